This design comes from an exercise in tuning for small area, a short achievable clock period and few clock cycles per item on the open sky130 flow, not from production work.
At most, simulation tests tie the RTL to the original design; equivalence was not proved.
Order is by start time. A run may have started before the one above it ended, and the first run may already hold edits.
Some runs may be left out. An edit can pass the tests and still lose a function that they never use.
For runs 2 to 5 and 12, only the layout was checked, not whether the RTL still works.
No activity file was given, so power comes from the tool's default toggle rates.

==> flow/design.v <==
module cpu16_core #(
  parameter logic [11:0] RESET_PC = 12'h000
) (
  input  logic        CLOCK_50,
  input  logic        reset,
  input  logic [15:0] inst,
  output logic [11:0] pc,
  output logic        retire,
  output logic        halted,
  input  logic [3:0]  dbg_sel,
  output logic [15:0] dbg_data
);
  logic [15:0] regs [1:15];
  logic [15:0] hi;
  logic        running;       
  logic [11:0] dpc;           
  logic        ev, ewen, ebr;
  logic [3:0]  eop, erd;
  logic [15:0] ea, eb;
  wire [3:0] op = inst[15:12];
  wire [3:0] aaddr = (op == 4'hB) ? inst[11:8] : inst[7:4];
  wire [3:0] baddr = halted ? dbg_sel : inst[3:0];
  logic [15:0] rfa, rfb, res;
  always_comb begin
    rfa = '0;
    rfb = '0;
    for (int i = 1; i < 16; i++) begin
      if (aaddr == 4'(i)) rfa = regs[i];
      if (baddr == 4'(i)) rfb = regs[i];
    end
  end
  assign dbg_data = rfb;
  wire e_taken = ebr && ea == 16'd0;
  wire d_ok = running && !e_taken;
  wire [15:0] a_v = (ewen && erd == aaddr) ? res : rfa;
  wire [15:0] b_r = (ewen && erd == inst[3:0]) ? res : rfb;
  logic [15:0] b_v;
  always_comb begin
    case (op)
      4'h6, 4'h7, 4'hB: b_v = {8'd0, inst[7:0]};
      4'h8:             b_v = {12'd0, inst[3:0]};
      4'hD:             b_v = {{8{inst[7]}}, inst[7:0]};
      default:          b_v = b_r;
    endcase
  end
  wire d_wen = (op <= 4'hA || op == 4'hD) && inst[11:8] != 4'd0;
  always_comb begin
    if (reset)                               pc = RESET_PC;
    else if (e_taken)                        pc = {4'h0, eb[7:0]};
    else if (!running || op == 4'hF)         pc = dpc;
    else if (op == 4'hC)                     pc = inst[11:0];
    else if (op == 4'hB && inst[11:8] == 4'd0) pc = {4'h0, inst[7:0]};
    else                                     pc = dpc + 12'd1;
  end
  wire [31:0] prod = ea * eb;
  always_comb begin
    case (eop)
      4'h0, 4'h8: res = ea + eb;
      4'h1:       res = ea - eb;
      4'h2:       res = ea & eb;
      4'h3:       res = ea | eb;
      4'h4:       res = ea ^ eb;
      4'h5:       res = {15'd0, $signed(ea) < $signed(eb)};
      4'h6:       res = ea << eb[3:0];
      4'h7:       res = ea >> eb[3:0];
      4'h9:       res = prod[15:0];
      4'hA:       res = hi;
      default:    res = eb;
    endcase
  end
  assign retire = ev;
  always_ff @(posedge CLOCK_50) begin
    if (reset) begin
      running <= 1'b1;
      dpc     <= RESET_PC;
      ev      <= 1'b0;
      ewen    <= 1'b0;
      ebr     <= 1'b0;
      halted  <= 1'b0;
      hi      <= '0;
    end else begin
      dpc  <= pc;
      ev   <= d_ok;
      ewen <= d_ok && d_wen;
      ebr  <= d_ok && op == 4'hB && inst[11:8] != 4'd0;
      if (d_ok && op == 4'hF) running <= 1'b0;
      if (ev && eop == 4'h9) hi <= prod[31:16];
      if (ev && eop == 4'hF) halted <= 1'b1;
    end
  end
  always_ff @(posedge CLOCK_50) begin
    eop <= op;
    erd <= inst[11:8];
    ea  <= a_v;
    eb  <= b_v;
  end
  always_ff @(posedge CLOCK_50) begin
    for (int i = 1; i < 16; i++) begin
      if (reset) regs[i] <= '0;
      else if (ewen && erd == 4'(i)) regs[i] <= res;
    end
  end
endmodule
==> flow/run.sh <==
#!/bin/bash
# synth_recipe.tcl (not shown) runs the flow's synth.tcl, then flattens the netlist and writes it again
# the make line also repeats each setting of config.mk as NAME=value (left out here)
make -C /OpenROAD-flow-scripts/flow DESIGN_CONFIG=/design/flow/config.mk WORK_HOME=/design/flow/orfs CLKGATE_MAP_FILE= SYNTH_SCRIPT=/design/flow/synth_recipe.tcl finish
==> flow/config.mk <==
export PLATFORM = sky130hd
export DESIGN_NAME = cpu16_core
export DESIGN_NICKNAME = cpu16_core
export VERILOG_FILES = /design/flow/design.v
export SDC_FILE = /design/flow/constraint.sdc
export NUM_CORES = 4
export LEC_CHECK = 0
export CAP_MARGIN = 20
export CORE_MARGIN = 2
export CORE_UTILIZATION = 40
export SLEW_MARGIN = 20
==> flow/constraint.sdc <==
create_clock -name core_clock -period 10.0 [get_ports {CLOCK_50}]
set_input_delay 2.0000 -clock core_clock [delete_from_list [all_inputs] [get_ports {CLOCK_50}]]
set_output_delay 2.0000 -clock core_clock [all_outputs]
set_load 0.01 [all_outputs]
==> results.ini, run 1 <==
[cells_and_area]
final_cell_mix=nand2_1 (665), nor2_1 (368), dfxtp_1 (310), a21oi_1 (302), inv_1 (294)
final_common_cell=nand2_1
multi_input_area_mm2=0.01871
fin_nets=3826
fin_cells=4354
regArea_mm2=0.006270
syn_to_final_growth_pct=8.696
final_util_pct=43.92
fillers=6838
drive_above_1_share_pct=5.720

[floorplan]
dieHeight_um=264.5
coreArea_mm2=0.06716
dieArea_mm2=0.06994
row_count=95
io_pins=52
initial_core_util_pct=40.41
fp.dieW_um=264.5

[worst_setup_path]
critical_path_required_ps=8000
cp_cell_sequence=clkdlybuf4s50_1, nor3b_1, or2_0, nand2_1, nor2_1, a21oi_1, a211oi_1, o21ai_0, clkdlybuf4s50_1
worstSetupEndpointType=output port
crit_type=primary input to output port
start_kind=primary input
crit_buf_inv=2
crit_slowest_cell=or2_0
slowest_delay_ps=880
crit_fanout=15
cp.arrival_ps=6090
critPathTopFamily=simple AND/OR/NAND/NOR gates
cpMostUsedCell=clkdlybuf4s50_1

[pwr]
p_leak_nw=11.34
peakVddDrop_mv=0.1186
internal_power_mw=2.463
p_comb_share_pct=36.0
power.density_mw_per_mm2=139.4
swShare_pct=40.13
p_switching_mw=1.650
clkPwrFrac_pct=31.5
seqPwrFrac_pct=32.4

[clocking]
htreeDepth=2
cts_inserted_buffers=35
cts_sinks=313
clk_pin_slew_ps=60
clock-root-buffer=clkbuf_16
ctsResizeCount=0
tritoncts=done
clk_path_buf_depth=3
clk_latency_ps=570
ctsHoldBuffers=0
post-cts-setup-buffer-count=0

[placement]
place_ws_ps=2115
post-place-cells=4289
io_buffer_count=51
hpwl_mm=88.05
gp_congestion=1.061

[global_route]
antenna_found_initial=2
grt_max_degree=138
grt_pass1_wl_mm=176.0
grt_pass1_vias=25937
grt.overflow.total=0
grt_usage_pct=33.78

[timing]
slew_violations=0
rsz0062_at_grt=no
finalClockSkew_ps=23.65
fin_tns_setup_ps=0
setup_viol=0
fmax_ghz=0.1235
finalCritPeriodShare_pct=80.94
slew_headroom_pct=21.85
timing_hold_violations_final=0
worst_slack_ps=1906
worst_pin_slew_ps=1166
finalCriticalPeriod_ps=8094

[synth]
yosys.area.top_type=dfxtp_1
avgSynthCellArea_um2=7.672
synthCells=3537
async_flop_share_pct=0
ys_ff_latch=313
netlist_area_mm2=0.02714
synthFlopType=dfxtp_1
yosysWarnings=2
synth_cell_type_count=94
synth_top_area_share_pct=23.09
synthTopCellsByArea=dfxtp_1 (23%), fa_1 (14%), nand2_1 (9.2%)
synth_enable_flop_cells=0
ys_seq_area_share_pct=23.09
syn-num-nets=3910

[hold_path]
hold_class=flip-flop to flip-flop

[route]
viasPerCell=6.216
routed_wl_mm=120.0
ant_nets=0
vias=27063
drt_iter0_drc=3838
drc_errors=0
drtPass1Iterations=9
routedWlPerCell_um=27.56

[job]
drv_cap=0

[status]
status=no timing/DRC/antenna violations

[through the flow]
stage	total power [mW]	hold slack [ps]	area, um^2
global route	4.267	493.2	29500
detailed placement	2.794	451.5	28360
global placement	2.792	444.1	28350
floorplan	2.239	431.3	27140
finish	4.113	463.2	29500
CTS	4.085	463.1	29490
[logic make-up after synthesis]
family	count (synthesis)	share of synthesized area, %
AND/OR/NAND/NOR	1354	21.68
AO/OA/AOI/OAI	868	21.92
buffers and inverters	562	8.207
adder cells (fa/ha/maj)	351	21.58
flip-flops	313	23.09
multiplexers	54	2.393
XOR/XNOR	35	1.130
[cell usage after synthesis, types with 12 or more instances]
cell and number:
nand4_1 20, and2_1 16, mux2i_1 33, a21oi_1 302, a22oi_1 55, or3_1 14, nor3b_1 13, ha_1 156
and3_1 12, a22o_1 24, nand3b_1 20, a221o_1 25, a221oi_1 43, nand2_1 666, o221ai_1 14, a31oi_1 33
buf_2 52, nand2b_1 22, a21o_1 20, a222oi_1 47, mux2_2 12, nor2b_1 16, o41ai_1 16, nor3_1 79
o21ai_0 76, nor2_1 370, nor4_1 15, o211ai_1 21, dfxtp_1 313, inv_1 294, o22ai_1 31, xnor2_1 24
nand3_1 45, o21ai_1 22, a211oi_1 22, clkbuf_1 185, fa_1 195
[registers in the layout, summed over array words and instances (netlist names)]
| register | cells |
|---|---|
| ea | 16 |
| ev | 1 |
| regs | 240 |
| eop | 4 |
| ebr | 1 |
| hi | 16 |
| running | 1 |
| halted | 1 |
| ewen | 1 |
| eb | 16 |
| dpc | 12 |
| erd | 4 |
[power by group through the flow]
stage / clock network, mW / registers, mW / logic (mW)
floorplan: 0 / 1.33 / 0.907
CTS: 1.31 / 1.33 / 1.44
finish: 1.30 / 1.33 / 1.48
global route: 1.36 / 1.33 / 1.57
detailed placement: 0 / 1.36 / 1.44
global placement: 0 / 1.36 / 1.43
[cell type report]
class                   count  area share, %
flip-flops and latches    313          21.26
multi-input cells        2662          63.43
clock inverters            10         0.3818
repair buffers            135          3.886
clock buffers              53          3.436
diodes                      2        0.01697
inverters                 306          3.894
well taps                 873          3.703
[routing by layer]
| layer | track usage, % | part of all wire [%] |
|---|---|---|
| met1 | 42.21 | 39 |
| met2 | 53.29 | 45 |
| met3 | 4.477 | 7.9 |
| met4 | 25.48 | 8.8 |
| met5 | 0 | 0 |
[final timing paths]
| kind | to | slack [ps] | cells past startpoint | startpoint |
|---|---|---|---|---|
| setup / recovery | dbg_data[8] | 1910 | 9 | inst[1] |
| setup reg to reg | eb[15] | 2600 | 20 | ea[6] |
| hold / removal | hi[0] | 460 | 2 | hi[0] |
| hold reg to reg | hi[0] | 460 | 2 | hi[0] |
[worst register-to-register path, stage by stage (launching register included)]
cell	delay, ps
dfxtp_1	870
ha_1	570
fa_1	490
inv_1	80
fa_1	430
fa_1	520
inv_1	60
fa_1	510
fa_1	510
inv_1	50
fa_1	470
inv_1	50
ha_1	360
o21ai_0	110
a21oi_1	190
nor2_1	70
a21oi_1	160
mux2i_1	460
a21oi_1	220
a41oi_4	790
a221o_1	370
Testbench counts, summed over its fixed seeds: cycles 11,937, instrs 10,943.
==> run 2, diff against run 1 <==
==> flow/design.v (replaced) <==
module cpu16_core #(
  parameter logic [11:0] RESET_PC = 12'h000
) (
  input  logic        CLOCK_50,
  input  logic        reset,
  input  logic [15:0] inst,
  output logic [11:0] pc,
  output logic        retire,
  output logic        halted,
  input  logic [3:0]  dbg_sel,
  output logic [15:0] dbg_data
);
  logic [15:0] regs [1:15];
  logic [15:1] vld;            
  logic [15:0] hi;
  logic [7:0]  plo;
  logic        running;       
  logic        mul2;          
  logic [11:0] dpc;           
  logic        ev, ewen, ebr, emul1, emul2, ehalt;
  logic [3:0]  eop, erd;
  logic [15:0] ea, eb;
  wire [3:0] op = inst[15:12];
  wire [3:0] aaddr = (op == 4'hB) ? inst[11:8] : inst[7:4];
  wire [3:0] baddr = halted ? dbg_sel : inst[3:0];
  logic [15:0] rfa, rfb, res;
  always_comb begin
    rfa = '0;
    rfb = '0;
    for (int i = 1; i < 16; i++) begin
      if (aaddr == 4'(i) && vld[i]) rfa = regs[i];
      if (baddr == 4'(i) && vld[i]) rfb = regs[i];
    end
  end
  assign dbg_data = rfb;
  wire e_taken = ebr && ea == 16'd0;
  wire d_ok = running && !e_taken;
  wire d_mul1 = op == 4'h9 && !mul2;
  wire [15:0] a_v = (ewen && erd == aaddr) ? res : rfa;
  wire [15:0] b_r = (ewen && erd == inst[3:0]) ? res : rfb;
  logic [15:0] b_v;
  always_comb begin
    case (op)
      4'h6, 4'h7, 4'hB: b_v = {8'd0, inst[7:0]};
      4'h8:             b_v = {12'd0, inst[3:0]};
      4'hD:             b_v = {{8{inst[7]}}, inst[7:0]};
      default:          b_v = b_r;
    endcase
  end
  wire d_wen = (op <= 4'hA || op == 4'hD) && inst[11:8] != 4'd0 && !d_mul1;
  always_comb begin
    if (reset)                                 pc = RESET_PC;
    else if (e_taken)                          pc = {4'h0, eb[7:0]};
    else if (!running || op == 4'hF || d_mul1) pc = dpc;
    else if (op == 4'hC)                       pc = inst[11:0];
    else if (op == 4'hB && inst[11:8] == 4'd0) pc = {4'h0, inst[7:0]};
    else                                       pc = dpc + 12'd1;
  end
  wire [7:0]  mb = emul2 ? eb[15:8] : eb[7:0];
  wire [15:0] macc = emul2 ? hi : 16'd0;
  wire [23:0] prod = ea * mb + {8'd0, macc};
  wire        sub = eop == 4'h1 || eop == 4'h5;
  wire [15:0] sum = ea + (sub ? ~eb : eb) + {15'd0, sub};
  wire        lt = (ea[15] ^ eb[15]) ? ea[15] : sum[15];
  wire        shr = eop == 4'h7;
  logic [15:0] sh_in, sh, sh_rev;
  always_comb begin
    for (int i = 0; i < 16; i++) sh_in[i] = shr ? ea[15 - i] : ea[i];
    sh = sh_in << eb[3:0];
    for (int i = 0; i < 16; i++) sh_rev[i] = sh[15 - i];
  end
  always_comb begin
    case (eop)
      4'h0, 4'h1, 4'h8: res = sum;
      4'h2:       res = ea & eb;
      4'h3:       res = ea | eb;
      4'h4:       res = ea ^ eb;
      4'h5:       res = {15'd0, lt};
      4'h6:       res = sh;
      4'h7:       res = sh_rev;
      4'h9:       res = {prod[7:0], plo};
      4'hA:       res = hi;
      default:    res = eb;
    endcase
  end
  assign retire = ev;
  always_ff @(posedge CLOCK_50) begin
    if (reset) begin
      running <= 1'b1;
      mul2    <= 1'b0;
      dpc     <= RESET_PC;
      ev      <= 1'b0;
      ewen    <= 1'b0;
      ebr     <= 1'b0;
      emul1   <= 1'b0;
      emul2   <= 1'b0;
      ehalt   <= 1'b0;
      halted  <= 1'b0;
      hi      <= '0;
    end else begin
      dpc   <= pc;
      ev    <= d_ok && !d_mul1;
      ewen  <= d_ok && d_wen;
      ebr   <= d_ok && op == 4'hB && inst[11:8] != 4'd0;
      emul1 <= d_ok && d_mul1;
      emul2 <= d_ok && op == 4'h9 && mul2;
      ehalt <= d_ok && op == 4'hF;
      if (d_ok) mul2 <= d_mul1;
      if (d_ok && op == 4'hF) running <= 1'b0;
      if (emul1 || emul2) hi <= prod[23:8];
      if (ehalt) halted <= 1'b1;
    end
  end
  always_ff @(posedge CLOCK_50) begin
    eop <= op;
    erd <= inst[11:8];
    ea  <= a_v;
    eb  <= b_v;
    if (emul1) plo <= prod[7:0];
  end
  always_ff @(posedge CLOCK_50) begin
    for (int i = 1; i < 16; i++) begin
      if (ewen && erd == 4'(i)) regs[i] <= res;
      if (reset) vld[i] <= 1'b0;
      else if (ewen && erd == 4'(i)) vld[i] <= 1'b1;
    end
  end
endmodule
==> results.ini, run 2 <==
[status]
status=no timing/DRC/antenna violations

[synth]
synthFlopType=edfxtp_1
yosysWarnings=2
synth_enable_flop_cells=248
syn-num-nets=2600
synth_fa_ha_area_share_pct=13.58
yosys.area_share.simple_pct=16.49
ys_seq_area_share_pct=39.92
async_flop_share_pct=0
netlist_area_mm2=0.02327
ys_ff_latch=340
yosys.area.top_type=edfxtp_1
yosys-top-cells-count=nor2_1 (249), edfxtp_1 (248), nand2_1 (233)
avgSynthCellArea_um2=9.751
synth_comb_area_leader=compound AO/OA/AOI/OAI gates
synth-xor-area-share_pct=1.694
synth_cell_type_count=91
synth_compound_area_share_pct=19.51
synthTopCellsByArea=edfxtp_1 (32%), fa_1 (8.7%), dfxtp_1 (7.9%)
synth_top_area_share_pct=32.01
yosysMostFrequentCell=nor2_1
synthCells=2386
synth.mux.area_fraction_pct=3.189

[worst_setup_path]
reg2reg_slack_ps=3480
crit_fanout=14
critical_path_required_ps=8000
crit_type=primary input to output port
crit_slowest_cell=clkdlybuf4s50_1
cp_cell_sequence=clkdlybuf4s50_1, nor4b_1, mux2_2, and2_1, a22oi_1, a221o_1, a41o_1, a2111oi_4, clkdlybuf4s50_1
slowest_delay_ps=910
r2r_start=eb[2]
cp.arrival_ps=6050
worstSetupEndpointType=output port
critPathTopFamily=buffers and inverters
critPathLaunch=inst[0]
crit_buf_inv=2
cpMostUsedCell=clkdlybuf4s50_1
start_kind=primary input

[global_route]
grt.overflow.total=0
antenna_found_initial=0
grt_pass1_vias=20027
grt_max_degree=55
grt_pass1_wl_mm=134.3
grt_usage_pct=30.15

[job]
drv_cap=0

[floorplan]
coreArea_mm2=0.05759
io_pins=52
dieArea_mm2=0.06011
initial_core_util_pct=40.40
fp.dieW_um=245.2
row_count=88
dieHeight_um=245.2

[pwr]
peakVddDrop_mv=0.1453
clkPwrFrac_pct=44.2
power.density_mw_per_mm2=135.5
seqPwrFrac_pct=44.7
internal_power_mw=2.599
swShare_pct=26.72
p_comb_share_pct=11.1
p_leak_nw=9.876
p_switching_mw=0.9475

[clocking]
tritoncts=done
cts_inserted_buffers=40
ctsHoldBuffers=0
clk_path_buf_depth=3
htreeDepth=2
clk_pin_slew_ps=60
post-cts-setup-buffer-count=0
ctsResizeCount=0
clock-root-buffer=clkbuf_16
cts_sinks=340
clk_latency_ps=590

[timing]
rsz0062_at_grt=no
setup_viol=0
finalCriticalPeriod_ps=8045
worst_pin_slew_ps=1076
slew_violations=0
finalClockSkew_ps=27.34
timing_hold_violations_final=0
fin_tns_setup_ps=0
slew_headroom_pct=28.23
finalCritPeriodShare_pct=80.45
fmax_ghz=0.1243

[cells_and_area]
syn_to_final_growth_pct=12.47
fin_nets=2625
fin_cells=3208
antenna_cells=0
fillers=5509
final_cell_mix=edfxtp_1 (248), nor2_1 (247), nand2_1 (233), inv_1 (187), a21oi_1 (107)
largest_reg_flops=240
largest-register=regs
final_common_cell=edfxtp_1
drive_above_1_share_pct=8.923

[route]
routedWlPerCell_um=28.43
routed_wl_mm=91.21
drtPass1Iterations=11
vias=20591
drc_errors=0
drt_iter0_drc=2557
viasPerCell=6.419
ant_nets=0

[placement]
io_buffer_count=51
post-place-cells=3134
gp_congestion=0.9752
hpwl_mm=66.89

[hold_path]
hp-start=ehalt
hold_class=flip-flop to flip-flop

-- run 2: power by group through the flow --
stage	Clock, mW	Sequential [mW]	Combinational (mW)
2_1_floorplan	0	1.60	0.234
3_5_place_dp	0	1.61	0.382
4_1_cts	1.58	1.58	0.384
5_1_grt	1.64	1.59	0.420
6_report	1.57	1.59	0.394
3_3_place_gp	0	1.61	0.377
-- run 2: layer usage --
layer	share of wire [%]	vias to the layer above	track usage [%]
met4	5.5	0	14.89
met5	0	-	0
met3	8.8	261	5.117
met2	46	1225	48.32
met1	40	10183	39.43
li1	-	8922	-
-- run 2: path summary, 6_finish.rpt --
path                      end  depth (start not counted)
setup reg to reg       hi[15]                         21
hold / removal         halted                          2
hold reg to reg        halted                          2
setup / recovery  dbg_data[1]                          9
-- run 2: metrics by stage --
step	power (mW)	instance area [um^2]	util, %	hold WS, ps	setup slack [ps]
3_3_place_gp	1.992	24770	43.02	423.3	2086
4_1_cts	3.552	26160	45.43	455.3	2026
5_1_grt	3.647	26170	45.44	492.6	1804
6_report	3.546	26170	45.44	438.3	1955
2_1_floorplan	1.833	23270	-	411.4	3782
3_5_place_dp	1.997	24780	43.03	430.6	2042
-- run 2: tightest hold or removal path, delay by kind of cell, from the launching register on --
kind	cells	cell delay, ps
simple gates	2	100
flops	1	310
-- run 2: cells by family after synthesis --
logic type | count (synthesis)
AOI/OAI and AO/OA | 640
xor gates and xnor gates | 45
adders and majority gates | 192
buffers and inverters | 334
DFF | 340
muxes | 48
and+or+nand+nor | 787
-- run 2: cell type report --
cell class | count | area [um^2] | share of cell area [%]
Tap cell | 765 | 957.2 | 3.658
Sequential cell | 340 | 9289 | 35.50
Clock inverter | 28 | 331.6 | 1.267
Inverter | 193 | 724.4 | 2.768
Timing Repair Buffer | 124 | 1054 | 4.026
Multi-Input combinational cell | 1712 | 12760 | 48.75
Clock buffer | 46 | 1055 | 4.031
==> run 3, diff against run 2 <==
--- a/flow/design.v
+++ b/flow/design.v
@@ -13,4 +13,5 @@
   logic [15:0] regs [1:15];
   logic [15:1] vld;            
+  logic [15:1] nz;             
   logic [15:0] hi;
   logic [7:0]  plo;
@@ -35,4 +36,15 @@
   assign dbg_data = rfb;
   wire e_taken = ebr && ea == 16'd0;
+  wire [3:0] rc = inst[11:8];
+  wire d_bz = op == 4'hB && rc != 4'd0;
+  wire e_hit = ewen && erd == rc;
+  wire d_bz_late = e_hit && emul2;
+  logic nz_rc;
+  always_comb begin
+    nz_rc = 1'b0;
+    for (int i = 1; i < 16; i++) if (rc == 4'(i)) nz_rc = nz[i];
+  end
+  wire d_zero = e_hit ? res_fast == 16'd0 : !nz_rc;
+  wire d_bz_taken = d_bz && !d_bz_late && d_zero;
   wire d_ok = running && !e_taken;
   wire d_mul1 = op == 4'h9 && !mul2;
@@ -54,5 +66,5 @@
     else if (!running || op == 4'hF || d_mul1) pc = dpc;
     else if (op == 4'hC)                       pc = inst[11:0];
-    else if (op == 4'hB && inst[11:8] == 4'd0) pc = {4'h0, inst[7:0]};
+    else if (op == 4'hB && (rc == 4'd0 || d_bz_taken)) pc = {4'h0, inst[7:0]};
     else                                       pc = dpc + 12'd1;
   end
@@ -70,16 +82,18 @@
     for (int i = 0; i < 16; i++) sh_rev[i] = sh[15 - i];
   end
+  logic [15:0] res_fast;
+  assign res = emul2 ? {prod[7:0], plo} : res_fast;
+  wire res_nz = emul2 ? (prod[7:0] != 8'd0 || plo != 8'd0) : res_fast != 16'd0;
   always_comb begin
     case (eop)
-      4'h0, 4'h1, 4'h8: res = sum;
-      4'h2:       res = ea & eb;
-      4'h3:       res = ea | eb;
-      4'h4:       res = ea ^ eb;
-      4'h5:       res = {15'd0, lt};
-      4'h6:       res = sh;
-      4'h7:       res = sh_rev;
-      4'h9:       res = {prod[7:0], plo};
-      4'hA:       res = hi;
-      default:    res = eb;
+      4'h0, 4'h1, 4'h8: res_fast = sum;
+      4'h2:       res_fast = ea & eb;
+      4'h3:       res_fast = ea | eb;
+      4'h4:       res_fast = ea ^ eb;
+      4'h5:       res_fast = {15'd0, lt};
+      4'h6:       res_fast = sh;
+      4'h7:       res_fast = sh_rev;
+      4'hA:       res_fast = hi;
+      default:    res_fast = eb;
     endcase
   end
@@ -102,5 +116,5 @@
       ev    <= d_ok && !d_mul1;
       ewen  <= d_ok && d_wen;
-      ebr   <= d_ok && op == 4'hB && inst[11:8] != 4'd0;
+      ebr   <= d_ok && d_bz && d_bz_late;
       emul1 <= d_ok && d_mul1;
       emul2 <= d_ok && op == 4'h9 && mul2;
@@ -122,6 +136,11 @@
     for (int i = 1; i < 16; i++) begin
       if (ewen && erd == 4'(i)) regs[i] <= res;
-      if (reset) vld[i] <= 1'b0;
-      else if (ewen && erd == 4'(i)) vld[i] <= 1'b1;
+      if (reset) begin
+        vld[i] <= 1'b0;
+        nz[i]  <= 1'b0;
+      end else if (ewen && erd == 4'(i)) begin
+        vld[i] <= 1'b1;
+        nz[i]  <= res_nz;
+      end
     end
   end
--- a/flow/config.mk
+++ b/flow/config.mk
@@ -9,3 +9,4 @@
 export CORE_MARGIN = 2
 export CORE_UTILIZATION = 40
+export SETUP_SLACK_MARGIN = 4.5
 export SLEW_MARGIN = 20
==> results.ini, run 3 <==
[global_route]
grt_usage_pct=29.39
grt_max_degree=64
antenna_found_initial=4
grt.overflow.total=0
grt_pass1_wl_mm=131.2
grt_pass1_vias=20403

[timing]
slew_headroom_pct=29.27
setup_viol=0
fmax_ghz=0.1390
slew_violations=0
worst_pin_slew_ps=1040
finalCriticalPeriod_ps=7195
fin_tns_setup_ps=0
finalCritPeriodShare_pct=71.95
rsz0062_at_grt=yes
timing_hold_violations_final=0
worst_slack_ps=2805
finalClockSkew_ps=35.14

[synth]
synth_cell_type_count=87
synthCells=2381
synth_fa_ha_area_share_pct=13.67
synth_comb_area_leader=compound AO/OA/AOI/OAI gates
yosys-top-cells-count=nand2_1 (263), edfxtp_1 (248), nor2_1 (200)
syn-num-nets=2595
ys_ff_latch=355
synth.mux.area_fraction_pct=3.145
yosys.area_share.simple_pct=14.90
yosysMostFrequentCell=nand2_1
synth_top_area_share_pct=32.22
yosys.area.top_type=edfxtp_1
ys_seq_area_share_pct=41.49
async_flop_share_pct=0
yosysWarnings=2
netlist_area_mm2=0.02311
synthTopCellsByArea=edfxtp_1 (32%), dfxtp_1 (9.3%), fa_1 (8.7%)
synthFlopType=edfxtp_1
synth-xor-area-share_pct=2.084
synth_compound_area_share_pct=19.06
synth_enable_flop_cells=248
avgSynthCellArea_um2=9.707

[worst_setup_path]
worstReg2RegEnd=hi[13]
cp.arrival_ps=5190
r2r_start=eb[1]
worstSetupEndpointType=output port
reg2reg_slack_ps=4320
start_kind=flip-flop
crit_type=flip-flop to output port
critical_path_required_ps=8000
ff2ff_path_depth=25
crit_fanout=6

[clocking]
htreeDepth=2
ctsHoldBuffers=0
clk_latency_ps=600
clock-root-buffer=clkbuf_16
clk_pin_slew_ps=60
cts_sinks=355
cts_inserted_buffers=40
tritoncts=done
clk_path_buf_depth=3

[cells_and_area]
largest_reg_flops=240
fin_nets=2745
multi_input_area_mm2=0.01355
drive_above_1_share_pct=21.90
final_cell_mix=nand2_1 (259), edfxtp_1 (248), nor2_1 (188), buf_4 (159), inv_1 (156)
largest-register=regs
regArea_mm2=0.009619
final_common_cell=nand2_1
fillers=5111
syn_to_final_growth_pct=24.54
final_util_pct=50.18

[pwr]
power.density_mw_per_mm2=128.9
p_total_mw=3.710
p_comb_share_pct=14.1
peakVddDrop_mv=0.1419
swShare_pct=27.05
seqPwrFrac_pct=44.4
p_switching_mw=1.003
p_leak_nw=10.83
clkPwrFrac_pct=41.5
internal_power_mw=2.707

[placement]
place_ws_ps=1730
io_buffer_count=51
gp_congestion=0.9973
hpwl_mm=57.57

[hold_path]
hold_class=flip-flop to flip-flop
min_path_cells=2
hold_end=halted
hp-start=ehalt

[route]
vias=21064
routedWlPerCell_um=27.15
routed_wl_mm=90.34
drtPass1Iterations=7
drc_errors=0
ant_nets=0
drt_iter0_drc=2810
viasPerCell=6.329

[floorplan]
dieArea_mm2=0.05972
io_pins=52
dieHeight_um=244.4
initial_core_util_pct=40.29
row_count=88
coreArea_mm2=0.05737
fp.dieW_um=244.4

[status]
status=no timing/DRC/antenna violations

[job]
drv_cap=0

## run 3: cell types whose count changed after synthesis, moves of 22 or more
cell      delta
nor2_1      -49
a22oi_1     +44
nand2_1     +30
and3_1      +27
o22ai_1     -50
nand3_1     +22
nand2b_1    +25
o21ai_0     +49
## run 3: routing by layer
| metal | track usage (%) | part of all wire, % | up-vias |
|---|---|---|---|
| li1 | - | - | 9034 |
| met1 | 38.37 | 39 | 10361 |
| met2 | 46.37 | 45 | 1347 |
| met3 | 5.773 | 9.9 | 316 |
| met4 | 15.19 | 5.8 | 6 |
| met5 | 0 | 0.045 | - |
## run 3: per-stage QoR
stage,hold WS (ps),std cells,cell area (um^2)
2_1_floorplan,411.4,2381,23410
3_3_place_gp,438.4,3089,24620
3_5_place_dp,440.0,3089,24630
4_1_cts,461.8,3252,27650
5_1_grt,487.7,3327,28780
6_report,460.3,3328,28780
## run 3: worst max path at each step
| stage | from | endpoint | slack [ps] | cells after the start |
|---|---|---|---|---|
| after floorplan | eop[0] | pc[5] | 3880 | 18 |
| after global placement | inst[2] | dbg_data[11] | 1960 | 9 |
| after detailed placement | inst[2] | dbg_data[11] | 1730 | 9 |
| after CTS | eop[3] | pc[1] | 2900 | 19 |
| after global routing | eop[3] | pc[3] | 2670 | 19 |
| final | eop[3] | pc[3] | 2810 | 19 |
## run 3: power by group through the flow
stage               combinational [mW]  clock (mW)  sequential, mW
floorplan                        0.265           0            1.66
global placement                 0.406           0            1.68
detailed placement               0.409           0            1.68
CTS                              0.475        1.55            1.65
global route                     0.553        1.60            1.65
finish                           0.523        1.54            1.65
## run 3: logic make-up (layout without fill, tap and decap cells)
logic type / Yosys count / after routing
compound gates: 635 / 635
simple gates: 747 / 750
xor+xnor: 55 / 55
other cells: 0 / 1
mux: 60 / 60
fa+ha+maj: 192 / 192
buf+inv: 337 / 515
flops: 355 / 355
## run 3: final cells by class
cell class	count	share of cell area, %
inverter	175	2.378
clock inverter	18	0.6825
sequential	355	33.42
timing repair buffer	267	9.085
antenna	1	0.008694
tap	765	3.325
clock buffer	55	4.030
multi-input combinational	1692	47.07
## run 3: timing repair
action,4_1_cts,5_1_grt
resized for setup,223,224
setup buffers,82,73
cloned,8,2
endpoints found under the setup margin,120,57
endpoints found under the hold margin,0,0
pin swaps,52,114
## run 3: worst max-delay path, stage by stage, from the launching register on
cell	delay, ps
dfxtp_4	350
buf_12	120
or3b_4	470
xnor2_4	190
fa_2	350
a21o_1	230
a221oi_4	260
buf_4	170
xnor2_2	90
a2111oi_2	350
o211ai_1	200
a2111o_1	360
nor4b_4	260
and4bb_4	310
o21ai_4	100
buf_6	160
buf_6	110
and3_4	170
nor4_4	190
buf_2	170
==> run 4, diff against run 3 <==
==> flow/design.v: back to that of run 2 <==
--- a/flow/config.mk
+++ b/flow/config.mk
@@ -8,5 +8,6 @@
 export CAP_MARGIN = 20
 export CORE_MARGIN = 2
-export CORE_UTILIZATION = 40
-export SETUP_SLACK_MARGIN = 4.5
+export CORE_UTILIZATION = 60
+export CTS_BUF_LIST = sky130_fd_sc_hd__clkbuf_4
+export SETUP_SLACK_MARGIN = 3.9
 export SLEW_MARGIN = 20
==> results.ini, run 4 <==
[status]
status=no timing/DRC/antenna violations

[timing]
finalCriticalPeriod_ps=6323
rsz0062_at_grt=yes
slew_violations=0
setup_viol=0
slew_headroom_pct=17.64
worst_slack_ps=3677
finalClockSkew_ps=123.7
timing_hold_violations_final=0
worst_pin_slew_ps=1234
fin_tns_setup_ps=0
fmax_ghz=0.1581
finalCritPeriodShare_pct=63.23

[clocking]
cts_inserted_buffers=89
clk_pin_slew_ps=70
clk_path_buf_depth=3
clock-root-buffer=clkbuf_4
tritoncts=done
cts_sinks=340
clk_latency_ps=890
htreeDepth=3

[worst_setup_path]
crit_fanout=10
critical_path_required_ps=8000
start_kind=primary input
worstSetupEndpointType=output port
worstReg2RegEnd=hi[15]
r2r_start=eb[2]
critPathLaunch=inst[1]
cp.arrival_ps=4320
ff2ff_path_depth=19
crit_type=primary input to output port
timing.critical_path.to=dbg_data[1]
reg2reg_slack_ps=4100

[cells_and_area]
syn_to_final_growth_pct=16.22
final_cell_mix=edfxtp_1 (248), nor2_1 (242), nand2_1 (226), inv_1 (182), buf_4 (146)
drive_above_1_share_pct=19.00
largest-register=regs
final_common_cell=edfxtp_1
fin_nets=2775
final_area_mm2=0.02704
fillers=2916
largest_reg_flops=240

[hold_path]
hold_class=flip-flop to flip-flop

[placement]
placed_area_mm2=0.02440
gp_congestion=1.032
place_ws_ps=2259
io_buffer_count=51
hpwl_mm=63.48

[global_route]
antenna_found_initial=2
grt_pass1_wl_mm=133.9
grt_pass1_vias=21597
grt.overflow.total=0
grt_usage_pct=44.23
grt_max_degree=55

[synth]
yosysMostFrequentCell=nor2_1
avgSynthCellArea_um2=9.751
async_flop_share_pct=0
netlist_area_mm2=0.02327
yosys-top-cells-count=nor2_1 (249), edfxtp_1 (248), nand2_1 (233)
yosys.area.top_type=edfxtp_1
synth_top_area_share_pct=32.01
synth_enable_flop_cells=248
synth_cell_type_count=91
synthCells=2386
syn-num-nets=2600
yosysWarnings=2
ys_ff_latch=340
synthTopCellsByArea=edfxtp_1 (32%), fa_1 (8.7%), dfxtp_1 (7.9%)
synthFlopType=edfxtp_1
ys_seq_area_share_pct=39.92

[floorplan]
dieHeight_um=200.9
io_pins=52
initial_core_util_pct=60.48
dieArea_mm2=0.04037
fp.dieW_um=200.9
coreArea_mm2=0.03847
row_count=72

[route]
drtPass1Iterations=6
vias=22346
drt_iter0_drc=3566
ant_nets=0
drc_errors=0
routedWlPerCell_um=28.71
routed_wl_mm=90.64
viasPerCell=7.078

[pwr]
peakVddDrop_mv=0.1614
power.density_mw_per_mm2=120.0
p_leak_nw=10.67

[job]
drv_cap=0

-- run 4: cells by family (layout without fill, tap and decap cells) --
logic type,after synthesis,in the layout,synth area share (%)
buf+inv,334,584,5.614
simple gates,787,788,16.49
flops,340,340,39.92
xor+xnor,45,45,1.694
compound gates,640,640,19.51
fa+ha+maj,192,192,13.58
mux,48,48,3.189
other cells,0,2,0
-- run 4: layout make-up --
type | instances | area, um^2 | area share, %
diodes | 2 | 5.005 | 0.01851
multi-input cells | 1713 | 13260 | 49.02
flip-flops and latches | 340 | 9295 | 34.37
well taps | 518 | 648.1 | 2.397
repair buffers | 224 | 1952 | 7.218
clock buffers | 127 | 953.4 | 3.526
inverters | 193 | 728.2 | 2.693
clock inverters | 40 | 203.9 | 0.7542
-- run 4: timing repair --
| action | in CTS | in global routing |
|---|---|---|
| pin swaps | 40 | 34 |
| gates resized for setup | 243 | 78 |
| hold buffers | 0 | 0 |
| hold endpoints to repair | 0 | 0 |
| setup buffers | 62 | 39 |
| endpoints found under the setup margin | 79 | 75 |
| gates cloned | 2 | 3 |
-- run 4: stage by stage --
stage	cells	util (%)	hold slack (ps)	power (mW)
6_report	3157	70.30	467.3	3.245
5_1_grt	3157	70.30	520.7	3.347
4_1_cts	3113	68.53	470.0	3.217
3_5_place_dp	2882	63.44	433.4	1.985
3_3_place_gp	2882	63.44	428.3	1.977
2_1_floorplan	2386	-	411.4	1.833
-- run 4: worst min-delay path by stage --
| stage | end | from | cells after the start | slack, ps |
|---|---|---|---|---|
| 2_1_floorplan | halted | ehalt | 2 | 410 |
| 3_3_place_gp | halted | ehalt | 2 | 430 |
| 3_5_place_dp | halted | ehalt | 2 | 430 |
| 4_1_cts | halted | ehalt | 2 | 470 |
| 5_1_grt | halted | ehalt | 2 | 520 |
| 6_report | halted | ehalt | 2 | 470 |
-- run 4: critical path, stage by stage --
cell       delay (ps)
buf_12            120
and3b_1           260
o22ai_1           240
buf_6             180
buf_4             140
buf_4             110
o21ai_0            70
a221o_1           280
a41o_1            280
a2111oi_4         420
buf_2             210
-- run 4: per-layer routing --
metal	track usage [%]	up-vias	part of all wire, %
met3	11.14	506	12
li1	-	9289	-
met2	69.55	1971	45
met1	53.83	10580	34
met4	30.32	0	8.5
met5	0	-	0
-- run 4: power breakdown --
group          switching [mW]  leakage [nW]  internal [mW]
Sequential             0.0406          3.02           1.55
Clock                   0.623         0.686          0.619
Combinational           0.272          6.96          0.136
Total                   0.936          10.7           2.31
==> run 5, diff against run 4 <==
--- a/flow/config.mk
+++ b/flow/config.mk
@@ -8,6 +8,5 @@
 export CAP_MARGIN = 20
 export CORE_MARGIN = 2
-export CORE_UTILIZATION = 60
-export CTS_BUF_LIST = sky130_fd_sc_hd__clkbuf_4
+export CORE_UTILIZATION = 40
 export SETUP_SLACK_MARGIN = 3.9
 export SLEW_MARGIN = 20
==> results.ini, run 5 <==
[route]
routed_wl_mm=94.78
drtPass1Iterations=8
routedWlPerCell_um=28.57
ant_nets=0
drc_errors=0
vias=21395
viasPerCell=6.448
drt_iter0_drc=2533

[cells_and_area]
regArea_mm2=0.009290
final_cell_mix=edfxtp_1 (248), nor2_1 (244), nand2_1 (226), inv_1 (182), buf_4 (154)
fillers=5361
largest_reg_flops=240
fin_nets=2735
multi_input_area_mm2=0.01335
antenna_cells=0
drive_above_1_share_pct=17.27
final_common_cell=edfxtp_1
largest-register=regs
syn_to_final_growth_pct=19.33

[synth]
synthCells=2386
yosys-top-cells-count=nor2_1 (249), edfxtp_1 (248), nand2_1 (233)
ys_seq_area_share_pct=39.92
ys_ff_latch=340
synthFlopType=edfxtp_1
yosysWarnings=2
yosys.area.top_type=edfxtp_1
netlist_area_mm2=0.02327
synthTopCellsByArea=edfxtp_1 (32%), fa_1 (8.7%), dfxtp_1 (7.9%)
synth_cell_type_count=91
yosysMostFrequentCell=nor2_1
syn-num-nets=2600
synth_enable_flop_cells=248
async_flop_share_pct=0
avgSynthCellArea_um2=9.751
synth_top_area_share_pct=32.01

[worst_setup_path]
crit_buf_inv=5
crit_fanout=6
critical_path_required_ps=8000
start_kind=primary input
critPathTopFamily=compound AO/OA/AOI/OAI gates
crit_type=primary input to output port
cp.arrival_ps=4260
cp_cell_sequence=buf_12, or3b_4, and2_4, a21o_1, and2_4, buf_6, buf_6, buf_4, a211oi_4, a2111oi_4, o21ai_2, buf_2
worstSetupEndpointType=output port
slowest_delay_ps=410
crit_slowest_cell=or3b_4

[timing]
fmax_ghz=0.1598
finalClockSkew_ps=33.32
timing_hold_violations_final=0
finalCritPeriodShare_pct=62.58
finalCriticalPeriod_ps=6258
slew_violations=0
whs_ps=467.0
fin_tns_setup_ps=0
setup_viol=0
worst_pin_slew_ps=1148
worst_slack_ps=3742
slew_headroom_pct=23.34
rsz0062_at_grt=yes

[global_route]
grt_pass1_vias=20690
grt_pass1_wl_mm=137.8
grt.overflow.total=0
grt_max_degree=55
grt_usage_pct=30.97
antenna_found_initial=0

[floorplan]
dieArea_mm2=0.06011
io_pins=52
coreArea_mm2=0.05759
dieHeight_um=245.2
row_count=88
fp.dieW_um=245.2
initial_core_util_pct=40.40

[clocking]
clk_pin_slew_ps=60
ctsHoldBuffers=0
cts_sinks=340
tritoncts=done
clk_latency_ps=600
clock-root-buffer=clkbuf_16
cts_inserted_buffers=40
htreeDepth=2
clk_path_buf_depth=3

[hold_path]
hold_class=flip-flop to flip-flop

[pwr]
p_leak_nw=10.75
power.density_mw_per_mm2=129.7
peakVddDrop_mv=0.1327
seqPwrFrac_pct=44.1
p_comb_share_pct=11.5
p_switching_mw=0.9745
clkPwrFrac_pct=44.4
swShare_pct=27.06
internal_power_mw=2.627
p_total_mw=3.601

[placement]
place_ws_ps=2045
gp_congestion=1.009
io_buffer_count=51
hpwl_mm=66.87

[status]
status=no timing/DRC/antenna violations

[job]
drv_cap=0

==> run 5: path summary, 6_finish.rpt <==
kind / from / end / slack [ps] / cells past startpoint
worst max-delay path: inst[2] / dbg_data[9] / 3740 / 12
worst min-delay path: mul2 / emul2 / 470 / 2
worst min register to register: mul2 / emul2 / 470 / 2
worst max register to register: eb[0] / eb[14] / 4090 / 22
==> run 5: worst reg2reg max path, stage by stage (launching register included) <==
cell	delay [ps]
dfxtp_1	330
buf_6	250
inv_1	70
buf_4	230
o21ai_1	160
buf_4	250
nand2_1	120
fa_1	520
inv_1	50
fa_1	490
inv_1	50
fa_1	480
fa_1	490
inv_1	40
ha_1	340
o21a_1	240
a21oi_1	170
a221oi_2	360
o21ai_0	140
a21oi_1	240
a32oi_1	150
buf_4	230
a221o_1	360
==> run 5: area by class of cell <==
type,instances,share of cell area (%)
Clock buffer,46,3.835
Clock inverter,28,1.361
Inverter,193,2.618
Multi-Input combinational cell,1712,48.10
Sequential cell,340,33.46
Tap cell,765,3.448
Timing Repair Buffer,234,7.175
==> run 5: power groups by stage <==
stage | Sequential [mW] | Combinational [mW] | Clock, mW
6_report | 1.59 | 0.413 | 1.60
5_1_grt | 1.59 | 0.439 | 1.68
4_1_cts | 1.59 | 0.394 | 1.61
3_5_place_dp | 1.62 | 0.381 | 0
3_3_place_gp | 1.62 | 0.376 | 0
2_1_floorplan | 1.60 | 0.235 | 0
==> run 5: cells by family (layout without fill, tap and decap cells) <==
kind of cell / count (synthesis) / in the layout / share of synthesized area (%)
AO/OA/AOI/OAI: 640 / 640 / 19.51
XOR/XNOR: 45 / 45 / 1.694
adder cells (fa/ha/maj): 192 / 192 / 13.58
buffers and inverters: 334 / 501 / 5.614
flip-flops: 340 / 340 / 39.92
multiplexers: 48 / 48 / 3.189
AND/OR/NAND/NOR: 787 / 787 / 16.49
==> run 5: what timing repair did <==
item | in CTS | in global routing
endpoints found under the setup margin | 45 | 63
resized for setup | 285 | 65
cloned | 1 | 2
setup buffers | 73 | 31
pin swaps | 46 | 43
==> run 5: per-layer routing <==
layer  track usage (%)  part of all wire [%]  vias to the layer above
li1                  -                     -                     9162
met1             39.02                    39                    10530
met2             50.49                    47                     1377
met3             5.850                   8.9                      326
met4             16.27                   5.9                        0
met5                 0                     0                        -
==> run 5: per-stage QoR <==
stage | utilization [%] | cells | instance area [um^2]
after global routing | 48.21 | 3318 | 27760
after CTS | 47.25 | 3285 | 27210
after detailed placement | 43.04 | 3137 | 24790
after global placement | 43.04 | 3137 | 24790
after floorplan | - | 2386 | 23270
final | 48.21 | 3318 | 27760
==> run 6, diff against run 5 <==
--- a/flow/design.v
+++ b/flow/design.v
@@ -43,4 +43,5 @@
     case (op)
       4'h6, 4'h7, 4'hB: b_v = {8'd0, inst[7:0]};
+      4'h9:             b_v = mul2 ? {b_r[7:0], b_r[15:8]} : b_r;
       4'h8:             b_v = {12'd0, inst[3:0]};
       4'hD:             b_v = {{8{inst[7]}}, inst[7:0]};
@@ -57,5 +58,5 @@
     else                                       pc = dpc + 12'd1;
   end
-  wire [7:0]  mb = emul2 ? eb[15:8] : eb[7:0];
+  wire [7:0]  mb = eb[7:0];    
   wire [15:0] macc = emul2 ? hi : 16'd0;
   wire [23:0] prod = ea * mb + {8'd0, macc};
==> results.ini, run 6 <==
[synth]
netlist_area_mm2=0.02268
synthFlopType=edfxtp_1
synth_enable_flop_cells=248
yosysWarnings=2
yosys-top-cells-count=edfxtp_1 (248), nand2_1 (216), nor2_1 (207)
synth_top_area_share_pct=32.83
yosysMostFrequentCell=edfxtp_1
yosys.area.top_type=edfxtp_1
async_flop_share_pct=0
syn-num-nets=2468
synthTopCellsByArea=edfxtp_1 (33%), fa_1 (8.9%), dfxtp_1 (8.1%)
ys_seq_area_share_pct=40.95
avgSynthCellArea_um2=10.06
synth_cell_type_count=81
ys_ff_latch=340
synthCells=2254

[clocking]
htreeDepth=2
cts_inserted_buffers=39
clk_pin_slew_ps=60
ctsHoldBuffers=0
clock-root-buffer=clkbuf_16
cts_sinks=340
clk_path_buf_depth=3
clk_latency_ps=590
tritoncts=done

[timing]
slew_violations=0
rsz0062_at_grt=yes
finalClockSkew_ps=31.23
setup_viol=0
fin_tns_setup_ps=0
worst_pin_slew_ps=893.2
slew_headroom_pct=39.70
fmax_ghz=0.1637
timing_hold_violations_final=0
finalCriticalPeriod_ps=6107
whs_ps=459.9
finalCritPeriodShare_pct=61.07

[cells_and_area]
fin_nets=2561
largest_reg_flops=240
final_util_pct=47.58
antenna_cells=0
final_cell_mix=edfxtp_1 (248), nand2_1 (214), nor2_1 (196), inv_1 (163), buf_4 (137)
largest-register=regs
fillers=5289
final_common_cell=edfxtp_1
syn_to_final_growth_pct=18.04
fin_cells=3134
drive_above_1_share_pct=16.44

[worst_setup_path]
critical_path_required_ps=8000
crit_type=primary input to output port
cp.arrival_ps=4110
worstReg2RegEnd=regs[14][15]
reg2reg_slack_ps=4090
timing.critical_path.to=dbg_data[4]
critPathLaunch=dbg_sel[0]
crit_fanout=9
start_kind=primary input
r2r_start=eb[6]
ff2ff_path_depth=16
worstSetupEndpointType=output port

[route]
drc_errors=0
drtPass1Iterations=12
vias=20212
routedWlPerCell_um=28.37
ant_nets=0
viasPerCell=6.449
routed_wl_mm=88.92
drt_iter0_drc=2510

[global_route]
antenna_found_initial=1
grt.overflow.total=0
grt_pass1_vias=19701
grt_usage_pct=29.63
grt_max_degree=56
grt_pass1_wl_mm=130.4

[floorplan]
row_count=87
io_pins=52
initial_core_util_pct=40.31
dieArea_mm2=0.05863
fp.dieW_um=242.1
coreArea_mm2=0.05628
dieHeight_um=242.1

[placement]
post-place-cells=2982
io_buffer_count=51
gp_congestion=0.9660
hpwl_mm=62.50

[pwr]
power.density_mw_per_mm2=128.2
p_leak_nw=10.29
p_total_mw=3.432
peakVddDrop_mv=0.1390

[job]
drv_cap=0

[status]
status=no timing/DRC/antenna violations

[hold_path]
hold_class=flip-flop to flip-flop

-- run 6: changes by cell type in the layout (fill, tap and decap cells not counted), sizes merged, moves of 18 or more --
cell	previous run	this run
a21oi	109	91
a22oi	56	90
inv	192	171
o22ai	80	36
buf	212	164
nor2	249	207
and3	15	47
-- run 6: cell type report --
cell class / instances / area, um^2 / share of cell area (%)
multi-input cells: 1601 / 12930 / 48.30
flip-flops and latches: 340 / 9294 / 34.71
repair buffers: 197 / 1675 / 6.257
clock buffers: 48 / 1020 / 3.808
well taps: 756 / 945.9 / 3.533
inverters: 168 / 630.6 / 2.355
clock inverters: 24 / 277.8 / 1.037
-- run 6: critical path, cell delays in order --
cell and delay, ps:
buf_6 130, and3b_2 250, buf_4 150, o221a_4 300
buf_4 220, buf_4 180, a22o_1 270, nor3_4 310
inv_2 130, buf_2 170
-- run 6: worst min path at each step --
| stage | start | end | slack [ps] | depth (start not counted) |
|---|---|---|---|---|
| 2_1_floorplan | ehalt | halted | 410 | 2 |
| 3_3_place_gp | ehalt | halted | 430 | 2 |
| 3_5_place_dp | ehalt | halted | 430 | 2 |
| 4_1_cts | ehalt | halted | 460 | 2 |
| 5_1_grt | ehalt | halted | 480 | 2 |
| 6_report | ehalt | halted | 460 | 2 |
-- run 6: cell families after synthesis --
kind of cell	share of synthesized area [%]
DFF	40.95
adders and majority gates	13.93
muxes	3.409
buffers and inverters	5.284
xor gates and xnor gates	1.853
and+or+nand+nor	14.52
AOI/OAI and AO/OA	20.05
-- run 6: power by group --
group / switching (mW) / internal, mW
Combinational: 0.252 / 0.128
Clock: 0.634 / 0.822
Sequential: 0.0401 / 1.55
Total: 0.926 / 2.51
-- run 6: per-stage QoR --
stage | area (um^2) | setup slack (ps)
floorplan | 22680 | 3954
detailed placement | 24150 | 1603
global placement | 24140 | 1727
finish | 26780 | 3893
CTS | 26510 | 3827
global route | 26780 | 3752
-- run 6: metal layers --
metal  track usage (%)  wire length [um]  up-vias
li1                  -                 -     8639
met1             37.47             33600     9975
met2             48.60             41400     1279
met3             5.240              8512      319
met4             15.58              5407        0
met5                 0                 0        -
-- run 6: what timing repair did --
item | CTS | global route
resized for setup | 246 | 61
setup buffers | 63 | 16
gates cloned | 1 | 0
setup endpoints to repair | 54 | 59
pin swaps | 43 | 26
Testbench counts for the RTL of run 6, summed over its fixed seeds: cycles 12,426, instrs 10,943.
==> run 7, diff against run 6 <==
--- a/flow/config.mk
+++ b/flow/config.mk
@@ -9,4 +9,6 @@
 export CORE_MARGIN = 2
 export CORE_UTILIZATION = 40
+export CTS_CLUSTER_DIAMETER = 50
+export CTS_CLUSTER_SIZE = 30
 export SETUP_SLACK_MARGIN = 3.9
 export SLEW_MARGIN = 20
==> results.ini, run 7 <==
[floorplan]
io_pins=52
dieHeight_um=242.1
coreArea_mm2=0.05628
initial_core_util_pct=40.31
dieArea_mm2=0.05863
fp.dieW_um=242.1
row_count=87

[cells_and_area]
final_util_pct=47.44
fin_nets=2554
largest-register=regs
syn_to_final_growth_pct=17.71
drive_above_1_share_pct=16.76
multi_input_area_mm2=0.01295
fillers=5280
largest_reg_flops=240
regArea_mm2=0.009294
final_common_cell=edfxtp_1
antenna_cells=0
final_cell_mix=edfxtp_1 (248), nand2_1 (214), nor2_1 (196), inv_1 (163), buf_4 (133)

[clocking]
clk_pin_slew_ps=70
tritoncts=done
cts_sinks=340
clock-root-buffer=clkbuf_16
htreeDepth=2
cts_inserted_buffers=37
clk_path_buf_depth=3
clk_latency_ps=590

[synth]
synthCells=2254
syn-num-nets=2468
avgSynthCellArea_um2=10.06
yosys-top-cells-count=edfxtp_1 (248), nand2_1 (216), nor2_1 (207)
ys_ff_latch=340
yosysWarnings=2
synthTopCellsByArea=edfxtp_1 (33%), fa_1 (8.9%), dfxtp_1 (8.1%)
netlist_area_mm2=0.02268
ys_seq_area_share_pct=40.95
yosys.area.top_type=edfxtp_1
async_flop_share_pct=0
synthFlopType=edfxtp_1
yosysMostFrequentCell=edfxtp_1
synth_enable_flop_cells=248
synth_top_area_share_pct=32.83
synth_cell_type_count=81

[job]
drv_cap=0

[timing]
finalClockSkew_ps=32.16
fmax_ghz=0.1646
slew_headroom_pct=40.55
slew_violations=0
finalCritPeriodShare_pct=60.75
fin_tns_setup_ps=0
finalCriticalPeriod_ps=6075
rsz0062_at_grt=yes
setup_viol=0
timing_hold_violations_final=0
worst_pin_slew_ps=880.6

[worst_setup_path]
start_kind=primary input
ff2ff_path_depth=19
worstSetupEndpointType=output port
cp.arrival_ps=4070
r2r_start=eb[3]
crit_type=primary input to output port
worstReg2RegEnd=hi[10]
critical_path_required_ps=8000
critPathLaunch=dbg_sel[3]
reg2reg_slack_ps=4100
crit_fanout=7

[pwr]
p_leak_nw=10.25
p_switching_mw=0.9810
peakVddDrop_mv=0.1342
power.density_mw_per_mm2=128.3
seqPwrFrac_pct=46.5
swShare_pct=28.64
clkPwrFrac_pct=42.4
internal_power_mw=2.444
p_comb_share_pct=11.1

[placement]
hpwl_mm=62.50
io_buffer_count=51
gp_congestion=0.9660

[global_route]
grt_pass1_wl_mm=129.8
grt_usage_pct=29.60
grt_pass1_vias=19596
grt.overflow.total=0
antenna_found_initial=1
grt_max_degree=56

[route]
routedWlPerCell_um=28.43
drtPass1Iterations=8
drt_iter0_drc=2510
ant_nets=0
vias=20044
viasPerCell=6.414
routed_wl_mm=88.85
drc_errors=0

[hold_path]
min_path_cells=2
hold_end=halted
hp-start=ehalt
hold_class=flip-flop to flip-flop

[status]
status=no timing/DRC/antenna violations

[run 7: worst max-delay path: stages]
cell           delay (ps)
buf_12                110
and3b_2               230
buf_4                 160
o22a_4                310
a221o_1               310
nor2_1                220
o2bb2ai_1             170
nand3_2               200
dlygate4sd2_1         350
[run 7: layout make-up]
cell class / instances / share of cell area [%]
sequential: 340 / 34.81
clock buffer: 38 / 3.519
clock inverter: 30 / 1.321
inverter: 168 / 2.362
tap: 756 / 3.543
multi-input combinational: 1602 / 48.50
timing repair buffer: 191 / 5.947
[run 7: kinds of logic after synthesis]
group	after synthesis	synth area share (%)
fa+ha+maj	192	13.93
buf+inv	314	5.284
flops	340	40.95
xor+xnor	48	1.853
mux	53	3.409
compound gates	622	20.05
simple gates	685	14.52
[run 7: worst max-delay path by stage]
stage / end / depth (start not counted)
CTS: dbg_data[3] / 9
detailed placement: dbg_data[10] / 7
finish: dbg_data[1] / 9
floorplan: dbg_data[8] / 9
global placement: dbg_data[10] / 7
global route: hi[10] / 19
[run 7: metal layers]
layer / vias up / wire length [um] / track usage [%]
met5: - / 0 / 0
met4: 0 / 5303 / 16.12
met3: 299 / 8080 / 5.528
met2: 1205 / 41610 / 48.46
met1: 9905 / 33850 / 37.08
li1: 8635 / - / -
[run 7: through the flow]
step | total power [mW] | cells | hold slack (ps) | worst slack [ps] | instance area [um^2]
global placement | 1.970 | 2981 | 430.2 | 1727 | 24140
floorplan | 1.822 | 2254 | 411.4 | 3954 | 22680
CTS | 3.426 | 3101 | 465.3 | 3846 | 26350
finish | 3.425 | 3125 | 460.6 | 3925 | 26700
detailed placement | 1.975 | 2982 | 425.5 | 1603 | 24150
global route | 3.523 | 3125 | 483.8 | 3698 | 26700
[run 7: power groups by stage]
stage / Combinational (mW) / Sequential (mW) / Clock (mW)
2_1_floorplan: 0.224 / 1.60 / 0
3_3_place_gp: 0.348 / 1.62 / 0
3_5_place_dp: 0.353 / 1.62 / 0
4_1_cts: 0.365 / 1.59 / 1.47
5_1_grt: 0.407 / 1.60 / 1.52
6_report: 0.381 / 1.59 / 1.45
[run 7: what timing repair did]
| item | 4_1_cts | 5_1_grt |
|---|---|---|
| setup buffers | 49 | 24 |
| hold endpoints to repair | 0 | 0 |
| gates resized for setup | 241 | 61 |
| pin swaps | 38 | 30 |
| endpoints found under the setup margin | 47 | 61 |
| hold buffers | 0 | 0 |
| gates cloned | 2 | 0 |
==> run 8, diff against run 7 <==
--- a/flow/config.mk
+++ b/flow/config.mk
@@ -9,6 +9,6 @@
 export CORE_MARGIN = 2
 export CORE_UTILIZATION = 40
-export CTS_CLUSTER_DIAMETER = 50
-export CTS_CLUSTER_SIZE = 30
-export SETUP_SLACK_MARGIN = 3.9
+export CTS_CLUSTER_DIAMETER = 80
+export CTS_CLUSTER_SIZE = 25
+export SETUP_SLACK_MARGIN = 4.3
 export SLEW_MARGIN = 20
==> results.ini, run 8 <==
[synth]
avgSynthCellArea_um2=10.06
syn-num-nets=2468
ys_ff_latch=340
synth_comb_area_leader=compound AO/OA/AOI/OAI gates
synth_enable_flop_cells=248
synthTopCellsByArea=edfxtp_1 (33%), fa_1 (8.9%), dfxtp_1 (8.1%)
yosysMostFrequentCell=edfxtp_1
netlist_area_mm2=0.02268
synth_fa_ha_area_share_pct=13.93
synth_top_area_share_pct=32.83
yosysWarnings=2
synthFlopType=edfxtp_1
synth-xor-area-share_pct=1.853
synthCells=2254
synth.mux.area_fraction_pct=3.409
yosys-top-cells-count=edfxtp_1 (248), nand2_1 (216), nor2_1 (207)
synth_cell_type_count=81
ys_seq_area_share_pct=40.95
yosys.area.top_type=edfxtp_1
synth_compound_area_share_pct=20.05
async_flop_share_pct=0
yosys.area_share.simple_pct=14.52

[cells_and_area]
antenna_cells=0
drive_above_1_share_pct=22.30
fin_nets=2655
syn_to_final_growth_pct=22.53
largest-register=regs
final_cell_mix=edfxtp_1 (248), nand2_1 (212), buf_4 (206), nor2_1 (190), inv_1 (163)
fillers=5098
final_util_pct=49.39
largest_reg_flops=240
final_common_cell=edfxtp_1

[hold_path]
min_path_cells=2
hp-start=ehalt
hold_class=flip-flop to flip-flop
hold_end=halted

[placement]
hpwl_mm=62.32
io_buffer_count=51
gp_congestion=0.9844

[worst_setup_path]
r2r_start=eb[2]
crit_slowest_cell=a221o_2
crit_type=primary input to output port
cpMostUsedCell=buf_6
crit_fanout=8
reg2reg_slack_ps=4520
worstSetupEndpointType=output port
cp_cell_sequence=buf_16, nor3b_4, buf_6, o221a_4, a222oi_1, nand4_1, o22a_1, a221o_2, buf_6
critical_path_required_ps=8000
start_kind=primary input
cp.arrival_ps=4070
slowest_delay_ps=400
ff2ff_path_depth=19
worstReg2RegEnd=hi[12]

[clocking]
cts_sinks=340
clk_path_buf_depth=3
cts_inserted_buffers=22
clk_pin_slew_ps=90
ctsHoldBuffers=0
htreeDepth=1
clk_latency_ps=580
tritoncts=done
clock-root-buffer=clkbuf_16

[job]
drv_cap=0

[status]
status=no timing/DRC/antenna violations

[timing]
worst_pin_slew_ps=998.5
finalCritPeriodShare_pct=60.73
fmax_ghz=0.1647
finalClockSkew_ps=19.73
slew_violations=0
slew_headroom_pct=33.43
timing_hold_violations_final=0
whs_ps=470.6
setup_viol=0
fin_tns_setup_ps=0
rsz0062_at_grt=yes
finalCriticalPeriod_ps=6073

[floorplan]
row_count=87
io_pins=52
dieHeight_um=242.1
initial_core_util_pct=40.31
coreArea_mm2=0.05628
dieArea_mm2=0.05863
fp.dieW_um=242.1

[route]
routedWlPerCell_um=28.17
drtPass1Iterations=9
drc_errors=0
routed_wl_mm=90.52
viasPerCell=6.428
vias=20653
ant_nets=0
drt_iter0_drc=2605

[pwr]
peakVddDrop_mv=0.1356
p_leak_nw=10.84
power.density_mw_per_mm2=110.0
p_total_mw=3.059

[global_route]
grt_max_degree=56
grt_pass1_vias=19984
grt_pass1_wl_mm=131.5
grt.overflow.total=0
grt_usage_pct=29.65
antenna_found_initial=0

-- run 8: how the worst max path moves through the flow --
| stage | endpoint | slack, ps | start |
|---|---|---|---|
| after floorplan | dbg_data[8] | 4220 | inst[1] |
| after global placement | dbg_data[10] | 1980 | inst[2] |
| after detailed placement | dbg_data[10] | 1890 | inst[1] |
| after CTS | dbg_data[2] | 3970 | inst[3] |
| after global routing | dbg_data[2] | 3880 | inst[0] |
| final | dbg_data[2] | 3930 | inst[3] |
-- run 8: layout make-up --
| type | count | area (um^2) | area share, % |
|---|---|---|---|
| Multi-Input combinational cell | 1602 | 13320 | 47.94 |
| Sequential cell | 340 | 9300 | 33.46 |
| Timing Repair Buffer | 307 | 2793 | 10.05 |
| Tap cell | 756 | 945.9 | 3.403 |
| Inverter | 168 | 638.1 | 2.296 |
| Clock buffer | 27 | 611.8 | 2.201 |
| Clock inverter | 13 | 180.2 | 0.6483 |
-- run 8: logic make-up after synthesis --
group	Yosys count
and+or+nand+nor	685
AOI/OAI and AO/OA	622
DFF	340
buffers and inverters	314
adders and majority gates	192
muxes	53
xor gates and xnor gates	48
-- run 8: power by group --
| group | internal, mW | switching (mW) | total (mW) |
|---|---|---|---|
| combinational | 0.151 | 0.271 | 0.422 |
| sequential | 1.55 | 0.0371 | 1.59 |
| clock | 0.494 | 0.553 | 1.05 |
| total | 2.20 | 0.861 | 3.06 |
-- run 8: stage by stage --
stage	area (um^2)	setup WS [ps]	instances
after floorplan	22750	4224	2254
after global placement	24190	1979	2981
after detailed placement	24190	1890	2981
after CTS	26960	3969	3160
after global routing	27790	3881	3213
final	27790	3927	3213
-- run 8: worst max-delay path: cells and delay by family --
kind | cells | cell delay [ps]
compound gates | 4 | 1320
buf+inv | 3 | 430
simple gates | 2 | 320
-- run 8: timing repair --
action | in CTS | in global routing
hold endpoints to repair | 0 | 0
cloned | 4 | 0
pin swaps | 92 | 64
endpoints found under the setup margin | 51 | 83
setup buffers | 135 | 53
resized for setup | 399 | 105
-- run 8: metal layers --
metal / routed length [um] / part of all wire [%] / global-route usage (%) / up-vias
met5: 0 / 0 / 0 / -
met4: 5387 / 6.0 / 14.07 / 0
met3: 8151 / 9.0 / 4.863 / 325
met2: 42810 / 47 / 49.59 / 1298
met1: 34170 / 38 / 37.50 / 10217
li1: - / - / - / 8813
==> run 9, diff against run 8 <==
--- a/flow/config.mk
+++ b/flow/config.mk
@@ -11,4 +11,4 @@
 export CTS_CLUSTER_DIAMETER = 80
 export CTS_CLUSTER_SIZE = 25
-export SETUP_SLACK_MARGIN = 4.3
+export SETUP_SLACK_MARGIN = 3.4
 export SLEW_MARGIN = 20
==> results.ini, run 9 <==
[worst_setup_path]
cp.arrival_ps=4600
critical_path_required_ps=8000
ff2ff_path_depth=18
r2r_start=eb[2]
cp_cell_sequence=buf_2, nor4b_1, mux2_2, and2_4, a2111oi_1, o211a_1, o21ai_4, clkdlybuf4s50_1
reg2reg_slack_ps=3900
start_kind=primary input
slowest_delay_ps=640
worstSetupEndpointType=output port
crit_type=primary input to output port
crit_fanout=12
worstReg2RegEnd=hi[10]
crit_slowest_cell=a2111oi_1

[pwr]
peakVddDrop_mv=0.1880
p_leak_nw=9.644
power.density_mw_per_mm2=117.9
p_total_mw=3.009

[clocking]
cts_inserted_buffers=22
htreeDepth=1
tritoncts=done
clock-root-buffer=clkbuf_16
clk_pin_slew_ps=100
clk_latency_ps=580
clk_path_buf_depth=3
cts_sinks=340

[route]
ant_nets=0
routed_wl_mm=87.27
routedWlPerCell_um=28.62
drtPass1Iterations=7
drt_iter0_drc=2630
drc_errors=0
vias=19632
viasPerCell=6.439

[timing]
worst_slack_ps=3396
whs_ps=464.2
fmax_ghz=0.1514
finalCriticalPeriod_ps=6604
worst_pin_slew_ps=969.7
setup_viol=0
timing_hold_violations_final=0
slew_headroom_pct=35.26
finalCritPeriodShare_pct=66.04
rsz0062_at_grt=yes
finalClockSkew_ps=36.59
fin_tns_setup_ps=0
slew_violations=0

[floorplan]
row_count=87
dieArea_mm2=0.05863
initial_core_util_pct=40.31
dieHeight_um=242.1
coreArea_mm2=0.05628
fp.dieW_um=242.1
io_pins=52

[placement]
gp_congestion=0.9660
place_ws_ps=1603
placed_area_mm2=0.02415
hpwl_mm=62.50
io_buffer_count=51

[synth]
synth_cell_type_count=81
netlist_area_mm2=0.02268
yosys.area.top_type=edfxtp_1
yosys-top-cells-count=edfxtp_1 (248), nand2_1 (216), nor2_1 (207)
synthTopCellsByArea=edfxtp_1 (33%), fa_1 (8.9%), dfxtp_1 (8.1%)
yosysMostFrequentCell=edfxtp_1
ys_ff_latch=340
yosysWarnings=2
avgSynthCellArea_um2=10.06
synthFlopType=edfxtp_1
async_flop_share_pct=0
synthCells=2254
synth_enable_flop_cells=248
syn-num-nets=2468
ys_seq_area_share_pct=40.95
synth_top_area_share_pct=32.83

[global_route]
grt_pass1_vias=19115
grt_max_degree=56
antenna_found_initial=2
grt_pass1_wl_mm=127.3
grt_usage_pct=28.96
grt.overflow.total=0

[cells_and_area]
final_common_cell=edfxtp_1
final_cell_mix=edfxtp_1 (248), nand2_1 (216), nor2_1 (197), inv_1 (164), fa_1 (101)
syn_to_final_growth_pct=12.52
fillers=5408
largest-register=regs
fin_nets=2492
final_area_mm2=0.02552
largest_reg_flops=240
antenna_cells=0
drive_above_1_share_pct=11.77

[hold_path]
hold_class=flip-flop to flip-flop
hold_end=halted
min_path_cells=2
hp-start=ehalt

[status]
status=no timing/DRC/antenna violations

[job]
drv_cap=0

[run 9: cell count changes in the layout (fill, tap and decap cells not counted), moves of 10 or more]
| cell | previous run | this run |
|---|---|---|
| buf_12 | 18 | 1 |
| a21oi_1 | 80 | 90 |
| clkdlybuf4s50_1 | 6 | 30 |
| buf_6 | 51 | 1 |
| buf_2 | 15 | 4 |
| buf_4 | 206 | 95 |
[run 9: how the worst max path moves through the flow]
stage / cells after the start / slack, ps / from / to
after CTS: 8 / 3380 / inst[2] / dbg_data[3]
after global routing: 8 / 3380 / inst[2] / dbg_data[3]
after floorplan: 9 / 3950 / inst[3] / dbg_data[8]
final: 8 / 3400 / inst[2] / dbg_data[3]
after global placement: 7 / 1730 / inst[3] / dbg_data[10]
after detailed placement: 7 / 1600 / inst[3] / dbg_data[10]
[run 9: layout make-up]
type | instances | area, um^2 | share of cell area, %
Clock buffer | 25 | 593.1 | 2.324
Timing Repair Buffer | 146 | 1181 | 4.628
Inverter | 168 | 630.6 | 2.471
Clock inverter | 14 | 188.9 | 0.7403
Sequential cell | 340 | 9291 | 36.41
Tap cell | 756 | 945.9 | 3.706
Multi-Input combinational cell | 1600 | 12690 | 49.73
[run 9: timing repair]
action,4_1_cts,5_1_grt
setup buffers,23,5
resized for setup,123,31
pin swaps,10,5
hold endpoints to repair,0,0
setup endpoints to repair,28,22
hold buffers,0,0
[run 9: kinds of logic after synthesis]
group | share of synthesized area [%]
simple gates | 14.52
compound gates | 20.05
flops | 40.95
buf+inv | 5.284
fa+ha+maj | 13.93
mux | 3.409
xor+xnor | 1.853
[run 9: layer usage]
layer  share of wire, %  global-route usage (%)  up-vias
li1                   -                       -     8483
met1                 39                   37.40     9727
met2                 47                   47.36     1173
met3                8.9                   4.453      249
met4                5.6                   14.60        0
met5                  0                       0        -
[run 9: per-stage QoR]
step | instances | util, %
global placement | 2981 | 42.89
finish | 3049 | 45.35
CTS | 3044 | 45.17
floorplan | 2254 | -
global route | 3049 | 45.35
detailed placement | 2982 | 42.90
[run 9: critical path: cells and delay by family]
| family | cells | cell delay (ps) |
|---|---|---|
| AO/OA/AOI/OAI | 3 | 1050 |
| buffers and inverters | 2 | 730 |
| AND/OR/NAND/NOR | 2 | 450 |
| multiplexers | 1 | 360 |
[run 9: report_power, final]
| part | leakage (nW) | switching, mW | internal [mW] |
|---|---|---|---|
| clock network | 0.384 | 0.564 | 0.486 |
| logic | 6.24 | 0.248 | 0.119 |
| registers | 3.02 | 0.0397 | 1.55 |
| total | 9.64 | 0.852 | 2.16 |
==> run 10, diff against run 9 <==
--- a/flow/config.mk
+++ b/flow/config.mk
@@ -11,4 +11,4 @@
 export CTS_CLUSTER_DIAMETER = 80
 export CTS_CLUSTER_SIZE = 25
-export SETUP_SLACK_MARGIN = 3.4
+export SETUP_SLACK_MARGIN = 3.9
 export SLEW_MARGIN = 20
==> results.ini, run 10 <==
[status]
status=no timing/DRC/antenna violations

[synth]
synthCells=2254
ys_ff_latch=340
synth_top_area_share_pct=32.83
ys_seq_area_share_pct=40.95
yosysWarnings=2
async_flop_share_pct=0
synthTopCellsByArea=edfxtp_1 (33%), fa_1 (8.9%), dfxtp_1 (8.1%)
synth_enable_flop_cells=248
netlist_area_mm2=0.02268
synthFlopType=edfxtp_1
yosysMostFrequentCell=edfxtp_1
synth_cell_type_count=81
yosys.area.top_type=edfxtp_1
avgSynthCellArea_um2=10.06
syn-num-nets=2468
yosys-top-cells-count=edfxtp_1 (248), nand2_1 (216), nor2_1 (207)

[timing]
finalClockSkew_ps=33.58
slew_headroom_pct=40.92
worst_slack_ps=3903
fin_tns_setup_ps=0
finalCriticalPeriod_ps=6097
rsz0062_at_grt=yes
setup_viol=0
timing_hold_violations_final=0
slew_violations=0
worst_pin_slew_ps=886.1
finalCritPeriodShare_pct=60.97
fmax_ghz=0.1640

[pwr]
p_leak_nw=9.971
peakVddDrop_mv=0.1887
power.density_mw_per_mm2=115.5

[route]
viasPerCell=6.419
drtPass1Iterations=7
vias=19835
ant_nets=0
drt_iter0_drc=2534
drc_errors=0
routed_wl_mm=88.51
routedWlPerCell_um=28.64

[floorplan]
dieArea_mm2=0.05863
fp.dieW_um=242.1
row_count=87
coreArea_mm2=0.05628
initial_core_util_pct=40.31
dieHeight_um=242.1
io_pins=52

[worst_setup_path]
critical_path_required_ps=8000
crit_type=primary input to output port
slowest_delay_ps=410
critPathLaunch=inst[2]
crit_fanout=12
worstSetupEndpointType=output port
r2r_start=ea[2]
cp_cell_sequence=buf_4, nor4b_1, mux2_4, and2_4, a222oi_1, and4_1, o22ai_4, dlygate4sd2_1
crit_slowest_cell=a222oi_1
crit_buf_inv=2
critPathTopFamily=simple AND/OR/NAND/NOR gates
start_kind=primary input
cp.arrival_ps=4100

[clocking]
tritoncts=done
clk_pin_slew_ps=100
htreeDepth=1
cts_sinks=340
clk_path_buf_depth=3
cts_inserted_buffers=22
clk_latency_ps=580
clock-root-buffer=clkbuf_16

[cells_and_area]
final_cell_mix=edfxtp_1 (248), nand2_1 (215), nor2_1 (196), inv_1 (163), buf_4 (126)
final_common_cell=edfxtp_1
antenna_cells=0
regArea_mm2=0.009294
fillers=5343
drive_above_1_share_pct=15.30
largest_reg_flops=240
fin_nets=2533
largest-register=regs
multi_input_area_mm2=0.01295
syn_to_final_growth_pct=15.11

[job]
drv_cap=0

[global_route]
grt_pass1_vias=19420
grt.overflow.total=0
grt_max_degree=56
grt_usage_pct=29.34
grt_pass1_wl_mm=129.1
antenna_found_initial=1

[placement]
hpwl_mm=62.50
io_buffer_count=51
place_ws_ps=1603
gp_congestion=0.9660

[hold_path]
hold_class=flip-flop to flip-flop
hp-start=ehalt

## run 10: cell counts after synthesis
Identical to the previous run, type by type.
## run 10: worst paths after layout
kind / endpoint / slack, ps / cells past startpoint
max: dbg_data[12] / 3900 / 8
min: halted / 460 / 2
min reg2reg: halted / 460 / 2
max reg2reg: hi[10] / 4060 / 18
## run 10: worst register-to-register path, cell delays in order (launching register included)
cell       delay, ps
dfxtp_1          890
ha_1             310
inv_1             70
fa_1             440
fa_1             490
inv_1             40
ha_1             260
inv_1             50
fa_1             470
inv_1             40
ha_1             310
o21ai_0          340
o21ai_0          200
a2111oi_1        700
o41ai_2          260
a2111oi_0        590
o21a_1           170
o21ai_0           80
a21oi_1          150
## run 10: cell type report
cell class	count	area share, %
inverters	168	2.415
clock buffers	25	2.271
well taps	756	3.623
flip-flops and latches	340	35.59
clock inverters	14	0.7236
repair buffers	185	5.784
multi-input cells	1602	49.59
## run 10: timing repair
item,4_1_cts,5_1_grt
resized for setup,241,52
gates cloned,2,0
hold buffers,0,0
endpoints found under the setup margin,46,60
pin swaps,38,33
setup buffers,49,18
## run 10: logic make-up (layout without fill, tap and decap cells)
| family | Yosys count | count (layout) | share of synthesized area (%) |
|---|---|---|---|
| fa+ha+maj | 192 | 192 | 13.93 |
| flops | 340 | 340 | 40.95 |
| xor+xnor | 48 | 48 | 1.853 |
| compound gates | 622 | 624 | 20.05 |
| buf+inv | 314 | 392 | 5.284 |
| mux | 53 | 53 | 3.409 |
| simple gates | 685 | 685 | 14.52 |
## run 10: through the flow
step           std cells  hold slack [ps]  utilization [%]  area (um^2)  power [mW]
6_report            3090            464.1            46.40        26110       3.017
5_1_grt             3090            490.9            46.40        26110       3.108
4_1_cts             3072            474.3            45.91        25840       3.013
3_5_place_dp        2982            425.5            42.90        24150       1.975
3_3_place_gp        2981            430.2            42.89        24140       1.970
2_1_floorplan       2254            411.4                -        22680       1.822
## run 10: power by group
part	switching [mW]	internal (mW)	total, mW
clock network	0.561	0.486	1.05
registers	0.0400	1.55	1.59
logic	0.252	0.125	0.377
total	0.854	2.16	3.02
## run 10: layer usage
| metal | GRT usage (%) | vias to the layer above | part of all wire [%] |
|---|---|---|---|
| met1 | 37.45 | 9813 | 38 |
| li1 | - | 8560 | - |
| met2 | 48.07 | 1195 | 47 |
| met5 | 0 | - | 0 |
| met4 | 15.74 | 0 | 5.9 |
| met3 | 4.509 | 267 | 8.9 |
==> run 11, diff against run 10 <==
--- a/flow/config.mk
+++ b/flow/config.mk
@@ -8,5 +8,5 @@
 export CAP_MARGIN = 20
 export CORE_MARGIN = 2
-export CORE_UTILIZATION = 40
+export CORE_UTILIZATION = 55
 export CTS_CLUSTER_DIAMETER = 80
 export CTS_CLUSTER_SIZE = 25
==> results.ini, run 11 <==
[cells_and_area]
final_common_cell=edfxtp_1
final_cell_mix=edfxtp_1 (248), nand2_1 (214), nor2_1 (198), buf_4 (177), inv_1 (164)
fin_nets=2582
largest-register=regs
fillers=3261
syn_to_final_growth_pct=15.53
largest_reg_flops=240
drive_above_1_share_pct=16.67
final_util_pct=64.33

[route]
routedWlPerCell_um=30.33
dr_wl_met3_mm=9.353
vias=20586
ant_nets=0
routed-wl-met2_mm=39.89
top_layer=met4
routed_wl_mm=88.42
drc_errors=0
viasPerCell=7.062
drtPass1Iterations=8
met1Wirelength_mm=31.97
drt_iter0_drc=2954

[worst_setup_path]
r2r_start=ea[8]
worstSetupEndpointType=output port
cp.arrival_ps=4220
slowest_delay_ps=590
worstReg2RegEnd=hi[10]
crit_type=primary input to output port
critical_path_required_ps=8000
ff2ff_path_depth=17
crit_fanout=13
cp_cell_sequence=clkdlybuf4s15_2, nor2b_1, nor2b_4, o21ai_4, nor2_1, a211oi_1, a21oi_1, a211oi_2, clkdlybuf4s50_1
crit_buf_inv=2
crit_slowest_cell=clkdlybuf4s50_1
critPathTopFamily=buffers and inverters
start_kind=primary input
reg2reg_slack_ps=4230

[global_route]
grt_pass1_wl_mm=128.2
grt_max_degree=56
grt_usage_pct=39.93
antenna_found_initial=0
grt.overflow.total=0
grt_pass1_vias=19731

[timing]
finalCriticalPeriod_ps=6216
slew_violations=0
worst_slack_ps=3784
fin_tns_setup_ps=0
fmax_ghz=0.1609
slew_headroom_pct=26.13
worst_pin_slew_ps=1108
timing_hold_violations_final=0
rsz0062_at_grt=yes
whs_ps=447.6
finalClockSkew_ps=39.12
finalCritPeriodShare_pct=62.16
setup_viol=0

[synth]
ys_ff_latch=340
async_flop_share_pct=0
yosysMostFrequentCell=edfxtp_1
syn-num-nets=2468
synth_top_area_share_pct=32.83
yosysWarnings=2
synthTopCellsByArea=edfxtp_1 (33%), fa_1 (8.9%), dfxtp_1 (8.1%)
synthFlopType=edfxtp_1
synthCells=2254
avgSynthCellArea_um2=10.06
yosys.area.top_type=edfxtp_1
synth_enable_flop_cells=248
netlist_area_mm2=0.02268
synth_cell_type_count=81
ys_seq_area_share_pct=40.95
yosys-top-cells-count=edfxtp_1 (248), nand2_1 (216), nor2_1 (207)

[placement]
hpwl_mm=61.12
io_buffer_count=51
place_ws_ps=1763
gp_congestion=0.9778

[clocking]
clk_path_buf_depth=3
tritoncts=done
cts_inserted_buffers=21
clk_pin_slew_ps=90
cts_sinks=340
htreeDepth=1
ctsHoldBuffers=0
clk_latency_ps=580
clock-root-buffer=clkbuf_16

[floorplan]
dieArea_mm2=0.04288
dieHeight_um=207.1
row_count=74
fp.dieW_um=207.1
initial_core_util_pct=55.68
io_pins=52
coreArea_mm2=0.04074

[pwr]
internal_power_mw=2.147
p_leak_nw=10.27
p_comb_share_pct=13.0
swShare_pct=27.84
p_switching_mw=0.8286
peakVddDrop_mv=0.1549
clkPwrFrac_pct=33.4
power.density_mw_per_mm2=113.6
seqPwrFrac_pct=53.6

[hold_path]
min_path_cells=2
hold_end=halted
hold_class=flip-flop to flip-flop
hp-start=ehalt

[status]
status=no timing/DRC/antenna violations

[job]
drv_cap=0

## run 11: final cells by class
| type | count | area [um^2] | area share [%] |
|---|---|---|---|
| sequential | 340 | 9296 | 35.47 |
| antenna | 1 | 2.502 | 0.009549 |
| multi-input combinational | 1602 | 12950 | 49.43 |
| clock buffer | 24 | 536.8 | 2.048 |
| inverter | 168 | 630.6 | 2.406 |
| timing repair buffer | 235 | 1926 | 7.348 |
| tap | 532 | 665.6 | 2.540 |
| clock inverter | 13 | 193.9 | 0.7400 |
## run 11: how the worst max path moves through the flow
stage / start / to / slack [ps] / cells after the start
after floorplan: inst[3] / dbg_data[8] / 3950 / 9
after global placement: inst[3] / dbg_data[10] / 1800 / 7
after detailed placement: inst[3] / dbg_data[10] / 1760 / 7
after CTS: inst[11] / pc[0] / 3670 / 8
after global routing: inst[13] / pc[0] / 3700 / 9
final: inst[13] / pc[0] / 3780 / 9
## run 11: worst min-delay path: stages, from the launching register on
cell and delay [ps]:
dfxtp_1 320, nor2_1 40, nor2_1 60
## run 11: power groups by stage
stage	combinational (mW)	sequential [mW]	clock, mW
floorplan	0.224	1.60	0
global placement	0.342	1.62	0
detailed placement	0.348	1.62	0
CTS	0.365	1.59	0.999
global route	0.408	1.60	1.05
finish	0.387	1.59	0.995
## run 11: cell families (layout without fill, tap and decap cells)
kind of cell / after synthesis / in the layout / share of synthesized area (%)
compound gates: 622 / 624 / 20.05
xor+xnor: 48 / 48 / 1.853
other cells: 0 / 1 / 0
simple gates: 685 / 685 / 14.52
flops: 340 / 340 / 40.95
buf+inv: 314 / 440 / 5.284
mux: 53 / 53 / 3.409
fa+ha+maj: 192 / 192 / 13.93
## run 11: through the flow
stage	instances	power [mW]	area, um^2
3_5_place_dp	2754	1.971	23830
3_3_place_gp	2754	1.965	23830
2_1_floorplan	2254	1.822	22680
5_1_grt	2914	3.051	26200
4_1_cts	2882	2.955	25830
6_report	2915	2.976	26210
## run 11: per-layer routing
metal	up-vias	global-route usage [%]
met2	1523	62.43
li1	8658	-
met3	385	7.853
met4	0	26.85
met1	10020	50.48
met5	-	0
## run 11: what timing repair did
| action | 4_1_cts | 5_1_grt |
|---|---|---|
| endpoints found under the setup margin | 30 | 46 |
| gates cloned | 1 | 2 |
| pin swaps | 48 | 39 |
| resized for setup | 234 | 55 |
| setup buffers | 90 | 30 |
==> run 12, diff against run 11 <==
--- a/flow/design.v
+++ b/flow/design.v
@@ -18,5 +18,5 @@
   logic        mul2;          
   logic [11:0] dpc;           
-  logic        ev, ewen, ebr, emul1, emul2, ehalt;
+  logic        ev, ewen, ebr, emul1, emul2, ehalt, eadd, eslt;
   logic [3:0]  eop, erd;
   logic [15:0] ea, eb;
@@ -24,5 +24,6 @@
   wire [3:0] aaddr = (op == 4'hB) ? inst[11:8] : inst[7:4];
   wire [3:0] baddr = halted ? dbg_sel : inst[3:0];
-  logic [15:0] rfa, rfb, res;
+  logic [15:0] rfa, rfb, res, sum;
+  logic        sub, lt;
   always_comb begin
     rfa = '0;
@@ -35,4 +36,9 @@
   assign dbg_data = rfb;
   wire e_taken = ebr && ea == 16'd0;
+  wire [3:0] rc = inst[11:8];
+  wire d_bz = op == 4'hB && rc != 4'd0;
+  wire d_bz_fold = (eadd || eslt) && erd == rc;
+  wire add_zero = ((ea ^ eb) ^ {ea[14:0] | eb[14:0], 1'b0}) == 16'd0;
+  wire d_bz_taken = d_bz && d_bz_fold && (eslt ? !lt : add_zero);
   wire d_ok = running && !e_taken;
   wire d_mul1 = op == 4'h9 && !mul2;
@@ -55,5 +61,5 @@
     else if (!running || op == 4'hF || d_mul1) pc = dpc;
     else if (op == 4'hC)                       pc = inst[11:0];
-    else if (op == 4'hB && inst[11:8] == 4'd0) pc = {4'h0, inst[7:0]};
+    else if (op == 4'hB && (rc == 4'd0 || d_bz_taken)) pc = {4'h0, inst[7:0]};
     else                                       pc = dpc + 12'd1;
   end
@@ -61,7 +67,7 @@
   wire [15:0] macc = emul2 ? hi : 16'd0;
   wire [23:0] prod = ea * mb + {8'd0, macc};
-  wire        sub = eop == 4'h1 || eop == 4'h5;
-  wire [15:0] sum = ea + (sub ? ~eb : eb) + {15'd0, sub};
-  wire        lt = (ea[15] ^ eb[15]) ? ea[15] : sum[15];
+  assign sub = eop == 4'h1 || eop == 4'h5;
+  assign sum = ea + (sub ? ~eb : eb) + {15'd0, sub};
+  assign lt = (ea[15] ^ eb[15]) ? ea[15] : sum[15];
   wire        shr = eop == 4'h7;
   logic [15:0] sh_in, sh, sh_rev;
@@ -94,4 +100,6 @@
       ewen    <= 1'b0;
       ebr     <= 1'b0;
+      eadd    <= 1'b0;
+      eslt    <= 1'b0;
       emul1   <= 1'b0;
       emul2   <= 1'b0;
@@ -103,5 +111,7 @@
       ev    <= d_ok && !d_mul1;
       ewen  <= d_ok && d_wen;
-      ebr   <= d_ok && op == 4'hB && inst[11:8] != 4'd0;
+      ebr   <= d_ok && d_bz && !d_bz_fold;
+      eadd  <= d_ok && d_wen && (op == 4'h0 || op == 4'h8);
+      eslt  <= d_ok && d_wen && op == 4'h5;
       emul1 <= d_ok && d_mul1;
       emul2 <= d_ok && op == 4'h9 && mul2;
--- a/flow/config.mk
+++ b/flow/config.mk
@@ -8,5 +8,5 @@
 export CAP_MARGIN = 20
 export CORE_MARGIN = 2
-export CORE_UTILIZATION = 55
+export CORE_UTILIZATION = 40
 export CTS_CLUSTER_DIAMETER = 80
 export CTS_CLUSTER_SIZE = 25
==> results.ini, run 12 <==
[status]
status=no timing/DRC/antenna violations

[worst_setup_path]
ff2ff_path_depth=41
critical_path_required_ps=8000
worstReg2RegEnd=dpc[0]
cp.arrival_ps=4490
critPathLaunch=eop[1]
reg2reg_slack_ps=3530
crit_fanout=7
crit_type=flip-flop to output port
start_kind=flip-flop
r2r_start=eop[1]
worstSetupEndpointType=output port

[synth]
avgSynthCellArea_um2=10.07
ys_ff_latch=342
ys_seq_area_share_pct=40.77
synth_cell_type_count=92
synth_enable_flop_cells=248
synthFlopType=edfxtp_1
yosys-top-cells-count=nand2_1 (250), edfxtp_1 (248), nor2_1 (188)
yosys.area.top_type=edfxtp_1
synthTopCellsByArea=edfxtp_1 (33%), fa_1 (8.8%), dfxtp_1 (8.2%)
synth_top_area_share_pct=32.54
yosysMostFrequentCell=nand2_1
synthCells=2273
async_flop_share_pct=0
yosysWarnings=2
syn-num-nets=2487
netlist_area_mm2=0.02288

[route]
routedWlPerCell_um=28.45
vias=20558
top_layer=met4
viasPerCell=6.339
dr_wl_met3_mm=7.487
drt_iter0_drc=2542
routed_wl_mm=92.25
met1Wirelength_mm=36.02
ant_nets=0
drc_errors=0
routed-wl-met2_mm=43.98
drtPass1Iterations=8

[timing]
slew_headroom_pct=27.93
slew_violations=0
rsz0062_at_grt=yes
timing_hold_violations_final=0
setup_viol=0
finalClockSkew_ps=49.14
finalCriticalPeriod_ps=6490
finalCritPeriodShare_pct=64.90
fmax_ghz=0.1541
fin_tns_setup_ps=0
worst_pin_slew_ps=1081

[clocking]
cts_sinks=342
htreeDepth=1
clock-root-buffer=clkbuf_16
cts_inserted_buffers=24
clk_latency_ps=630
clk_path_buf_depth=3
tritoncts=done
clk_pin_slew_ps=90

[global_route]
grt_pass1_wl_mm=134.2
antenna_found_initial=0
grt_max_degree=41
grt.overflow.total=0
grt_usage_pct=30.17
grt_pass1_vias=20092

[floorplan]
dieHeight_um=243.2
coreArea_mm2=0.05650
row_count=87
io_pins=52
initial_core_util_pct=40.51
fp.dieW_um=243.2
dieArea_mm2=0.05914

[cells_and_area]
drive_above_1_share_pct=20.71
fillers=5160
syn_to_final_growth_pct=20.97
largest-register=regs
largest_reg_flops=240
final_common_cell=edfxtp_1
fin_nets=2683
regArea_mm2=0.009351
multi_input_area_mm2=0.01309
antenna_cells=0
final_cell_mix=edfxtp_1 (248), nand2_1 (239), buf_4 (203), inv_1 (182), nor2_1 (178)
final_area_mm2=0.02768

[hold_path]
hold_class=flip-flop to flip-flop
hp-start=ehalt
hold_end=halted
min_path_cells=2

[pwr]
peakVddDrop_mv=0.1915
p_leak_nw=10.78
power.density_mw_per_mm2=115.4

[job]
drv_cap=0

[placement]
gp_congestion=1.001
hpwl_mm=63.98
placed_area_mm2=0.02433
io_buffer_count=51

[run 12: routing by layer]
| metal | track usage, % | vias up |
|---|---|---|
| met5 | 0 | - |
| met4 | 13.61 | 0 |
| met3 | 4.169 | 239 |
| met2 | 50.12 | 1206 |
| met1 | 39.10 | 10276 |
| li1 | - | 8837 |
[run 12: stage by stage]
step / power (mW) / hold slack (ps) / util [%] / setup slack, ps / cells
floorplan: 1.857 / 411.4 / - / 3980 / 2273
global placement: 2.012 / 425.3 / 43.06 / 2018 / 3014
detailed placement: 2.016 / 430.1 / 43.07 / 1981 / 3014
CTS: 3.167 / 477.0 / 47.56 / 3481 / 3202
global route: 3.293 / 517.1 / 49.00 / 3392 / 3243
finish: 3.194 / 453.3 / 49.00 / 3510 / 3243
[run 12: worst max-delay path by stage]
stage                        endpoint  cells after the start
after floorplan                hi[15]                     23
after global placement    dbg_data[2]                     11
after detailed placement  dbg_data[2]                     11
after CTS                       pc[0]                     19
after global routing           dpc[0]                     42
final                           pc[1]                     19
[run 12: critical path, stage by stage (launching register included)]
cell,delay (ps)
dfxtp_4,360
buf_12,130
nand2b_4,140
nor2_4,150
buf_12,170
xnor2_4,120
ha_1,260
a21o_2,200
a21oi_2,160
o31ai_4,110
o31a_1,270
a221o_2,410
mux2i_4,230
o21ai_4,100
buf_4,150
a21oi_4,150
buf_12,170
mux2i_4,310
o22ai_1,110
buf_2,170
[run 12: power by group]
| part | switching [mW] | internal [mW] | leakage [nW] | total, mW |
|---|---|---|---|---|
| Clock | 0.614 | 0.491 | 0.412 | 1.11 |
| Sequential | 0.0321 | 1.56 | 3.04 | 1.59 |
| Combinational | 0.306 | 0.190 | 7.33 | 0.497 |
| Total | 0.952 | 2.24 | 10.8 | 3.19 |
[run 12: logic make-up after synthesis]
kind of cell | share of synthesized area, %
AND/OR/NAND/NOR | 14.18
AO/OA/AOI/OAI | 19.37
flip-flops | 40.77
buffers and inverters | 5.785
adder cells (fa/ha/maj) | 13.81
XOR/XNOR | 2.756
multiplexers | 3.335
[run 12: final cells by class]
cell class,instances,share of cell area [%]
multi-input cells,1610,47.27
flip-flops and latches,342,33.78
repair buffers,306,9.898
well taps,756,3.417
inverters,185,2.522
clock buffers,29,2.237
clock inverters,15,0.8723
[run 12: timing repair]
| item | 4_1_cts | 5_1_grt |
|---|---|---|
| resized for setup | 297 | 124 |
| hold buffers | 0 | 0 |
| cloned | 5 | 1 |
| endpoints found under the setup margin | 30 | 32 |
| setup buffers | 139 | 40 |
| pin swaps | 69 | 65 |
==> run 13, diff against run 12 <==
--- a/flow/design.v
+++ b/flow/design.v
@@ -18,5 +18,5 @@
   logic        mul2;          
   logic [11:0] dpc;           
-  logic        ev, ewen, ebr, emul1, emul2, ehalt, eadd, eslt;
+  logic        ev, ewen, ebr, emul1, emul2, ehalt, eadd;
   logic [3:0]  eop, erd;
   logic [15:0] ea, eb;
@@ -38,7 +38,7 @@
   wire [3:0] rc = inst[11:8];
   wire d_bz = op == 4'hB && rc != 4'd0;
-  wire d_bz_fold = (eadd || eslt) && erd == rc;
+  wire d_bz_fold = eadd && erd == rc;
   wire add_zero = ((ea ^ eb) ^ {ea[14:0] | eb[14:0], 1'b0}) == 16'd0;
-  wire d_bz_taken = d_bz && d_bz_fold && (eslt ? !lt : add_zero);
+  wire d_bz_taken = d_bz && d_bz_fold && add_zero;
   wire d_ok = running && !e_taken;
   wire d_mul1 = op == 4'h9 && !mul2;
@@ -101,5 +101,4 @@
       ebr     <= 1'b0;
       eadd    <= 1'b0;
-      eslt    <= 1'b0;
       emul1   <= 1'b0;
       emul2   <= 1'b0;
@@ -113,5 +112,4 @@
       ebr   <= d_ok && d_bz && !d_bz_fold;
       eadd  <= d_ok && d_wen && (op == 4'h0 || op == 4'h8);
-      eslt  <= d_ok && d_wen && op == 4'h5;
       emul1 <= d_ok && d_mul1;
       emul2 <= d_ok && op == 4'h9 && mul2;
==> results.ini, run 13 <==
[timing]
slew_headroom_pct=26.90
setup_viol=0
finalCritPeriodShare_pct=61.90
finalClockSkew_ps=41.41
worst_slack_ps=3810
slew_violations=0
fin_tns_setup_ps=0
fmax_ghz=0.1615
finalCriticalPeriod_ps=6190
worst_pin_slew_ps=1093
whs_ps=465.5
rsz0062_at_grt=yes
timing_hold_violations_final=0

[placement]
place_ws_ps=2080
hpwl_mm=65.66
post-place-cells=3048
gp_congestion=1.025
placed_area_mm2=0.02451
io_buffer_count=51

[cells_and_area]
fin_cells=3220
regArea_mm2=0.009331
largest_reg_flops=240
final_area_mm2=0.02720
multi_input_area_mm2=0.01293
fillers=5252
syn_to_final_growth_pct=19.17
fin_nets=2661
drive_above_1_share_pct=18.30
antenna_cells=0
final_cell_mix=edfxtp_1 (248), nand2_1 (235), nor2_1 (217), buf_4 (175), inv_1 (169)
largest-register=regs
final_common_cell=edfxtp_1

[global_route]
grt_usage_pct=31.37
grt_pass1_wl_mm=137.0
antenna_found_initial=1
grt_max_degree=52
grt.overflow.total=0
grt_pass1_vias=20197

[route]
drt_iter0_drc=2653
vias=20680
ant_nets=0
viasPerCell=6.422
drc_errors=0
drtPass1Iterations=9
routedWlPerCell_um=29.66
routed_wl_mm=95.49

[synth]
yosys-top-cells-count=edfxtp_1 (248), nand2_1 (240), nor2_1 (234)
async_flop_share_pct=0
synthFlopType=edfxtp_1
netlist_area_mm2=0.02282
avgSynthCellArea_um2=9.949
synth_cell_type_count=82
yosys.area.top_type=edfxtp_1
syn-num-nets=2508
synth_top_area_share_pct=32.63
synthCells=2294
synth_enable_flop_cells=248
yosysMostFrequentCell=edfxtp_1
ys_ff_latch=341
yosysWarnings=2
ys_seq_area_share_pct=40.79
synthTopCellsByArea=edfxtp_1 (33%), fa_1 (8.9%), dfxtp_1 (8.2%)

[clocking]
clk_path_buf_depth=3
htreeDepth=1
ctsHoldBuffers=0
clock-root-buffer=clkbuf_16
cts_inserted_buffers=23
clk_latency_ps=620
cts_sinks=341
clk_pin_slew_ps=90
tritoncts=done

[worst_setup_path]
crit_fanout=8
start_kind=primary input
crit_type=primary input to output port
cp.arrival_ps=4190
worstSetupEndpointType=output port
critical_path_required_ps=8000

[floorplan]
coreArea_mm2=0.05639
dieArea_mm2=0.05898
io_pins=52
dieHeight_um=242.9
fp.dieW_um=242.9
initial_core_util_pct=40.47
row_count=87

[pwr]
p_leak_nw=10.33
peakVddDrop_mv=0.1681
power.density_mw_per_mm2=113.6

[job]
drv_cap=0

[hold_path]
hold_class=flip-flop to flip-flop

[status]
status=no timing/DRC/antenna violations

[run 13: cell count changes after synthesis, moves of 10 or more]
cell / previous run / this run
a21oi_1: 80 / 97
a22oi_1: 85 / 70
clkbuf_1: 91 / 108
mux2i_1: 49 / 37
nand2_1: 250 / 240
nor2_1: 188 / 234
o21a_1: 18 / 8
o21ai_0: 73 / 43
o22a_1: 0 / 13
o22ai_1: 21 / 53
xnor2_1: 57 / 42
xor2_1: 15 / 31
[run 13: layout make-up]
| cell class | count | area share (%) |
|---|---|---|
| multi-input combinational | 1626 | 47.53 |
| sequential | 341 | 34.31 |
| timing repair buffer | 275 | 8.999 |
| tap | 756 | 3.478 |
| inverter | 180 | 2.632 |
| clock buffer | 28 | 2.185 |
| clock inverter | 14 | 0.8649 |
[run 13: worst paths after layout]
path	cells after the start	from	endpoint	slack (ps)
worst max-delay path	11	inst[3]	dbg_data[3]	3810
worst min-delay path	2	ehalt	halted	470
worst max register to register	20	eb[0]	hi[15]	4280
worst min register to register	2	ehalt	halted	470
[run 13: metrics by stage]
| step | utilization, % | total power, mW |
|---|---|---|
| 6_report | 48.23 | 3.090 |
| 5_1_grt | 48.23 | 3.176 |
| 4_1_cts | 47.37 | 3.082 |
| 3_5_place_dp | 43.47 | 1.980 |
| 3_3_place_gp | 43.46 | 1.976 |
| 2_1_floorplan | - | 1.817 |
[run 13: cell families after synthesis]
logic type / synth area share, %
AOI/OAI and AO/OA: 19.16
xor gates and xnor gates: 2.802
adders and majority gates: 13.85
buffers and inverters: 5.614
DFF: 40.79
muxes: 3.629
and+or+nand+nor: 14.16
[run 13: report_power, final]
group          internal [mW]  switching (mW)  total [mW]  leakage (nW)
clock network          0.495           0.597        1.09         0.399
logic                  0.143           0.272       0.415          6.90
registers               1.55          0.0293        1.58          3.03
[run 13: what timing repair did]
| action | 4_1_cts | 5_1_grt |
|---|---|---|
| setup buffers | 98 | 25 |
| pin swaps | 46 | 36 |
| cloned | 5 | 2 |
| resized for setup | 302 | 70 |
| endpoints found under the setup margin | 28 | 29 |
[run 13: routing by layer]
metal / vias up / global-route usage (%) / wire (um)
li1: 8807 / - / -
met1: 10149 / 38.84 / 35930
met2: 1361 / 53.24 / 45180
met3: 361 / 4.025 / 7755
met4: 2 / 17.00 / 6619
met5: - / 0 / 8
[run 13: critical path, stage by stage]
cell and delay, ps:
buf_8 110, or3b_4 430, buf_6 140, a221oi_4 330, buf_6 230, buf_4 130, a221oi_2 50, nand4_1 160
nor2_4 80, nor3_4 300, buf_2 210
Testbench counts for the RTL of run 13, summed over its fixed seeds: cycles 12,139, instrs 10,943.
==> run 14, diff against run 13 <==
--- a/flow/design.v
+++ b/flow/design.v
@@ -18,5 +18,5 @@
   logic        mul2;          
   logic [11:0] dpc;           
-  logic        ev, ewen, ebr, emul1, emul2, ehalt, eadd;
+  logic        ev, ewen, ebr, emul1, emul2, ehalt;
   logic [3:0]  eop, erd;
   logic [15:0] ea, eb;
@@ -24,6 +24,5 @@
   wire [3:0] aaddr = (op == 4'hB) ? inst[11:8] : inst[7:4];
   wire [3:0] baddr = halted ? dbg_sel : inst[3:0];
-  logic [15:0] rfa, rfb, res, sum;
-  logic        sub, lt;
+  logic [15:0] rfa, rfb, res;
   always_comb begin
     rfa = '0;
@@ -36,9 +35,4 @@
   assign dbg_data = rfb;
   wire e_taken = ebr && ea == 16'd0;
-  wire [3:0] rc = inst[11:8];
-  wire d_bz = op == 4'hB && rc != 4'd0;
-  wire d_bz_fold = eadd && erd == rc;
-  wire add_zero = ((ea ^ eb) ^ {ea[14:0] | eb[14:0], 1'b0}) == 16'd0;
-  wire d_bz_taken = d_bz && d_bz_fold && add_zero;
   wire d_ok = running && !e_taken;
   wire d_mul1 = op == 4'h9 && !mul2;
@@ -61,5 +55,5 @@
     else if (!running || op == 4'hF || d_mul1) pc = dpc;
     else if (op == 4'hC)                       pc = inst[11:0];
-    else if (op == 4'hB && (rc == 4'd0 || d_bz_taken)) pc = {4'h0, inst[7:0]};
+    else if (op == 4'hB && inst[11:8] == 4'd0) pc = {4'h0, inst[7:0]};
     else                                       pc = dpc + 12'd1;
   end
@@ -67,7 +61,7 @@
   wire [15:0] macc = emul2 ? hi : 16'd0;
   wire [23:0] prod = ea * mb + {8'd0, macc};
-  assign sub = eop == 4'h1 || eop == 4'h5;
-  assign sum = ea + (sub ? ~eb : eb) + {15'd0, sub};
-  assign lt = (ea[15] ^ eb[15]) ? ea[15] : sum[15];
+  wire        sub = eop == 4'h1 || eop == 4'h5;
+  wire [15:0] sum = ea + (sub ? ~eb : eb) + {15'd0, sub};
+  wire        lt = (ea[15] ^ eb[15]) ? ea[15] : sum[15];
   wire        shr = eop == 4'h7;
   logic [15:0] sh_in, sh, sh_rev;
@@ -100,5 +94,4 @@
       ewen    <= 1'b0;
       ebr     <= 1'b0;
-      eadd    <= 1'b0;
       emul1   <= 1'b0;
       emul2   <= 1'b0;
@@ -110,6 +103,5 @@
       ev    <= d_ok && !d_mul1;
       ewen  <= d_ok && d_wen;
-      ebr   <= d_ok && d_bz && !d_bz_fold;
-      eadd  <= d_ok && d_wen && (op == 4'h0 || op == 4'h8);
+      ebr   <= d_ok && op == 4'hB && inst[11:8] != 4'd0;
       emul1 <= d_ok && d_mul1;
       emul2 <= d_ok && op == 4'h9 && mul2;
==> flow/flow/run.sh (new file) <==
#!/bin/bash
# Standard layout, plus power recovery (downsizing of cells off the critical paths)
# after global routing.
set -euo pipefail
RECOVER_POWER=100 bash standard.sh > standard.log 2>&1
==> flow/standard.sh (new file) <==
#!/bin/bash
# synth_recipe.tcl (not shown) runs the flow's synth.tcl, then flattens the netlist and writes it again
# the make line also repeats each setting of config.mk as NAME=value (left out here)
make -C /OpenROAD-flow-scripts/flow DESIGN_CONFIG=/design/flow/config.mk WORK_HOME=/design/flow/orfs CLKGATE_MAP_FILE= SYNTH_SCRIPT=/design/flow/synth_recipe.tcl "${@:-finish}"
removed: flow/run.sh
==> results.ini, run 14 <==
[worst_setup_path]
crit_buf_inv=3
crit_fanout=12
start_kind=primary input
crit_type=primary input to output port
slowest_delay_ps=940
cpMostUsedCell=clkbuf_1
cp_cell_sequence=clkbuf_1, nor3b_1, o221a_2, clkbuf_1, a2111oi_4, o211a_1, o21ai_0, clkbuf_2
critPathTopFamily=buffers and inverters
critical_path_required_ps=8000
crit_slowest_cell=nor3b_1
worstSetupEndpointType=output port
cp.arrival_ps=6190

[global_route]
grt_usage_pct=29.34
antenna_found_initial=1
grt_max_degree=56
grt_pass1_vias=19420
grt_pass1_wl_mm=129.1
grt.overflow.total=0

[timing]
finalCritPeriodShare_pct=81.87
slew_headroom_pct=-68.97
setup_viol=0
fmax_ghz=0.1221
worst_pin_slew_ps=2535
finalCriticalPeriod_ps=8187
worst_slack_ps=1813
slew_violations=142
timing_hold_violations_final=0
fin_tns_setup_ps=0
rsz0062_at_grt=yes
finalClockSkew_ps=36.78

[synth]
synth_enable_flop_cells=248
ys_ff_latch=340
avgSynthCellArea_um2=10.06
yosys.area.top_type=edfxtp_1
netlist_area_mm2=0.02268
syn-num-nets=2468
synthTopCellsByArea=edfxtp_1 (33%), fa_1 (8.9%), dfxtp_1 (8.1%)
synthCells=2254
synth_top_area_share_pct=32.83
synth_cell_type_count=81
yosysMostFrequentCell=edfxtp_1
synthFlopType=edfxtp_1
yosysWarnings=2
ys_seq_area_share_pct=40.95
yosys-top-cells-count=edfxtp_1 (248), nand2_1 (216), nor2_1 (207)
async_flop_share_pct=0

[floorplan]
initial_core_util_pct=40.31
dieHeight_um=242.1
dieArea_mm2=0.05863
fp.dieW_um=242.1
row_count=87
coreArea_mm2=0.05628
io_pins=52

[clocking]
clock-root-buffer=clkbuf_16
tritoncts=done
htreeDepth=1
clk_pin_slew_ps=100
cts_inserted_buffers=22
clk_latency_ps=580
cts_sinks=340
ctsHoldBuffers=0
clk_path_buf_depth=3

[cells_and_area]
final_util_pct=45.90
drive_above_1_share_pct=12.77
largest-register=regs
final_area_mm2=0.02583
final_common_cell=edfxtp_1
fin_nets=2533
final_cell_mix=edfxtp_1 (248), nand2_1 (215), nor2_1 (201), inv_1 (164), fa_1 (101)
fin_cells=3090
fillers=5393
antenna_cells=0
largest_reg_flops=240
syn_to_final_growth_pct=13.88

[route]
drc_errors=0
vias=19919
drtPass1Iterations=6
viasPerCell=6.446
ant_nets=0
routed_wl_mm=88.64
routedWlPerCell_um=28.68
drt_iter0_drc=2481

[job]
drv_cap=5

[placement]
gp_congestion=0.9660
hpwl_mm=62.50
placed_area_mm2=0.02415
io_buffer_count=51
post-place-cells=2982
place_ws_ps=1603

[pwr]
peakVddDrop_mv=0.1891
power.density_mw_per_mm2=116.5
p_leak_nw=9.791

[status]
so.violations=max-capacitance violations, max-slew violations
status=finished with violations

[hold_path]
hold_class=flip-flop to flip-flop

==> run 14: area by class of cell <==
cell class | count | area [um^2] | area share, %
sequential | 340 | 9291 | 35.97
timing repair buffer | 185 | 1365 | 5.284
clock buffer | 25 | 593.1 | 2.296
multi-input combinational | 1602 | 12820 | 49.62
tap | 756 | 945.9 | 3.662
inverter | 168 | 630.6 | 2.441
clock inverter | 14 | 188.9 | 0.7314
==> run 14: layer usage <==
layer  global-route usage, %  vias to the layer above  routed length, um
met1                   37.45                     9872              33960
met2                   48.07                     1199              41240
met4                   15.74                        0               5440
met5                       0                        -                  0
met3                   4.509                      282               7993
li1                        -                     8566                  -
==> run 14: kinds of logic (layout without fill, tap and decap cells) <==
logic type                 count (synthesis)  after routing  synth area share [%]
DFF                                      340            340                 40.95
and+or+nand+nor                          685            685                 14.52
buffers and inverters                    314            392                 5.284
AOI/OAI and AO/OA                        622            624                 20.05
muxes                                     53             53                 3.409
adders and majority gates                192            192                 13.93
xor gates and xnor gates                  48             48                 1.853
==> run 14: final timing paths <==
path                            cells past startpoint  slack (ps)          end     from
worst min-delay path                                2         470       halted    ehalt
worst max register to register                     18        3040       hi[10]    eb[0]
worst max-delay path                                8        1810  dbg_data[3]  inst[0]
worst min register to register                      2         470       halted    ehalt
==> run 14: through the flow <==
step	hold WS (ps)	total power, mW
2_1_floorplan	411.4	1.822
4_1_cts	474.3	3.013
3_3_place_gp	430.2	1.970
5_1_grt	498.1	3.101
3_5_place_dp	425.5	1.975
6_report	473.1	3.010
==> run 14: power breakdown <==
group          internal, mW  leakage (nW)  switching, mW
Clock                 0.486         0.384          0.562
Sequential             1.55          3.02         0.0398
Combinational         0.119          6.39          0.250
Total                  2.16          9.79          0.852
==> run 14: repair_timing <==
action / CTS / global route
gates cloned: 2 / 0
pin swaps: 38 / 33
setup buffers: 49 / 18
endpoints found under the setup margin: 46 / 60
gates resized for setup: 241 / 52
==> run 14: tightest hold or removal path, stage by stage (launching register included) <==
cell	delay, ps
dfxtp_1	320
nor2_1	80
nor2_1	40
Testbench counts for the RTL of run 14, summed over its fixed seeds: cycles 12,426, instrs 10,943.
==> run 15, diff against run 14 <==
==> flow/flow/run.sh (replaced) <==
#!/bin/bash
# The standard layout (standard.sh, unchanged steps and settings), except that the port
# buffers are buf_2 cells instead of the delay buffers buffer_ports picks by default.
set -euo pipefail
export BUFFER_PORTS_ARGS="-buffer_cell sky130_fd_sc_hd__buf_2"
bash standard.sh > standard.log 2>&1
==> results.ini, run 15 <==
[floorplan]
dieHeight_um=242.1
coreArea_mm2=0.05628
dieArea_mm2=0.05863
fp.dieW_um=242.1
io_pins=52
initial_core_util_pct=40.31
row_count=87

[synth]
synth_cell_type_count=81
async_flop_share_pct=0
synth_top_area_share_pct=32.83
synthTopCellsByArea=edfxtp_1 (33%), fa_1 (8.9%), dfxtp_1 (8.1%)
yosys-top-cells-count=edfxtp_1 (248), nand2_1 (216), nor2_1 (207)
synth_enable_flop_cells=248
yosysMostFrequentCell=edfxtp_1
netlist_area_mm2=0.02268
synthCells=2254
synthFlopType=edfxtp_1
syn-num-nets=2468
ys_seq_area_share_pct=40.95
ys_ff_latch=340
yosys.area.top_type=edfxtp_1
yosysWarnings=2
avgSynthCellArea_um2=10.06

[global_route]
grt.overflow.total=0
grt_pass1_vias=19230
antenna_found_initial=0
grt_usage_pct=28.02
grt_max_degree=56
grt_pass1_wl_mm=124.9

[timing]
finalCritPeriodShare_pct=61.32
worst_pin_slew_ps=949.1
fin_tns_setup_ps=0
slew_violations=0
setup_viol=0
finalCriticalPeriod_ps=6132
rsz0062_at_grt=yes
fmax_ghz=0.1631
slew_headroom_pct=36.61
timing_hold_violations_final=0
finalClockSkew_ps=34.46

[cells_and_area]
syn_to_final_growth_pct=13.20
antenna_cells=0
largest-register=regs
largest_reg_flops=240
drive_above_1_share_pct=14.85
fin_nets=2515
final_common_cell=edfxtp_1
fillers=5348
final_cell_mix=edfxtp_1 (248), nand2_1 (215), nor2_1 (197), inv_1 (164), buf_4 (108)
final_util_pct=45.63

[worst_setup_path]
worstSetupEndpointType=output port
crit_type=primary input to output port
start_kind=primary input
reg2reg_slack_ps=4140
cp.arrival_ps=4130
critical_path_required_ps=8000
crit_fanout=8

[status]
status=no timing/DRC/antenna violations

[clocking]
clk_pin_slew_ps=90
clock-root-buffer=clkbuf_16
htreeDepth=1
clk_latency_ps=590
ctsHoldBuffers=0
clk_path_buf_depth=3
tritoncts=done
cts_sinks=340
cts_inserted_buffers=24

[route]
drt_iter0_drc=2318
drtPass1Iterations=7
routed_wl_mm=84.08
vias=19692
viasPerCell=6.410
ant_nets=0
drc_errors=0
routedWlPerCell_um=27.37

[placement]
hpwl_mm=60.79
io_buffer_count=51
gp_congestion=0.9934

[pwr]
p_leak_nw=9.877
peakVddDrop_mv=0.1409
power.density_mw_per_mm2=117.4
p_total_mw=3.015

[hold_path]
hold_class=flip-flop to flip-flop

[job]
drv_cap=0

[run 15: through the flow]
step / instance area [um^2] / setup slack (ps) / cells / hold WS [ps]
4_1_cts: 25290 / 3859 / 3051 / 475.0
6_report: 25680 / 3868 / 3072 / 459.9
5_1_grt: 25680 / 3843 / 3072 / 538.0
3_3_place_gp: 23870 / 2893 / 2978 / 431.2
3_5_place_dp: 23880 / 2809 / 2978 / 425.7
2_1_floorplan: 22680 / 3954 / 2254 / 411.4
[run 15: metal layers]
layer  vias up  share of wire (%)  wire, um  global-route usage, %
li1       8507                  -         -                      -
met1      9753                 39     32420                  35.85
met2      1195                 47     39900                  47.03
met3       237                9.0      7532                  4.110
met4         0                5.0      4226                  12.73
met5         -                  0         0                      0
[run 15: report_power, final]
group | leakage (nW) | switching [mW] | internal, mW
Combinational | 6.45 | 0.249 | 0.117
Clock | 0.403 | 0.567 | 0.494
Sequential | 3.02 | 0.0353 | 1.55
Total | 9.88 | 0.851 | 2.16
[run 15: what timing repair did]
| action | 4_1_cts | 5_1_grt |
|---|---|---|
| hold endpoints to repair | 0 | 0 |
| gates resized for setup | 79 | 49 |
| setup buffers | 32 | 21 |
| endpoints found under the setup margin | 27 | 40 |
| pin swaps | 17 | 19 |
[run 15: cell families (layout without fill, tap and decap cells)]
logic type,after synthesis,count (layout),synth area share [%]
simple gates,685,685,14.52
compound gates,622,622,20.05
flops,340,340,40.95
buf+inv,314,376,5.284
fa+ha+maj,192,192,13.93
mux,53,53,3.409
xor+xnor,48,48,1.853
[run 15: layout make-up]
cell class              count  area, um^2  share of cell area [%]
repair buffers            167        1257                   4.897
clock inverters            15       192.7                  0.7504
flip-flops and latches    340        9296                   36.21
clock buffers              26       639.4                   2.490
well taps                 756       945.9                   3.684
inverters                 168       630.6                   2.456
multi-input cells        1600       12710                   49.52
[run 15: final timing paths]
check                  start      endpoint  depth (start not counted)
hold / removal         ehalt        halted                          2
setup / recovery  dbg_sel[3]  dbg_data[10]                          7
setup reg to reg       eb[6]        hi[10]                         17
hold reg to reg        ehalt        halted                          2
[run 15: worst max-delay path, cell delays in order]
cell and delay [ps]:
buf_8 110, and3_1 290, or2_2 420, nand3b_1 460, o22ai_1 240, a211oi_4 400, buf_2 210
==> run 16, diff against run 15 <==
--- a/flow/design.v
+++ b/flow/design.v
@@ -18,5 +18,5 @@
   logic        mul2;          
   logic [11:0] dpc;           
-  logic        ev, ewen, ebr, emul1, emul2, ehalt;
+  logic        ev, ewen, ebr, emul1, emul2, ehalt, eadd;
   logic [3:0]  eop, erd;
   logic [15:0] ea, eb;
@@ -24,5 +24,6 @@
   wire [3:0] aaddr = (op == 4'hB) ? inst[11:8] : inst[7:4];
   wire [3:0] baddr = halted ? dbg_sel : inst[3:0];
-  logic [15:0] rfa, rfb, res;
+  logic [15:0] rfa, rfb, res, sum;
+  logic        sub, lt;
   always_comb begin
     rfa = '0;
@@ -35,4 +36,9 @@
   assign dbg_data = rfb;
   wire e_taken = ebr && ea == 16'd0;
+  wire [3:0] rc = inst[11:8];
+  wire d_bz = op == 4'hB && rc != 4'd0;
+  wire d_bz_fold = eadd && erd == rc;
+  wire add_zero = ((ea ^ eb) ^ {ea[14:0] | eb[14:0], 1'b0}) == 16'd0;
+  wire d_bz_taken = d_bz && d_bz_fold && add_zero;
   wire d_ok = running && !e_taken;
   wire d_mul1 = op == 4'h9 && !mul2;
@@ -55,5 +61,5 @@
     else if (!running || op == 4'hF || d_mul1) pc = dpc;
     else if (op == 4'hC)                       pc = inst[11:0];
-    else if (op == 4'hB && inst[11:8] == 4'd0) pc = {4'h0, inst[7:0]};
+    else if (op == 4'hB && (rc == 4'd0 || d_bz_taken)) pc = {4'h0, inst[7:0]};
     else                                       pc = dpc + 12'd1;
   end
@@ -61,7 +67,7 @@
   wire [15:0] macc = emul2 ? hi : 16'd0;
   wire [23:0] prod = ea * mb + {8'd0, macc};
-  wire        sub = eop == 4'h1 || eop == 4'h5;
-  wire [15:0] sum = ea + (sub ? ~eb : eb) + {15'd0, sub};
-  wire        lt = (ea[15] ^ eb[15]) ? ea[15] : sum[15];
+  assign sub = eop == 4'h1 || eop == 4'h5;
+  assign sum = ea + (sub ? ~eb : eb) + {15'd0, sub};
+  assign lt = (ea[15] ^ eb[15]) ? ea[15] : sum[15];
   wire        shr = eop == 4'h7;
   logic [15:0] sh_in, sh, sh_rev;
@@ -94,4 +100,5 @@
       ewen    <= 1'b0;
       ebr     <= 1'b0;
+      eadd    <= 1'b0;
       emul1   <= 1'b0;
       emul2   <= 1'b0;
@@ -103,5 +110,6 @@
       ev    <= d_ok && !d_mul1;
       ewen  <= d_ok && d_wen;
-      ebr   <= d_ok && op == 4'hB && inst[11:8] != 4'd0;
+      ebr   <= d_ok && d_bz && !d_bz_fold;
+      eadd  <= d_ok && d_wen && (op == 4'h0 || op == 4'h8);
       emul1 <= d_ok && d_mul1;
       emul2 <= d_ok && op == 4'h9 && mul2;
==> results.ini, run 16 <==
[global_route]
grt_pass1_vias=19734
grt_usage_pct=29.24
grt_max_degree=52
grt.overflow.total=0
grt_pass1_wl_mm=129.4
antenna_found_initial=2

[route]
drt_iter0_drc=2485
routedWlPerCell_um=28.31
drtPass1Iterations=8
viasPerCell=6.407
vias=20253
routed_wl_mm=89.48
drc_errors=0
ant_nets=0

[floorplan]
dieHeight_um=242.9
initial_core_util_pct=40.47
io_pins=52
fp.dieW_um=242.9
dieArea_mm2=0.05898
coreArea_mm2=0.05639
row_count=87

[cells_and_area]
multi_input_area_mm2=0.01278
final_cell_mix=edfxtp_1 (248), nand2_1 (237), nor2_1 (221), inv_1 (171), buf_4 (137)
drive_above_1_share_pct=16.13
fillers=5338
syn_to_final_growth_pct=15.20
fin_nets=2603
final_common_cell=edfxtp_1
largest_reg_flops=240
largest-register=regs
regArea_mm2=0.009326
antenna_cells=0

[worst_setup_path]
crit_type=primary input to output port
crit_fanout=7
ff2ff_path_depth=20
crit_slowest_cell=or3b_4
r2r_start=eb[2]
critical_path_required_ps=8000
start_kind=primary input
slowest_delay_ps=470
critPathLaunch=inst[1]
reg2reg_slack_ps=4290
worstSetupEndpointType=output port
cp_cell_sequence=buf_12, or3b_4, a21boi_4, nor2b_4, buf_8, a222oi_1, a21oi_1, nor2_4, nor3_4, buf_2
worstReg2RegEnd=hi[11]
cp.arrival_ps=4120

[timing]
finalCriticalPeriod_ps=6122
setup_viol=0
whs_ps=445.1
slew_violations=0
fin_tns_setup_ps=0
slew_headroom_pct=18.10
fmax_ghz=0.1633
finalClockSkew_ps=50.39
worst_pin_slew_ps=1225
timing_hold_violations_final=0
finalCritPeriodShare_pct=61.22
rsz0062_at_grt=yes
worst_slack_ps=3878

[status]
status=no timing/DRC/antenna violations

[hold_path]
hold_class=flip-flop to flip-flop
hold_end=halted
min_path_cells=2
hp-start=ehalt

[placement]
hpwl_mm=62.03
io_buffer_count=51
gp_congestion=1.000
place_ws_ps=2880

[synth]
yosys.area.top_type=edfxtp_1
synth_enable_flop_cells=248
synthFlopType=edfxtp_1
yosys-top-cells-count=edfxtp_1 (248), nand2_1 (240), nor2_1 (234)
synth_top_area_share_pct=32.63
ys_seq_area_share_pct=40.79
netlist_area_mm2=0.02282
async_flop_share_pct=0
synthCells=2294
ys_ff_latch=341
avgSynthCellArea_um2=9.949
synthTopCellsByArea=edfxtp_1 (33%), fa_1 (8.9%), dfxtp_1 (8.2%)
yosysMostFrequentCell=edfxtp_1
syn-num-nets=2508
synth_cell_type_count=82
yosysWarnings=2

[pwr]
peakVddDrop_mv=0.1765
seqPwrFrac_pct=53.0
p_comb_share_pct=13.2
internal_power_mw=2.154
clkPwrFrac_pct=33.8
p_total_mw=2.980
power.density_mw_per_mm2=113.3
swShare_pct=27.72
p_switching_mw=0.8260
p_leak_nw=9.861

[clocking]
cts_sinks=341
htreeDepth=1
clk_path_buf_depth=3
clk_pin_slew_ps=80
cts_inserted_buffers=22
clock-root-buffer=clkbuf_16
tritoncts=done
clk_latency_ps=610

[job]
drv_cap=0

==> run 16: through the flow <==
step | area, um^2 | util [%] | instances
2_1_floorplan | 22820 | - | 2294
3_3_place_gp | 24210 | 42.94 | 3040
3_5_place_dp | 24210 | 42.94 | 3040
4_1_cts | 25770 | 45.71 | 3132
5_1_grt | 26290 | 46.63 | 3161
6_report | 26290 | 46.63 | 3161
==> run 16: final cells by class <==
| class | instances | share of cell area, % |
|---|---|---|
| multi-input cells | 1627 | 48.60 |
| flip-flops and latches | 341 | 35.47 |
| repair buffers | 217 | 6.725 |
| well taps | 756 | 3.598 |
| inverters | 180 | 2.684 |
| clock buffers | 30 | 2.408 |
| clock inverters | 10 | 0.5140 |
==> run 16: worst max-delay path by stage <==
stage / to / slack (ps) / cells past startpoint
2_1_floorplan: pc[2] / 3930 / 11
3_3_place_gp: dbg_data[3] / 2910 / 10
3_5_place_dp: dbg_data[3] / 2880 / 10
4_1_cts: dbg_data[3] / 3840 / 10
5_1_grt: pc[7] / 3810 / 13
6_report: dbg_data[3] / 3880 / 10
==> run 16: power by group through the flow <==
stage | combinational, mW | clock, mW | sequential [mW]
6_report | 0.393 | 1.01 | 1.58
4_1_cts | 0.369 | 1.03 | 1.58
5_1_grt | 0.415 | 1.07 | 1.58
2_1_floorplan | 0.219 | 0 | 1.60
3_5_place_dp | 0.350 | 0 | 1.61
3_3_place_gp | 0.346 | 0 | 1.61
==> run 16: repair_timing <==
item	CTS	global route
hold buffers	0	0
setup buffers	50	28
setup endpoints to repair	28	24
pin swaps	12	34
gates cloned	2	1
gates resized for setup	81	68
==> run 16: kinds of logic (layout without fill, tap and decap cells) <==
logic type / count (synthesis) / count (layout) / synth area share, %
DFF: 341 / 341 / 40.79
muxes: 62 / 62 / 3.629
AOI/OAI and AO/OA: 592 / 592 / 19.16
and+or+nand+nor: 707 / 708 / 14.16
xor gates and xnor gates: 73 / 73 / 2.802
adders and majority gates: 192 / 192 / 13.85
buffers and inverters: 327 / 437 / 5.614
==> run 16: worst max-delay path: cells and delay by family <==
kind | cells | cell delay, ps
and+or+nand+nor | 4 | 1100
AOI/OAI and AO/OA | 3 | 550
buffers and inverters | 3 | 460
==> run 16: routing by layer <==
layer  global-route usage (%)  share of wire (%)  up-vias
met3                    4.600                8.2      311
met5                        0              0.030        -
met4                    16.20                6.3        4
li1                         -                  -     8714
met2                    48.65                 47     1234
met1                    36.37                 38     9990
Testbench counts for the RTL of run 16, summed over its fixed seeds: cycles 12,139, instrs 10,943.
==> run 17, diff against run 16 <==
--- a/flow/config.mk
+++ b/flow/config.mk
@@ -13,2 +13,3 @@
 export SETUP_SLACK_MARGIN = 3.9
 export SLEW_MARGIN = 20
+export TNS_END_PERCENT = 0
==> results.ini, run 17 <==
[global_route]
grt_pass1_wl_mm=128.9
grt_max_degree=52
grt_usage_pct=29.09
grt_pass1_vias=19690
grt.overflow.total=0
antenna_found_initial=2

[worst_setup_path]
worstSetupEndpointType=output port
cp.arrival_ps=4190
slowest_delay_ps=480
crit_fanout=8
crit_type=primary input to output port
worstReg2RegEnd=hi[11]
r2r_start=eb[2]
reg2reg_slack_ps=4330
crit_slowest_cell=or3b_4
cp_cell_sequence=buf_4, or3b_4, a21boi_4, nor2b_4, buf_6, a222oi_1, a21oi_1, nor2_1, nor3_4, buf_2
start_kind=primary input
critical_path_required_ps=8000
ff2ff_path_depth=20

[synth]
synth_fa_ha_area_share_pct=13.85
synthTopCellsByArea=edfxtp_1 (33%), fa_1 (8.9%), dfxtp_1 (8.2%)
synth.mux.area_fraction_pct=3.629
syn-num-nets=2508
synthCells=2294
synth_cell_type_count=82
ys_ff_latch=341
yosysWarnings=2
avgSynthCellArea_um2=9.949
synth_comb_area_leader=compound AO/OA/AOI/OAI gates
synth_compound_area_share_pct=19.16
synthFlopType=edfxtp_1
ys_seq_area_share_pct=40.79
netlist_area_mm2=0.02282
synth_top_area_share_pct=32.63
yosys.area.top_type=edfxtp_1
synth-xor-area-share_pct=2.802
yosys.area_share.simple_pct=14.16
synth_enable_flop_cells=248
yosys-top-cells-count=edfxtp_1 (248), nand2_1 (240), nor2_1 (234)
async_flop_share_pct=0
yosysMostFrequentCell=edfxtp_1

[route]
viasPerCell=6.403
routedWlPerCell_um=28.24
routed_wl_mm=88.53
vias=20073
ant_nets=0
drtPass1Iterations=9
drt_iter0_drc=2373
drc_errors=0

[hold_path]
hold_class=flip-flop to flip-flop
hp-start=ehalt
hold_end=halted
min_path_cells=2

[pwr]
p_total_mw=2.966
power.density_mw_per_mm2=114.8
p_leak_nw=9.647
peakVddDrop_mv=0.1764

[floorplan]
coreArea_mm2=0.05639
fp.dieW_um=242.9
dieHeight_um=242.9
io_pins=52
initial_core_util_pct=40.47
dieArea_mm2=0.05898
row_count=87

[timing]
fin_tns_setup_ps=0
setup_viol=0
timing_hold_violations_final=0
slew_violations=0
fmax_ghz=0.1616
worst_pin_slew_ps=1203
finalClockSkew_ps=51.49
slew_headroom_pct=19.54
finalCritPeriodShare_pct=61.88
finalCriticalPeriod_ps=6188
rsz0062_at_grt=yes

[clocking]
clock-root-buffer=clkbuf_16
ctsHoldBuffers=0
htreeDepth=1
clk_path_buf_depth=3
tritoncts=done
cts_sinks=341
clk_pin_slew_ps=80
cts_inserted_buffers=22
clk_latency_ps=610

[cells_and_area]
fin_nets=2577
largest_reg_flops=240
antenna_cells=0
drive_above_1_share_pct=14.59
fillers=5369
largest-register=regs
final_common_cell=edfxtp_1
final_cell_mix=edfxtp_1 (248), nand2_1 (238), nor2_1 (224), inv_1 (172), buf_4 (127)
syn_to_final_growth_pct=13.23

[job]
drv_cap=0

[placement]
hpwl_mm=62.03
io_buffer_count=51
gp_congestion=1.000

[status]
status=no timing/DRC/antenna violations

[run 17: final cells by class]
cell class | count | area (um^2) | area share, %
flip-flops and latches | 341 | 9319 | 36.06
clock buffers | 30 | 633.1 | 2.450
inverters | 180 | 699.4 | 2.706
well taps | 756 | 945.9 | 3.660
multi-input cells | 1627 | 12680 | 49.07
clock inverters | 10 | 135.1 | 0.5229
repair buffers | 191 | 1430 | 5.534
[run 17: kinds of logic (layout without fill, tap and decap cells)]
kind of cell | Yosys count | in the layout
compound gates | 592 | 592
simple gates | 707 | 708
buf+inv | 327 | 411
xor+xnor | 73 | 73
flops | 341 | 341
mux | 62 | 62
fa+ha+maj | 192 | 192
[run 17: metal layers]
metal  vias up  track usage, %  wire length [um]
met4         4           15.81              5863
met2      1312           48.43             41280
li1       8637               -                 -
met3       330           4.567              7957
met1      9790           36.29             33410
met5         -               0                27
[run 17: power by group]
part	internal [mW]	total [mW]	switching [mW]
sequential	1.55	1.58	0.0247
combinational	0.120	0.380	0.260
clock	0.471	1.01	0.537
total	2.14	2.97	0.822
[run 17: through the flow]
step / setup slack [ps] / utilization, % / hold slack, ps / area [um^2] / std cells
2_1_floorplan: 3930 / - / 411.4 / 22820 / 2294
3_3_place_gp: 2907 / 42.94 / 417.9 / 24210 / 3040
3_5_place_dp: 2880 / 42.94 / 438.4 / 24210 / 3040
4_1_cts: 3804 / 45.38 / 449.7 / 25590 / 3123
5_1_grt: 3810 / 45.83 / 453.1 / 25840 / 3135
6_report: 3812 / 45.83 / 445.8 / 25840 / 3135
[run 17: what timing repair did]
| action | CTS | global route |
|---|---|---|
| endpoints found under the setup margin | 28 | 28 |
| gates resized for setup | 61 | 36 |
| setup buffers | 42 | 12 |
| gates cloned | 1 | 0 |
| pin swaps | 11 | 14 |
[run 17: worst max path at each step]
stage                   from           to  slack (ps)  cells past startpoint
CTS                   ea[10]        pc[2]        3800                     13
global route           eb[6]        pc[7]        3810                     15
global placement     inst[0]  dbg_data[3]        2910                     10
finish               inst[1]  dbg_data[3]        3810                     10
floorplan           inst[11]        pc[2]        3930                     11
detailed placement   inst[0]  dbg_data[3]        2880                     10
[run 17: critical path: cells and delay by family]
kind	cells	cell delay [ps]
AOI/OAI and AO/OA	3	480
and+or+nand+nor	4	1140
buffers and inverters	3	560
==> run 18, diff against run 17 <==
--- a/flow/config.mk
+++ b/flow/config.mk
@@ -11,5 +11,5 @@
 export CTS_CLUSTER_DIAMETER = 80
 export CTS_CLUSTER_SIZE = 25
-export SETUP_SLACK_MARGIN = 3.9
+export SETUP_SLACK_MARGIN = 4.0
 export SLEW_MARGIN = 20
 export TNS_END_PERCENT = 0
==> results.ini, run 18 <==
[cells_and_area]
drive_above_1_share_pct=15.57
final_cell_mix=edfxtp_1 (248), nand2_1 (237), nor2_1 (220), inv_1 (175), buf_4 (131)
largest-register=regs
fin_cells=3152
final_common_cell=edfxtp_1
fillers=5395
fin_nets=2593
syn_to_final_growth_pct=14.56
largest_reg_flops=240

[global_route]
grt_pass1_vias=19672
grt_usage_pct=29.68
grt_max_degree=52
antenna_found_initial=1
grt_pass1_wl_mm=131.0
grt.overflow.total=0

[route]
drc_errors=0
ant_nets=0
routedWlPerCell_um=28.81
viasPerCell=6.451
drt_iter0_drc=2512
drtPass1Iterations=9
vias=20332
routed_wl_mm=90.81

[synth]
syn-num-nets=2508
synth.mux.area_fraction_pct=3.629
synthFlopType=edfxtp_1
ys_ff_latch=341
synth_top_area_share_pct=32.63
synth-xor-area-share_pct=2.802
async_flop_share_pct=0
synth_fa_ha_area_share_pct=13.85
synth_enable_flop_cells=248
yosys-top-cells-count=edfxtp_1 (248), nand2_1 (240), nor2_1 (234)
yosysMostFrequentCell=edfxtp_1
synthTopCellsByArea=edfxtp_1 (33%), fa_1 (8.9%), dfxtp_1 (8.2%)
synth_compound_area_share_pct=19.16
synth_comb_area_leader=compound AO/OA/AOI/OAI gates
yosysWarnings=2
ys_seq_area_share_pct=40.79
netlist_area_mm2=0.02282
synthCells=2294
synth_cell_type_count=82
avgSynthCellArea_um2=9.949
yosys.area.top_type=edfxtp_1
yosys.area_share.simple_pct=14.16

[timing]
slew_violations=0
slew_headroom_pct=24.73
worst_pin_slew_ps=1129
finalClockSkew_ps=62.85
finalCriticalPeriod_ps=6120
fin_tns_setup_ps=0
setup_viol=0
rsz0062_at_grt=yes
timing_hold_violations_final=0
fmax_ghz=0.1634
finalCritPeriodShare_pct=61.20

[worst_setup_path]
r2r_start=eb[2]
critical_path_required_ps=8000
crit_fanout=10
start_kind=primary input
critPathLaunch=inst[2]
worstSetupEndpointType=output port
crit_type=primary input to output port
cp.arrival_ps=4120

[clocking]
clk_latency_ps=620
cts_inserted_buffers=22
clock-root-buffer=clkbuf_16
tritoncts=done
ctsHoldBuffers=0
clk_path_buf_depth=3
cts_sinks=341
clk_pin_slew_ps=90
htreeDepth=1

[status]
status=no timing/DRC/antenna violations

[pwr]
p_total_mw=3.006
p_leak_nw=9.821
peakVddDrop_mv=0.1749
power.density_mw_per_mm2=115.0

[floorplan]
fp.dieW_um=242.9
io_pins=52
dieHeight_um=242.9
row_count=87
dieArea_mm2=0.05898
initial_core_util_pct=40.47
coreArea_mm2=0.05639

[placement]
hpwl_mm=61.92
io_buffer_count=51
gp_congestion=1.073
post-place-cells=3038

[hold_path]
hp-start=ehalt
hold_class=flip-flop to flip-flop

[job]
drv_cap=0

run 18: cell types whose count changed in the layout (fill, tap and decap cells not counted), moves of 3 or more:
cell,before,now
buf_6,11,27
a221oi_2,11,7
a221oi_4,1,5
buf_4,127,131
clkinvlp_4,6,2
nor2_1,224,220
nor2_2,5,9
buf_2,46,43
inv_1,172,175
run 18: kinds of logic after synthesis:
family	count (synthesis)
muxes	62
DFF	341
xor gates and xnor gates	73
adders and majority gates	192
AOI/OAI and AO/OA	592
buffers and inverters	327
and+or+nand+nor	707
run 18: cell type report:
| type | count | area (um^2) | area share (%) |
|---|---|---|---|
| timing repair buffer | 207 | 1623 | 6.207 |
| antenna | 1 | 2.502 | 0.009572 |
| clock buffer | 28 | 604.3 | 2.312 |
| sequential | 341 | 9321 | 35.65 |
| clock inverter | 12 | 183.9 | 0.7035 |
| multi-input combinational | 1627 | 12770 | 48.86 |
| inverter | 180 | 688.2 | 2.632 |
| tap | 756 | 945.9 | 3.618 |
run 18: through the flow:
step / setup slack (ps) / utilization [%] / hold slack (ps) / cell area, um^2
finish: 3880 / 46.37 / 448.7 / 26140
global route: 3795 / 46.36 / 475.9 / 26140
global placement: 2957 / 42.90 / 417.1 / 24190
CTS: 3835 / 45.47 / 450.5 / 25640
floorplan: 3955 / - / 411.4 / 22830
detailed placement: 2911 / 42.91 / 441.7 / 24190
run 18: critical path, stage by stage:
cell and delay, ps:
buf_6 140, or3b_4 460, a221oi_2 300, buf_4 310
a21oi_1 60, o21ai_0 80, o21ai_1 180, a211oi_2 380
buf_2 200
run 18: path summary, 6_finish.rpt:
check / to / cells after the start / slack (ps)
max: dbg_data[8] / 9 / 3880
min: halted / 2 / 450
max reg2reg: hi[11] / 20 / 4270
min reg2reg: halted / 2 / 450
run 18: layer usage:
layer	up-vias	GRT usage (%)	routed length, um	part of all wire [%]
met5	-	0	0	0
met4	0	15.61	5972	6.6
met3	329	5.263	7739	8.5
met2	1245	49.40	42540	47
met1	10065	36.84	34560	38
li1	8693	-	-	-
run 18: power by group:
part	leakage (nW)	internal, mW	total (mW)	switching, mW
combinational	6.41	0.121	0.382	0.261
sequential	3.03	1.55	1.58	0.0262
clock	0.379	0.466	1.04	0.578
total	9.82	2.14	3.01	0.865
run 18: what timing repair did:
item,4_1_cts,5_1_grt
setup buffers,42,25
pin swaps,15,26
gates resized for setup,71,70
setup endpoints to repair,28,51
cloned,3,3
==> run 19, diff against run 18 <==
--- a/flow/config.mk
+++ b/flow/config.mk
@@ -11,5 +11,6 @@
 export CTS_CLUSTER_DIAMETER = 80
 export CTS_CLUSTER_SIZE = 25
-export SETUP_SLACK_MARGIN = 4.0
+export GPL_ROUTABILITY_DRIVEN = 0
+export SETUP_SLACK_MARGIN = 3.9
 export SLEW_MARGIN = 20
 export TNS_END_PERCENT = 0
==> results.ini, run 19 <==
[timing]
fin_tns_setup_ps=0
fmax_ghz=0.1606
setup_viol=0
finalCritPeriodShare_pct=62.28
finalClockSkew_ps=30.66
timing_hold_violations_final=0
slew_violations=0
slew_headroom_pct=21.89
whs_ps=440.9
rsz0062_at_grt=yes
worst_pin_slew_ps=1168
worst_slack_ps=3772
finalCriticalPeriod_ps=6228

[synth]
synth_enable_flop_cells=248
ys_seq_area_share_pct=40.79
yosys-top-cells-count=edfxtp_1 (248), nand2_1 (240), nor2_1 (234)
synthTopCellsByArea=edfxtp_1 (33%), fa_1 (8.9%), dfxtp_1 (8.2%)
ys_ff_latch=341
synthCells=2294
async_flop_share_pct=0
yosys.area.top_type=edfxtp_1
synth_cell_type_count=82
yosysMostFrequentCell=edfxtp_1
synthFlopType=edfxtp_1
netlist_area_mm2=0.02282
yosysWarnings=2
avgSynthCellArea_um2=9.949
synth_top_area_share_pct=32.63
syn-num-nets=2508

[floorplan]
initial_core_util_pct=40.47
fp.dieW_um=242.9
dieHeight_um=242.9
coreArea_mm2=0.05639
dieArea_mm2=0.05898
row_count=87
io_pins=52

[hold_path]
min_path_cells=2
hold_class=flip-flop to flip-flop
hp-start=ehalt
hold_end=halted

[worst_setup_path]
worstReg2RegEnd=hi[15]
crit_type=primary input to output port
start_kind=primary input
reg2reg_slack_ps=4350
r2r_start=eb[2]
worstSetupEndpointType=output port
cp.arrival_ps=4230
crit_fanout=8
ff2ff_path_depth=19
critical_path_required_ps=8000

[route]
vias=20419
drt_iter0_drc=3011
viasPerCell=6.526
routedWlPerCell_um=27.20
routed_wl_mm=85.10
drtPass1Iterations=8
ant_nets=0
drc_errors=0

[pwr]
p_leak_nw=9.695
p_switching_mw=0.8584
clkPwrFrac_pct=36.4
p_comb_share_pct=12.0
swShare_pct=28.03
power.density_mw_per_mm2=118.4
p_total_mw=3.062
peakVddDrop_mv=0.1390
seqPwrFrac_pct=51.6
internal_power_mw=2.204

[job]
drv_cap=0

[global_route]
grt.overflow.total=0
grt_use_met3_pct=4.600
grt_pass1_vias=19740
grt_usage_pct=27.74
met1_usage_pct=35.70
grtUsageMet2_pct=44.24
grt_max_degree=52
grt_pass1_wl_mm=124.6
antenna_found_initial=0
busiest_layer=met2

[placement]
post-place-cells=3033
io_buffer_count=51
hpwl_mm=58.35
place_ws_ps=2876

[cells_and_area]
multi_input_area_mm2=0.01268
final_cell_mix=edfxtp_1 (248), nand2_1 (237), nor2_1 (224), inv_1 (177), buf_4 (112)
fin_cells=3129
syn_to_final_growth_pct=13.31
drive_above_1_share_pct=14.24
regArea_mm2=0.009328
final_common_cell=edfxtp_1
fillers=5308
largest-register=regs
fin_nets=2570
antenna_cells=0
largest_reg_flops=240

[clocking]
ctsHoldBuffers=0
cts_inserted_buffers=23
clock-root-buffer=clkbuf_16
tritoncts=done
cts_sinks=341
clk_pin_slew_ps=90
clk_latency_ps=600
clk_path_buf_depth=3
htreeDepth=1

[status]
status=no timing/DRC/antenna violations

run 19: cell counts after synthesis:
Identical to the previous run, type by type.
run 19: worst max-delay path: stages:
cell and delay, ps:
buf_6 130, or3b_4 450, a221oi_4 420, buf_6 230
buf_4 130, a22o_1 120, a221oi_1 60, nand4_1 140
nor2_1 100, nor3_4 230, buf_2 190
run 19: kinds of logic after synthesis:
| family | share of synthesized area (%) |
|---|---|
| multiplexers | 3.629 |
| AO/OA/AOI/OAI | 19.16 |
| adder cells (fa/ha/maj) | 13.85 |
| buffers and inverters | 5.614 |
| XOR/XNOR | 2.802 |
| flip-flops | 40.79 |
| AND/OR/NAND/NOR | 14.16 |
run 19: worst max path at each step:
stage,startpoint,to,slack (ps)
6_report,inst[3],dbg_data[5],3770
5_1_grt,inst[1],dbg_data[13],3740
4_1_cts,ea[0],pc[6],3760
3_5_place_dp,dbg_sel[0],dbg_data[5],2880
3_3_place_gp,dbg_sel[0],dbg_data[5],2980
2_1_floorplan,inst[11],pc[2],3930
run 19: per-layer routing:
metal | wire length [um] | part of all wire [%] | up-vias
met2 | 38460 | 45 | 1553
met3 | 9149 | 11 | 389
met1 | 31630 | 37 | 9842
li1 | - | - | 8635
met4 | 5861 | 6.9 | 0
met5 | 0 | 0 | -
run 19: timing repair:
action	4_1_cts	5_1_grt
endpoints found under the hold margin	0	0
resized for setup	59	45
setup buffers	32	18
pin swaps	12	11
cloned	2	2
endpoints found under the setup margin	28	28
run 19: through the flow:
stage	utilization (%)	instance area, um^2
6_report	45.86	25860
5_1_grt	45.86	25860
4_1_cts	45.26	25520
3_5_place_dp	42.81	24140
3_3_place_gp	42.79	24130
2_1_floorplan	-	22820
run 19: power groups by stage:
stage | combinational, mW | sequential, mW | clock (mW)
finish | 0.367 | 1.58 | 1.12
global route | 0.389 | 1.58 | 1.17
CTS | 0.349 | 1.58 | 1.13
global placement | 0.332 | 1.61 | 0
floorplan | 0.219 | 1.60 | 0
detailed placement | 0.338 | 1.61 | 0
run 19: cell type report:
cell class | instances | area share [%]
flip-flops and latches | 341 | 36.07
repair buffers | 183 | 5.322
clock buffers | 30 | 2.410
well taps | 756 | 3.658
multi-input cells | 1627 | 49.02
clock inverters | 12 | 0.8757
inverters | 180 | 2.647
==> run 20, diff against run 19 <==
==> flow/run.sh (new file) <==
#!/bin/bash
# synth_recipe.tcl (not shown) runs the flow's synth.tcl, then flattens the netlist and writes it again
# the make line also repeats each setting of config.mk as NAME=value (left out here)
make -C /OpenROAD-flow-scripts/flow DESIGN_CONFIG=/design/flow/config.mk WORK_HOME=/design/flow/orfs CLKGATE_MAP_FILE= SYNTH_SCRIPT=/design/flow/synth_recipe.tcl finish
--- a/flow/config.mk
+++ b/flow/config.mk
@@ -11,5 +11,4 @@
 export CTS_CLUSTER_DIAMETER = 80
 export CTS_CLUSTER_SIZE = 25
-export GPL_ROUTABILITY_DRIVEN = 0
 export SETUP_SLACK_MARGIN = 3.9
 export SLEW_MARGIN = 20
removed: flow/flow/run.sh
removed: flow/standard.sh
==> results.ini, run 20 <==
[synth]
ys_ff_latch=341
syn-num-nets=2508
yosys.area.top_type=edfxtp_1
async_flop_share_pct=0
synth_top_area_share_pct=32.63
yosysWarnings=2
netlist_area_mm2=0.02282
ys_seq_area_share_pct=40.79
synthTopCellsByArea=edfxtp_1 (33%), fa_1 (8.9%), dfxtp_1 (8.2%)
synth_cell_type_count=82
yosys-top-cells-count=edfxtp_1 (248), nand2_1 (240), nor2_1 (234)
synth_enable_flop_cells=248
yosysMostFrequentCell=edfxtp_1
avgSynthCellArea_um2=9.949
synthFlopType=edfxtp_1
synthCells=2294

[global_route]
grt_pass1_vias=20064
antenna_found_initial=0
grt_max_degree=52
grt_pass1_wl_mm=135.7
grt.overflow.total=0
grt_usage_pct=31.09

[route]
routedWlPerCell_um=29.65
routed_wl_mm=94.60
drt_iter0_drc=2454
drc_errors=0
viasPerCell=6.429
vias=20509
drtPass1Iterations=9
ant_nets=0

[timing]
finalClockSkew_ps=45.78
finalCriticalPeriod_ps=6299
fmax_ghz=0.1588
finalCritPeriodShare_pct=62.99
rsz0062_at_grt=yes
whs_ps=463.2
worst_slack_ps=3701
worst_pin_slew_ps=1080
slew_violations=0
fin_tns_setup_ps=0
timing_hold_violations_final=0
slew_headroom_pct=27.76
setup_viol=0

[clocking]
clk_path_buf_depth=3
clk_pin_slew_ps=90
clk_latency_ps=620
htreeDepth=1
cts_inserted_buffers=23
cts_sinks=341
clock-root-buffer=clkbuf_16
tritoncts=done

[floorplan]
dieArea_mm2=0.05898
row_count=87
fp.dieW_um=242.9
io_pins=52
dieHeight_um=242.9
coreArea_mm2=0.05639
initial_core_util_pct=40.47

[worst_setup_path]
crit_type=primary input to output port
critPathLaunch=inst[2]
ff2ff_path_depth=18
r2r_start=emul2
worstSetupEndpointType=output port
reg2reg_slack_ps=4020
timing.critical_path.to=dbg_data[3]
worstReg2RegEnd=hi[15]
cp.arrival_ps=4300
start_kind=primary input
crit_fanout=8
critical_path_required_ps=8000

[placement]
io_buffer_count=51
hpwl_mm=65.66
place_ws_ps=2080
gp_congestion=1.025

[hold_path]
hold_class=flip-flop to flip-flop
min_path_cells=2

[pwr]
p_switching_mw=0.8958
clkPwrFrac_pct=35.5
p_leak_nw=10.02
p_comb_share_pct=13.1
peakVddDrop_mv=0.1680
p_total_mw=3.079
seqPwrFrac_pct=51.4
power.density_mw_per_mm2=115.6
swShare_pct=29.09
internal_power_mw=2.183

[status]
status=no timing/DRC/antenna violations

[job]
drv_cap=0

[cells_and_area]
syn_to_final_growth_pct=16.76
antenna_cells=0
largest-register=regs
final_common_cell=edfxtp_1
final_cell_mix=edfxtp_1 (248), nand2_1 (235), nor2_1 (221), inv_1 (171), buf_4 (165)
drive_above_1_share_pct=16.15
fin_nets=2631
largest_reg_flops=240

[run 20: cell count changes in the layout (fill, tap and decap cells not counted), sizes merged, moves of 2 or more]
cell / change
clkbuf: +3
clkdlybuf4s50: +10
dlygate4sd2: +8
buf: +25
inv: -4
clkinv: +2
clkinvlp: +5
clkdlybuf4s15: +12
[run 20: power by group through the flow]
stage / clock network [mW] / logic (mW) / registers (mW)
detailed placement: 0 / 0.368 / 1.61
CTS: 1.11 / 0.384 / 1.58
floorplan: 0 / 0.219 / 1.60
finish: 1.09 / 0.403 / 1.58
global route: 1.15 / 0.426 / 1.58
global placement: 0 / 0.364 / 1.61
[run 20: worst max-delay path, cell delays in order]
cell      delay [ps]
buf_2            190
or3b_4           470
a221oi_4         360
buf_6            180
buf_12           110
buf_4             90
a22o_1           110
a221oi_1          50
nand4_1          140
nor2_2           100
nor3_4           290
buf_2            200
[run 20: layout make-up]
| cell class | count | area (um^2) |
|---|---|---|
| clock buffers | 28 | 594.3 |
| inverters | 180 | 705.7 |
| flip-flops and latches | 341 | 9321 |
| clock inverters | 14 | 235.2 |
| well taps | 756 | 945.9 |
| multi-input cells | 1626 | 12770 |
| repair buffers | 245 | 2072 |
| fillers | 5318 | 29740 |
[run 20: worst min-delay path by stage]
stage	from	to	slack [ps]
global route	ehalt	halted	510
floorplan	ehalt	halted	410
detailed placement	ehalt	halted	430
finish	ehalt	halted	460
global placement	ehalt	halted	420
CTS	ehalt	halted	460
[run 20: layer usage]
layer	track usage [%]	share of wire (%)
met5	0	0
met2	52.92	48
met1	38.36	38
met4	17.00	6.9
met3	3.903	7.9
[run 20: cell families (layout without fill, tap and decap cells)]
| kind of cell | Yosys count | in the layout | share of synthesized area [%] |
|---|---|---|---|
| compound gates | 592 | 592 | 19.16 |
| xor+xnor | 73 | 73 | 2.802 |
| fa+ha+maj | 192 | 192 | 13.85 |
| buf+inv | 327 | 467 | 5.614 |
| flops | 341 | 341 | 40.79 |
| mux | 62 | 62 | 3.629 |
| simple gates | 707 | 707 | 14.16 |
[run 20: per-stage QoR]
stage / cells / utilization, % / instance area (um^2)
global placement: 3048 / 43.46 / 24510
global route: 3190 / 47.26 / 26650
detailed placement: 3048 / 43.47 / 24510
CTS: 3168 / 46.73 / 26350
floorplan: 2294 / - / 22820
finish: 3190 / 47.26 / 26650
[run 20: timing repair]
action                     4_1_cts  5_1_grt
pin swaps                       33       17
setup endpoints to repair       28       33
hold buffers                     0        0
setup buffers                   74       21
hold endpoints to repair         0        0
resized for setup              211       48
cloned                           4        1

[separate check: timing with driven ports]
No port has a modelled driver above. Below, the same layouts with a new extraction and two added sets of constraints.
Step 1 assumes that a clkbuf_16 drives the clock port and a buf_2 every other input.
Step 2, shift: input delay + t, output delay - t, t = (earliest + latest rising clock arrival at the registers) / 2. This alone moves slack from input paths to output paths.
a / b / c = ideal ports / drivers / drivers and shift; a / b = the first two.
run	t, ns	slack for setup (ns)	pins driven straight from the clock port
run 1	0.621	1.906 / 1.883 / 1.883	1
run 2	0.639	1.955 / 1.933 / 1.933	1
run 3	0.631	2.805 / 2.752 / 2.955	1
run 4	0.888	3.677 / 3.624 / 3.624	1
run 5	0.651	3.742 / 3.681 / 3.681	1
run 6	0.635	3.893 / 3.848 / 3.468	1
run 7	0.637	3.925 / 3.861 / 3.861	1
run 8	0.631	3.927 / 3.828 / 3.828	1
run 9	0.623	3.396 / 3.374 / 3.374	1
run 10	0.625	3.903 / 3.877 / 3.609	1
run 11	0.621	3.784 / 3.736 / 3.348	1
run 12	0.661	3.510 / 3.450 / 3.285	1
run 13	0.663	3.810 / 3.756 / 3.756	1
run 14	0.623	1.813 / 1.783 / 1.783	1
run 15	0.639	3.868 / 3.827 / 3.786	1
run 16	0.637	3.878 / 3.828 / 3.828	1
run 17	0.635	3.812 / 3.789 / 3.789	1
run 18	0.651	3.880 / 3.840 / 3.840	1
run 19	0.649	3.772 / 3.732 / 3.732	1
run 20	0.657	3.701 / 3.679 / 3.679	1
The setup slack of run 11, which loses most, moves by -0.048 ns with the drivers and by -0.436 ns with both steps.
